This design comes from an exercise in tuning for small area, a short achievable clock period and few clock cycles per item on the open sky130 flow, not from production work.
The RTL was checked by simulation tests, not by an equivalence proof against the original design.
Order is by start time. A run may have started before the one above it ended, and the first run may already hold edits.
Not every run is shown, and edits may drop behaviour that the tests do not exercise.
Power is estimated from default activity; no workload was simulated.

**run.sh**
```bash
#!/bin/bash
# synth_recipe.tcl (not shown) runs the flow's synth.tcl, then flattens the netlist and writes it again
# the make line also repeats each setting of config.mk as NAME=value (left out here)
make -C /OpenROAD-flow-scripts/flow DESIGN_CONFIG=/design/flow/config.mk WORK_HOME=/design/flow/orfs CLKGATE_MAP_FILE= SYNTH_SCRIPT=/design/flow/synth_recipe.tcl finish
```
**config.mk**
```make
export PLATFORM = sky130hd
export DESIGN_NAME = vector_alu_folded
export DESIGN_NICKNAME = vector_alu_folded
export VERILOG_FILES = /design/flow/design.v
export SDC_FILE = /design/flow/constraint.sdc
export NUM_CORES = 4
export LEC_CHECK = 0
export CAP_MARGIN = 20
export CORE_MARGIN = 2
export CORE_UTILIZATION = 40
export SLEW_MARGIN = 20
```
**constraint.sdc**
```tcl
create_clock -name core_clock -period 13.0 [get_ports {clk}]
set_input_delay 2.6000 -clock core_clock [delete_from_list [all_inputs] [get_ports {clk}]]
set_output_delay 2.6000 -clock core_clock [all_outputs]
set_load 0.01 [all_outputs]
```
**design.v**
```verilog
package vector_alu_pkg;
    typedef enum logic [2:0] {
        ALU_ADD = 3'b000,
        ALU_SUB = 3'b001,
        ALU_AND = 3'b010,
        ALU_OR  = 3'b011,
        ALU_XOR = 3'b100,
        ALU_SLL = 3'b101,
        ALU_SRA = 3'b110,
        ALU_MUL = 3'b111
    } alu_op_e;
    typedef enum logic [1:0] {
        IDLE = 2'd0,
        BUSY = 2'd1,
        DONE = 2'd2
    } state_e;
    localparam int FLAG_N = 3;
    localparam int FLAG_Z = 2;
    localparam int FLAG_C = 1;
    localparam int FLAG_V = 0;
endpackage
module vector_lane_front (
    input  logic [15:0] a,
    input  logic [15:0] b,
    input  logic        is_mul,
    input  logic        is_shift,
    input  logic        is_sra,
    input  logic        is_addsub,
    input  logic        is_sub,
    input  logic        is_and,
    input  logic        is_or,
    input  logic        is_xor,
    output logic [15:0] s,
    output logic [15:0] c
);
    logic [15:0] am, bm, oh, lg, ar;
    assign am = is_sra ? {a[0], a[1], a[2], a[3], a[4], a[5], a[6], a[7], a[8], a[9], a[10], a[11], a[12], a[13], a[14], a[15]} : a;
    assign oh = 16'd1 << b[3:0];
    assign bm = ({16{is_mul}} & b) | ({16{is_shift}} & oh) | {15'd0, is_addsub};
    assign lg = ({16{is_and}} & (a & b)) | ({16{is_or}} & (a | b)) | ({16{is_xor}} & (a ^ b));
    assign ar = ({16{is_addsub}} & (b ^ {16{is_sub}})) | lg;
    logic one0, two0, neg0;
    logic [15:0] pp0;
    assign one0 = bm[0] ^ 1'b0;
    assign two0 = (bm[1] & ~bm[0] & ~1'b0) | (~bm[1] & bm[0] & 1'b0);
    assign neg0 = bm[1] & ~(bm[0] & 1'b0);
    assign pp0[0] = (one0 & am[0]) ^ neg0;
    assign pp0[1] = ((one0 & am[1]) | (two0 & am[0])) ^ neg0;
    assign pp0[2] = ((one0 & am[2]) | (two0 & am[1])) ^ neg0;
    assign pp0[3] = ((one0 & am[3]) | (two0 & am[2])) ^ neg0;
    assign pp0[4] = ((one0 & am[4]) | (two0 & am[3])) ^ neg0;
    assign pp0[5] = ((one0 & am[5]) | (two0 & am[4])) ^ neg0;
    assign pp0[6] = ((one0 & am[6]) | (two0 & am[5])) ^ neg0;
    assign pp0[7] = ((one0 & am[7]) | (two0 & am[6])) ^ neg0;
    assign pp0[8] = ((one0 & am[8]) | (two0 & am[7])) ^ neg0;
    assign pp0[9] = ((one0 & am[9]) | (two0 & am[8])) ^ neg0;
    assign pp0[10] = ((one0 & am[10]) | (two0 & am[9])) ^ neg0;
    assign pp0[11] = ((one0 & am[11]) | (two0 & am[10])) ^ neg0;
    assign pp0[12] = ((one0 & am[12]) | (two0 & am[11])) ^ neg0;
    assign pp0[13] = ((one0 & am[13]) | (two0 & am[12])) ^ neg0;
    assign pp0[14] = ((one0 & am[14]) | (two0 & am[13])) ^ neg0;
    assign pp0[15] = ((one0 & am[15]) | (two0 & am[14])) ^ neg0;
    logic one1, two1, neg1;
    logic [13:0] pp1;
    assign one1 = bm[2] ^ bm[1];
    assign two1 = (bm[3] & ~bm[2] & ~bm[1]) | (~bm[3] & bm[2] & bm[1]);
    assign neg1 = bm[3] & ~(bm[2] & bm[1]);
    assign pp1[0] = (one1 & am[0]) ^ neg1;
    assign pp1[1] = ((one1 & am[1]) | (two1 & am[0])) ^ neg1;
    assign pp1[2] = ((one1 & am[2]) | (two1 & am[1])) ^ neg1;
    assign pp1[3] = ((one1 & am[3]) | (two1 & am[2])) ^ neg1;
    assign pp1[4] = ((one1 & am[4]) | (two1 & am[3])) ^ neg1;
    assign pp1[5] = ((one1 & am[5]) | (two1 & am[4])) ^ neg1;
    assign pp1[6] = ((one1 & am[6]) | (two1 & am[5])) ^ neg1;
    assign pp1[7] = ((one1 & am[7]) | (two1 & am[6])) ^ neg1;
    assign pp1[8] = ((one1 & am[8]) | (two1 & am[7])) ^ neg1;
    assign pp1[9] = ((one1 & am[9]) | (two1 & am[8])) ^ neg1;
    assign pp1[10] = ((one1 & am[10]) | (two1 & am[9])) ^ neg1;
    assign pp1[11] = ((one1 & am[11]) | (two1 & am[10])) ^ neg1;
    assign pp1[12] = ((one1 & am[12]) | (two1 & am[11])) ^ neg1;
    assign pp1[13] = ((one1 & am[13]) | (two1 & am[12])) ^ neg1;
    logic one2, two2, neg2;
    logic [11:0] pp2;
    assign one2 = bm[4] ^ bm[3];
    assign two2 = (bm[5] & ~bm[4] & ~bm[3]) | (~bm[5] & bm[4] & bm[3]);
    assign neg2 = bm[5] & ~(bm[4] & bm[3]);
    assign pp2[0] = (one2 & am[0]) ^ neg2;
    assign pp2[1] = ((one2 & am[1]) | (two2 & am[0])) ^ neg2;
    assign pp2[2] = ((one2 & am[2]) | (two2 & am[1])) ^ neg2;
    assign pp2[3] = ((one2 & am[3]) | (two2 & am[2])) ^ neg2;
    assign pp2[4] = ((one2 & am[4]) | (two2 & am[3])) ^ neg2;
    assign pp2[5] = ((one2 & am[5]) | (two2 & am[4])) ^ neg2;
    assign pp2[6] = ((one2 & am[6]) | (two2 & am[5])) ^ neg2;
    assign pp2[7] = ((one2 & am[7]) | (two2 & am[6])) ^ neg2;
    assign pp2[8] = ((one2 & am[8]) | (two2 & am[7])) ^ neg2;
    assign pp2[9] = ((one2 & am[9]) | (two2 & am[8])) ^ neg2;
    assign pp2[10] = ((one2 & am[10]) | (two2 & am[9])) ^ neg2;
    assign pp2[11] = ((one2 & am[11]) | (two2 & am[10])) ^ neg2;
    logic one3, two3, neg3;
    logic [9:0] pp3;
    assign one3 = bm[6] ^ bm[5];
    assign two3 = (bm[7] & ~bm[6] & ~bm[5]) | (~bm[7] & bm[6] & bm[5]);
    assign neg3 = bm[7] & ~(bm[6] & bm[5]);
    assign pp3[0] = (one3 & am[0]) ^ neg3;
    assign pp3[1] = ((one3 & am[1]) | (two3 & am[0])) ^ neg3;
    assign pp3[2] = ((one3 & am[2]) | (two3 & am[1])) ^ neg3;
    assign pp3[3] = ((one3 & am[3]) | (two3 & am[2])) ^ neg3;
    assign pp3[4] = ((one3 & am[4]) | (two3 & am[3])) ^ neg3;
    assign pp3[5] = ((one3 & am[5]) | (two3 & am[4])) ^ neg3;
    assign pp3[6] = ((one3 & am[6]) | (two3 & am[5])) ^ neg3;
    assign pp3[7] = ((one3 & am[7]) | (two3 & am[6])) ^ neg3;
    assign pp3[8] = ((one3 & am[8]) | (two3 & am[7])) ^ neg3;
    assign pp3[9] = ((one3 & am[9]) | (two3 & am[8])) ^ neg3;
    logic one4, two4, neg4;
    logic [7:0] pp4;
    assign one4 = bm[8] ^ bm[7];
    assign two4 = (bm[9] & ~bm[8] & ~bm[7]) | (~bm[9] & bm[8] & bm[7]);
    assign neg4 = bm[9] & ~(bm[8] & bm[7]);
    assign pp4[0] = (one4 & am[0]) ^ neg4;
    assign pp4[1] = ((one4 & am[1]) | (two4 & am[0])) ^ neg4;
    assign pp4[2] = ((one4 & am[2]) | (two4 & am[1])) ^ neg4;
    assign pp4[3] = ((one4 & am[3]) | (two4 & am[2])) ^ neg4;
    assign pp4[4] = ((one4 & am[4]) | (two4 & am[3])) ^ neg4;
    assign pp4[5] = ((one4 & am[5]) | (two4 & am[4])) ^ neg4;
    assign pp4[6] = ((one4 & am[6]) | (two4 & am[5])) ^ neg4;
    assign pp4[7] = ((one4 & am[7]) | (two4 & am[6])) ^ neg4;
    logic one5, two5, neg5;
    logic [5:0] pp5;
    assign one5 = bm[10] ^ bm[9];
    assign two5 = (bm[11] & ~bm[10] & ~bm[9]) | (~bm[11] & bm[10] & bm[9]);
    assign neg5 = bm[11] & ~(bm[10] & bm[9]);
    assign pp5[0] = (one5 & am[0]) ^ neg5;
    assign pp5[1] = ((one5 & am[1]) | (two5 & am[0])) ^ neg5;
    assign pp5[2] = ((one5 & am[2]) | (two5 & am[1])) ^ neg5;
    assign pp5[3] = ((one5 & am[3]) | (two5 & am[2])) ^ neg5;
    assign pp5[4] = ((one5 & am[4]) | (two5 & am[3])) ^ neg5;
    assign pp5[5] = ((one5 & am[5]) | (two5 & am[4])) ^ neg5;
    logic one6, two6, neg6;
    logic [3:0] pp6;
    assign one6 = bm[12] ^ bm[11];
    assign two6 = (bm[13] & ~bm[12] & ~bm[11]) | (~bm[13] & bm[12] & bm[11]);
    assign neg6 = bm[13] & ~(bm[12] & bm[11]);
    assign pp6[0] = (one6 & am[0]) ^ neg6;
    assign pp6[1] = ((one6 & am[1]) | (two6 & am[0])) ^ neg6;
    assign pp6[2] = ((one6 & am[2]) | (two6 & am[1])) ^ neg6;
    assign pp6[3] = ((one6 & am[3]) | (two6 & am[2])) ^ neg6;
    logic one7, two7, neg7;
    logic [1:0] pp7;
    assign one7 = bm[14] ^ bm[13];
    assign two7 = (bm[15] & ~bm[14] & ~bm[13]) | (~bm[15] & bm[14] & bm[13]);
    assign neg7 = bm[15] & ~(bm[14] & bm[13]);
    assign pp7[0] = (one7 & am[0]) ^ neg7;
    assign pp7[1] = ((one7 & am[1]) | (two7 & am[0])) ^ neg7;
    logic t1, t2;
    assign t1 = pp0[14] ^ pp1[12];
    assign t2 = pp0[14] & pp1[12];
    logic t3;
    assign t3 = pp0[15] ^ pp1[13];
    logic t4, t5;
    assign t4 = pp0[8] ^ pp1[6];
    assign t5 = pp0[8] & pp1[6];
    logic t6, t7;
    assign t6 = pp0[9] ^ pp1[7];
    assign t7 = pp0[9] & pp1[7];
    logic t8, t9;
    assign t8 = pp0[10] ^ pp1[8] ^ pp2[6];
    assign t9 = (pp0[10] & pp1[8]) | (pp0[10] & pp2[6]) | (pp1[8] & pp2[6]);
    logic t10, t11;
    assign t10 = pp3[4] ^ pp4[2];
    assign t11 = pp3[4] & pp4[2];
    logic t12, t13;
    assign t12 = pp0[11] ^ pp1[9] ^ pp2[7];
    assign t13 = (pp0[11] & pp1[9]) | (pp0[11] & pp2[7]) | (pp1[9] & pp2[7]);
    logic t14, t15;
    assign t14 = pp3[5] ^ pp4[3];
    assign t15 = pp3[5] & pp4[3];
    logic t16, t17;
    assign t16 = pp0[12] ^ pp1[10] ^ pp2[8];
    assign t17 = (pp0[12] & pp1[10]) | (pp0[12] & pp2[8]) | (pp1[10] & pp2[8]);
    logic t18, t19;
    assign t18 = pp3[6] ^ pp4[4] ^ pp5[2];
    assign t19 = (pp3[6] & pp4[4]) | (pp3[6] & pp5[2]) | (pp4[4] & pp5[2]);
    logic t20, t21;
    assign t20 = pp6[0] ^ neg6;
    assign t21 = pp6[0] & neg6;
    logic t22, t23;
    assign t22 = pp0[13] ^ pp1[11] ^ pp2[9];
    assign t23 = (pp0[13] & pp1[11]) | (pp0[13] & pp2[9]) | (pp1[11] & pp2[9]);
    logic t24, t25;
    assign t24 = pp3[7] ^ pp4[5] ^ pp5[3];
    assign t25 = (pp3[7] & pp4[5]) | (pp3[7] & pp5[3]) | (pp4[5] & pp5[3]);
    logic t26, t27;
    assign t26 = pp6[1] ^ ar[13];
    assign t27 = pp6[1] & ar[13];
    logic t28, t29;
    assign t28 = t1 ^ pp2[10] ^ pp3[8];
    assign t29 = (t1 & pp2[10]) | (t1 & pp3[8]) | (pp2[10] & pp3[8]);
    logic t30, t31;
    assign t30 = pp4[6] ^ pp5[4] ^ pp6[2];
    assign t31 = (pp4[6] & pp5[4]) | (pp4[6] & pp6[2]) | (pp5[4] & pp6[2]);
    logic t32, t33;
    assign t32 = pp7[0] ^ neg7 ^ ar[14];
    assign t33 = (pp7[0] & neg7) | (pp7[0] & ar[14]) | (neg7 & ar[14]);
    logic t34;
    assign t34 = t3 ^ pp2[11] ^ pp3[9];
    logic t35;
    assign t35 = pp4[7] ^ pp5[5] ^ pp6[3];
    logic t36;
    assign t36 = pp7[1] ^ ar[15] ^ t2;
    logic t37, t38;
    assign t37 = pp0[4] ^ pp1[2];
    assign t38 = pp0[4] & pp1[2];
    logic t39, t40;
    assign t39 = pp0[5] ^ pp1[3];
    assign t40 = pp0[5] & pp1[3];
    logic t41, t42;
    assign t41 = pp0[6] ^ pp1[4] ^ pp2[2];
    assign t42 = (pp0[6] & pp1[4]) | (pp0[6] & pp2[2]) | (pp1[4] & pp2[2]);
    logic t43, t44;
    assign t43 = pp3[0] ^ neg3;
    assign t44 = pp3[0] & neg3;
    logic t45, t46;
    assign t45 = pp0[7] ^ pp1[5] ^ pp2[3];
    assign t46 = (pp0[7] & pp1[5]) | (pp0[7] & pp2[3]) | (pp1[5] & pp2[3]);
    logic t47, t48;
    assign t47 = pp3[1] ^ ar[7];
    assign t48 = pp3[1] & ar[7];
    logic t49, t50;
    assign t49 = t4 ^ pp2[4] ^ pp3[2];
    assign t50 = (t4 & pp2[4]) | (t4 & pp3[2]) | (pp2[4] & pp3[2]);
    logic t51, t52;
    assign t51 = pp4[0] ^ neg4 ^ ar[8];
    assign t52 = (pp4[0] & neg4) | (pp4[0] & ar[8]) | (neg4 & ar[8]);
    logic t53, t54;
    assign t53 = t6 ^ pp2[5] ^ pp3[3];
    assign t54 = (t6 & pp2[5]) | (t6 & pp3[3]) | (pp2[5] & pp3[3]);
    logic t55, t56;
    assign t55 = pp4[1] ^ ar[9] ^ t5;
    assign t56 = (pp4[1] & ar[9]) | (pp4[1] & t5) | (ar[9] & t5);
    logic t57, t58;
    assign t57 = t8 ^ t10 ^ pp5[0];
    assign t58 = (t8 & t10) | (t8 & pp5[0]) | (t10 & pp5[0]);
    logic t59, t60;
    assign t59 = neg5 ^ ar[10] ^ t7;
    assign t60 = (neg5 & ar[10]) | (neg5 & t7) | (ar[10] & t7);
    logic t61, t62;
    assign t61 = t12 ^ t14 ^ pp5[1];
    assign t62 = (t12 & t14) | (t12 & pp5[1]) | (t14 & pp5[1]);
    logic t63, t64;
    assign t63 = ar[11] ^ t9 ^ t11;
    assign t64 = (ar[11] & t9) | (ar[11] & t11) | (t9 & t11);
    logic t65, t66;
    assign t65 = t16 ^ t18 ^ t20;
    assign t66 = (t16 & t18) | (t16 & t20) | (t18 & t20);
    logic t67, t68;
    assign t67 = ar[12] ^ t13 ^ t15;
    assign t68 = (ar[12] & t13) | (ar[12] & t15) | (t13 & t15);
    logic t69, t70;
    assign t69 = t22 ^ t24 ^ t26;
    assign t70 = (t22 & t24) | (t22 & t26) | (t24 & t26);
    logic t71, t72;
    assign t71 = t17 ^ t19 ^ t21;
    assign t72 = (t17 & t19) | (t17 & t21) | (t19 & t21);
    logic t73, t74;
    assign t73 = t28 ^ t30 ^ t32;
    assign t74 = (t28 & t30) | (t28 & t32) | (t30 & t32);
    logic t75, t76;
    assign t75 = t23 ^ t25 ^ t27;
    assign t76 = (t23 & t25) | (t23 & t27) | (t25 & t27);
    logic t77;
    assign t77 = t34 ^ t35 ^ t36;
    logic t78;
    assign t78 = t29 ^ t31 ^ t33;
    logic t79, t80;
    assign t79 = pp0[0] ^ neg0;
    assign t80 = pp0[0] & neg0;
    logic t81, t82;
    assign t81 = pp0[2] ^ pp1[0];
    assign t82 = pp0[2] & pp1[0];
    logic t83, t84;
    assign t83 = pp0[3] ^ pp1[1];
    assign t84 = pp0[3] & pp1[1];
    logic t85, t86;
    assign t85 = t37 ^ pp2[0] ^ neg2;
    assign t86 = (t37 & pp2[0]) | (t37 & neg2) | (pp2[0] & neg2);
    logic t87, t88;
    assign t87 = t39 ^ pp2[1] ^ ar[5];
    assign t88 = (t39 & pp2[1]) | (t39 & ar[5]) | (pp2[1] & ar[5]);
    logic t89, t90;
    assign t89 = t41 ^ t43 ^ ar[6];
    assign t90 = (t41 & t43) | (t41 & ar[6]) | (t43 & ar[6]);
    logic t91, t92;
    assign t91 = t45 ^ t47 ^ t42;
    assign t92 = (t45 & t47) | (t45 & t42) | (t47 & t42);
    logic t93, t94;
    assign t93 = t49 ^ t51 ^ t46;
    assign t94 = (t49 & t51) | (t49 & t46) | (t51 & t46);
    logic t95, t96;
    assign t95 = t53 ^ t55 ^ t50;
    assign t96 = (t53 & t55) | (t53 & t50) | (t55 & t50);
    logic t97, t98;
    assign t97 = t57 ^ t59 ^ t54;
    assign t98 = (t57 & t59) | (t57 & t54) | (t59 & t54);
    logic t99, t100;
    assign t99 = t61 ^ t63 ^ t58;
    assign t100 = (t61 & t63) | (t61 & t58) | (t63 & t58);
    logic t101, t102;
    assign t101 = t65 ^ t67 ^ t62;
    assign t102 = (t65 & t67) | (t65 & t62) | (t67 & t62);
    logic t103, t104;
    assign t103 = t69 ^ t71 ^ t66;
    assign t104 = (t69 & t71) | (t69 & t66) | (t71 & t66);
    logic t105, t106;
    assign t105 = t73 ^ t75 ^ t70;
    assign t106 = (t73 & t75) | (t73 & t70) | (t75 & t70);
    logic t107;
    assign t107 = t77 ^ t78 ^ t74;
    logic t108, t109;
    assign t108 = t79 ^ ar[0];
    assign t109 = t79 & ar[0];
    logic t110, t111;
    assign t110 = pp0[1] ^ ar[1] ^ t80;
    assign t111 = (pp0[1] & ar[1]) | (pp0[1] & t80) | (ar[1] & t80);
    logic t112, t113;
    assign t112 = t81 ^ neg1 ^ ar[2];
    assign t113 = (t81 & neg1) | (t81 & ar[2]) | (neg1 & ar[2]);
    logic t114, t115;
    assign t114 = t83 ^ ar[3] ^ t82;
    assign t115 = (t83 & ar[3]) | (t83 & t82) | (ar[3] & t82);
    logic t116, t117;
    assign t116 = t85 ^ ar[4] ^ t84;
    assign t117 = (t85 & ar[4]) | (t85 & t84) | (ar[4] & t84);
    logic t118, t119;
    assign t118 = t87 ^ t38 ^ t86;
    assign t119 = (t87 & t38) | (t87 & t86) | (t38 & t86);
    logic t120, t121;
    assign t120 = t89 ^ t40 ^ t88;
    assign t121 = (t89 & t40) | (t89 & t88) | (t40 & t88);
    logic t122, t123;
    assign t122 = t91 ^ t44 ^ t90;
    assign t123 = (t91 & t44) | (t91 & t90) | (t44 & t90);
    logic t124, t125;
    assign t124 = t93 ^ t48 ^ t92;
    assign t125 = (t93 & t48) | (t93 & t92) | (t48 & t92);
    logic t126, t127;
    assign t126 = t95 ^ t52 ^ t94;
    assign t127 = (t95 & t52) | (t95 & t94) | (t52 & t94);
    logic t128, t129;
    assign t128 = t97 ^ t56 ^ t96;
    assign t129 = (t97 & t56) | (t97 & t96) | (t56 & t96);
    logic t130, t131;
    assign t130 = t99 ^ t60 ^ t98;
    assign t131 = (t99 & t60) | (t99 & t98) | (t60 & t98);
    logic t132, t133;
    assign t132 = t101 ^ t64 ^ t100;
    assign t133 = (t101 & t64) | (t101 & t100) | (t64 & t100);
    logic t134, t135;
    assign t134 = t103 ^ t68 ^ t102;
    assign t135 = (t103 & t68) | (t103 & t102) | (t68 & t102);
    logic t136, t137;
    assign t136 = t105 ^ t72 ^ t104;
    assign t137 = (t105 & t72) | (t105 & t104) | (t72 & t104);
    logic t138;
    assign t138 = t107 ^ t76 ^ t106;
    assign s[0] = t108;
    assign c[0] = is_sub;
    assign s[1] = t110;
    assign c[1] = t109;
    assign s[2] = t112;
    assign c[2] = t111;
    assign s[3] = t114;
    assign c[3] = t113;
    assign s[4] = t116;
    assign c[4] = t115;
    assign s[5] = t118;
    assign c[5] = t117;
    assign s[6] = t120;
    assign c[6] = t119;
    assign s[7] = t122;
    assign c[7] = t121;
    assign s[8] = t124;
    assign c[8] = t123;
    assign s[9] = t126;
    assign c[9] = t125;
    assign s[10] = t128;
    assign c[10] = t127;
    assign s[11] = t130;
    assign c[11] = t129;
    assign s[12] = t132;
    assign c[12] = t131;
    assign s[13] = t134;
    assign c[13] = t133;
    assign s[14] = t136;
    assign c[14] = t135;
    assign s[15] = t138;
    assign c[15] = t137;
endmodule
module vector_lane_back (
    input  logic [15:0] s,
    input  logic [15:0] c,
    input  logic        a15,
    input  logic        bp15,
    input  logic [3:0]  sh,
    input  logic        is_addsub,
    input  logic        is_sra,
    input  logic        sat,
    output logic [15:0] y,
    output logic [3:0]  flags
);
    logic [15:0] sum, ysh, hm, ypre;
    logic        c15, ovf, cout;
    assign sum  = s + c;
    assign c15  = sum[15] ^ a15 ^ bp15;
    assign cout = is_addsub & ((a15 & bp15) | (a15 & c15) | (bp15 & c15));
    assign ovf  = is_addsub & (a15 == bp15) & (sum[15] != a15);
    assign hm[0] = a15 & (4'd15 < sh);
    assign hm[1] = a15 & (4'd14 < sh);
    assign hm[2] = a15 & (4'd13 < sh);
    assign hm[3] = a15 & (4'd12 < sh);
    assign hm[4] = a15 & (4'd11 < sh);
    assign hm[5] = a15 & (4'd10 < sh);
    assign hm[6] = a15 & (4'd9 < sh);
    assign hm[7] = a15 & (4'd8 < sh);
    assign hm[8] = a15 & (4'd7 < sh);
    assign hm[9] = a15 & (4'd6 < sh);
    assign hm[10] = a15 & (4'd5 < sh);
    assign hm[11] = a15 & (4'd4 < sh);
    assign hm[12] = a15 & (4'd3 < sh);
    assign hm[13] = a15 & (4'd2 < sh);
    assign hm[14] = a15 & (4'd1 < sh);
    assign hm[15] = a15 & (4'd0 < sh);
    assign ysh  = {sum[0], sum[1], sum[2], sum[3], sum[4], sum[5], sum[6], sum[7], sum[8], sum[9], sum[10], sum[11], sum[12], sum[13], sum[14], sum[15]} | hm;
    assign ypre = is_sra ? ysh : sum;
    assign y    = (sat & ovf) ? {a15, {15{~a15}}} : ypre;
    assign flags = {y[15], (y == 16'd0), cout, ovf};
endmodule
import vector_alu_pkg::*;
module vector_alu_folded
#(
    parameter  int ELEM_W    = 16,
    parameter  int NUM_ELEMS = 16,
    parameter  int LANES     = 16,
    localparam int VEC_W     = NUM_ELEMS * ELEM_W
) (
    input  logic                   clk,
    input  logic                   rst,
    input  logic                   in_valid,
    output logic                   in_ready,
    input  logic [VEC_W-1:0]       A,
    input  logic [VEC_W-1:0]       B,
    input  logic [2:0]             ALUControl,
    input  logic                   sat,
    output logic                   out_valid,
    input  logic                   out_ready,
    output logic [VEC_W-1:0]       result,
    output logic [4*NUM_ELEMS-1:0] flags
);
    logic out_valid_q;
    logic load;
    logic is_mul, is_shift, is_sra, is_addsub, is_sub, is_and, is_or, is_xor;
    assign load      = ~out_valid_q | out_ready;
    assign in_ready  = load & ~rst;
    assign out_valid = out_valid_q;
    assign is_addsub = (ALUControl == ALU_ADD) | (ALUControl == ALU_SUB);
    assign is_sub    = (ALUControl == ALU_SUB);
    assign is_and    = (ALUControl == ALU_AND);
    assign is_or     = (ALUControl == ALU_OR);
    assign is_xor    = (ALUControl == ALU_XOR);
    assign is_sra    = (ALUControl == ALU_SRA);
    assign is_shift  = (ALUControl == ALU_SLL) | (ALUControl == ALU_SRA);
    assign is_mul    = (ALUControl == ALU_MUL);
    always_ff @(posedge clk) begin
        if (rst) out_valid_q <= 1'b0;
        else if (load) out_valid_q <= in_valid;
    end
    logic is_addsub_q, is_sra_q, sat_q;
    always_ff @(posedge clk) begin
        if (load) begin
            is_addsub_q <= is_addsub;
            is_sra_q    <= is_sra;
            sat_q       <= sat;
        end
    end
    for (genvar i = 0; i < NUM_ELEMS; i++) begin : g_elem
        logic [15:0] a, b, s, c, y;
        logic [3:0]  f;
        assign a = A[16*i +: 16];
        assign b = B[16*i +: 16];
        vector_lane_front u_front (
            .a(a), .b(b), .is_mul(is_mul), .is_shift(is_shift), .is_sra(is_sra),
            .is_addsub(is_addsub), .is_sub(is_sub), .is_and(is_and), .is_or(is_or),
            .is_xor(is_xor), .s(s), .c(c)
        );
        logic [15:0] s_q, c_q;
        logic        a15_q, bp15_q;
        logic [3:0]  sh_q;
        always_ff @(posedge clk) begin
            if (load) begin
                s_q    <= s;
                c_q    <= c;
                a15_q  <= a[15];
                bp15_q <= b[15] ^ is_sub;
                sh_q   <= b[3:0];
            end
        end
        vector_lane_back u_back (
            .s(s_q), .c(c_q), .a15(a15_q), .bp15(bp15_q), .sh(sh_q),
            .is_addsub(is_addsub_q), .is_sra(is_sra_q), .sat(sat_q), .y(y), .flags(f)
        );
        assign result[16*i +: 16] = y;
        assign flags[4*i +: 4]    = f;
    end
endmodule
```
==> metrics.json, run 1 <==
{
  "run_status": {"value": "timing/DRC/antenna clean"},
  "maxCapViolations": {"value": 0},
  "max_freq": {"value": 105.4, "unit": "MHz"},
  "final_min_period_over_clock_period": {"value": 73.00, "unit": "%"},
  "routed_wirelength": {"value": 432100, "unit": "um"},
  "cts.path.max_buffers": {"value": 3},
  "worst_skew_pair.late_latency": {"value": 0.74, "unit": "ns"},
  "cp-end-kind": {"value": "flop"},
  "final.hold.worst_slack": {"value": 0.6514, "unit": "ns"},
  "htree_num_levels": {"value": 3},
  "ff_latch_area": {"value": 17920, "unit": "um^2"},
  "die_h": {"value": 529.2, "unit": "um"},
  "drt-pass1-iter-count": {"value": 9},
  "setup-tns-final": {"value": 0, "unit": "ns"},
  "post_cts.repair.setup_buffers": {"value": 0},
  "stdcell_count": {"value": 17710},
  "gp_routability_congestion": {"value": 1.005},
  "cpMostUsedCell": {"value": "xnor2_1"},
  "area_delta_synth_final": {"value": 13.94, "unit": "%"},
  "synth.ff_latch_count": {"value": 597},
  "grt_start_max_net_pins": {"value": 165},
  "p_per_area": {"value": 149.6, "unit": "nW/um^2"},
  "drtAntennaViolNets": {"value": 0},
  "cts-root-buf": {"value": "clkbuf_16"},
  "postCtsHoldBufs": {"value": 0},
  "placement.cell_area": {"value": 122400, "unit": "um^2"},
  "initial_core_util": {"value": 40.25, "unit": "%"},
  "netlist-cell-type-count": {"value": 107},
  "post_cts_resized": {"value": 0},
  "maxSlewHeadroom": {"value": 10.49, "unit": "%"},
  "hold_viol_final": {"value": 0},
  "cts_tree": {"value": "done"},
  "design.final.nets": {"value": 16250},
  "num_io_pins": {"value": 842},
  "first_global_vias": {"value": 95680},
  "skew": {"value": 0.05080, "unit": "ns"},
  "routedWlPerCell": {"value": 24.40, "unit": "um"},
  "clk_pin_slew": {"value": 0.08, "unit": "ns"},
  "die_area": {"value": 280000, "unit": "um^2"},
  "route.detailed.drc": {"value": 0},
  "design_area": {"value": 125700, "unit": "um^2"},
  "synth_warnings": {"value": 1},
  "grtUsageTotal": {"value": 29.90, "unit": "%"},
  "cts_bufs_inserted": {"value": 84},
  "coreArea": {"value": 274100, "unit": "um^2"},
  "async_set_reset_flop_share_out_of_synthesis": {"value": 0, "unit": "%"},
  "critPathLaunchType": {"value": "primary input"},
  "arrival_time_at_the_worst_endpoint": {"value": 9.97, "unit": "ns"},
  "cts.sink_count": {"value": 597},
  "vias": {"value": 102200},
  "worst-path-max-fanout": {"value": 66},
  "rsz0062_at_grt": {"value": "no"},
  "sequential_fraction_of_the_synthesis_area": {"value": 16.24, "unit": "%"},
  "gr-total-overflow": {"value": 0},
  "dominantRegCellSynth": {"value": "edfxtp_1"},
  "via_per_inst": {"value": 5.772},
  "place.detailed.hpwl": {"value": 344800, "unit": "um"},
  "grt_antenna_before_repair": {"value": 155},
  "multi_input_comb_area": {"value": 83550, "unit": "um^2"},
  "rows": {"value": 192},
  "final_max_slew_viol_count": {"value": 0},
  "n_fill_cell": {"value": 27110},
  "die_w": {"value": 529.2, "unit": "um"},
  "power.ir.vdd_worst": {"value": 181.0, "unit": "uV"},
  "synth_area_per_inst": {"value": 8.205, "unit": "um^2"},
  "post_synth_inst_count": {"value": 13450},
  "criticalPathCategory": {"value": "primary input to flop"},
  "finalCriticalPeriod": {"value": 9.490, "unit": "ns"},
  "synth.net_count": {"value": 15840},
  "syn-cell-area": {"value": 110300, "unit": "um^2"},
  "worst_path_largest_cell_delay": {"value": 0.80, "unit": "ns"},
  "timing_worst_slew_pin_value": {"value": 1.332, "unit": "ns"},
  "finished_core_util": {"value": 45.86, "unit": "%"},
  "final-setup-viol-count": {"value": 0},
  "worst_path_max_delay_cell": {"value": "a31oi_1"},
  "cp.required": {"value": 13.48, "unit": "ns"},
  "min-delay-path-class": {"value": "flop to flop"},
  "dp_cells": {"value": 17460},
  "drt_iter0_markers": {"value": 10520},
  "p_leak": {"value": 55.24, "unit": "nW"},
  "synth_edf_count": {"value": 596},
  "ratio_of_cells_with_drive_above_1_in_the_final_layout": {"value": 5.083, "unit": "%"},
  "grt_pass1_wl": {"value": 635100, "unit": "um"},
  "rrSetupSlack": {"value": 9.75, "unit": "ns"},
  "port_buffers": {"value": 841}
}
## critical path, delay by kind of cell
family                   cells  cell delay (ns)
XOR/XNOR                    12             2.09
AND/OR/NAND/NOR              2             0.62
buffers and inverters        6             1.14
adder cells (fa/ha/maj)      4             1.82
AO/OA/AOI/OAI                3             1.61
## Yosys cell counts (90+ instances only)
cell type	instances	area share, %
mux2i_1	361	3.3
xnor2_1	957	7.6
fa_1	768	14
o22ai_1	631	3.6
a22oi_1	390	2.7
ha_1	1104	13
buf_1	114	0.39
nor2_1	665	2.3
nand2_1	1206	4.1
o22a_1	90	0.71
edfxtp_1	596	16
nor3_1	387	1.8
clkbuf_1	554	1.9
xor2_1	456	3.6
o21ai_0	1184	5.4
inv_1	1470	5.0
nand3_1	128	0.58
a21oi_1	793	3.6
a21boi_0	110	0.75
## power by group
| part | switching, W | internal, W |
|---|---|---|
| registers | 0.000285 | 0.00300 |
| clock network | 0.00106 | 0.00151 |
| logic | 0.00728 | 0.00568 |
## layer usage
| metal | track usage [%] | wire, um | part of all wire, % | up-vias |
|---|---|---|---|---|
| met5 | 0 | 118 | 0.027 | - |
| met4 | 14.51 | 20690 | 4.8 | 18 |
| met3 | 4.073 | 31390 | 7.3 | 790 |
| met2 | 46.38 | 193200 | 45 | 4382 |
| met1 | 40.79 | 186700 | 43 | 49210 |
| li1 | - | - | - | 47820 |
## cell families (layout without fill, tap and decap cells)
logic type                 Yosys count  after routing  synth area share, %
buffers and inverters             2300           2782                8.165
adders and majority gates         1872           1872                26.46
xor gates and xnor gates          1423           1423                11.40
AOI/OAI and AO/OA                 3994           3994                22.35
DFF                                597            597                16.24
muxes                              394            394                3.626
and+or+nand+nor                   2866           2866                11.77
other                                0             96                    0
## area by class of cell
type | count | area share (%)
multi-input combinational | 10550 | 66.46
sequential | 597 | 14.25
timing repair buffer | 1141 | 8.580
inverter | 1484 | 4.444
tap | 3686 | 3.669
clock buffer | 93 | 1.733
clock inverter | 64 | 0.6649
antenna | 96 | 0.1911
## state kept, by name (all words and copies together) (netlist names)
register / count
is_addsub_q: 1
g_elem.c_q: 241
g_elem.s_q: 256
g_elem.sh_q: 64
sat_q: 1
g_elem.bp15_q: 16
is_sra_q: 1
g_elem.a15_q: 16
out_valid_q: 1
## path summary, 6_finish.rpt
check | startpoint | end | cells after the start
hold reg to reg | out_valid_q$_SDFFE_PP0N_ | out_valid_q$_SDFFE_PP0N_ | 3
setup reg to reg | out_valid_q$_SDFFE_PP0N_ | g_elem[14].c_q[12]$_DFFE_PN_ | 5
hold / removal | out_valid_q$_SDFFE_PP0N_ | out_valid_q$_SDFFE_PP0N_ | 3
setup / recovery | ALUControl[1] | g_elem[7].s_q[15]$_DFFE_PN_ | 27
## placed cells by master, fill, tap and decap left out, types with 79 or more instances in the layout
cell	count
inv_1	1467
xor2_1	456
a21boi_0	108
diode_2	96
o22ai_1	631
a21o_1	82
mux2i_1	361
nor3_1	386
o21ai_0	1184
ha_1	1104
nand2_1	1205
a22oi_1	390
clkdlybuf4s50_1	838
fa_1	768
a21boi_1	89
xnor2_1	957
o22a_1	90
nand3_1	127
o21ai_1	79
a21oi_1	790
nor2_1	659
buf_4	291
clkbuf_16	86
edfxtp_1	596
## through the flow
step                      setup WS [ns]  power [W]
final                             3.510    0.01881
after global routing              3.068    0.02027
after CTS                         3.623    0.01885
after detailed placement          2.830    0.01613
after global placement            2.889    0.01610
after floorplan                  0.7180    0.01139
Testbench counts, summed over its fixed seeds: cycles 2,056, items 2,048.
==> run 2, diff against run 1 <==
==> design.v (replaced) <==
package vector_alu_pkg;
    typedef enum logic [2:0] {
        ALU_ADD = 3'b000,
        ALU_SUB = 3'b001,
        ALU_AND = 3'b010,
        ALU_OR  = 3'b011,
        ALU_XOR = 3'b100,
        ALU_SLL = 3'b101,
        ALU_SRA = 3'b110,
        ALU_MUL = 3'b111
    } alu_op_e;
    typedef enum logic [1:0] {
        IDLE = 2'd0,
        BUSY = 2'd1,
        DONE = 2'd2
    } state_e;
    localparam int FLAG_N = 3;
    localparam int FLAG_Z = 2;
    localparam int FLAG_C = 1;
    localparam int FLAG_V = 0;
endpackage
module vector_lane_front (
    input  logic [15:0] a,
    input  logic [15:0] b,
    input  logic        is_mul,
    input  logic        is_shift,
    input  logic        is_sra,
    input  logic        is_addsub,
    input  logic        is_sub,
    input  logic        is_and,
    input  logic        is_or,
    input  logic        is_xor,
    output logic [8:0] ylo,
    output logic        cylo,
    output logic [15:9] s,
    output logic [14:9] c
);
    logic [15:0] am, lg, ar, lm;
    logic [7:0]  shd;
    assign am  = is_sra ? {a[0], a[1], a[2], a[3], a[4], a[5], a[6], a[7], a[8], a[9], a[10], a[11], a[12], a[13], a[14], a[15]} : a;
    assign shd = {8{is_shift}} & (8'd1 << b[3:1]);
    assign lg  = ({16{is_and}} & (a & b)) | ({16{is_or}} & (a | b)) | ({16{is_xor}} & (a ^ b));
    assign lm  = {16{is_sra & a[15]}} & ~(16'hffff << b[3:0]);
    assign ar  = ({16{is_addsub}} & (b ^ {16{is_sub}})) | lg | lm;
    logic one0, two0, neg0;
    logic [15:0] pp0;
    assign one0 = (is_mul & (b[0] ^ 1'b0)) | (shd[0] & ~b[0]) | is_addsub;
    assign two0 = (is_mul & ((b[1] & ~b[0] & ~1'b0) | (~b[1] & b[0] & 1'b0))) | (shd[0] & b[0]);
    assign neg0 = is_mul & b[1] & ~(b[0] & 1'b0);
    assign pp0[0] = (one0 & am[0]) ^ neg0;
    assign pp0[1] = ((one0 & am[1]) | (two0 & am[0])) ^ neg0;
    assign pp0[2] = ((one0 & am[2]) | (two0 & am[1])) ^ neg0;
    assign pp0[3] = ((one0 & am[3]) | (two0 & am[2])) ^ neg0;
    assign pp0[4] = ((one0 & am[4]) | (two0 & am[3])) ^ neg0;
    assign pp0[5] = ((one0 & am[5]) | (two0 & am[4])) ^ neg0;
    assign pp0[6] = ((one0 & am[6]) | (two0 & am[5])) ^ neg0;
    assign pp0[7] = ((one0 & am[7]) | (two0 & am[6])) ^ neg0;
    assign pp0[8] = ((one0 & am[8]) | (two0 & am[7])) ^ neg0;
    assign pp0[9] = ((one0 & am[9]) | (two0 & am[8])) ^ neg0;
    assign pp0[10] = ((one0 & am[10]) | (two0 & am[9])) ^ neg0;
    assign pp0[11] = ((one0 & am[11]) | (two0 & am[10])) ^ neg0;
    assign pp0[12] = ((one0 & am[12]) | (two0 & am[11])) ^ neg0;
    assign pp0[13] = ((one0 & am[13]) | (two0 & am[12])) ^ neg0;
    assign pp0[14] = ((one0 & am[14]) | (two0 & am[13])) ^ neg0;
    assign pp0[15] = ((one0 & am[15]) | (two0 & am[14])) ^ neg0;
    logic one1, two1, neg1;
    logic [13:0] pp1;
    assign one1 = (is_mul & (b[2] ^ b[1])) | (shd[1] & ~b[0]);
    assign two1 = (is_mul & ((b[3] & ~b[2] & ~b[1]) | (~b[3] & b[2] & b[1]))) | (shd[1] & b[0]);
    assign neg1 = is_mul & b[3] & ~(b[2] & b[1]);
    assign pp1[0] = (one1 & am[0]) ^ neg1;
    assign pp1[1] = ((one1 & am[1]) | (two1 & am[0])) ^ neg1;
    assign pp1[2] = ((one1 & am[2]) | (two1 & am[1])) ^ neg1;
    assign pp1[3] = ((one1 & am[3]) | (two1 & am[2])) ^ neg1;
    assign pp1[4] = ((one1 & am[4]) | (two1 & am[3])) ^ neg1;
    assign pp1[5] = ((one1 & am[5]) | (two1 & am[4])) ^ neg1;
    assign pp1[6] = ((one1 & am[6]) | (two1 & am[5])) ^ neg1;
    assign pp1[7] = ((one1 & am[7]) | (two1 & am[6])) ^ neg1;
    assign pp1[8] = ((one1 & am[8]) | (two1 & am[7])) ^ neg1;
    assign pp1[9] = ((one1 & am[9]) | (two1 & am[8])) ^ neg1;
    assign pp1[10] = ((one1 & am[10]) | (two1 & am[9])) ^ neg1;
    assign pp1[11] = ((one1 & am[11]) | (two1 & am[10])) ^ neg1;
    assign pp1[12] = ((one1 & am[12]) | (two1 & am[11])) ^ neg1;
    assign pp1[13] = ((one1 & am[13]) | (two1 & am[12])) ^ neg1;
    logic one2, two2, neg2;
    logic [11:0] pp2;
    assign one2 = (is_mul & (b[4] ^ b[3])) | (shd[2] & ~b[0]);
    assign two2 = (is_mul & ((b[5] & ~b[4] & ~b[3]) | (~b[5] & b[4] & b[3]))) | (shd[2] & b[0]);
    assign neg2 = is_mul & b[5] & ~(b[4] & b[3]);
    assign pp2[0] = (one2 & am[0]) ^ neg2;
    assign pp2[1] = ((one2 & am[1]) | (two2 & am[0])) ^ neg2;
    assign pp2[2] = ((one2 & am[2]) | (two2 & am[1])) ^ neg2;
    assign pp2[3] = ((one2 & am[3]) | (two2 & am[2])) ^ neg2;
    assign pp2[4] = ((one2 & am[4]) | (two2 & am[3])) ^ neg2;
    assign pp2[5] = ((one2 & am[5]) | (two2 & am[4])) ^ neg2;
    assign pp2[6] = ((one2 & am[6]) | (two2 & am[5])) ^ neg2;
    assign pp2[7] = ((one2 & am[7]) | (two2 & am[6])) ^ neg2;
    assign pp2[8] = ((one2 & am[8]) | (two2 & am[7])) ^ neg2;
    assign pp2[9] = ((one2 & am[9]) | (two2 & am[8])) ^ neg2;
    assign pp2[10] = ((one2 & am[10]) | (two2 & am[9])) ^ neg2;
    assign pp2[11] = ((one2 & am[11]) | (two2 & am[10])) ^ neg2;
    logic one3, two3, neg3;
    logic [9:0] pp3;
    assign one3 = (is_mul & (b[6] ^ b[5])) | (shd[3] & ~b[0]);
    assign two3 = (is_mul & ((b[7] & ~b[6] & ~b[5]) | (~b[7] & b[6] & b[5]))) | (shd[3] & b[0]);
    assign neg3 = is_mul & b[7] & ~(b[6] & b[5]);
    assign pp3[0] = (one3 & am[0]) ^ neg3;
    assign pp3[1] = ((one3 & am[1]) | (two3 & am[0])) ^ neg3;
    assign pp3[2] = ((one3 & am[2]) | (two3 & am[1])) ^ neg3;
    assign pp3[3] = ((one3 & am[3]) | (two3 & am[2])) ^ neg3;
    assign pp3[4] = ((one3 & am[4]) | (two3 & am[3])) ^ neg3;
    assign pp3[5] = ((one3 & am[5]) | (two3 & am[4])) ^ neg3;
    assign pp3[6] = ((one3 & am[6]) | (two3 & am[5])) ^ neg3;
    assign pp3[7] = ((one3 & am[7]) | (two3 & am[6])) ^ neg3;
    assign pp3[8] = ((one3 & am[8]) | (two3 & am[7])) ^ neg3;
    assign pp3[9] = ((one3 & am[9]) | (two3 & am[8])) ^ neg3;
    logic one4, two4, neg4;
    logic [7:0] pp4;
    assign one4 = (is_mul & (b[8] ^ b[7])) | (shd[4] & ~b[0]);
    assign two4 = (is_mul & ((b[9] & ~b[8] & ~b[7]) | (~b[9] & b[8] & b[7]))) | (shd[4] & b[0]);
    assign neg4 = is_mul & b[9] & ~(b[8] & b[7]);
    assign pp4[0] = (one4 & am[0]) ^ neg4;
    assign pp4[1] = ((one4 & am[1]) | (two4 & am[0])) ^ neg4;
    assign pp4[2] = ((one4 & am[2]) | (two4 & am[1])) ^ neg4;
    assign pp4[3] = ((one4 & am[3]) | (two4 & am[2])) ^ neg4;
    assign pp4[4] = ((one4 & am[4]) | (two4 & am[3])) ^ neg4;
    assign pp4[5] = ((one4 & am[5]) | (two4 & am[4])) ^ neg4;
    assign pp4[6] = ((one4 & am[6]) | (two4 & am[5])) ^ neg4;
    assign pp4[7] = ((one4 & am[7]) | (two4 & am[6])) ^ neg4;
    logic one5, two5, neg5;
    logic [5:0] pp5;
    assign one5 = (is_mul & (b[10] ^ b[9])) | (shd[5] & ~b[0]);
    assign two5 = (is_mul & ((b[11] & ~b[10] & ~b[9]) | (~b[11] & b[10] & b[9]))) | (shd[5] & b[0]);
    assign neg5 = is_mul & b[11] & ~(b[10] & b[9]);
    assign pp5[0] = (one5 & am[0]) ^ neg5;
    assign pp5[1] = ((one5 & am[1]) | (two5 & am[0])) ^ neg5;
    assign pp5[2] = ((one5 & am[2]) | (two5 & am[1])) ^ neg5;
    assign pp5[3] = ((one5 & am[3]) | (two5 & am[2])) ^ neg5;
    assign pp5[4] = ((one5 & am[4]) | (two5 & am[3])) ^ neg5;
    assign pp5[5] = ((one5 & am[5]) | (two5 & am[4])) ^ neg5;
    logic one6, two6, neg6;
    logic [3:0] pp6;
    assign one6 = (is_mul & (b[12] ^ b[11])) | (shd[6] & ~b[0]);
    assign two6 = (is_mul & ((b[13] & ~b[12] & ~b[11]) | (~b[13] & b[12] & b[11]))) | (shd[6] & b[0]);
    assign neg6 = is_mul & b[13] & ~(b[12] & b[11]);
    assign pp6[0] = (one6 & am[0]) ^ neg6;
    assign pp6[1] = ((one6 & am[1]) | (two6 & am[0])) ^ neg6;
    assign pp6[2] = ((one6 & am[2]) | (two6 & am[1])) ^ neg6;
    assign pp6[3] = ((one6 & am[3]) | (two6 & am[2])) ^ neg6;
    logic one7, two7, neg7;
    logic [1:0] pp7;
    assign one7 = (is_mul & (b[14] ^ b[13])) | (shd[7] & ~b[0]);
    assign two7 = (is_mul & ((b[15] & ~b[14] & ~b[13]) | (~b[15] & b[14] & b[13]))) | (shd[7] & b[0]);
    assign neg7 = is_mul & b[15] & ~(b[14] & b[13]);
    assign pp7[0] = (one7 & am[0]) ^ neg7;
    assign pp7[1] = ((one7 & am[1]) | (two7 & am[0])) ^ neg7;
    logic t1, t2;
    assign t1 = is_sub ^ ar[0] ^ neg0;
    assign t2 = (is_sub & ar[0]) | (is_sub & neg0) | (ar[0] & neg0);
    logic t3, t4;
    assign t3 = ar[1] ^ t2;
    assign t4 = ar[1] & t2;
    logic t5, t6;
    assign t5 = ar[2] ^ neg1 ^ pp0[2];
    assign t6 = (ar[2] & neg1) | (ar[2] & pp0[2]) | (neg1 & pp0[2]);
    logic t7, t8;
    assign t7 = pp1[0] ^ t4;
    assign t8 = pp1[0] & t4;
    logic t9, t10;
    assign t9 = ar[3] ^ pp0[3] ^ pp1[1];
    assign t10 = (ar[3] & pp0[3]) | (ar[3] & pp1[1]) | (pp0[3] & pp1[1]);
    logic t11, t12;
    assign t11 = t8 ^ t6;
    assign t12 = t8 & t6;
    logic t13, t14;
    assign t13 = ar[4] ^ neg2 ^ pp0[4];
    assign t14 = (ar[4] & neg2) | (ar[4] & pp0[4]) | (neg2 & pp0[4]);
    logic t15, t16;
    assign t15 = pp1[2] ^ pp2[0] ^ t10;
    assign t16 = (pp1[2] & pp2[0]) | (pp1[2] & t10) | (pp2[0] & t10);
    logic t17, t18;
    assign t17 = t13 ^ t12;
    assign t18 = t13 & t12;
    logic t19, t20;
    assign t19 = ar[5] ^ pp0[5] ^ pp1[3];
    assign t20 = (ar[5] & pp0[5]) | (ar[5] & pp1[3]) | (pp0[5] & pp1[3]);
    logic t21, t22;
    assign t21 = pp2[1] ^ t14 ^ t19;
    assign t22 = (pp2[1] & t14) | (pp2[1] & t19) | (t14 & t19);
    logic t23, t24;
    assign t23 = t16 ^ t18;
    assign t24 = t16 & t18;
    logic t25, t26;
    assign t25 = ar[6] ^ neg3 ^ pp0[6];
    assign t26 = (ar[6] & neg3) | (ar[6] & pp0[6]) | (neg3 & pp0[6]);
    logic t27, t28;
    assign t27 = pp1[4] ^ pp2[2] ^ pp3[0];
    assign t28 = (pp1[4] & pp2[2]) | (pp1[4] & pp3[0]) | (pp2[2] & pp3[0]);
    logic t29, t30;
    assign t29 = t20 ^ t25 ^ t27;
    assign t30 = (t20 & t25) | (t20 & t27) | (t25 & t27);
    logic t31, t32;
    assign t31 = t22 ^ t29;
    assign t32 = t22 & t29;
    logic t33, t34;
    assign t33 = ar[7] ^ pp0[7] ^ pp1[5];
    assign t34 = (ar[7] & pp0[7]) | (ar[7] & pp1[5]) | (pp0[7] & pp1[5]);
    logic t35, t36;
    assign t35 = pp2[3] ^ pp3[1] ^ t26;
    assign t36 = (pp2[3] & pp3[1]) | (pp2[3] & t26) | (pp3[1] & t26);
    logic t37, t38;
    assign t37 = t28 ^ t33 ^ t30;
    assign t38 = (t28 & t33) | (t28 & t30) | (t33 & t30);
    logic t39, t40;
    assign t39 = t35 ^ t32;
    assign t40 = t35 & t32;
    logic t41, t42;
    assign t41 = ar[8] ^ neg4 ^ pp0[8];
    assign t42 = (ar[8] & neg4) | (ar[8] & pp0[8]) | (neg4 & pp0[8]);
    logic t43, t44;
    assign t43 = pp1[6] ^ pp2[4] ^ pp3[2];
    assign t44 = (pp1[6] & pp2[4]) | (pp1[6] & pp3[2]) | (pp2[4] & pp3[2]);
    logic t45, t46;
    assign t45 = pp4[0] ^ t34 ^ t41;
    assign t46 = (pp4[0] & t34) | (pp4[0] & t41) | (t34 & t41);
    logic t47, t48;
    assign t47 = t43 ^ t36 ^ t45;
    assign t48 = (t43 & t36) | (t43 & t45) | (t36 & t45);
    logic t49, t50;
    assign t49 = t38 ^ t40;
    assign t50 = t38 & t40;
    logic t51, t52;
    assign t51 = ar[9] ^ pp0[9] ^ pp1[7];
    assign t52 = (ar[9] & pp0[9]) | (ar[9] & pp1[7]) | (pp0[9] & pp1[7]);
    logic t53, t54;
    assign t53 = pp2[5] ^ pp3[3] ^ pp4[1];
    assign t54 = (pp2[5] & pp3[3]) | (pp2[5] & pp4[1]) | (pp3[3] & pp4[1]);
    logic t55, t56;
    assign t55 = t42 ^ t44 ^ t51;
    assign t56 = (t42 & t44) | (t42 & t51) | (t44 & t51);
    logic t57, t58;
    assign t57 = t53 ^ t46 ^ t55;
    assign t58 = (t53 & t46) | (t53 & t55) | (t46 & t55);
    logic t59, t60;
    assign t59 = t48 ^ t57;
    assign t60 = t48 & t57;
    logic t61, t62;
    assign t61 = ar[10] ^ neg5 ^ pp0[10];
    assign t62 = (ar[10] & neg5) | (ar[10] & pp0[10]) | (neg5 & pp0[10]);
    logic t63, t64;
    assign t63 = pp1[8] ^ pp2[6] ^ pp3[4];
    assign t64 = (pp1[8] & pp2[6]) | (pp1[8] & pp3[4]) | (pp2[6] & pp3[4]);
    logic t65, t66;
    assign t65 = pp4[2] ^ pp5[0] ^ t52;
    assign t66 = (pp4[2] & pp5[0]) | (pp4[2] & t52) | (pp5[0] & t52);
    logic t67, t68;
    assign t67 = t54 ^ t61 ^ t63;
    assign t68 = (t54 & t61) | (t54 & t63) | (t61 & t63);
    logic t69, t70;
    assign t69 = t56 ^ t65 ^ t67;
    assign t70 = (t56 & t65) | (t56 & t67) | (t65 & t67);
    logic t71, t72;
    assign t71 = t58 ^ t69;
    assign t72 = t58 & t69;
    logic t73, t74;
    assign t73 = ar[11] ^ pp0[11] ^ pp1[9];
    assign t74 = (ar[11] & pp0[11]) | (ar[11] & pp1[9]) | (pp0[11] & pp1[9]);
    logic t75, t76;
    assign t75 = pp2[7] ^ pp3[5] ^ pp4[3];
    assign t76 = (pp2[7] & pp3[5]) | (pp2[7] & pp4[3]) | (pp3[5] & pp4[3]);
    logic t77, t78;
    assign t77 = pp5[1] ^ t62 ^ t64;
    assign t78 = (pp5[1] & t62) | (pp5[1] & t64) | (t62 & t64);
    logic t79, t80;
    assign t79 = t73 ^ t75 ^ t66;
    assign t80 = (t73 & t75) | (t73 & t66) | (t75 & t66);
    logic t81, t82;
    assign t81 = t68 ^ t77 ^ t79;
    assign t82 = (t68 & t77) | (t68 & t79) | (t77 & t79);
    logic t83, t84;
    assign t83 = t70 ^ t72;
    assign t84 = t70 & t72;
    logic t85, t86;
    assign t85 = ar[12] ^ neg6 ^ pp0[12];
    assign t86 = (ar[12] & neg6) | (ar[12] & pp0[12]) | (neg6 & pp0[12]);
    logic t87, t88;
    assign t87 = pp1[10] ^ pp2[8] ^ pp3[6];
    assign t88 = (pp1[10] & pp2[8]) | (pp1[10] & pp3[6]) | (pp2[8] & pp3[6]);
    logic t89, t90;
    assign t89 = pp4[4] ^ pp5[2] ^ pp6[0];
    assign t90 = (pp4[4] & pp5[2]) | (pp4[4] & pp6[0]) | (pp5[2] & pp6[0]);
    logic t91, t92;
    assign t91 = t74 ^ t76 ^ t85;
    assign t92 = (t74 & t76) | (t74 & t85) | (t76 & t85);
    logic t93, t94;
    assign t93 = t87 ^ t89 ^ t78;
    assign t94 = (t87 & t89) | (t87 & t78) | (t89 & t78);
    logic t95, t96;
    assign t95 = t91 ^ t80 ^ t93;
    assign t96 = (t91 & t80) | (t91 & t93) | (t80 & t93);
    logic t97, t98;
    assign t97 = t82 ^ t95;
    assign t98 = t82 & t95;
    logic t99, t100;
    assign t99 = ar[13] ^ pp0[13] ^ pp1[11];
    assign t100 = (ar[13] & pp0[13]) | (ar[13] & pp1[11]) | (pp0[13] & pp1[11]);
    logic t101, t102;
    assign t101 = pp2[9] ^ pp3[7] ^ pp4[5];
    assign t102 = (pp2[9] & pp3[7]) | (pp2[9] & pp4[5]) | (pp3[7] & pp4[5]);
    logic t103, t104;
    assign t103 = pp5[3] ^ pp6[1] ^ t86;
    assign t104 = (pp5[3] & pp6[1]) | (pp5[3] & t86) | (pp6[1] & t86);
    logic t105, t106;
    assign t105 = t88 ^ t90 ^ t101;
    assign t106 = (t88 & t90) | (t88 & t101) | (t90 & t101);
    logic t107, t108;
    assign t107 = t99 ^ t103 ^ t92;
    assign t108 = (t99 & t103) | (t99 & t92) | (t103 & t92);
    logic t109, t110;
    assign t109 = t105 ^ t94 ^ t107;
    assign t110 = (t105 & t94) | (t105 & t107) | (t94 & t107);
    logic t111, t112;
    assign t111 = t96 ^ t109;
    assign t112 = t96 & t109;
    logic t113, t114;
    assign t113 = ar[14] ^ neg7 ^ pp0[14];
    assign t114 = (ar[14] & neg7) | (ar[14] & pp0[14]) | (neg7 & pp0[14]);
    logic t115, t116;
    assign t115 = pp1[12] ^ pp2[10] ^ pp3[8];
    assign t116 = (pp1[12] & pp2[10]) | (pp1[12] & pp3[8]) | (pp2[10] & pp3[8]);
    logic t117, t118;
    assign t117 = pp4[6] ^ pp5[4] ^ pp6[2];
    assign t118 = (pp4[6] & pp5[4]) | (pp4[6] & pp6[2]) | (pp5[4] & pp6[2]);
    logic t119, t120;
    assign t119 = pp7[0] ^ t100 ^ t102;
    assign t120 = (pp7[0] & t100) | (pp7[0] & t102) | (t100 & t102);
    logic t121, t122;
    assign t121 = t113 ^ t115 ^ t117;
    assign t122 = (t113 & t115) | (t113 & t117) | (t115 & t117);
    logic t123, t124;
    assign t123 = t104 ^ t106 ^ t119;
    assign t124 = (t104 & t106) | (t104 & t119) | (t106 & t119);
    logic t125, t126;
    assign t125 = t121 ^ t108 ^ t123;
    assign t126 = (t121 & t108) | (t121 & t123) | (t108 & t123);
    logic t127, t128;
    assign t127 = t110 ^ t125;
    assign t128 = t110 & t125;
    logic t129;
    assign t129 = ar[15] ^ pp0[15];
    logic t130;
    assign t130 = pp1[13] ^ pp2[11];
    logic t131;
    assign t131 = pp3[9] ^ pp4[7];
    logic t132;
    assign t132 = pp5[5] ^ pp6[3];
    logic t133;
    assign t133 = pp7[1] ^ t129;
    logic t134;
    assign t134 = t130 ^ t131;
    logic t135;
    assign t135 = t132 ^ t133;
    logic t136;
    assign t136 = t134 ^ t114;
    logic t137;
    assign t137 = t116 ^ t118;
    logic t138;
    assign t138 = t135 ^ t136;
    logic t139;
    assign t139 = t137 ^ t138;
    logic t140;
    assign t140 = t120 ^ t122;
    logic t141;
    assign t141 = t139 ^ t140;
    logic t142;
    assign t142 = t141 ^ t124;
    logic t143;
    assign t143 = t142 ^ t126;
    logic t144;
    assign t144 = t143 ^ t128;
    logic [15:0] rs, rc;
    assign rs[0] = pp0[0];
    assign rc[0] = t1;
    assign rs[1] = pp0[1];
    assign rc[1] = t3;
    assign rs[2] = t5;
    assign rc[2] = t7;
    assign rs[3] = t9;
    assign rc[3] = t11;
    assign rs[4] = t15;
    assign rc[4] = t17;
    assign rs[5] = t21;
    assign rc[5] = t23;
    assign rs[6] = t24;
    assign rc[6] = t31;
    assign rs[7] = t37;
    assign rc[7] = t39;
    assign rs[8] = t47;
    assign rc[8] = t49;
    assign rs[9] = t50;
    assign rc[9] = t59;
    assign rs[10] = t60;
    assign rc[10] = t71;
    assign rs[11] = t81;
    assign rc[11] = t83;
    assign rs[12] = t84;
    assign rc[12] = t97;
    assign rs[13] = t98;
    assign rc[13] = t111;
    assign rs[14] = t112;
    assign rc[14] = t127;
    assign rs[15] = t144;
    assign rc[15] = 1'b0;
    assign {cylo, ylo} = 10'(rs[8:0]) + 10'(rc[8:0]);
    assign s = rs[15:9];
    assign c = rc[14:9];
endmodule
module vector_lane_back (
    input  logic [8:0] ylo,
    input  logic        cylo,
    input  logic [15:9] s,
    input  logic [14:9] c,
    input  logic        a15,
    input  logic        bp15,
    input  logic        is_addsub,
    input  logic        is_sra,
    input  logic        sat,
    output logic [15:0] y,
    output logic [3:0]  flags
);
    logic [15:0] sum, ypre;
    logic        c15, ovf, cout;
    assign sum  = {s + 7'(c) + 7'(cylo), ylo};
    assign c15  = sum[15] ^ a15 ^ bp15;
    assign cout = is_addsub & ((a15 & bp15) | (a15 & c15) | (bp15 & c15));
    assign ovf  = is_addsub & (a15 == bp15) & (sum[15] != a15);
    assign ypre = is_sra ? {sum[0], sum[1], sum[2], sum[3], sum[4], sum[5], sum[6], sum[7], sum[8], sum[9], sum[10], sum[11], sum[12], sum[13], sum[14], sum[15]} : sum;
    assign y    = (sat & ovf) ? {a15, {15{~a15}}} : ypre;
    assign flags = {y[15], (y == 16'd0), cout, ovf};
endmodule
import vector_alu_pkg::*;
module vector_alu_folded
#(
    parameter  int ELEM_W    = 16,
    parameter  int NUM_ELEMS = 16,
    parameter  int LANES     = 16,
    localparam int VEC_W     = NUM_ELEMS * ELEM_W
) (
    input  logic                   clk,
    input  logic                   rst,
    input  logic                   in_valid,
    output logic                   in_ready,
    input  logic [VEC_W-1:0]       A,
    input  logic [VEC_W-1:0]       B,
    input  logic [2:0]             ALUControl,
    input  logic                   sat,
    output logic                   out_valid,
    input  logic                   out_ready,
    output logic [VEC_W-1:0]       result,
    output logic [4*NUM_ELEMS-1:0] flags
);
    logic out_valid_q;
    logic load;
    logic is_mul, is_shift, is_sra, is_addsub, is_sub, is_and, is_or, is_xor;
    assign load      = ~out_valid_q | out_ready;
    assign in_ready  = load & ~rst;
    assign out_valid = out_valid_q;
    assign is_addsub = (ALUControl == ALU_ADD) | (ALUControl == ALU_SUB);
    assign is_sub    = (ALUControl == ALU_SUB);
    assign is_and    = (ALUControl == ALU_AND);
    assign is_or     = (ALUControl == ALU_OR);
    assign is_xor    = (ALUControl == ALU_XOR);
    assign is_sra    = (ALUControl == ALU_SRA);
    assign is_shift  = (ALUControl == ALU_SLL) | (ALUControl == ALU_SRA);
    assign is_mul    = (ALUControl == ALU_MUL);
    always_ff @(posedge clk) begin
        if (rst) out_valid_q <= 1'b0;
        else if (load) out_valid_q <= in_valid;
    end
    logic is_addsub_q, is_sra_q, sat_q;
    always_ff @(posedge clk) begin
        if (load) begin
            is_addsub_q <= is_addsub;
            is_sra_q    <= is_sra;
            sat_q       <= sat;
        end
    end
    for (genvar i = 0; i < NUM_ELEMS; i++) begin : g_elem
        logic [15:0] a, b, y;
        logic [15:9] s, s_q;
        logic [14:9] c, c_q;
        logic [8:0] ylo, ylo_q;
        logic        cylo, cylo_q;
        logic [3:0]  f;
        logic        a15_q, bp15_q;
        assign a = A[16*i +: 16];
        assign b = B[16*i +: 16];
        vector_lane_front u_front (
            .a(a), .b(b), .is_mul(is_mul), .is_shift(is_shift), .is_sra(is_sra),
            .is_addsub(is_addsub), .is_sub(is_sub), .is_and(is_and), .is_or(is_or),
            .is_xor(is_xor),
            .ylo(ylo), .cylo(cylo),
            .s(s), .c(c)
        );
        always_ff @(posedge clk) begin
            if (load) begin
                s_q    <= s;
                c_q    <= c;
                ylo_q  <= ylo;
                cylo_q <= cylo;
                a15_q  <= a[15];
                bp15_q <= b[15] ^ is_sub;
            end
        end
        vector_lane_back u_back (
            .ylo(ylo_q), .cylo(cylo_q),
            .s(s_q), .c(c_q), .a15(a15_q), .bp15(bp15_q),
            .is_addsub(is_addsub_q), .is_sra(is_sra_q), .sat(sat_q), .y(y), .flags(f)
        );
        assign result[16*i +: 16] = y;
        assign flags[4*i +: 4]    = f;
    end
endmodule
--- a/config.mk
+++ b/config.mk
@@ -8,4 +8,5 @@
 export CAP_MARGIN = 20
 export CORE_MARGIN = 2
-export CORE_UTILIZATION = 40
+export CORE_UTILIZATION = 50
+export SETUP_SLACK_MARGIN = 4
 export SLEW_MARGIN = 20
==> run 2 against run 1 <==
  * Still clean on timing, DRC and antenna
  * Register-to-register slack better by 0.49 ns
  * First-iteration DRC count up 3.4%
  * Hold slack worse by 0.036 ns
  * Maximum frequency up 6.9%
  * Largest power group unchanged
==> metrics.json, run 2 <==
{
  "run_status": {"value": "timing/DRC/antenna clean"},
  "gr-total-overflow": {"value": 0, "change": "unchanged"},
  "combinational_family_with_the_most_area_after_synthesis": {"value": "adder cells"},
  "maxCapViolations": {"value": 0, "change": "unchanged"},
  "area_delta_synth_final": {"value": 13.29, "unit": "%"},
  "dominantRegCellSynth": {"value": "edfxtp_1"},
  "post_synth_inst_count": {"value": 11940, "change": "-11%"},
  "dr_wl_met2": {"value": 185800, "unit": "um", "change": "-3.8%"},
  "port_buffers": {"value": 841, "change": "unchanged"},
  "reg_top3": {"value": "g_elem.ylo_q x144, g_elem.s_q x112, g_elem.c_q x96"},
  "dp_slack": {"value": 3.059, "unit": "ns", "change": "+0.2289 ns"},
  "final_min_period_over_clock_period": {"value": 68.27, "unit": "%", "change": "-4.7 points"},
  "synthDominantAreaCellType": {"value": "fa_1"},
  "sequential_fraction_of_the_synthesis_area": {"value": 11.97, "unit": "%", "change": "-4.3 points"},
  "cts_tree": {"value": "done"},
  "met3_wl_post_dr": {"value": 36860, "unit": "um", "change": "+17%"},
  "worst-path-max-fanout": {"value": 60, "change": "-9.1%"},
  "synth.mux.area_fraction": {"value": 4.183, "unit": "%", "change": "+0.56 points"},
  "startpoint": {"value": "ALUControl[1]"},
  "final-setup-viol-count": {"value": 0, "change": "unchanged"},
  "timing.critical_path.buf_inv": {"value": 4, "change": "-2"},
  "cp-end-kind": {"value": "flop"},
  "drt-pass1-iter-count": {"value": 7, "change": "-2"},
  "route.detailed.drc": {"value": 0, "change": "unchanged"},
  "post-synth-top-area-fraction": {"value": 16.76, "unit": "%", "change": "+0.54 points"},
  "die_area": {"value": 206200, "unit": "um^2", "change": "-26%"},
  "route.top_layer_used": {"value": "met5"},
  "worst_path_largest_cell_delay": {"value": 1.00, "unit": "ns", "change": "+0.20 ns"},
  "place.detailed.hpwl": {"value": 312500, "unit": "um", "change": "-9.4%"},
  "timing_worst_slew_pin_value": {"value": 1.279, "unit": "ns", "change": "-0.05324 ns"},
  "synth-xor-area-share": {"value": 13.79, "unit": "%", "change": "+2.4 points"},
  "drt_iter0_markers": {"value": 10880, "change": "+3.4%"},
  "async_set_reset_flop_share_out_of_synthesis": {"value": 0, "unit": "%", "change": "unchanged"},
  "design.final.nets": {"value": 14860, "change": "-8.5%"},
  "cts.sink_count": {"value": 404, "change": "-32%"},
  "cts.path.max_buffers": {"value": 3, "change": "unchanged"},
  "post_synth_most_frequent_cells": {"value": "inv_1 (1428), xnor2_1 (1154), ha_1 (1136)"},
  "synth_compound_gate_area_share": {"value": 21.34, "unit": "%", "change": "-1.0 points"},
  "max_freq": {"value": 112.7, "unit": "MHz", "change": "+6.9%"},
  "criticalPathCategory": {"value": "primary input to flop"},
  "initial_core_util": {"value": 50.22, "unit": "%", "change": "+10 points"},
  "finalCriticalPeriod": {"value": 8.875, "unit": "ns", "change": "-0.6146 ns"},
  "synth_simple_gate_area_share": {"value": 9.002, "unit": "%", "change": "-2.8 points"},
  "p_per_area": {"value": 122.9, "unit": "nW/um^2", "change": "-18%"},
  "cpMostUsedCell": {"value": "xnor2_1"},
  "htree_num_levels": {"value": 2, "change": "-1"},
  "netlist-cell-type-count": {"value": 96, "change": "-10%"},
  "hold_path.startpoint": {"value": "out_valid_q$_SDFFE_PP0N_"},
  "vias": {"value": 95890, "change": "-6.2%"},
  "cp_top_family": {"value": "adder cells"},
  "drtAntennaViolNets": {"value": 0, "change": "unchanged"},
  "grt_start_max_net_pins": {"value": 158, "change": "-4.2%"},
  "clk_pin_slew": {"value": 0.06, "unit": "ns", "change": "-0.02 ns"},
  "rsz0062_at_grt": {"value": "yes"},
  "worst_path_max_delay_cell": {"value": "a21oi_1"},
  "synth.net_count": {"value": 14450, "change": "-8.8%"},
  "largest_register_ffs": {"value": 144, "change": "-44%"},
  "synth_warnings": {"value": 1, "change": "unchanged"},
  "layout.cells.most_common_list": {"value": "inv_1 (1426), xnor2_1 (1153), ha_1 (1136)"},
  "die_h": {"value": 454.1, "unit": "um", "change": "-14%"},
  "cp.required": {"value": 13.47, "unit": "ns", "change": "about the same"},
  "cts_bufs_inserted": {"value": 59, "change": "-30%"},
  "post_synth_main_area_contributors": {"value": "fa_1 (17%), ha_1 (14%), edfxtp_1 (12%)"},
  "origin_of_the_critical_flop_to_flop_path": {"value": "out_valid_q$_SDFFE_PP0N_"},
  "critPathLaunchType": {"value": "primary input"},
  "worst_slack": {"value": 4.125, "unit": "ns", "change": "+0.6146 ns"},
  "syn-cell-area": {"value": 101300, "unit": "um^2", "change": "-8.2%"},
  "die_w": {"value": 454.1, "unit": "um", "change": "-14%"},
  "synth_edf_count": {"value": 403, "change": "-32%"},
  "skew": {"value": 0.01928, "unit": "ns", "change": "-0.03152 ns"},
  "grt_pass1_wl": {"value": 604100, "unit": "um", "change": "-4.9%"},
  "maxSlewHeadroom": {"value": 14.72, "unit": "%", "change": "+4.2 points"},
  "yosys.area_share.adder": {"value": 30.80, "unit": "%", "change": "+4.3 points"},
  "rows": {"value": 165, "change": "-14%"},
  "p_leak": {"value": 48.54, "unit": "nW", "change": "-12%"},
  "layout.cells.most_common": {"value": "inv_1"},
  "grt_antenna_before_repair": {"value": 79, "change": "-49%"},
  "cts-root-buf": {"value": "clkbuf_16"},
  "largest_register": {"value": "g_elem.ylo_q"},
  "grtUsageTotal": {"value": 38.43, "unit": "%", "change": "+8.5 points"},
  "num_io_pins": {"value": 842, "change": "unchanged"},
  "via_per_inst": {"value": 6.332, "change": "+9.7%"},
  "final_max_slew_viol_count": {"value": 0, "change": "unchanged"},
  "min-delay-path-class": {"value": "flop to flop"},
  "first_global_vias": {"value": 94320, "change": "-1.4%"},
  "synth_area_per_inst": {"value": 8.482, "unit": "um^2", "change": "+3.4%"},
  "post-layout-total-power": {"value": 0.01411, "unit": "W", "change": "-25%"},
  "setup-tns-final": {"value": 0, "unit": "ns", "change": "unchanged"},
  "arrival_time_at_the_worst_endpoint": {"value": 9.35, "unit": "ns", "change": "-0.62 ns"},
  "gp_routability_congestion": {"value": 1.025, "change": "+2.0%"},
  "crit_chain": {"value": "buf_8, and3_4, buf_6, nand2_2, nor2_1, a21oi_1, o22ai_1, xnor2_1, fa_1, fa_1, inv_1, fa_1, fa_1, inv_1, ha_1, xnor2_1, xnor2_1, xnor2_1, xnor2_1, xnor2_1, xnor2_1, xnor3_1"},
  "most_frequently_used_cell_type_in_the_post_synthesis_netlist": {"value": "inv_1"},
  "synth.ff_latch_count": {"value": 404, "change": "-32%"},
  "coreArea": {"value": 201700, "unit": "um^2", "change": "-26%"},
  "routed_wirelength": {"value": 409700, "unit": "um", "change": "-5.2%"},
  "routedWlPerCell": {"value": 27.05, "unit": "um", "change": "+11%"},
  "hold_viol_final": {"value": 0, "change": "unchanged"},
  "ratio_of_cells_with_drive_above_1_in_the_final_layout": {"value": 5.093, "unit": "%", "change": "+0.0098 points"},
  "worst_skew_pair.late_latency": {"value": 0.75, "unit": "ns", "change": "about the same"},
  "met1Wirelength": {"value": 159000, "unit": "um", "change": "-15%"},
  "power.ir.vdd_worst": {"value": 151.6, "unit": "uV", "change": "-16%"}
}
run 2: cell count changes after synthesis, sizes merged, moves of 58 or more:
| cell | before | now |
|---|---|---|
| xnor2 | 960 | 1155 |
| o21a | 78 | 20 |
| edfxtp | 596 | 403 |
| a21boi | 197 | 57 |
| o21ai | 1266 | 397 |
| fa | 768 | 848 |
| nor3 | 420 | 257 |
| o221ai | 3 | 108 |
| nand2 | 1208 | 422 |
| o22ai | 631 | 1060 |
| a21oi | 804 | 937 |
| a22oi | 405 | 266 |
run 2: final timing paths:
| path | endpoint | slack, ns | cells after the start |
|---|---|---|---|
| max reg2reg | g_elem[12].ylo_q[1]$_DFFE_PN_ | 10.24 | 4 |
| min | out_valid_q$_SDFFE_PP0N_ | 0.62 | 3 |
| min reg2reg | out_valid_q$_SDFFE_PP0N_ | 0.62 | 3 |
| max | g_elem[2].s_q[15]$_DFFE_PN_ | 4.12 | 22 |
run 2: repair_timing:
item,4_1_cts,5_1_grt
gates cloned,0,3
gates resized for setup,5,21
setup endpoints to repair,6,15
hold buffers,0,0
setup buffers,2,15
pin swaps,2,5
run 2: worst reg2reg max path, delay by kind of cell, from the launching register on:
family        cells  cell delay, ns
flops             1            0.31
simple gates      1            0.14
buf+inv           3            1.80
run 2: power by group:
part,internal (W),switching (W)
clock network,0.00115,0.000737
logic,0.00428,0.00542
registers,0.00217,0.000345
run 2: kinds of logic after synthesis:
group,count (synthesis)
compound gates,3398
buf+inv,2253
fa+ha+maj,1985
simple gates,1911
xor+xnor,1570
mux,421
flops,404
run 2: per-stage QoR:
stage | cells | utilization, % | hold slack [ns] | cell area (um^2)
final | 15140 | 56.89 | 0.6152 | 114700
after global routing | 15130 | 56.88 | 0.6758 | 114700
after global placement | 14940 | 55.53 | 0.5861 | 112000
after CTS | 15060 | 56.65 | 0.6077 | 114300
after detailed placement | 14940 | 55.55 | 0.5955 | 112000
after floorplan | 11940 | - | 0.6170 | 101300
run 2: final cells by class:
type / instances / area, um^2
Fill cell: 18570 / 86960
Clock buffer: 64 / 1538
Inverter: 1450 / 5461
Multi-Input combinational cell: 9288 / 80470
Timing Repair Buffer: 1156 / 11000
Sequential cell: 404 / 12120
Clock inverter: 47 / 656.9
Antenna cell: 63 / 157.7
Tap cell: 2672 / 3343
run 2: routing by layer:
metal	track usage, %	vias to the layer above
li1	-	42750
met1	48.60	46670
met2	60.59	5265
met3	7.205	1187
met4	23.86	28
met5	0	-
Testbench counts for the RTL of run 2, summed over its fixed seeds: cycles 2,056, items 2,048.
==> run 3, diff against run 2 <==
==> flow/run.sh (new file) <==
#!/bin/bash
# Layout flow: the standard ORFS flow, with one change: synthesis maps the design
# with ABC alone instead of first extracting full/half adders into sky130 fa/ha cells
# (ADDER_MAP_FILE empty). Registers, their names and the rest of the flow are unchanged.
set -o pipefail
cp standard.sh standard_sh.log
export ADDER_MAP_FILE=
bash standard.sh > standard.log 2>&1
rc=$?
grep -c "extract_fa" orfs/logs/*/*/*/1_2_yosys.log > extract_fa_count.log 2>&1
exit $rc
==> standard.sh (new file) <==
#!/bin/bash
# synth_recipe.tcl (not shown) runs the flow's synth.tcl, then flattens the netlist and writes it again
# the make line also repeats each setting of config.mk as NAME=value (left out here)
make -C /OpenROAD-flow-scripts/flow DESIGN_CONFIG=/design/flow/config.mk WORK_HOME=/design/flow/orfs CLKGATE_MAP_FILE= SYNTH_SCRIPT=/design/flow/synth_recipe.tcl "${@:-finish}"
--- a/config.mk
+++ b/config.mk
@@ -9,4 +9,4 @@
 export CORE_MARGIN = 2
 export CORE_UTILIZATION = 50
-export SETUP_SLACK_MARGIN = 4
+export SETUP_SLACK_MARGIN = 5
 export SLEW_MARGIN = 20
removed: run.sh
==> run 3 against run 2 <==
  * Setup slack better by 0.97 ns
  * Hold slack better by 0.0015 ns
  * Total power up 1.4%
  * First-iteration DRC count up 16%
  * Critical path type is now flop to output pin
  * Critical endpoint is now flags[46]
  * Largest power group unchanged
  * Global-route usage up 2.1 points
==> metrics.json, run 3 <==
{
  "post_synth_most_frequent_cells": {"value": "xnor2_1 (2071), nor2_1 (1354), xor2_1 (1058)"},
  "routedWlPerCell": {"value": 26.79, "unit": "um", "change": "-0.97%"},
  "synth_warnings": {"value": 1, "change": "unchanged"},
  "grt_antenna_before_repair": {"value": 110, "change": "+39%"},
  "p_leak": {"value": 38.70, "unit": "nW", "change": "-20%"},
  "post_synth_main_area_contributors": {"value": "xnor2_1 (18%), edfxtp_1 (12%), xor2_1 (9.0%)"},
  "synth_area_per_inst": {"value": 7.443, "unit": "um^2", "change": "-12%"},
  "clk_pin_slew": {"value": 0.06, "unit": "ns", "change": "about the same"},
  "critPathLaunchType": {"value": "flop"},
  "final_min_period_over_clock_period": {"value": 60.84, "unit": "%", "change": "-7.4 points"},
  "whs_path_depth": {"value": 3, "change": "unchanged"},
  "groute.layer.met3.usage": {"value": 8.625, "unit": "%", "change": "+1.4 points"},
  "route.detailed.drc": {"value": 0, "change": "unchanged"},
  "worst_skew_pair.late_latency": {"value": 0.75, "unit": "ns", "change": "about the same"},
  "ratio_of_cells_with_drive_above_1_in_the_final_layout": {"value": 6.864, "unit": "%", "change": "+1.8 points"},
  "via_per_inst": {"value": 6.592, "change": "+4.1%"},
  "drt-pass1-iter-count": {"value": 8, "change": "+1"},
  "sequential_fraction_of_the_synthesis_area": {"value": 11.81, "unit": "%", "change": "-0.15 points"},
  "maxCapViolations": {"value": 0, "change": "unchanged"},
  "arrival_time_at_the_worst_endpoint": {"value": 5.31, "unit": "ns", "change": "-4.04 ns"},
  "timing.reg2reg.worst_path_depth": {"value": 4, "change": "unchanged"},
  "cts.path.max_buffers": {"value": 3, "change": "unchanged"},
  "worst_path_largest_cell_delay": {"value": 0.45, "unit": "ns", "change": "-0.55 ns"},
  "final_max_slew_viol_count": {"value": 0, "change": "unchanged"},
  "coreArea": {"value": 204400, "unit": "um^2", "change": "+1.3%"},
  "grt-busiest-layer": {"value": "met2"},
  "dp_slack": {"value": 3.952, "unit": "ns", "change": "+0.8931 ns"},
  "synth.ff_latch_count": {"value": 404, "change": "unchanged"},
  "origin_of_the_critical_flop_to_flop_path": {"value": "out_valid_q$_SDFFE_PP0N_"},
  "die_w": {"value": 457.0, "unit": "um", "change": "+0.64%"},
  "timing.critical_path.buf_inv": {"value": 2, "change": "-2"},
  "die_area": {"value": 208800, "unit": "um^2", "change": "+1.3%"},
  "power.ir.vdd_worst": {"value": 149.2, "unit": "uV", "change": "-1.6%"},
  "routed_wirelength": {"value": 447600, "unit": "um", "change": "+9.2%"},
  "hold_path.startpoint": {"value": "out_valid_q$_SDFFE_PP0N_"},
  "htree_num_levels": {"value": 2, "change": "unchanged"},
  "postCtsHoldBufs": {"value": 0, "change": "unchanged"},
  "maxSlewHeadroom": {"value": 18.98, "unit": "%", "change": "+4.3 points"},
  "grtUsageMet2": {"value": 64.16, "unit": "%", "change": "+3.6 points"},
  "final-setup-viol-count": {"value": 0, "change": "unchanged"},
  "drtAntennaViolNets": {"value": 0, "change": "unchanged"},
  "p_per_area": {"value": 125.6, "unit": "nW/um^2", "change": "+2.2%"},
  "vias": {"value": 110100, "change": "+15%"},
  "ff_latch_area": {"value": 12120, "unit": "um^2", "change": "unchanged"},
  "reg_top3": {"value": "g_elem.ylo_q x144, g_elem.s_q x112, g_elem.c_q x96"},
  "synth.net_count": {"value": 14310, "change": "-0.98%"},
  "first_global_vias": {"value": 103300, "change": "+9.5%"},
  "setup-tns-final": {"value": 0, "unit": "ns", "change": "unchanged"},
  "port_buffers": {"value": 841, "change": "unchanged"},
  "die_h": {"value": 457.0, "unit": "um", "change": "+0.64%"},
  "cts_tree": {"value": "done"},
  "worst-path-max-fanout": {"value": 18, "change": "-70%"},
  "cp_top_family": {"value": "adder cells"},
  "global_route.usage.met1": {"value": 48.55, "unit": "%", "change": "-0.050 points"},
  "dominantRegCellSynth": {"value": "edfxtp_1"},
  "largest_register_ffs": {"value": 144, "change": "unchanged"},
  "grt_start_max_net_pins": {"value": 159, "change": "+0.63%"},
  "rows": {"value": 166, "change": "+0.61%"},
  "multi_input_comb_area": {"value": 84660, "unit": "um^2", "change": "+5.2%"},
  "timing_worst_slew_pin_value": {"value": 1.182, "unit": "ns", "change": "-0.09763 ns"},
  "gp_routability_congestion": {"value": 1.024, "change": "about the same"},
  "grtUsageTotal": {"value": 40.55, "unit": "%", "change": "+2.1 points"},
  "syn-cell-area": {"value": 102600, "unit": "um^2", "change": "+1.3%"},
  "largest_register": {"value": "g_elem.ylo_q"},
  "run_status": {"value": "timing/DRC/antenna clean"},
  "cp-end-kind": {"value": "output pin"},
  "area_delta_synth_final": {"value": 11.02, "unit": "%"},
  "place.detailed.hpwl": {"value": 332500, "unit": "um", "change": "+6.4%"},
  "rrSetupSlack": {"value": 10.19, "unit": "ns", "change": "-0.05 ns"},
  "whs_endpoint": {"value": "out_valid_q$_SDFFE_PP0N_"},
  "layout.cells.most_common_list": {"value": "xnor2_1 (2071), nor2_1 (1331), xor2_1 (1058)"},
  "synth_edf_count": {"value": 403, "change": "unchanged"},
  "crit_chain": {"value": "maj3_2, maj3_2, maj3_1, maj3_1, maj3_1, maj3_2, xnor2_4, o21ai_0, nor2b_4, buf_8, a211oi_1, nor2_1, nor4_4, clkbuf_2"},
  "criticalPathCategory": {"value": "flop to output pin"},
  "min-delay-path-class": {"value": "flop to flop"},
  "synthDominantAreaCellType": {"value": "xnor2_1"},
  "post-synth-top-area-fraction": {"value": 17.68, "unit": "%", "change": "+0.92 points"},
  "worst_slack": {"value": 5.091, "unit": "ns", "change": "+0.9660 ns"},
  "finalCriticalPeriod": {"value": 7.909, "unit": "ns", "change": "-0.9660 ns"},
  "skew": {"value": 0.03614, "unit": "ns", "change": "+0.01686 ns"},
  "regToRegEndpoint": {"value": "g_elem[13].ylo_q[5]$_DFFE_PN_"},
  "design.final.nets": {"value": 14420, "change": "-3.0%"},
  "grt_pass1_wl": {"value": 655700, "unit": "um", "change": "+8.6%"},
  "netlist-cell-type-count": {"value": 142, "change": "+48%"},
  "post_synth_inst_count": {"value": 13790, "change": "+15%"},
  "n_fill_cell": {"value": 19230, "change": "+3.6%"},
  "initial_core_util": {"value": 50.20, "unit": "%", "change": "about the same"},
  "hold_viol_final": {"value": 0, "change": "unchanged"},
  "finished_core_util": {"value": 55.73, "unit": "%", "change": "-1.2 points"},
  "cts-root-buf": {"value": "clkbuf_16"},
  "cts.sink_count": {"value": 404, "change": "unchanged"},
  "final.hold.worst_slack": {"value": 0.6167, "unit": "ns", "change": "+0.001525 ns"},
  "max_freq": {"value": 126.4, "unit": "MHz", "change": "+12%"},
  "gr-total-overflow": {"value": 0, "change": "unchanged"},
  "cts_bufs_inserted": {"value": 54, "change": "-8.5%"},
  "drt_iter0_markers": {"value": 12610, "change": "+16%"},
  "most_frequently_used_cell_type_in_the_post_synthesis_netlist": {"value": "xnor2_1"},
  "num_io_pins": {"value": 842, "change": "unchanged"},
  "worst_path_max_delay_cell": {"value": "nor4_4"},
  "rsz0062_at_grt": {"value": "yes"},
  "async_set_reset_flop_share_out_of_synthesis": {"value": 0, "unit": "%", "change": "unchanged"},
  "layout.cells.most_common": {"value": "xnor2_1"},
  "post-layout-total-power": {"value": 0.01431, "unit": "W", "change": "+1.4%"},
  "cp.required": {"value": 10.40, "unit": "ns", "change": "-3.07 ns"}
}
## run 3: worst max-delay path by stage
| stage | start | to | depth (start not counted) | slack, ns |
|---|---|---|---|---|
| 5_1_grt | g_elem[11].cylo_q$_DFFE_PN_ | flags[46] | 14 | 4.91 |
| 3_5_place_dp | ALUControl[0] | g_elem[1].s_q[15]$_DFFE_PN_ | 16 | 3.95 |
| 6_report | g_elem[11].cylo_q$_DFFE_PN_ | flags[46] | 14 | 5.09 |
| 3_3_place_gp | ALUControl[0] | g_elem[1].ylo_q[8]$_DFFE_PN_ | 15 | 3.87 |
| 4_1_cts | g_elem[11].cylo_q$_DFFE_PN_ | flags[46] | 14 | 4.85 |
| 2_1_floorplan | out_ready | g_elem[0].a15_q$_DFFE_PN_ | 2 | 3.84 |
## run 3: report_power, final
group	leakage (nW)	switching [W]	internal [W]
logic	33.5	0.00562	0.00445
clock network	0.907	0.000713	0.000959
registers	4.33	0.000419	0.00214
total	38.7	0.00675	0.00755
## run 3: kinds of logic (layout without fill, tap and decap cells)
family,Yosys count,after routing,synth area share [%]
and+or+nand+nor,3974,3974,18.43
AOI/OAI and AO/OA,3847,3847,24.40
xor gates and xnor gates,3216,3216,28.45
buffers and inverters,1308,1466,6.391
adders and majority gates,541,541,5.410
muxes,495,495,5.099
DFF,404,404,11.81
other,0,74,0
## run 3: timing repair
item                       CTS  global route
gates resized for setup    144            80
setup endpoints to repair  266           157
pin swaps                   24            23
setup buffers               37             7
## run 3: layout make-up
| cell class | instances | area share, % |
|---|---|---|
| multi-input cells | 12070 | 74.33 |
| flip-flops and latches | 404 | 10.64 |
| repair buffers | 1110 | 9.369 |
| well taps | 2688 | 2.953 |
| clock buffers | 59 | 1.222 |
| inverters | 255 | 0.8711 |
| clock inverters | 42 | 0.4559 |
| diodes | 74 | 0.1626 |
## run 3: tightest hold or removal path: cells and delay by family (launching register included)
| family | cells | cell delay (ns) |
|---|---|---|
| simple gates | 3 | 0.26 |
| flops | 1 | 0.31 |
## run 3: stage by stage
| step | cells | cell area [um^2] |
|---|---|---|
| floorplan | 13790 | 102600 |
| global placement | 16480 | 110700 |
| detailed placement | 16480 | 110700 |
| CTS | 16620 | 113400 |
| global route | 16700 | 113900 |
| finish | 16710 | 113900 |
## run 3: metal layers
metal  wire length [um]  part of all wire, %
met1             168400                   38
met2             199300                   45
met3              43730                  9.8
met4              35880                  8.0
met5                293                0.065
==> run 4, diff against run 3 <==
--- a/design.v
+++ b/design.v
@@ -412,5 +412,99 @@
     assign rs[15] = t144;
     assign rc[15] = 1'b0;
-    assign {cylo, ylo} = 10'(rs[8:0]) + 10'(rc[8:0]);
+    logic [8:0] lap, lag, las;
+    logic laco;
+    assign lap[0] = rs[0] ^ rc[0];
+    assign lag[0] = rs[0] & rc[0];
+    assign lap[1] = rs[1] ^ rc[1];
+    assign lag[1] = rs[1] & rc[1];
+    assign lap[2] = rs[2] ^ rc[2];
+    assign lag[2] = rs[2] & rc[2];
+    assign lap[3] = rs[3] ^ rc[3];
+    assign lag[3] = rs[3] & rc[3];
+    assign lap[4] = rs[4] ^ rc[4];
+    assign lag[4] = rs[4] & rc[4];
+    assign lap[5] = rs[5] ^ rc[5];
+    assign lag[5] = rs[5] & rc[5];
+    assign lap[6] = rs[6] ^ rc[6];
+    assign lag[6] = rs[6] & rc[6];
+    assign lap[7] = rs[7] ^ rc[7];
+    assign lag[7] = rs[7] & rc[7];
+    assign lap[8] = rs[8] ^ rc[8];
+    assign lag[8] = rs[8] & rc[8];
+    logic laG0_1, laP0_1;
+    assign laG0_1 = lag[1] | (lap[1] & lag[0]);
+    assign laP0_1 = lap[1] & lap[0];
+    logic laG0_2, laP0_2;
+    assign laG0_2 = lag[2] | (lap[2] & lag[1]);
+    assign laP0_2 = lap[2] & lap[1];
+    logic laG0_3, laP0_3;
+    assign laG0_3 = lag[3] | (lap[3] & lag[2]);
+    assign laP0_3 = lap[3] & lap[2];
+    logic laG0_4, laP0_4;
+    assign laG0_4 = lag[4] | (lap[4] & lag[3]);
+    assign laP0_4 = lap[4] & lap[3];
+    logic laG0_5, laP0_5;
+    assign laG0_5 = lag[5] | (lap[5] & lag[4]);
+    assign laP0_5 = lap[5] & lap[4];
+    logic laG0_6, laP0_6;
+    assign laG0_6 = lag[6] | (lap[6] & lag[5]);
+    assign laP0_6 = lap[6] & lap[5];
+    logic laG0_7, laP0_7;
+    assign laG0_7 = lag[7] | (lap[7] & lag[6]);
+    assign laP0_7 = lap[7] & lap[6];
+    logic laG0_8, laP0_8;
+    assign laG0_8 = lag[8] | (lap[8] & lag[7]);
+    assign laP0_8 = lap[8] & lap[7];
+    logic laG1_2, laP1_2;
+    assign laG1_2 = laG0_2 | (laP0_2 & lag[0]);
+    assign laP1_2 = laP0_2 & lap[0];
+    logic laG1_3, laP1_3;
+    assign laG1_3 = laG0_3 | (laP0_3 & laG0_1);
+    assign laP1_3 = laP0_3 & laP0_1;
+    logic laG1_4, laP1_4;
+    assign laG1_4 = laG0_4 | (laP0_4 & laG0_2);
+    assign laP1_4 = laP0_4 & laP0_2;
+    logic laG1_5, laP1_5;
+    assign laG1_5 = laG0_5 | (laP0_5 & laG0_3);
+    assign laP1_5 = laP0_5 & laP0_3;
+    logic laG1_6, laP1_6;
+    assign laG1_6 = laG0_6 | (laP0_6 & laG0_4);
+    assign laP1_6 = laP0_6 & laP0_4;
+    logic laG1_7, laP1_7;
+    assign laG1_7 = laG0_7 | (laP0_7 & laG0_5);
+    assign laP1_7 = laP0_7 & laP0_5;
+    logic laG1_8, laP1_8;
+    assign laG1_8 = laG0_8 | (laP0_8 & laG0_6);
+    assign laP1_8 = laP0_8 & laP0_6;
+    logic laG2_4, laP2_4;
+    assign laG2_4 = laG1_4 | (laP1_4 & lag[0]);
+    assign laP2_4 = laP1_4 & lap[0];
+    logic laG2_5, laP2_5;
+    assign laG2_5 = laG1_5 | (laP1_5 & laG0_1);
+    assign laP2_5 = laP1_5 & laP0_1;
+    logic laG2_6, laP2_6;
+    assign laG2_6 = laG1_6 | (laP1_6 & laG1_2);
+    assign laP2_6 = laP1_6 & laP1_2;
+    logic laG2_7, laP2_7;
+    assign laG2_7 = laG1_7 | (laP1_7 & laG1_3);
+    assign laP2_7 = laP1_7 & laP1_3;
+    logic laG2_8, laP2_8;
+    assign laG2_8 = laG1_8 | (laP1_8 & laG1_4);
+    assign laP2_8 = laP1_8 & laP1_4;
+    logic laG3_8, laP3_8;
+    assign laG3_8 = laG2_8 | (laP2_8 & lag[0]);
+    assign laP3_8 = laP2_8 & lap[0];
+    assign las[0] = lap[0] ^ 1'b0;
+    assign las[1] = lap[1] ^ lag[0];
+    assign las[2] = lap[2] ^ laG0_1;
+    assign las[3] = lap[3] ^ laG1_2;
+    assign las[4] = lap[4] ^ laG1_3;
+    assign las[5] = lap[5] ^ laG2_4;
+    assign las[6] = lap[6] ^ laG2_5;
+    assign las[7] = lap[7] ^ laG2_6;
+    assign las[8] = lap[8] ^ laG2_7;
+    assign laco = laG3_8;
+    assign ylo = {las[8], las[7], las[6], las[5], las[4], las[3], las[2], las[1], las[0]};
+    assign cylo = laco;
     assign s = rs[15:9];
     assign c = rc[14:9];
@@ -430,12 +524,82 @@
 );
     logic [15:0] sum, ypre;
-    logic        c15, ovf, cout;
-    assign sum  = {s + 7'(c) + 7'(cylo), ylo};
+    logic        c15, ovf, cout, zs, sov;
+    logic [6:0] hap, hag, has;
+    logic haco;
+    assign hap[0] = s[9] ^ c[9];
+    assign hag[0] = s[9] & c[9];
+    assign hap[1] = s[10] ^ c[10];
+    assign hag[1] = s[10] & c[10];
+    assign hap[2] = s[11] ^ c[11];
+    assign hag[2] = s[11] & c[11];
+    assign hap[3] = s[12] ^ c[12];
+    assign hag[3] = s[12] & c[12];
+    assign hap[4] = s[13] ^ c[13];
+    assign hag[4] = s[13] & c[13];
+    assign hap[5] = s[14] ^ c[14];
+    assign hag[5] = s[14] & c[14];
+    assign hap[6] = s[15] ^ 1'b0;
+    assign hag[6] = s[15] & 1'b0;
+    logic hag0c;
+    assign hag0c = hag[0] | (hap[0] & cylo);
+    logic haG0_1, haP0_1;
+    assign haG0_1 = hag[1] | (hap[1] & hag0c);
+    assign haP0_1 = hap[1] & hap[0];
+    logic haG0_2, haP0_2;
+    assign haG0_2 = hag[2] | (hap[2] & hag[1]);
+    assign haP0_2 = hap[2] & hap[1];
+    logic haG0_3, haP0_3;
+    assign haG0_3 = hag[3] | (hap[3] & hag[2]);
+    assign haP0_3 = hap[3] & hap[2];
+    logic haG0_4, haP0_4;
+    assign haG0_4 = hag[4] | (hap[4] & hag[3]);
+    assign haP0_4 = hap[4] & hap[3];
+    logic haG0_5, haP0_5;
+    assign haG0_5 = hag[5] | (hap[5] & hag[4]);
+    assign haP0_5 = hap[5] & hap[4];
+    logic haG0_6, haP0_6;
+    assign haG0_6 = hag[6] | (hap[6] & hag[5]);
+    assign haP0_6 = hap[6] & hap[5];
+    logic haG1_2, haP1_2;
+    assign haG1_2 = haG0_2 | (haP0_2 & hag0c);
+    assign haP1_2 = haP0_2 & hap[0];
+    logic haG1_3, haP1_3;
+    assign haG1_3 = haG0_3 | (haP0_3 & haG0_1);
+    assign haP1_3 = haP0_3 & haP0_1;
+    logic haG1_4, haP1_4;
+    assign haG1_4 = haG0_4 | (haP0_4 & haG0_2);
+    assign haP1_4 = haP0_4 & haP0_2;
+    logic haG1_5, haP1_5;
+    assign haG1_5 = haG0_5 | (haP0_5 & haG0_3);
+    assign haP1_5 = haP0_5 & haP0_3;
+    logic haG1_6, haP1_6;
+    assign haG1_6 = haG0_6 | (haP0_6 & haG0_4);
+    assign haP1_6 = haP0_6 & haP0_4;
+    logic haG2_4, haP2_4;
+    assign haG2_4 = haG1_4 | (haP1_4 & hag0c);
+    assign haP2_4 = haP1_4 & hap[0];
+    logic haG2_5, haP2_5;
+    assign haG2_5 = haG1_5 | (haP1_5 & haG0_1);
+    assign haP2_5 = haP1_5 & haP0_1;
+    logic haG2_6, haP2_6;
+    assign haG2_6 = haG1_6 | (haP1_6 & haG1_2);
+    assign haP2_6 = haP1_6 & haP1_2;
+    assign has[0] = hap[0] ^ cylo;
+    assign has[1] = hap[1] ^ hag0c;
+    assign has[2] = hap[2] ^ haG0_1;
+    assign has[3] = hap[3] ^ haG1_2;
+    assign has[4] = hap[4] ^ haG1_3;
+    assign has[5] = hap[5] ^ haG2_4;
+    assign has[6] = hap[6] ^ haG2_5;
+    assign haco = haG2_6;
+    assign sum = {has[6], has[5], has[4], has[3], has[2], has[1], has[0], ylo};
     assign c15  = sum[15] ^ a15 ^ bp15;
     assign cout = is_addsub & ((a15 & bp15) | (a15 & c15) | (bp15 & c15));
     assign ovf  = is_addsub & (a15 == bp15) & (sum[15] != a15);
+    assign sov  = sat & ovf;
     assign ypre = is_sra ? {sum[0], sum[1], sum[2], sum[3], sum[4], sum[5], sum[6], sum[7], sum[8], sum[9], sum[10], sum[11], sum[12], sum[13], sum[14], sum[15]} : sum;
-    assign y    = (sat & ovf) ? {a15, {15{~a15}}} : ypre;
-    assign flags = {y[15], (y == 16'd0), cout, ovf};
+    assign y    = sov ? {a15, {15{~a15}}} : ypre;
+    assign zs   = ((s[9] ^ c[9]) ~^ cylo) & ((s[10] ^ c[10]) ~^ (s[9] | c[9])) & ((s[11] ^ c[11]) ~^ (s[10] | c[10])) & ((s[12] ^ c[12]) ~^ (s[11] | c[11])) & ((s[13] ^ c[13]) ~^ (s[12] | c[12])) & ((s[14] ^ c[14]) ~^ (s[13] | c[13])) & ((s[15] ^ 1'b0) ~^ (s[14] | c[14])) & (ylo == '0);
+    assign flags = {y[15], zs & ~sov, cout, ovf};
 endmodule
 import vector_alu_pkg::*;
==> flow/run.sh (replaced) <==
#!/bin/bash
# Layout flow: the standard ORFS flow (standard.sh) with these changes:
#  - synthesis maps the design with ABC alone instead of first extracting full/half
#    adders into sky130 fa/ha cells (ADDER_MAP_FILE empty); registers, their names and
#    the rest of synthesis are unchanged;
#  - every port still gets its own buffer, but a plain buf_2 instead of the delay
#    buffer (clkdlybuf4s50_1) that buffer_ports picks by itself.
set -o pipefail
cp standard.sh standard_sh.log
export ADDER_MAP_FILE=
export BUFFER_PORTS_ARGS="-buffer_cell sky130_fd_sc_hd__buf_2"
if [[ -f flow/margin ]]; then export SETUP_SLACK_MARGIN=$(cat flow/margin); fi
bash standard.sh > standard.log 2>&1
rc=$?
grep -c "extract_fa" orfs/logs/*/*/*/1_2_yosys.log > extract_fa_count.log 2>&1
exit $rc
==> run 4 against run 3 <==
  * Wire length decreased by 3.3%
  * Sequential power rose by 6%
  * Clock skew down 0.0062 ns
  * Area after synthesis decreased by 0.40%
  * Count of clock-buffer cells in the layout increased by 5
  * Largest cell class unchanged
==> metrics.json, run 4 <==
{
  "htree_num_levels": {"value": 2, "change": "unchanged"},
  "synth_edf_count": {"value": 403, "change": "unchanged"},
  "multi_input_comb_area": {"value": 83990, "unit": "um^2", "change": "-0.78%"},
  "grt_pass1_wl": {"value": 635600, "unit": "um", "change": "-3.1%"},
  "whs_path_depth": {"value": 3, "change": "unchanged"},
  "origin_of_the_critical_flop_to_flop_path": {"value": "out_valid_q$_SDFFE_PP0N_"},
  "die_area": {"value": 208000, "unit": "um^2", "change": "-0.40%"},
  "first_global_vias": {"value": 100500, "change": "-2.7%"},
  "synth_area_per_inst": {"value": 7.489, "unit": "um^2", "change": "+0.63%"},
  "dominantRegCellSynth": {"value": "edfxtp_1"},
  "postCtsHoldBufs": {"value": 0, "change": "unchanged"},
  "whs_endpoint": {"value": "out_valid_q$_SDFFE_PP0N_"},
  "final_min_period_over_clock_period": {"value": 60.16, "unit": "%", "change": "-0.68 points"},
  "worst_path_largest_cell_delay": {"value": 0.50, "unit": "ns", "change": "+0.05 ns"},
  "skew": {"value": 0.02992, "unit": "ns", "change": "-0.006222 ns"},
  "largest_register": {"value": "g_elem.ylo_q"},
  "worst_path_max_delay_cell": {"value": "and3_1"},
  "syn-cell-area": {"value": 102200, "unit": "um^2", "change": "-0.40%"},
  "cts_bufs_inserted": {"value": 54, "change": "unchanged"},
  "post_synth_main_area_contributors": {"value": "xnor2_1 (17%), edfxtp_1 (12%), xor2_1 (9.5%)"},
  "timing.reg2reg.worst_path_depth": {"value": 5, "change": "+1"},
  "drt-pass1-iter-count": {"value": 7, "change": "-1"},
  "hold_viol_final": {"value": 0, "change": "unchanged"},
  "rows": {"value": 165, "change": "-0.60%"},
  "run_status": {"value": "timing/DRC/antenna clean"},
  "cpMostUsedCell": {"value": "maj3_1"},
  "drtAntennaViolNets": {"value": 0, "change": "unchanged"},
  "cts.sink_count": {"value": 404, "change": "unchanged"},
  "criticalPathCategory": {"value": "flop to output pin"},
  "ff_latch_area": {"value": 12120, "unit": "um^2", "change": "unchanged"},
  "timing_worst_slew_pin_value": {"value": 1.225, "unit": "ns", "change": "+0.04338 ns"},
  "ratio_of_cells_with_drive_above_1_in_the_final_layout": {"value": 11.82, "unit": "%", "change": "+5.0 points"},
  "critPathLaunchType": {"value": "flop"},
  "rsz0062_at_grt": {"value": "yes"},
  "post_synth_inst_count": {"value": 13640, "change": "-1.0%"},
  "maxCapViolations": {"value": 0, "change": "unchanged"},
  "worst_slack": {"value": 5.179, "unit": "ns", "change": "+0.08868 ns"},
  "maxSlewHeadroom": {"value": 18.04, "unit": "%", "change": "-0.94 points"},
  "sequential_fraction_of_the_synthesis_area": {"value": 11.86, "unit": "%", "change": "+0.048 points"},
  "p_per_area": {"value": 124.7, "unit": "nW/um^2", "change": "-0.69%"},
  "initial_core_util": {"value": 50.40, "unit": "%", "change": "+0.20 points"},
  "post_cts.repair.setup_buffers": {"value": 0, "change": "-100%"},
  "cts.path.max_buffers": {"value": 3, "change": "unchanged"},
  "max_freq": {"value": 127.9, "unit": "MHz", "change": "+1.1%"},
  "cts-root-buf": {"value": "clkbuf_16"},
  "port_buffers": {"value": 841, "change": "unchanged"},
  "num_io_pins": {"value": 842, "change": "unchanged"},
  "final_max_slew_viol_count": {"value": 0, "change": "unchanged"},
  "synth.net_count": {"value": 14160, "change": "-0.99%"},
  "die_w": {"value": 456.1, "unit": "um", "change": "-0.20%"},
  "drt_iter0_markers": {"value": 12490, "change": "-1.0%"},
  "gr-total-overflow": {"value": 0, "change": "unchanged"},
  "place.detailed.hpwl": {"value": 324700, "unit": "um", "change": "-2.4%"},
  "area_delta_synth_final": {"value": 6.163, "unit": "%"},
  "clk_pin_slew": {"value": 0.06, "unit": "ns", "change": "about the same"},
  "route.detailed.drc": {"value": 0, "change": "unchanged"},
  "design.final.nets": {"value": 14200, "change": "-1.5%"},
  "dp_slack": {"value": 4.343, "unit": "ns", "change": "+0.3907 ns"},
  "vias": {"value": 108900, "change": "-1.1%"},
  "netlist-cell-type-count": {"value": 142, "change": "unchanged"},
  "die_h": {"value": 456.1, "unit": "um", "change": "-0.20%"},
  "min-delay-path-class": {"value": "flop to flop"},
  "post-layout-total-power": {"value": 0.01353, "unit": "W", "change": "-5.4%"},
  "synthDominantAreaCellType": {"value": "xnor2_1"},
  "finalCriticalPeriod": {"value": 7.821, "unit": "ns", "change": "-0.08868 ns"},
  "layout.cells.most_common": {"value": "xnor2_1"},
  "stdcell_count": {"value": 16530, "change": "-1.1%"},
  "worst-path-max-fanout": {"value": 15, "change": "-3"},
  "regToRegEndpoint": {"value": "g_elem[11].s_q[12]$_DFFE_PN_"},
  "cts_tree": {"value": "done"},
  "cp.required": {"value": 10.40, "unit": "ns", "change": "about the same"},
  "crit_chain": {"value": "maj3_1, a21oi_1, nor2_1, maj3_1, maj3_1, maj3_1, maj3_1, xnor2_1, or3_1, a21boi_1, and3_1, a21o_1, buf_2"},
  "most_frequently_used_cell_type_in_the_post_synthesis_netlist": {"value": "xnor2_1"},
  "cp-end-kind": {"value": "output pin"},
  "layout.cells.most_common_list": {"value": "xnor2_1 (2026), xor2_1 (1109), a21oi_1 (1082)"},
  "p_leak": {"value": 37.31, "unit": "nW", "change": "-3.6%"},
  "rrSetupSlack": {"value": 9.82, "unit": "ns", "change": "-0.37 ns"},
  "synth_warnings": {"value": 1, "change": "unchanged"},
  "async_set_reset_flop_share_out_of_synthesis": {"value": 0, "unit": "%", "change": "unchanged"},
  "worst_skew_pair.late_latency": {"value": 0.72, "unit": "ns", "change": "-0.03 ns"},
  "synth.ff_latch_count": {"value": 404, "change": "unchanged"},
  "routedWlPerCell": {"value": 26.19, "unit": "um", "change": "-2.3%"},
  "routed_wirelength": {"value": 432800, "unit": "um", "change": "-3.3%"},
  "largest_register_ffs": {"value": 144, "change": "unchanged"},
  "post_synth_most_frequent_cells": {"value": "xnor2_1 (2033), xor2_1 (1109), nand2_1 (1085)"},
  "n_fill_cell": {"value": 19870, "change": "+3.3%"},
  "power.ir.vdd_worst": {"value": 158.0, "unit": "uV", "change": "+5.9%"},
  "final.hold.worst_slack": {"value": 0.6379, "unit": "ns", "change": "+0.02112 ns"},
  "grt_start_max_net_pins": {"value": 241, "change": "+52%"},
  "post-synth-top-area-fraction": {"value": 17.43, "unit": "%", "change": "-0.25 points"},
  "arrival_time_at_the_worst_endpoint": {"value": 5.22, "unit": "ns", "change": "-0.09 ns"},
  "coreArea": {"value": 202700, "unit": "um^2", "change": "-0.80%"},
  "dp_cells": {"value": 16290, "change": "-1.2%"},
  "via_per_inst": {"value": 6.586, "change": "about the same"},
  "grt_antenna_before_repair": {"value": 202, "change": "+84%"},
  "grtUsageTotal": {"value": 39.27, "unit": "%", "change": "-1.3 points"},
  "gp_routability_congestion": {"value": 1.020, "change": "-0.38%"},
  "reg_top3": {"value": "g_elem.ylo_q x144, g_elem.s_q x112, g_elem.c_q x96"},
  "final-setup-viol-count": {"value": 0, "change": "unchanged"},
  "hold_path.startpoint": {"value": "out_valid_q$_SDFFE_PP0N_"},
  "setup-tns-final": {"value": 0, "unit": "ns", "change": "unchanged"}
}
-- run 4: cell types whose count changed in the layout (fill, tap and decap cells not counted), sizes merged, moves of 65 or more --
cell / delta
inv: -65
o21ai: -85
a211oi: -86
nor3: +67
nor2: -366
nand2b: -99
clkdlybuf4s50: -783
o22ai: +80
buf: +786
a21oi: +343
-- run 4: worst max path at each step --
stage	start	endpoint	slack [ns]
after floorplan	out_ready	g_elem[0].a15_q$_DFFE_PN_	3.84
after global placement	ALUControl[2]	g_elem[6].cylo_q$_DFFE_PN_	4.47
after detailed placement	ALUControl[2]	g_elem[6].ylo_q[8]$_DFFE_PN_	4.34
after CTS	g_elem[9].c_q[9]$_DFFE_PN_	flags[38]	5.04
after global routing	g_elem[9].c_q[9]$_DFFE_PN_	flags[39]	4.98
final	g_elem[13].cylo_q$_DFFE_PN_	result[223]	5.18
-- run 4: final cells by class --
type                       instances  share of cell area, %
antenna                          132                 0.3045
inverter                         192                 0.6909
clock buffer                      64                  1.319
sequential                       404                  11.17
multi-input combinational      11970                  77.43
timing repair buffer            1059                  5.572
clock inverter                    36                 0.4302
tap                             2672                  3.082
-- run 4: per-stage QoR --
step	utilization, %	instance area [um^2]
floorplan	-	102200
global placement	52.31	106000
detailed placement	52.33	106100
CTS	53.27	108000
global route	53.49	108400
finish	53.51	108500
-- run 4: timing repair --
action / CTS / global route
hold endpoints to repair: 0 / 0
setup endpoints to repair: 37 / 89
resized for setup: 4 / 18
-- run 4: worst max-delay path, delay by kind of cell (launching register included) --
| family | cells | cell delay, ns |
|---|---|---|
| simple gates | 3 | 0.94 |
| buf+inv | 1 | 0.12 |
| fa+ha+maj | 5 | 2.06 |
| compound gates | 3 | 0.62 |
| flops | 1 | 0.48 |
| xor+xnor | 1 | 0.25 |
-- run 4: logic make-up after synthesis --
| logic type | synth area share, % |
|---|---|
| AOI/OAI and AO/OA | 25.39 |
| xor gates and xnor gates | 28.85 |
| adders and majority gates | 5.246 |
| buffers and inverters | 6.176 |
| DFF | 11.86 |
| muxes | 5.036 |
| and+or+nand+nor | 17.44 |
-- run 4: report_power, final --
part	switching, W	total, W	leakage, nW	internal, W
sequential	0.000566	0.00271	4.33	0.00215
combinational	0.00538	0.00918	32.1	0.00380
clock	0.000676	0.00164	0.905	0.000966
-- run 4: per-layer routing --
metal | GRT usage [%] | part of all wire [%] | up-vias | wire length [um]
met1 | 48.33 | 39 | 51740 | 168100
met5 | 0 | 0.099 | - | 429
met2 | 61.12 | 44 | 5850 | 191300
met4 | 29.02 | 8.0 | 70 | 34480
li1 | - | - | 49710 | -
met3 | 7.348 | 8.9 | 1496 | 38530
Testbench counts for the RTL of run 4, summed over its fixed seeds: cycles 2,056, items 2,048.
==> run 5, diff against run 4 <==
==> design.v (replaced) <==
package vector_alu_pkg;
    typedef enum logic [2:0] {
        ALU_ADD = 3'b000,
        ALU_SUB = 3'b001,
        ALU_AND = 3'b010,
        ALU_OR  = 3'b011,
        ALU_XOR = 3'b100,
        ALU_SLL = 3'b101,
        ALU_SRA = 3'b110,
        ALU_MUL = 3'b111
    } alu_op_e;
    typedef enum logic [1:0] {
        IDLE = 2'd0,
        BUSY = 2'd1,
        DONE = 2'd2
    } state_e;
    localparam int FLAG_N = 3;
    localparam int FLAG_Z = 2;
    localparam int FLAG_C = 1;
    localparam int FLAG_V = 0;
endpackage
module vector_lane_back (
    input  logic [8:0] ylo,
    input  logic        cylo,
    input  logic [15:9] s,
    input  logic [14:9] c,
    input  logic        a15,
    input  logic        bp15,
    input  logic        is_addsub,
    input  logic        is_sra,
    input  logic        sat,
    output logic [15:0] y,
    output logic [3:0]  flags
);
    logic [15:0] sum, ypre;
    logic        c15, ovf, cout, zs, sov;
    logic [6:0] hap, hag, has;
    logic haco;
    assign hap[0] = s[9] ^ c[9];
    assign hag[0] = s[9] & c[9];
    assign hap[1] = s[10] ^ c[10];
    assign hag[1] = s[10] & c[10];
    assign hap[2] = s[11] ^ c[11];
    assign hag[2] = s[11] & c[11];
    assign hap[3] = s[12] ^ c[12];
    assign hag[3] = s[12] & c[12];
    assign hap[4] = s[13] ^ c[13];
    assign hag[4] = s[13] & c[13];
    assign hap[5] = s[14] ^ c[14];
    assign hag[5] = s[14] & c[14];
    assign hap[6] = s[15] ^ 1'b0;
    assign hag[6] = s[15] & 1'b0;
    logic hag0c;
    assign hag0c = hag[0] | (hap[0] & cylo);
    logic haG0_1, haP0_1;
    assign haG0_1 = hag[1] | (hap[1] & hag0c);
    assign haP0_1 = hap[1] & hap[0];
    logic haG0_2, haP0_2;
    assign haG0_2 = hag[2] | (hap[2] & hag[1]);
    assign haP0_2 = hap[2] & hap[1];
    logic haG0_3, haP0_3;
    assign haG0_3 = hag[3] | (hap[3] & hag[2]);
    assign haP0_3 = hap[3] & hap[2];
    logic haG0_4, haP0_4;
    assign haG0_4 = hag[4] | (hap[4] & hag[3]);
    assign haP0_4 = hap[4] & hap[3];
    logic haG0_5, haP0_5;
    assign haG0_5 = hag[5] | (hap[5] & hag[4]);
    assign haP0_5 = hap[5] & hap[4];
    logic haG0_6, haP0_6;
    assign haG0_6 = hag[6] | (hap[6] & hag[5]);
    assign haP0_6 = hap[6] & hap[5];
    logic haG1_2, haP1_2;
    assign haG1_2 = haG0_2 | (haP0_2 & hag0c);
    assign haP1_2 = haP0_2 & hap[0];
    logic haG1_3, haP1_3;
    assign haG1_3 = haG0_3 | (haP0_3 & haG0_1);
    assign haP1_3 = haP0_3 & haP0_1;
    logic haG1_4, haP1_4;
    assign haG1_4 = haG0_4 | (haP0_4 & haG0_2);
    assign haP1_4 = haP0_4 & haP0_2;
    logic haG1_5, haP1_5;
    assign haG1_5 = haG0_5 | (haP0_5 & haG0_3);
    assign haP1_5 = haP0_5 & haP0_3;
    logic haG1_6, haP1_6;
    assign haG1_6 = haG0_6 | (haP0_6 & haG0_4);
    assign haP1_6 = haP0_6 & haP0_4;
    logic haG2_4, haP2_4;
    assign haG2_4 = haG1_4 | (haP1_4 & hag0c);
    assign haP2_4 = haP1_4 & hap[0];
    logic haG2_5, haP2_5;
    assign haG2_5 = haG1_5 | (haP1_5 & haG0_1);
    assign haP2_5 = haP1_5 & haP0_1;
    logic haG2_6, haP2_6;
    assign haG2_6 = haG1_6 | (haP1_6 & haG1_2);
    assign haP2_6 = haP1_6 & haP1_2;
    assign has[0] = hap[0] ^ cylo;
    assign has[1] = hap[1] ^ hag0c;
    assign has[2] = hap[2] ^ haG0_1;
    assign has[3] = hap[3] ^ haG1_2;
    assign has[4] = hap[4] ^ haG1_3;
    assign has[5] = hap[5] ^ haG2_4;
    assign has[6] = hap[6] ^ haG2_5;
    assign haco = haG2_6;
    assign sum = {has[6], has[5], has[4], has[3], has[2], has[1], has[0], ylo};
    assign c15  = sum[15] ^ a15 ^ bp15;
    assign cout = is_addsub & ((a15 & bp15) | (a15 & c15) | (bp15 & c15));
    assign ovf  = is_addsub & (a15 == bp15) & (sum[15] != a15);
    assign sov  = sat & ovf;
    assign ypre = is_sra ? {sum[0], sum[1], sum[2], sum[3], sum[4], sum[5], sum[6], sum[7], sum[8], sum[9], sum[10], sum[11], sum[12], sum[13], sum[14], sum[15]} : sum;
    assign y    = sov ? {a15, {15{~a15}}} : ypre;
    assign zs   = ((s[9] ^ c[9]) ~^ cylo) & ((s[10] ^ c[10]) ~^ (s[9] | c[9])) & ((s[11] ^ c[11]) ~^ (s[10] | c[10])) & ((s[12] ^ c[12]) ~^ (s[11] | c[11])) & ((s[13] ^ c[13]) ~^ (s[12] | c[12])) & ((s[14] ^ c[14]) ~^ (s[13] | c[13])) & ((s[15] ^ 1'b0) ~^ (s[14] | c[14])) & (ylo == '0);
    assign flags = {y[15], zs & ~sov, cout, ovf};
endmodule
import vector_alu_pkg::*;
module vector_alu_folded
#(
    parameter  int ELEM_W    = 16,
    parameter  int NUM_ELEMS = 16,
    parameter  int LANES     = 16,
    localparam int VEC_W     = NUM_ELEMS * ELEM_W
) (
    input  logic                   clk,
    input  logic                   rst,
    input  logic                   in_valid,
    output logic                   in_ready,
    input  logic [VEC_W-1:0]       A,
    input  logic [VEC_W-1:0]       B,
    input  logic [2:0]             ALUControl,
    input  logic                   sat,
    output logic                   out_valid,
    input  logic                   out_ready,
    output logic [VEC_W-1:0]       result,
    output logic [4*NUM_ELEMS-1:0] flags
);
    logic out_valid_q;
    logic load;
    logic is_mul, is_shift, is_sra, is_addsub, is_sub, is_and, is_or, is_xor;
    assign load      = ~out_valid_q | out_ready;
    assign in_ready  = load & ~rst;
    assign out_valid = out_valid_q;
    assign is_addsub = (ALUControl == ALU_ADD) | (ALUControl == ALU_SUB);
    assign is_sub    = (ALUControl == ALU_SUB);
    assign is_and    = (ALUControl == ALU_AND);
    assign is_or     = (ALUControl == ALU_OR);
    assign is_xor    = (ALUControl == ALU_XOR);
    assign is_sra    = (ALUControl == ALU_SRA);
    assign is_shift  = (ALUControl == ALU_SLL) | (ALUControl == ALU_SRA);
    assign is_mul    = (ALUControl == ALU_MUL);
    always_ff @(posedge clk) begin
        if (rst) out_valid_q <= 1'b0;
        else if (load) out_valid_q <= in_valid;
    end
    logic is_addsub_q, is_sra_q, sat_q;
    always_ff @(posedge clk) begin
        if (load) begin
            is_addsub_q <= is_addsub;
            is_sra_q    <= is_sra;
            sat_q       <= sat;
        end
    end
    for (genvar i = 0; i < NUM_ELEMS; i++) begin : g_elem
        logic [15:0] a, b, y;
        logic [15:9] s, s_q;
        logic [14:9] c, c_q;
        logic [8:0] ylo, ylo_q;
        logic        cylo, cylo_q;
        logic [3:0]  f;
        logic        a15_q, bp15_q;
        assign a = A[16*i +: 16];
        assign b = B[16*i +: 16];
        logic [15:0] am, lg, ar, lm;
        logic [7:0]  shd;
        assign am  = is_sra ? {a[0], a[1], a[2], a[3], a[4], a[5], a[6], a[7], a[8], a[9], a[10], a[11], a[12], a[13], a[14], a[15]} : a;
        assign shd = {8{is_shift}} & (8'd1 << b[3:1]);
        logic tt0, tt1, tt2, tt3;
        assign tt0 = is_sub;
        assign tt1 = (is_addsub & ~is_sub) | is_or | is_xor;
        assign tt2 = is_sub | is_or | is_xor;
        assign tt3 = (is_addsub & ~is_sub) | is_and | is_or;
        for (genvar j = 0; j < 16; j++) begin : g_lg
            assign lg[j] = b[j] ? (a[j] ? tt3 : tt1) : (a[j] ? tt2 : tt0);
        end
        assign lm  = {16{is_sra & a[15]}} & ~(16'hffff << b[3:0]);
        assign ar  = lg | lm;
        logic one0, two0, neg0;
        logic [15:0] pp0;
        assign one0 = (is_mul & (b[0] ^ 1'b0)) | (shd[0] & ~b[0]) | is_addsub;
        assign two0 = (is_mul & ((b[1] & ~b[0] & ~1'b0) | (~b[1] & b[0] & 1'b0))) | (shd[0] & b[0]);
        assign neg0 = is_mul & b[1] & ~(b[0] & 1'b0);
        assign pp0[0] = (one0 & am[0]) ^ neg0;
        assign pp0[1] = ((one0 & am[1]) | (two0 & am[0])) ^ neg0;
        assign pp0[2] = ((one0 & am[2]) | (two0 & am[1])) ^ neg0;
        assign pp0[3] = ((one0 & am[3]) | (two0 & am[2])) ^ neg0;
        assign pp0[4] = ((one0 & am[4]) | (two0 & am[3])) ^ neg0;
        assign pp0[5] = ((one0 & am[5]) | (two0 & am[4])) ^ neg0;
        assign pp0[6] = ((one0 & am[6]) | (two0 & am[5])) ^ neg0;
        assign pp0[7] = ((one0 & am[7]) | (two0 & am[6])) ^ neg0;
        assign pp0[8] = ((one0 & am[8]) | (two0 & am[7])) ^ neg0;
        assign pp0[9] = ((one0 & am[9]) | (two0 & am[8])) ^ neg0;
        assign pp0[10] = ((one0 & am[10]) | (two0 & am[9])) ^ neg0;
        assign pp0[11] = ((one0 & am[11]) | (two0 & am[10])) ^ neg0;
        assign pp0[12] = ((one0 & am[12]) | (two0 & am[11])) ^ neg0;
        assign pp0[13] = ((one0 & am[13]) | (two0 & am[12])) ^ neg0;
        assign pp0[14] = ((one0 & am[14]) | (two0 & am[13])) ^ neg0;
        assign pp0[15] = ((one0 & am[15]) | (two0 & am[14])) ^ neg0;
        logic one1, two1, neg1;
        logic [13:0] pp1;
        assign one1 = (is_mul & (b[2] ^ b[1])) | (shd[1] & ~b[0]);
        assign two1 = (is_mul & ((b[3] & ~b[2] & ~b[1]) | (~b[3] & b[2] & b[1]))) | (shd[1] & b[0]);
        assign neg1 = is_mul & b[3] & ~(b[2] & b[1]);
        assign pp1[0] = (one1 & am[0]) ^ neg1;
        assign pp1[1] = ((one1 & am[1]) | (two1 & am[0])) ^ neg1;
        assign pp1[2] = ((one1 & am[2]) | (two1 & am[1])) ^ neg1;
        assign pp1[3] = ((one1 & am[3]) | (two1 & am[2])) ^ neg1;
        assign pp1[4] = ((one1 & am[4]) | (two1 & am[3])) ^ neg1;
        assign pp1[5] = ((one1 & am[5]) | (two1 & am[4])) ^ neg1;
        assign pp1[6] = ((one1 & am[6]) | (two1 & am[5])) ^ neg1;
        assign pp1[7] = ((one1 & am[7]) | (two1 & am[6])) ^ neg1;
        assign pp1[8] = ((one1 & am[8]) | (two1 & am[7])) ^ neg1;
        assign pp1[9] = ((one1 & am[9]) | (two1 & am[8])) ^ neg1;
        assign pp1[10] = ((one1 & am[10]) | (two1 & am[9])) ^ neg1;
        assign pp1[11] = ((one1 & am[11]) | (two1 & am[10])) ^ neg1;
        assign pp1[12] = ((one1 & am[12]) | (two1 & am[11])) ^ neg1;
        assign pp1[13] = ((one1 & am[13]) | (two1 & am[12])) ^ neg1;
        logic one2, two2, neg2;
        logic [11:0] pp2;
        assign one2 = (is_mul & (b[4] ^ b[3])) | (shd[2] & ~b[0]);
        assign two2 = (is_mul & ((b[5] & ~b[4] & ~b[3]) | (~b[5] & b[4] & b[3]))) | (shd[2] & b[0]);
        assign neg2 = is_mul & b[5] & ~(b[4] & b[3]);
        assign pp2[0] = (one2 & am[0]) ^ neg2;
        assign pp2[1] = ((one2 & am[1]) | (two2 & am[0])) ^ neg2;
        assign pp2[2] = ((one2 & am[2]) | (two2 & am[1])) ^ neg2;
        assign pp2[3] = ((one2 & am[3]) | (two2 & am[2])) ^ neg2;
        assign pp2[4] = ((one2 & am[4]) | (two2 & am[3])) ^ neg2;
        assign pp2[5] = ((one2 & am[5]) | (two2 & am[4])) ^ neg2;
        assign pp2[6] = ((one2 & am[6]) | (two2 & am[5])) ^ neg2;
        assign pp2[7] = ((one2 & am[7]) | (two2 & am[6])) ^ neg2;
        assign pp2[8] = ((one2 & am[8]) | (two2 & am[7])) ^ neg2;
        assign pp2[9] = ((one2 & am[9]) | (two2 & am[8])) ^ neg2;
        assign pp2[10] = ((one2 & am[10]) | (two2 & am[9])) ^ neg2;
        assign pp2[11] = ((one2 & am[11]) | (two2 & am[10])) ^ neg2;
        logic one3, two3, neg3;
        logic [9:0] pp3;
        assign one3 = (is_mul & (b[6] ^ b[5])) | (shd[3] & ~b[0]);
        assign two3 = (is_mul & ((b[7] & ~b[6] & ~b[5]) | (~b[7] & b[6] & b[5]))) | (shd[3] & b[0]);
        assign neg3 = is_mul & b[7] & ~(b[6] & b[5]);
        assign pp3[0] = (one3 & am[0]) ^ neg3;
        assign pp3[1] = ((one3 & am[1]) | (two3 & am[0])) ^ neg3;
        assign pp3[2] = ((one3 & am[2]) | (two3 & am[1])) ^ neg3;
        assign pp3[3] = ((one3 & am[3]) | (two3 & am[2])) ^ neg3;
        assign pp3[4] = ((one3 & am[4]) | (two3 & am[3])) ^ neg3;
        assign pp3[5] = ((one3 & am[5]) | (two3 & am[4])) ^ neg3;
        assign pp3[6] = ((one3 & am[6]) | (two3 & am[5])) ^ neg3;
        assign pp3[7] = ((one3 & am[7]) | (two3 & am[6])) ^ neg3;
        assign pp3[8] = ((one3 & am[8]) | (two3 & am[7])) ^ neg3;
        assign pp3[9] = ((one3 & am[9]) | (two3 & am[8])) ^ neg3;
        logic one4, two4, neg4;
        logic [7:0] pp4;
        assign one4 = (is_mul & (b[8] ^ b[7])) | (shd[4] & ~b[0]);
        assign two4 = (is_mul & ((b[9] & ~b[8] & ~b[7]) | (~b[9] & b[8] & b[7]))) | (shd[4] & b[0]);
        assign neg4 = is_mul & b[9] & ~(b[8] & b[7]);
        assign pp4[0] = (one4 & am[0]) ^ neg4;
        assign pp4[1] = ((one4 & am[1]) | (two4 & am[0])) ^ neg4;
        assign pp4[2] = ((one4 & am[2]) | (two4 & am[1])) ^ neg4;
        assign pp4[3] = ((one4 & am[3]) | (two4 & am[2])) ^ neg4;
        assign pp4[4] = ((one4 & am[4]) | (two4 & am[3])) ^ neg4;
        assign pp4[5] = ((one4 & am[5]) | (two4 & am[4])) ^ neg4;
        assign pp4[6] = ((one4 & am[6]) | (two4 & am[5])) ^ neg4;
        assign pp4[7] = ((one4 & am[7]) | (two4 & am[6])) ^ neg4;
        logic one5, two5, neg5;
        logic [5:0] pp5;
        assign one5 = (is_mul & (b[10] ^ b[9])) | (shd[5] & ~b[0]);
        assign two5 = (is_mul & ((b[11] & ~b[10] & ~b[9]) | (~b[11] & b[10] & b[9]))) | (shd[5] & b[0]);
        assign neg5 = is_mul & b[11] & ~(b[10] & b[9]);
        assign pp5[0] = (one5 & am[0]) ^ neg5;
        assign pp5[1] = ((one5 & am[1]) | (two5 & am[0])) ^ neg5;
        assign pp5[2] = ((one5 & am[2]) | (two5 & am[1])) ^ neg5;
        assign pp5[3] = ((one5 & am[3]) | (two5 & am[2])) ^ neg5;
        assign pp5[4] = ((one5 & am[4]) | (two5 & am[3])) ^ neg5;
        assign pp5[5] = ((one5 & am[5]) | (two5 & am[4])) ^ neg5;
        logic one6, two6, neg6;
        logic [3:0] pp6;
        assign one6 = (is_mul & (b[12] ^ b[11])) | (shd[6] & ~b[0]);
        assign two6 = (is_mul & ((b[13] & ~b[12] & ~b[11]) | (~b[13] & b[12] & b[11]))) | (shd[6] & b[0]);
        assign neg6 = is_mul & b[13] & ~(b[12] & b[11]);
        assign pp6[0] = (one6 & am[0]) ^ neg6;
        assign pp6[1] = ((one6 & am[1]) | (two6 & am[0])) ^ neg6;
        assign pp6[2] = ((one6 & am[2]) | (two6 & am[1])) ^ neg6;
        assign pp6[3] = ((one6 & am[3]) | (two6 & am[2])) ^ neg6;
        logic one7, two7, neg7;
        logic [1:0] pp7;
        assign one7 = (is_mul & (b[14] ^ b[13])) | (shd[7] & ~b[0]);
        assign two7 = (is_mul & ((b[15] & ~b[14] & ~b[13]) | (~b[15] & b[14] & b[13]))) | (shd[7] & b[0]);
        assign neg7 = is_mul & b[15] & ~(b[14] & b[13]);
        assign pp7[0] = (one7 & am[0]) ^ neg7;
        assign pp7[1] = ((one7 & am[1]) | (two7 & am[0])) ^ neg7;
        logic t1, t2;
        assign t1 = is_sub ^ ar[0] ^ neg0;
        assign t2 = (is_sub & ar[0]) | (is_sub & neg0) | (ar[0] & neg0);
        logic t3, t4;
        assign t3 = ar[1] ^ t2;
        assign t4 = ar[1] & t2;
        logic t5, t6;
        assign t5 = ar[2] ^ neg1 ^ pp0[2];
        assign t6 = (ar[2] & neg1) | (ar[2] & pp0[2]) | (neg1 & pp0[2]);
        logic t7, t8;
        assign t7 = pp1[0] ^ t4;
        assign t8 = pp1[0] & t4;
        logic t9, t10;
        assign t9 = ar[3] ^ pp0[3] ^ pp1[1];
        assign t10 = (ar[3] & pp0[3]) | (ar[3] & pp1[1]) | (pp0[3] & pp1[1]);
        logic t11, t12;
        assign t11 = t8 ^ t6;
        assign t12 = t8 & t6;
        logic t13, t14;
        assign t13 = ar[4] ^ neg2 ^ pp0[4];
        assign t14 = (ar[4] & neg2) | (ar[4] & pp0[4]) | (neg2 & pp0[4]);
        logic t15, t16;
        assign t15 = pp1[2] ^ pp2[0] ^ t10;
        assign t16 = (pp1[2] & pp2[0]) | (pp1[2] & t10) | (pp2[0] & t10);
        logic t17, t18;
        assign t17 = t13 ^ t12;
        assign t18 = t13 & t12;
        logic t19, t20;
        assign t19 = ar[5] ^ pp0[5] ^ pp1[3];
        assign t20 = (ar[5] & pp0[5]) | (ar[5] & pp1[3]) | (pp0[5] & pp1[3]);
        logic t21, t22;
        assign t21 = pp2[1] ^ t14 ^ t19;
        assign t22 = (pp2[1] & t14) | (pp2[1] & t19) | (t14 & t19);
        logic t23, t24;
        assign t23 = t16 ^ t18;
        assign t24 = t16 & t18;
        logic t25, t26;
        assign t25 = ar[6] ^ neg3 ^ pp0[6];
        assign t26 = (ar[6] & neg3) | (ar[6] & pp0[6]) | (neg3 & pp0[6]);
        logic t27, t28;
        assign t27 = pp1[4] ^ pp2[2] ^ pp3[0];
        assign t28 = (pp1[4] & pp2[2]) | (pp1[4] & pp3[0]) | (pp2[2] & pp3[0]);
        logic t29, t30;
        assign t29 = t20 ^ t25 ^ t27;
        assign t30 = (t20 & t25) | (t20 & t27) | (t25 & t27);
        logic t31, t32;
        assign t31 = t22 ^ t29;
        assign t32 = t22 & t29;
        logic t33, t34;
        assign t33 = ar[7] ^ pp0[7] ^ pp1[5];
        assign t34 = (ar[7] & pp0[7]) | (ar[7] & pp1[5]) | (pp0[7] & pp1[5]);
        logic t35, t36;
        assign t35 = pp2[3] ^ pp3[1] ^ t26;
        assign t36 = (pp2[3] & pp3[1]) | (pp2[3] & t26) | (pp3[1] & t26);
        logic t37, t38;
        assign t37 = t28 ^ t33 ^ t30;
        assign t38 = (t28 & t33) | (t28 & t30) | (t33 & t30);
        logic t39, t40;
        assign t39 = t35 ^ t32;
        assign t40 = t35 & t32;
        logic t41, t42;
        assign t41 = ar[8] ^ neg4 ^ pp0[8];
        assign t42 = (ar[8] & neg4) | (ar[8] & pp0[8]) | (neg4 & pp0[8]);
        logic t43, t44;
        assign t43 = pp1[6] ^ pp2[4] ^ pp3[2];
        assign t44 = (pp1[6] & pp2[4]) | (pp1[6] & pp3[2]) | (pp2[4] & pp3[2]);
        logic t45, t46;
        assign t45 = pp4[0] ^ t34 ^ t41;
        assign t46 = (pp4[0] & t34) | (pp4[0] & t41) | (t34 & t41);
        logic t47, t48;
        assign t47 = t43 ^ t36 ^ t45;
        assign t48 = (t43 & t36) | (t43 & t45) | (t36 & t45);
        logic t49, t50;
        assign t49 = t38 ^ t40;
        assign t50 = t38 & t40;
        logic t51, t52;
        assign t51 = ar[9] ^ pp0[9] ^ pp1[7];
        assign t52 = (ar[9] & pp0[9]) | (ar[9] & pp1[7]) | (pp0[9] & pp1[7]);
        logic t53, t54;
        assign t53 = pp2[5] ^ pp3[3] ^ pp4[1];
        assign t54 = (pp2[5] & pp3[3]) | (pp2[5] & pp4[1]) | (pp3[3] & pp4[1]);
        logic t55, t56;
        assign t55 = t42 ^ t44 ^ t51;
        assign t56 = (t42 & t44) | (t42 & t51) | (t44 & t51);
        logic t57, t58;
        assign t57 = t53 ^ t46 ^ t55;
        assign t58 = (t53 & t46) | (t53 & t55) | (t46 & t55);
        logic t59, t60;
        assign t59 = t48 ^ t57;
        assign t60 = t48 & t57;
        logic t61, t62;
        assign t61 = ar[10] ^ neg5 ^ pp0[10];
        assign t62 = (ar[10] & neg5) | (ar[10] & pp0[10]) | (neg5 & pp0[10]);
        logic t63, t64;
        assign t63 = pp1[8] ^ pp2[6] ^ pp3[4];
        assign t64 = (pp1[8] & pp2[6]) | (pp1[8] & pp3[4]) | (pp2[6] & pp3[4]);
        logic t65, t66;
        assign t65 = pp4[2] ^ pp5[0] ^ t52;
        assign t66 = (pp4[2] & pp5[0]) | (pp4[2] & t52) | (pp5[0] & t52);
        logic t67, t68;
        assign t67 = t54 ^ t61 ^ t63;
        assign t68 = (t54 & t61) | (t54 & t63) | (t61 & t63);
        logic t69, t70;
        assign t69 = t56 ^ t65 ^ t67;
        assign t70 = (t56 & t65) | (t56 & t67) | (t65 & t67);
        logic t71, t72;
        assign t71 = t58 ^ t69;
        assign t72 = t58 & t69;
        logic t73, t74;
        assign t73 = ar[11] ^ pp0[11] ^ pp1[9];
        assign t74 = (ar[11] & pp0[11]) | (ar[11] & pp1[9]) | (pp0[11] & pp1[9]);
        logic t75, t76;
        assign t75 = pp2[7] ^ pp3[5] ^ pp4[3];
        assign t76 = (pp2[7] & pp3[5]) | (pp2[7] & pp4[3]) | (pp3[5] & pp4[3]);
        logic t77, t78;
        assign t77 = pp5[1] ^ t62 ^ t64;
        assign t78 = (pp5[1] & t62) | (pp5[1] & t64) | (t62 & t64);
        logic t79, t80;
        assign t79 = t73 ^ t75 ^ t66;
        assign t80 = (t73 & t75) | (t73 & t66) | (t75 & t66);
        logic t81, t82;
        assign t81 = t68 ^ t77 ^ t79;
        assign t82 = (t68 & t77) | (t68 & t79) | (t77 & t79);
        logic t83, t84;
        assign t83 = t70 ^ t72;
        assign t84 = t70 & t72;
        logic t85, t86;
        assign t85 = ar[12] ^ neg6 ^ pp0[12];
        assign t86 = (ar[12] & neg6) | (ar[12] & pp0[12]) | (neg6 & pp0[12]);
        logic t87, t88;
        assign t87 = pp1[10] ^ pp2[8] ^ pp3[6];
        assign t88 = (pp1[10] & pp2[8]) | (pp1[10] & pp3[6]) | (pp2[8] & pp3[6]);
        logic t89, t90;
        assign t89 = pp4[4] ^ pp5[2] ^ pp6[0];
        assign t90 = (pp4[4] & pp5[2]) | (pp4[4] & pp6[0]) | (pp5[2] & pp6[0]);
        logic t91, t92;
        assign t91 = t74 ^ t76 ^ t85;
        assign t92 = (t74 & t76) | (t74 & t85) | (t76 & t85);
        logic t93, t94;
        assign t93 = t87 ^ t89 ^ t78;
        assign t94 = (t87 & t89) | (t87 & t78) | (t89 & t78);
        logic t95, t96;
        assign t95 = t91 ^ t80 ^ t93;
        assign t96 = (t91 & t80) | (t91 & t93) | (t80 & t93);
        logic t97, t98;
        assign t97 = t82 ^ t95;
        assign t98 = t82 & t95;
        logic t99, t100;
        assign t99 = ar[13] ^ pp0[13] ^ pp1[11];
        assign t100 = (ar[13] & pp0[13]) | (ar[13] & pp1[11]) | (pp0[13] & pp1[11]);
        logic t101, t102;
        assign t101 = pp2[9] ^ pp3[7] ^ pp4[5];
        assign t102 = (pp2[9] & pp3[7]) | (pp2[9] & pp4[5]) | (pp3[7] & pp4[5]);
        logic t103, t104;
        assign t103 = pp5[3] ^ pp6[1] ^ t86;
        assign t104 = (pp5[3] & pp6[1]) | (pp5[3] & t86) | (pp6[1] & t86);
        logic t105, t106;
        assign t105 = t88 ^ t90 ^ t101;
        assign t106 = (t88 & t90) | (t88 & t101) | (t90 & t101);
        logic t107, t108;
        assign t107 = t99 ^ t103 ^ t92;
        assign t108 = (t99 & t103) | (t99 & t92) | (t103 & t92);
        logic t109, t110;
        assign t109 = t105 ^ t94 ^ t107;
        assign t110 = (t105 & t94) | (t105 & t107) | (t94 & t107);
        logic t111, t112;
        assign t111 = t96 ^ t109;
        assign t112 = t96 & t109;
        logic t113, t114;
        assign t113 = ar[14] ^ neg7 ^ pp0[14];
        assign t114 = (ar[14] & neg7) | (ar[14] & pp0[14]) | (neg7 & pp0[14]);
        logic t115, t116;
        assign t115 = pp1[12] ^ pp2[10] ^ pp3[8];
        assign t116 = (pp1[12] & pp2[10]) | (pp1[12] & pp3[8]) | (pp2[10] & pp3[8]);
        logic t117, t118;
        assign t117 = pp4[6] ^ pp5[4] ^ pp6[2];
        assign t118 = (pp4[6] & pp5[4]) | (pp4[6] & pp6[2]) | (pp5[4] & pp6[2]);
        logic t119, t120;
        assign t119 = pp7[0] ^ t100 ^ t102;
        assign t120 = (pp7[0] & t100) | (pp7[0] & t102) | (t100 & t102);
        logic t121, t122;
        assign t121 = t113 ^ t115 ^ t117;
        assign t122 = (t113 & t115) | (t113 & t117) | (t115 & t117);
        logic t123, t124;
        assign t123 = t104 ^ t106 ^ t119;
        assign t124 = (t104 & t106) | (t104 & t119) | (t106 & t119);
        logic t125, t126;
        assign t125 = t121 ^ t108 ^ t123;
        assign t126 = (t121 & t108) | (t121 & t123) | (t108 & t123);
        logic t127, t128;
        assign t127 = t110 ^ t125;
        assign t128 = t110 & t125;
        logic t129;
        assign t129 = ar[15] ^ pp0[15];
        logic t130;
        assign t130 = pp1[13] ^ pp2[11];
        logic t131;
        assign t131 = pp3[9] ^ pp4[7];
        logic t132;
        assign t132 = pp5[5] ^ pp6[3];
        logic t133;
        assign t133 = pp7[1] ^ t129;
        logic t134;
        assign t134 = t130 ^ t131;
        logic t135;
        assign t135 = t132 ^ t133;
        logic t136;
        assign t136 = t134 ^ t114;
        logic t137;
        assign t137 = t116 ^ t118;
        logic t138;
        assign t138 = t135 ^ t136;
        logic t139;
        assign t139 = t137 ^ t138;
        logic t140;
        assign t140 = t120 ^ t122;
        logic t141;
        assign t141 = t139 ^ t140;
        logic t142;
        assign t142 = t141 ^ t124;
        logic t143;
        assign t143 = t142 ^ t126;
        logic t144;
        assign t144 = t143 ^ t128;
        logic [15:0] rs, rc;
        assign rs[0] = pp0[0];
        assign rc[0] = t1;
        assign rs[1] = pp0[1];
        assign rc[1] = t3;
        assign rs[2] = t5;
        assign rc[2] = t7;
        assign rs[3] = t9;
        assign rc[3] = t11;
        assign rs[4] = t15;
        assign rc[4] = t17;
        assign rs[5] = t21;
        assign rc[5] = t23;
        assign rs[6] = t24;
        assign rc[6] = t31;
        assign rs[7] = t37;
        assign rc[7] = t39;
        assign rs[8] = t47;
        assign rc[8] = t49;
        assign rs[9] = t50;
        assign rc[9] = t59;
        assign rs[10] = t60;
        assign rc[10] = t71;
        assign rs[11] = t81;
        assign rc[11] = t83;
        assign rs[12] = t84;
        assign rc[12] = t97;
        assign rs[13] = t98;
        assign rc[13] = t111;
        assign rs[14] = t112;
        assign rc[14] = t127;
        assign rs[15] = t144;
        assign rc[15] = 1'b0;
        logic [8:0] lap, lag, las;
        logic laco;
        assign lap[0] = rs[0] ^ rc[0];
        assign lag[0] = rs[0] & rc[0];
        assign lap[1] = rs[1] ^ rc[1];
        assign lag[1] = rs[1] & rc[1];
        assign lap[2] = rs[2] ^ rc[2];
        assign lag[2] = rs[2] & rc[2];
        assign lap[3] = rs[3] ^ rc[3];
        assign lag[3] = rs[3] & rc[3];
        assign lap[4] = rs[4] ^ rc[4];
        assign lag[4] = rs[4] & rc[4];
        assign lap[5] = rs[5] ^ rc[5];
        assign lag[5] = rs[5] & rc[5];
        assign lap[6] = rs[6] ^ rc[6];
        assign lag[6] = rs[6] & rc[6];
        assign lap[7] = rs[7] ^ rc[7];
        assign lag[7] = rs[7] & rc[7];
        assign lap[8] = rs[8] ^ rc[8];
        assign lag[8] = rs[8] & rc[8];
        logic laG0_1, laP0_1;
        assign laG0_1 = lag[1] | (lap[1] & lag[0]);
        assign laP0_1 = lap[1] & lap[0];
        logic laG0_2, laP0_2;
        assign laG0_2 = lag[2] | (lap[2] & lag[1]);
        assign laP0_2 = lap[2] & lap[1];
        logic laG0_3, laP0_3;
        assign laG0_3 = lag[3] | (lap[3] & lag[2]);
        assign laP0_3 = lap[3] & lap[2];
        logic laG0_4, laP0_4;
        assign laG0_4 = lag[4] | (lap[4] & lag[3]);
        assign laP0_4 = lap[4] & lap[3];
        logic laG0_5, laP0_5;
        assign laG0_5 = lag[5] | (lap[5] & lag[4]);
        assign laP0_5 = lap[5] & lap[4];
        logic laG0_6, laP0_6;
        assign laG0_6 = lag[6] | (lap[6] & lag[5]);
        assign laP0_6 = lap[6] & lap[5];
        logic laG0_7, laP0_7;
        assign laG0_7 = lag[7] | (lap[7] & lag[6]);
        assign laP0_7 = lap[7] & lap[6];
        logic laG0_8, laP0_8;
        assign laG0_8 = lag[8] | (lap[8] & lag[7]);
        assign laP0_8 = lap[8] & lap[7];
        logic laG1_2, laP1_2;
        assign laG1_2 = laG0_2 | (laP0_2 & lag[0]);
        assign laP1_2 = laP0_2 & lap[0];
        logic laG1_3, laP1_3;
        assign laG1_3 = laG0_3 | (laP0_3 & laG0_1);
        assign laP1_3 = laP0_3 & laP0_1;
        logic laG1_4, laP1_4;
        assign laG1_4 = laG0_4 | (laP0_4 & laG0_2);
        assign laP1_4 = laP0_4 & laP0_2;
        logic laG1_5, laP1_5;
        assign laG1_5 = laG0_5 | (laP0_5 & laG0_3);
        assign laP1_5 = laP0_5 & laP0_3;
        logic laG1_6, laP1_6;
        assign laG1_6 = laG0_6 | (laP0_6 & laG0_4);
        assign laP1_6 = laP0_6 & laP0_4;
        logic laG1_7, laP1_7;
        assign laG1_7 = laG0_7 | (laP0_7 & laG0_5);
        assign laP1_7 = laP0_7 & laP0_5;
        logic laG1_8, laP1_8;
        assign laG1_8 = laG0_8 | (laP0_8 & laG0_6);
        assign laP1_8 = laP0_8 & laP0_6;
        logic laG2_4, laP2_4;
        assign laG2_4 = laG1_4 | (laP1_4 & lag[0]);
        assign laP2_4 = laP1_4 & lap[0];
        logic laG2_5, laP2_5;
        assign laG2_5 = laG1_5 | (laP1_5 & laG0_1);
        assign laP2_5 = laP1_5 & laP0_1;
        logic laG2_6, laP2_6;
        assign laG2_6 = laG1_6 | (laP1_6 & laG1_2);
        assign laP2_6 = laP1_6 & laP1_2;
        logic laG2_7, laP2_7;
        assign laG2_7 = laG1_7 | (laP1_7 & laG1_3);
        assign laP2_7 = laP1_7 & laP1_3;
        logic laG2_8, laP2_8;
        assign laG2_8 = laG1_8 | (laP1_8 & laG1_4);
        assign laP2_8 = laP1_8 & laP1_4;
        logic laG3_8, laP3_8;
        assign laG3_8 = laG2_8 | (laP2_8 & lag[0]);
        assign laP3_8 = laP2_8 & lap[0];
        assign las[0] = lap[0] ^ 1'b0;
        assign las[1] = lap[1] ^ lag[0];
        assign las[2] = lap[2] ^ laG0_1;
        assign las[3] = lap[3] ^ laG1_2;
        assign las[4] = lap[4] ^ laG1_3;
        assign las[5] = lap[5] ^ laG2_4;
        assign las[6] = lap[6] ^ laG2_5;
        assign las[7] = lap[7] ^ laG2_6;
        assign las[8] = lap[8] ^ laG2_7;
        assign laco = laG3_8;
        assign ylo = {las[8], las[7], las[6], las[5], las[4], las[3], las[2], las[1], las[0]};
        assign cylo = laco;
        assign s = rs[15:9];
        assign c = rc[14:9];
        always_ff @(posedge clk) begin
            if (load) begin
                s_q    <= s;
                c_q    <= c;
                ylo_q  <= ylo;
                cylo_q <= cylo;
                a15_q  <= a[15];
                bp15_q <= b[15] ^ is_sub;
            end
        end
        vector_lane_back u_back (
            .ylo(ylo_q), .cylo(cylo_q),
            .s(s_q), .c(c_q), .a15(a15_q), .bp15(bp15_q),
            .is_addsub(is_addsub_q), .is_sra(is_sra_q), .sat(sat_q), .y(y), .flags(f)
        );
        assign result[16*i +: 16] = y;
        assign flags[4*i +: 4]    = f;
    end
endmodule
==> flow/margin (new file) <==
7
--- a/config.mk
+++ b/config.mk
@@ -9,4 +9,4 @@
 export CORE_MARGIN = 2
 export CORE_UTILIZATION = 50
-export SETUP_SLACK_MARGIN = 5
 export SLEW_MARGIN = 20
+export SYNTH_HIERARCHICAL = 1
==> run 5 against run 4 <==
  * First-iteration DRC count rose by 36%
  * Clock skew decreased by 0.0016 ns
  * Setup slack improved by 1.6 ns
  * Non-clock buffer count is 545 higher
  * Highest routed layer unchanged
  * Total power increased by 20%
  * Combinational power grew 26%
==> metrics.json, run 5 <==
{
  "rows": {"value": 172, "change": "+4.2%"},
  "most_frequently_used_cell_type_in_the_post_synthesis_netlist": {"value": "xnor2_1"},
  "routed_wirelength": {"value": 529400, "unit": "um", "change": "+22%"},
  "met1Wirelength": {"value": 196700, "unit": "um", "change": "+17%"},
  "netlist-cell-type-count": {"value": 145, "change": "+2.1%"},
  "hold_viol_final": {"value": 0, "change": "unchanged"},
  "grt_pass1_wl": {"value": 740900, "unit": "um", "change": "+17%"},
  "syn-cell-area": {"value": 110100, "unit": "um^2", "change": "+7.8%"},
  "cp_num_cells": {"value": 17, "change": "+4"},
  "layout.cells.most_common_list": {"value": "xnor2_1 (2048), nand2_1 (1080), o22ai_1 (953)"},
  "arrival_time_at_the_worst_endpoint": {"value": 6.71, "unit": "ns", "change": "+1.49 ns"},
  "crit_chain": {"value": "buf_16, buf_16, xor2_4, buf_12, buf_12, nand4_1, and2_4, o221a_2, a21oi_2, o41ai_4, xnor2_1, nor2_1, o41ai_2, maj3_2, nor2_2, maj3_2, maj3_2"},
  "drt-pass1-iter-count": {"value": 10, "change": "+3"},
  "cpMostUsedCell": {"value": "maj3_2"},
  "post_synth_main_area_contributors": {"value": "xnor2_1 (17%), edfxtp_1 (11%), xor2_1 (7.7%)"},
  "cts-root-buf": {"value": "clkbuf_16"},
  "whs_path_depth": {"value": 3, "change": "unchanged"},
  "post-layout-total-power": {"value": 0.01622, "unit": "W", "change": "+20%"},
  "rsz0062_at_grt": {"value": "yes"},
  "finalCriticalPeriod": {"value": 6.200, "unit": "ns", "change": "-1.620 ns"},
  "cts.sink_count": {"value": 404, "change": "unchanged"},
  "clk_pin_slew": {"value": 0.06, "unit": "ns", "change": "about the same"},
  "power.ir.vdd_worst": {"value": 166.2, "unit": "uV", "change": "+5.2%"},
  "routedWlPerCell": {"value": 29.30, "unit": "um", "change": "+12%"},
  "largest_register_ffs": {"value": 144, "change": "unchanged"},
  "drtAntennaViolNets": {"value": 0, "change": "unchanged"},
  "maxSlewHeadroom": {"value": 20.17, "unit": "%", "change": "+2.1 points"},
  "n_fill_cell": {"value": 20010, "change": "+0.70%"},
  "post_synth_inst_count": {"value": 14440, "change": "+5.8%"},
  "synth_simple_gate_area_share": {"value": 17.53, "unit": "%", "change": "+0.091 points"},
  "synth.net_count": {"value": 14960, "change": "+5.6%"},
  "timing.critical_path.buf_inv": {"value": 4, "change": "+3"},
  "cp_top_family": {"value": "compound AO/OA/AOI/OAI gates"},
  "worst_path_largest_cell_delay": {"value": 0.45, "unit": "ns", "change": "-0.05 ns"},
  "run_status": {"value": "timing/DRC/antenna clean"},
  "route.top_layer_used": {"value": "met5"},
  "grt_antenna_before_repair": {"value": 231, "change": "+14%"},
  "synth-xor-area-share": {"value": 26.84, "unit": "%", "change": "-2.0 points"},
  "critPathLaunchType": {"value": "primary input"},
  "synth_compound_gate_area_share": {"value": 28.13, "unit": "%", "change": "+2.7 points"},
  "met3_wl_post_dr": {"value": 67210, "unit": "um", "change": "+74%"},
  "skew": {"value": 0.02836, "unit": "ns", "change": "-0.001567 ns"},
  "die_h": {"value": 473.3, "unit": "um", "change": "+3.8%"},
  "gr-total-overflow": {"value": 0, "change": "unchanged"},
  "post-synth-top-area-fraction": {"value": 17.40, "unit": "%", "change": "-0.027 points"},
  "first_global_vias": {"value": 112600, "change": "+12%"},
  "synth_area_per_inst": {"value": 7.627, "unit": "um^2", "change": "+1.8%"},
  "final-setup-viol-count": {"value": 0, "change": "unchanged"},
  "die_area": {"value": 224100, "unit": "um^2", "change": "+7.7%"},
  "cp-end-kind": {"value": "flop"},
  "worst_path_max_delay_cell": {"value": "o41ai_2"},
  "yosys.area_share.adder": {"value": 4.650, "unit": "%", "change": "-0.60 points"},
  "place.detailed.hpwl": {"value": 356700, "unit": "um", "change": "+9.9%"},
  "cp.required": {"value": 13.51, "unit": "ns", "change": "+3.11 ns"},
  "grt_start_max_net_pins": {"value": 126, "change": "-48%"},
  "port_buffers": {"value": 841, "change": "unchanged"},
  "worst-path-max-fanout": {"value": 15, "change": "unchanged"},
  "cts.path.max_buffers": {"value": 3, "change": "unchanged"},
  "dominantRegCellSynth": {"value": "edfxtp_1"},
  "max_freq": {"value": 161.3, "unit": "MHz", "change": "+26%"},
  "vias": {"value": 124100, "change": "+14%"},
  "post_synth_most_frequent_cells": {"value": "xnor2_1 (2188), nand2_1 (1101), o22ai_1 (1012)"},
  "async_set_reset_flop_share_out_of_synthesis": {"value": 0, "unit": "%", "change": "unchanged"},
  "cts_tree": {"value": "done"},
  "htree_num_levels": {"value": 2, "change": "unchanged"},
  "initial_core_util": {"value": 50.23, "unit": "%", "change": "-0.18 points"},
  "synth_warnings": {"value": 7, "change": "+6"},
  "synth.mux.area_fraction": {"value": 5.249, "unit": "%", "change": "+0.21 points"},
  "synth_edf_count": {"value": 403, "change": "unchanged"},
  "layout.cells.most_common": {"value": "xnor2_1"},
  "final_min_period_over_clock_period": {"value": 47.70, "unit": "%", "change": "-12 points"},
  "ratio_of_cells_with_drive_above_1_in_the_final_layout": {"value": 23.19, "unit": "%", "change": "+11 points"},
  "rrSetupSlack": {"value": 9.81, "unit": "ns", "change": "about the same"},
  "p_leak": {"value": 45.10, "unit": "nW", "change": "+21%"},
  "cts_bufs_inserted": {"value": 56, "change": "+3.7%"},
  "reg_top3": {"value": "g_elem.ylo_q x144, g_elem.s_q x112, g_elem.c_q x96"},
  "coreArea": {"value": 219300, "unit": "um^2", "change": "+8.2%"},
  "area_delta_synth_final": {"value": 17.86, "unit": "%"},
  "sequential_fraction_of_the_synthesis_area": {"value": 11.01, "unit": "%", "change": "-0.86 points"},
  "design.final.nets": {"value": 15520, "change": "+9.3%"},
  "dr_wl_met2": {"value": 221500, "unit": "um", "change": "+16%"},
  "final_max_slew_viol_count": {"value": 0, "change": "unchanged"},
  "timing_worst_slew_pin_value": {"value": 1.194, "unit": "ns", "change": "-0.03042 ns"},
  "num_io_pins": {"value": 842, "change": "unchanged"},
  "worst_skew_pair.late_latency": {"value": 0.78, "unit": "ns", "change": "+0.06 ns"},
  "setup-tns-final": {"value": 0, "unit": "ns", "change": "unchanged"},
  "gp_routability_congestion": {"value": 1.029, "change": "+0.91%"},
  "via_per_inst": {"value": 6.870, "change": "+4.3%"},
  "min-delay-path-class": {"value": "flop to flop"},
  "criticalPathCategory": {"value": "primary input to flop"},
  "drt_iter0_markers": {"value": 17030, "change": "+36%"},
  "combinational_family_with_the_most_area_after_synthesis": {"value": "compound AO/OA/AOI/OAI gates"},
  "grtUsageTotal": {"value": 43.28, "unit": "%", "change": "+4.0 points"},
  "timing.reg2reg.worst_path_depth": {"value": 5, "change": "unchanged"},
  "maxCapViolations": {"value": 0, "change": "unchanged"},
  "largest_register": {"value": "g_elem.ylo_q"},
  "synthDominantAreaCellType": {"value": "xnor2_1"},
  "die_w": {"value": 473.3, "unit": "um", "change": "+3.8%"},
  "p_per_area": {"value": 124.9, "unit": "nW/um^2", "change": "+0.15%"},
  "synth.ff_latch_count": {"value": 404, "change": "unchanged"},
  "route.detailed.drc": {"value": 0, "change": "unchanged"}
}
==> run 5: cell types whose count changed after synthesis, moves of 81 or more <==
cell      change
xor2_1      -144
nand2b_1     +84
a21oi_2     +135
a21oi_1     -350
nand4_1      +81
xnor2_1     +155
inv_1       +128
o21ai_0     +100
==> run 5: cell families after synthesis <==
group	Yosys count
mux	547
buf+inv	1448
fa+ha+maj	500
compound gates	4467
simple gates	3830
flops	404
xor+xnor	3245
==> run 5: cell type report <==
class / instances / area, um^2 / area share, %
diodes: 149 / 372.9 / 0.2872
clock buffers: 62 / 1445 / 1.113
clock inverters: 42 / 411.6 / 0.3171
inverters: 330 / 1328 / 1.023
multi-input cells: 12600 / 97550 / 75.15
flip-flops and latches: 404 / 12120 / 9.337
well taps: 2871 / 3592 / 2.767
repair buffers: 1604 / 12790 / 9.851
repair inverters: 10 / 205.2 / 0.1581
==> run 5: where the power goes <==
part	switching, W	total (W)	internal (W)
registers	0.000832	0.00299	0.00216
clock network	0.000765	0.00167	0.000907
logic	0.00671	0.0116	0.00484
total	0.00830	0.0162	0.00791
==> run 5: path summary, 6_finish.rpt <==
path	from	endpoint
setup / recovery	ALUControl[0]	g_elem[8].cylo_q$_DFFE_PN_
hold reg to reg	out_valid_q$_SDFFE_PP0N_	out_valid_q$_SDFFE_PP0N_
hold / removal	out_valid_q$_SDFFE_PP0N_	out_valid_q$_SDFFE_PP0N_
setup reg to reg	out_valid_q$_SDFFE_PP0N_	g_elem[1].c_q[10]$_DFFE_PN_
==> run 5: repair_timing <==
item	4_1_cts	5_1_grt
gates cloned	49	24
hold buffers	0	0
gates resized for setup	415	538
pin swaps	77	196
endpoints found under the setup margin	396	234
setup buffers	213	320
==> run 5: metrics by stage <==
stage	std cells	util (%)	hold WS [ns]	setup WS, ns	area [um^2]
6_report	18070	59.20	0.6184	6.800	129800
4_1_cts	17570	56.23	0.6321	6.846	123300
3_3_place_gp	17210	52.99	0.5760	4.248	116200
2_1_floorplan	14440	-	0.6170	3.843	113200
3_5_place_dp	17210	52.99	0.6241	4.158	116200
5_1_grt	18020	59.15	0.6546	6.696	129700
==> run 5: per-layer routing <==
layer | GRT usage [%] | vias up
met4 | 28.44 | 135
li1 | - | 54450
met1 | 53.81 | 59040
met5 | 0 | -
met3 | 12.97 | 2266
met2 | 64.54 | 8230
==> run 5: worst reg2reg max path, delay by kind of cell (launching register included) <==
kind,cells,cell delay [ns]
AND/OR/NAND/NOR,1,0.13
flip-flops,1,0.31
buffers and inverters,4,2.26
==> run 5: per-module statistics from Yosys (local to each module, per instance) <==
module,cells inside,flops+latches
vector_lane_back,147,0
vector_alu_folded,12090,404
Testbench counts for the RTL of run 5, summed over its fixed seeds: cycles 2,056, items 2,048.
==> run 6, diff against run 5 <==
--- a/config.mk
+++ b/config.mk
@@ -8,5 +8,5 @@
 export CAP_MARGIN = 20
 export CORE_MARGIN = 2
-export CORE_UTILIZATION = 50
+export CORE_UTILIZATION = 40
 export SLEW_MARGIN = 20
 export SYNTH_HIERARCHICAL = 1
==> run 6 against run 5 <==
  * Largest cell class unchanged
  * Flip-flop and latch count stayed put
  * Critical path type unchanged
  * Critical endpoint is now g_elem[12].cylo_q$_DFFE_PN_
  * Critical path depth stayed put
  * Cell count is 3.6% higher
==> metrics.json, run 6 <==
{
  "timing_worst_slew_pin_value": {"value": 0.9978, "unit": "ns", "change": "-0.1967 ns"},
  "synth_edf_count": {"value": 403, "change": "unchanged"},
  "dp_slack": {"value": 4.115, "unit": "ns", "change": "-0.04284 ns"},
  "netlist-cell-type-count": {"value": 145, "change": "unchanged"},
  "most_frequently_used_cell_type_in_the_post_synthesis_netlist": {"value": "xnor2_1"},
  "post_synth_most_frequent_cells": {"value": "xnor2_1 (2188), nand2_1 (1101), o22ai_1 (1012)"},
  "die_w": {"value": 528.7, "unit": "um", "change": "+12%"},
  "cpMostUsedCell": {"value": "buf_16"},
  "async_set_reset_flop_share_out_of_synthesis": {"value": 0, "unit": "%", "change": "unchanged"},
  "routedWlPerCell": {"value": 27.06, "unit": "um", "change": "-7.7%"},
  "cts-root-buf": {"value": "clkbuf_16"},
  "worst_path_largest_cell_delay": {"value": 0.43, "unit": "ns", "change": "-0.02 ns"},
  "arrival_time_at_the_worst_endpoint": {"value": 6.56, "unit": "ns", "change": "-0.15 ns"},
  "min-delay-path-class": {"value": "flop to flop"},
  "port_buffers": {"value": 841, "change": "unchanged"},
  "cts.sink_count": {"value": 404, "change": "unchanged"},
  "drt_iter0_markers": {"value": 14870, "change": "-13%"},
  "cts_bufs_inserted": {"value": 59, "change": "+5.4%"},
  "grtUsageTotal": {"value": 33.31, "unit": "%", "change": "-10 points"},
  "synthDominantAreaCellType": {"value": "xnor2_1"},
  "hold_viol_final": {"value": 0, "change": "unchanged"},
  "p_leak": {"value": 44.81, "unit": "nW", "change": "-0.65%"},
  "synth_area_per_inst": {"value": 7.627, "unit": "um^2", "change": "unchanged"},
  "rsz0062_at_grt": {"value": "yes"},
  "num_io_pins": {"value": 842, "change": "unchanged"},
  "cts_tree": {"value": "done"},
  "post-synth-top-area-fraction": {"value": 17.40, "unit": "%", "change": "unchanged"},
  "htree_num_levels": {"value": 2, "change": "unchanged"},
  "area_delta_synth_final": {"value": 17.59, "unit": "%"},
  "grt_start_max_net_pins": {"value": 111, "change": "-12%"},
  "maxCapViolations": {"value": 0, "change": "unchanged"},
  "grt_pass1_wl": {"value": 710200, "unit": "um", "change": "-4.1%"},
  "post-layout-total-power": {"value": 0.01590, "unit": "W", "change": "-2.0%"},
  "synth.ff_latch_count": {"value": 404, "change": "unchanged"},
  "gp_routability_congestion": {"value": 1.005, "change": "-2.4%"},
  "drtAntennaViolNets": {"value": 0, "change": "unchanged"},
  "initial_core_util": {"value": 40.22, "unit": "%", "change": "-10 points"},
  "final_min_period_over_clock_period": {"value": 46.56, "unit": "%", "change": "-1.1 points"},
  "final_max_slew_viol_count": {"value": 0, "change": "unchanged"},
  "finalCriticalPeriod": {"value": 6.052, "unit": "ns", "change": "-0.1481 ns"},
  "synth.net_count": {"value": 14960, "change": "unchanged"},
  "worst-path-max-fanout": {"value": 7, "change": "-8"},
  "worst_path_max_delay_cell": {"value": "or3_1"},
  "critPathLaunchType": {"value": "primary input"},
  "die_h": {"value": 528.7, "unit": "um", "change": "+12%"},
  "place.detailed.hpwl": {"value": 341700, "unit": "um", "change": "-4.2%"},
  "crit_chain": {"value": "buf_16, buf_16, and3_4, buf_12, buf_16, a31oi_1, or2_4, buf_4, o22ai_1, xnor2_2, mux2i_4, xnor2_2, or3_1, a221oi_4, nor2_2, maj3_2, maj3_2"},
  "skew": {"value": 0.06602, "unit": "ns", "change": "+0.03767 ns"},
  "run_status": {"value": "timing/DRC/antenna clean"},
  "post_synth_main_area_contributors": {"value": "xnor2_1 (17%), edfxtp_1 (11%), xor2_1 (7.7%)"},
  "maxSlewHeadroom": {"value": 31.76, "unit": "%", "change": "+12 points"},
  "vias": {"value": 119800, "change": "-3.5%"},
  "post_synth_inst_count": {"value": 14440, "change": "unchanged"},
  "worst_skew_pair.late_latency": {"value": 0.80, "unit": "ns", "change": "+0.02 ns"},
  "final-setup-viol-count": {"value": 0, "change": "unchanged"},
  "syn-cell-area": {"value": 110100, "unit": "um^2", "change": "unchanged"},
  "layout.cells.most_common_list": {"value": "xnor2_1 (2083), nand2_1 (1084), o22ai_1 (961)"},
  "dominantRegCellSynth": {"value": "edfxtp_1"},
  "reg_top3": {"value": "g_elem.ylo_q x144, g_elem.s_q x112, g_elem.c_q x96"},
  "coreArea": {"value": 273900, "unit": "um^2", "change": "+25%"},
  "via_per_inst": {"value": 6.400, "change": "-6.8%"},
  "cts.path.max_buffers": {"value": 3, "change": "unchanged"},
  "max_freq": {"value": 165.2, "unit": "MHz", "change": "+2.4%"},
  "power.ir.vdd_worst": {"value": 124.1, "unit": "uV", "change": "-25%"},
  "rows": {"value": 192, "change": "+12%"},
  "drt-pass1-iter-count": {"value": 11, "change": "+1"},
  "design.final.nets": {"value": 15480, "change": "-0.28%"},
  "routed_wirelength": {"value": 506500, "unit": "um", "change": "-4.3%"},
  "sequential_fraction_of_the_synthesis_area": {"value": 11.01, "unit": "%", "change": "unchanged"},
  "largest_register": {"value": "g_elem.ylo_q"},
  "cp.required": {"value": 13.51, "unit": "ns", "change": "about the same"},
  "first_global_vias": {"value": 106400, "change": "-5.5%"},
  "cp-end-kind": {"value": "flop"},
  "route.detailed.drc": {"value": 0, "change": "unchanged"},
  "synth_warnings": {"value": 7, "change": "unchanged"},
  "setup-tns-final": {"value": 0, "unit": "ns", "change": "unchanged"},
  "largest_register_ffs": {"value": 144, "change": "unchanged"},
  "ratio_of_cells_with_drive_above_1_in_the_final_layout": {"value": 22.31, "unit": "%", "change": "-0.87 points"},
  "gr-total-overflow": {"value": 0, "change": "unchanged"},
  "clk_pin_slew": {"value": 0.06, "unit": "ns", "change": "about the same"},
  "timing.critical_path.buf_inv": {"value": 5, "change": "+1"},
  "design_area": {"value": 129500, "unit": "um^2", "change": "-0.23%"},
  "placement.cell_area": {"value": 117200, "unit": "um^2", "change": "+0.84%"},
  "criticalPathCategory": {"value": "primary input to flop"},
  "p_per_area": {"value": 122.7, "unit": "nW/um^2", "change": "-1.8%"},
  "cp_top_family": {"value": "simple AND/OR/NAND/NOR gates"},
  "die_area": {"value": 279600, "unit": "um^2", "change": "+25%"},
  "grt_antenna_before_repair": {"value": 227, "change": "-1.7%"},
  "layout.cells.most_common": {"value": "xnor2_1"},
  "postCtsHoldBufs": {"value": 0, "change": "unchanged"},
  "worst_slack": {"value": 6.948, "unit": "ns", "change": "+0.1481 ns"}
}
==> run 6: cell counts after synthesis <==
No cell type changed its count.
==> run 6: worst min-delay path, delay by kind of cell (launching register included) <==
family | cells | cell delay (ns)
flip-flops | 1 | 0.30
AND/OR/NAND/NOR | 3 | 0.25
==> run 6: per-stage QoR <==
stage / cells / utilization (%) / hold WS (ns)
after CTS: 18280 / 45.39 / 0.6026
after floorplan: 14440 / - / 0.6170
final: 18720 / 47.29 / 0.5970
after detailed placement: 17940 / 42.79 / 0.5938
after global placement: 17940 / 42.79 / 0.5958
after global routing: 18690 / 47.26 / 0.6492
==> run 6: layer usage <==
metal  up-vias  share of wire (%)  track usage (%)
met3      1872                 12            9.092
met1     56350                 38            41.61
li1      54340                  -                -
met2      7101                 43            51.01
met4       148                7.2            19.68
met5         -               0.19                0
==> run 6: timing repair <==
action / in CTS / in global routing
setup buffers: 165 / 296
hold endpoints to repair: 0 / 0
pin swaps: 56 / 157
setup endpoints to repair: 352 / 147
gates cloned: 62 / 25
gates resized for setup: 392 / 401
==> run 6: layout make-up <==
| type | count | area (um^2) |
|---|---|---|
| diodes | 120 | 300.3 |
| repair inverters | 5 | 92.59 |
| flip-flops and latches | 404 | 12120 |
| multi-input cells | 12600 | 96440 |
| clock inverters | 47 | 498.0 |
| inverters | 330 | 1329 |
| repair buffers | 1562 | 12720 |
| clock buffers | 65 | 1520 |
| fillers | 27320 | 144400 |
| well taps | 3589 | 4491 |
==> run 6: per-module statistics from Yosys (local to each module, per instance) <==
module / cells / area (um^2)
vector_alu_folded: 12090 / 92970
vector_lane_back: 147 / 1074
==> run 6: path summary, 6_finish.rpt <==
kind,from,endpoint,slack (ns),cells after the start
max reg2reg,out_valid_q$_SDFFE_PP0N_,g_elem[0].ylo_q[0]$_DFFE_PN_,10.22,4
min,out_valid_q$_SDFFE_PP0N_,out_valid_q$_SDFFE_PP0N_,0.60,3
max,ALUControl[1],g_elem[12].cylo_q$_DFFE_PN_,6.95,17
min reg2reg,out_valid_q$_SDFFE_PP0N_,out_valid_q$_SDFFE_PP0N_,0.60,3
==> run 6: cell families after synthesis <==
group	synth area share [%]
XOR/XNOR	26.84
adder cells (fa/ha/maj)	4.650
buffers and inverters	6.592
multiplexers	5.249
flip-flops	11.01
AND/OR/NAND/NOR	17.53
AO/OA/AOI/OAI	28.13
==> run 6: power by group <==
part | total (W) | internal [W] | switching, W
registers | 0.00294 | 0.00216 | 0.000780
logic | 0.0112 | 0.00476 | 0.00642
clock network | 0.00177 | 0.000991 | 0.000774
total | 0.0159 | 0.00792 | 0.00798
==> run 7, diff against run 6 <==
==> flow/margin (replaced) <==
6.7
==> run 7 against run 6 <==
  * First-iteration DRC count up 0.21%
  * Count of clock-buffer cells in the layout down 4
  * Combinational power is essentially flat
  * Setup slack got worse by 0.31 ns
  * Via count shrank 1.1%
  * Wire length shrank 0.24%
  * Clock power is 6% lower
  * Sequential power about the same
  * Critical path depth decreased by 2
  * Critical endpoint is now g_elem[15].s_q[15]$_DFFE_PN_
  * Largest power group unchanged
==> metrics.json, run 7 <==
{
  "drt_iter0_markers": {"value": 14900, "change": "+0.21%"},
  "critPathLaunchType": {"value": "primary input"},
  "num_io_pins": {"value": 842, "change": "unchanged"},
  "p_int": {"value": 0.007678, "unit": "W", "change": "-3.0%"},
  "die_w": {"value": 528.7, "unit": "um", "change": "unchanged"},
  "post-layout-total-power": {"value": 0.01548, "unit": "W", "change": "-2.6%"},
  "final-setup-viol-count": {"value": 0, "change": "unchanged"},
  "largest_register_ffs": {"value": 144, "change": "unchanged"},
  "maxCapViolations": {"value": 0, "change": "unchanged"},
  "reg_top3": {"value": "g_elem.ylo_q x144, g_elem.s_q x112, g_elem.c_q x96"},
  "largest_register": {"value": "g_elem.ylo_q"},
  "n_fill_cell": {"value": 27710, "change": "+1.4%"},
  "vias": {"value": 118500, "change": "-1.1%"},
  "layout.cells.most_common_list": {"value": "xnor2_1 (2158), nand2_1 (1093), o22ai_1 (1003)"},
  "cts.path.max_buffers": {"value": 3, "change": "unchanged"},
  "synth_warnings": {"value": 7, "change": "unchanged"},
  "hold_viol_final": {"value": 0, "change": "unchanged"},
  "routedWlPerCell": {"value": 27.28, "unit": "um", "change": "+0.85%"},
  "cp-end-kind": {"value": "flop"},
  "synth.ff_latch_count": {"value": 404, "change": "unchanged"},
  "stdcell_count": {"value": 18520, "change": "-1.1%"},
  "power.ir.vdd_worst": {"value": 123.6, "unit": "uV", "change": "-0.34%"},
  "gp_routability_congestion": {"value": 0.9878, "change": "-1.7%"},
  "design.final.nets": {"value": 15270, "change": "-1.4%"},
  "final.hold.worst_slack": {"value": 0.6003, "unit": "ns", "change": "+0.003272 ns"},
  "layout.cells.most_common": {"value": "xnor2_1"},
  "regToRegEndpoint": {"value": "g_elem[10].s_q[9]$_DFFE_PN_"},
  "post-synth-top-area-fraction": {"value": 17.40, "unit": "%", "change": "unchanged"},
  "cts_tree": {"value": "done"},
  "grt_pass1_wl": {"value": 701200, "unit": "um", "change": "-1.3%"},
  "post_synth_inst_count": {"value": 14440, "change": "unchanged"},
  "post_synth_most_frequent_cells": {"value": "xnor2_1 (2188), nand2_1 (1101), o22ai_1 (1012)"},
  "crit_chain": {"value": "buf_16, buf_4, buf_6, and4_1, a31oi_1, a21o_1, o22ai_1, xnor2_1, maj3_2, maj3_2, maj3_2, maj3_2, nor4_2, a211oi_2, xnor2_2"},
  "clk_pin_slew": {"value": 0.07, "unit": "ns", "change": "about the same"},
  "netlist-cell-type-count": {"value": 145, "change": "unchanged"},
  "place.detailed.hpwl": {"value": 342000, "unit": "um", "change": "about the same"},
  "worst_path_max_delay_cell": {"value": "and4_1"},
  "cts_bufs_inserted": {"value": 56, "change": "-5.1%"},
  "switching_share": {"value": 50.39, "unit": "%", "change": "+0.19 points"},
  "sequential_fraction_of_the_synthesis_area": {"value": 11.01, "unit": "%", "change": "unchanged"},
  "drt-pass1-iter-count": {"value": 10, "change": "-1"},
  "timing.reg2reg.worst_path_depth": {"value": 5, "change": "+1"},
  "die_area": {"value": 279600, "unit": "um^2", "change": "unchanged"},
  "via_per_inst": {"value": 6.399, "change": "about the same"},
  "min-delay-path-class": {"value": "flop to flop"},
  "maxSlewHeadroom": {"value": 22.33, "unit": "%", "change": "-9.4 points"},
  "whs_endpoint": {"value": "out_valid_q$_SDFFE_PP0N_"},
  "route.detailed.drc": {"value": 0, "change": "unchanged"},
  "worst_skew_pair.late_latency": {"value": 0.76, "unit": "ns", "change": "-0.04 ns"},
  "coreArea": {"value": 273900, "unit": "um^2", "change": "unchanged"},
  "arrival_time_at_the_worst_endpoint": {"value": 6.89, "unit": "ns", "change": "+0.33 ns"},
  "synth_area_per_inst": {"value": 7.627, "unit": "um^2", "change": "unchanged"},
  "p_leak": {"value": 42.63, "unit": "nW", "change": "-4.9%"},
  "cp.required": {"value": 13.52, "unit": "ns", "change": "about the same"},
  "hold_path.startpoint": {"value": "out_valid_q$_SDFFE_PP0N_"},
  "grt_antenna_before_repair": {"value": 219, "change": "-3.5%"},
  "gr-total-overflow": {"value": 0, "change": "unchanged"},
  "power_frac_comb": {"value": 70.1, "unit": "%", "change": "-0.3 points"},
  "whs_path_depth": {"value": 3, "change": "unchanged"},
  "routed_wirelength": {"value": 505300, "unit": "um", "change": "-0.24%"},
  "sequential_power_share": {"value": 19.1, "unit": "%", "change": "+0.6 points"},
  "rrSetupSlack": {"value": 10.14, "unit": "ns", "change": "-0.08 ns"},
  "ratio_of_cells_with_drive_above_1_in_the_final_layout": {"value": 17.70, "unit": "%", "change": "-4.6 points"},
  "finished_core_util": {"value": 45.33, "unit": "%", "change": "-2.0 points"},
  "cpMostUsedCell": {"value": "maj3_2"},
  "dominantRegCellSynth": {"value": "edfxtp_1"},
  "area_delta_synth_final": {"value": 12.72, "unit": "%"},
  "rows": {"value": 192, "change": "unchanged"},
  "cts.sink_count": {"value": 404, "change": "unchanged"},
  "timing.critical_path.buf_inv": {"value": 3, "change": "-2"},
  "postCtsHoldBufs": {"value": 0, "change": "unchanged"},
  "power_switching": {"value": 0.007798, "unit": "W", "change": "-2.3%"},
  "dp_cells": {"value": 17970, "change": "+0.16%"},
  "cts-root-buf": {"value": "clkbuf_16"},
  "htree_num_levels": {"value": 2, "change": "unchanged"},
  "timing_worst_slew_pin_value": {"value": 1.136, "unit": "ns", "change": "+0.1379 ns"},
  "run_status": {"value": "timing/DRC/antenna clean"},
  "worst_path_largest_cell_delay": {"value": 0.49, "unit": "ns", "change": "+0.06 ns"},
  "criticalPathCategory": {"value": "primary input to flop"},
  "rsz0062_at_grt": {"value": "yes"},
  "max_freq": {"value": 157.1, "unit": "MHz", "change": "-4.9%"},
  "synthDominantAreaCellType": {"value": "xnor2_1"},
  "syn-cell-area": {"value": 110100, "unit": "um^2", "change": "unchanged"},
  "p_per_area": {"value": 124.7, "unit": "nW/um^2", "change": "+1.6%"},
  "most_frequently_used_cell_type_in_the_post_synthesis_netlist": {"value": "xnor2_1"},
  "worst-path-max-fanout": {"value": 55, "change": "+48"},
  "clock_power_share": {"value": 10.8, "unit": "%", "change": "-0.3 points"},
  "final_max_slew_viol_count": {"value": 0, "change": "unchanged"},
  "initial_core_util": {"value": 40.22, "unit": "%", "change": "unchanged"},
  "async_set_reset_flop_share_out_of_synthesis": {"value": 0, "unit": "%", "change": "unchanged"},
  "finalCriticalPeriod": {"value": 6.367, "unit": "ns", "change": "+0.3145 ns"},
  "skew": {"value": 0.03630, "unit": "ns", "change": "-0.02972 ns"},
  "post_synth_main_area_contributors": {"value": "xnor2_1 (17%), edfxtp_1 (11%), xor2_1 (7.7%)"},
  "synth_edf_count": {"value": 403, "change": "unchanged"},
  "first_global_vias": {"value": 103700, "change": "-2.5%"},
  "grt_start_max_net_pins": {"value": 122, "change": "+9.9%"},
  "final_min_period_over_clock_period": {"value": 48.98, "unit": "%", "change": "+2.4 points"},
  "grtUsageTotal": {"value": 32.89, "unit": "%", "change": "-0.42 points"},
  "die_h": {"value": 528.7, "unit": "um", "change": "unchanged"},
  "synth.net_count": {"value": 14960, "change": "unchanged"},
  "cp_top_family": {"value": "adder cells"},
  "port_buffers": {"value": 841, "change": "unchanged"},
  "origin_of_the_critical_flop_to_flop_path": {"value": "out_valid_q$_SDFFE_PP0N_"},
  "drtAntennaViolNets": {"value": 0, "change": "unchanged"},
  "setup-tns-final": {"value": 0, "unit": "ns", "change": "unchanged"}
}
[run 7: cell counts after synthesis]
No cell type changed its count.
[run 7: cell families after synthesis]
logic type                 synth area share, %
AOI/OAI and AO/OA                        28.13
xor gates and xnor gates                 26.84
adders and majority gates                4.650
buffers and inverters                    6.592
DFF                                      11.01
muxes                                    5.249
and+or+nand+nor                          17.53
[run 7: area by class of cell]
class / instances / area, um^2 / area share (%)
Timing Repair Buffer: 1361 / 10580 / 8.523
Clock inverter: 40 / 430.4 / 0.3467
Tap cell: 3589 / 4491 / 3.617
Timing Repair inverter: 3 / 57.56 / 0.04636
Inverter: 330 / 1299 / 1.046
Sequential cell: 404 / 12120 / 9.764
Multi-Input combinational cell: 12590 / 93390 / 75.22
Clock buffer: 61 / 1441 / 1.161
Antenna cell: 136 / 340.3 / 0.2741
[run 7: per-module statistics from Yosys (local to each module, per instance)]
module | flip-flops and latches | cell area (um^2) | copies in the design
vector_alu_folded | 404 | 92970 | 1
vector_lane_back | 0 | 1074 | 16
[run 7: worst max path at each step]
stage | startpoint | to | slack [ns] | depth (start not counted)
detailed placement | ALUControl[2] | g_elem[6].cylo_q$_DFFE_PN_ | 4.04 | 15
global route | ALUControl[1] | g_elem[9].cylo_q$_DFFE_PN_ | 6.58 | 18
CTS | ALUControl[0] | g_elem[11].cylo_q$_DFFE_PN_ | 6.62 | 17
finish | ALUControl[0] | g_elem[15].s_q[15]$_DFFE_PN_ | 6.63 | 15
global placement | ALUControl[2] | g_elem[6].cylo_q$_DFFE_PN_ | 4.13 | 15
floorplan | out_ready | g_elem[0].a15_q$_DFFE_PN_ | 3.84 | 2
[run 7: worst min-delay path: cells and delay by family, from the launching register on]
kind          cells  cell delay [ns]
flops             1             0.31
simple gates      3             0.25
[run 7: repair_timing]
| action | in CTS | in global routing |
|---|---|---|
| pin swaps | 35 | 72 |
| gates resized for setup | 273 | 363 |
| cloned | 46 | 24 |
| setup buffers | 85 | 159 |
| setup endpoints to repair | 374 | 126 |
[run 7: per-layer routing]
metal  part of all wire (%)  wire length, um  vias to the layer above  global-route usage (%)
met5                   0.15              769                        -                       0
met4                    6.5            32820                      122                   18.92
met3                     12            58280                     1606                   8.116
met2                     42           212800                     6989                   49.07
met1                     40           200600                    55850                   42.83
li1                       -                -                    53920                       -
[run 7: power by group through the flow]
stage	logic [W]	registers (W)	clock network, W
2_1_floorplan	0.00821	0.00248	0
3_3_place_gp	0.0102	0.00296	0
3_5_place_dp	0.0103	0.00296	0
4_1_cts	0.0105	0.00294	0.00171
5_1_grt	0.0117	0.00303	0.00174
6_report	0.0109	0.00296	0.00166
[run 7: through the flow]
step           instance area (um^2)  setup WS [ns]
6_report                     124200          6.633
2_1_floorplan                110300          3.843
3_5_place_dp                 114900          4.036
3_3_place_gp                 114900          4.134
4_1_cts                      120200          6.619
5_1_grt                      124000          6.584

## what the ideal ports hide
Ports are ideal in the flow. The routed layouts listed here were re-timed in OpenROAD. Step 1, drivers: a clkbuf_16 drives clk and a buf_2 each remaining input, both assumed. Step 2 times the ports against the registers' clock, not the clock port: input delays grow and output delays shrink by t, the midpoint of the rising clock arrivals with the driver on. Three values: no drivers, after step 1, after step 2; two values: the first two.
| run | t, ns | setup WS [ns] | slew at the worst register clock pin (ns) | cell pins on the clock port's net |
|---|---|---|---|---|
| run 1 | 0.820 | 3.510 / 3.560 / 2.740 | 0.08 / 0.08 | 1 |
| run 2 | 0.821 | 4.125 / 4.178 / 3.357 | 0.07 / 0.07 | 1 |
| run 3 | 0.836 | 5.091 / 4.991 / 4.345 | 0.08 / 0.08 | 1 |
| run 4 | 0.826 | 5.179 / 5.074 / 4.457 | 0.07 / 0.07 | 1 |
| run 5 | 0.866 | 6.800 / 6.580 / 5.714 | 0.08 / 0.08 | 1 |
| run 6 | 0.868 | 6.948 / 6.770 / 5.902 | 0.08 / 0.08 | 1 |
| run 7 | 0.855 | 6.633 / 6.363 / 5.508 | 0.08 / 0.08 | 1 |
After both steps every run listed still meets setup and hold. The setup slack of run 7, which loses most, moves by -0.270 ns with the drivers and by -1.125 ns with both steps.
